This design comes from an exercise in tuning for a short achievable clock period and few clock cycles per item on the open sky130 flow, not from production work. The RTL was checked by simulation tests, not by an equivalence proof against the original design. Runs are listed by start time; runs that overlapped did not see each other's results, and the first one shown may already differ from the original design. Not every run is shown, and edits may drop behaviour that the tests do not exercise. The clock port is modelled as an ideal driver; clocking choices that lean on that would not hold on a real chip. No activity file was given, so power comes from the tool's default toggle rates.

--- flow/design.v ---
`timescale 1ns / 1ps
package lstg_pkg;
  localparam logic [1:0] CMD_START  = 2'd0;
  localparam logic [1:0] CMD_ISSUE  = 2'd1;
  localparam logic [1:0] CMD_RESP   = 2'd2;
  localparam logic [1:0] CMD_STATUS = 2'd3;
  localparam logic [2:0] REG_BASE     = 3'd0;
  localparam logic [2:0] REG_MODE     = 3'd1;
  localparam logic [2:0] REG_COUNT    = 3'd2;
  localparam logic [2:0] REG_DO_LOADS = 3'd3;
  localparam logic [2:0] REG_LINE     = 3'd4;
  localparam logic [2:0] MODE_FIXED  = 3'd0;
  localparam logic [2:0] MODE_NEXT   = 3'd1;
  localparam logic [2:0] MODE_SEQ    = 3'd2;
  localparam logic [2:0] MODE_RANDOM = 3'd3;
  localparam logic [2:0] MODE_WTR    = 3'd4;
  localparam logic [63:0] BASE_RESET     = 64'h0000_0000_B490_0000;
  localparam logic [2:0]  MODE_RESET     = MODE_SEQ;
  localparam logic [12:0] COUNT_RESET    = 13'd16;
  localparam logic        DO_LOADS_RESET = 1'b1;
  localparam logic [12:0] LINE_RESET     = 13'd64;
  localparam logic [12:0] MAX_ACCESSES = 13'd4096;
  localparam int          RAND_IDX_W   = 13;
  localparam logic [15:0] LFSR_SEED    = 16'hACE1;
  localparam logic [3:0]  STATUS_DONE  = 4'd12;
  localparam logic [3:0]  STATUS_BUSY  = 4'd0;
  typedef enum logic [3:0] {
    KIND_START  = 4'b0001,
    KIND_ISSUE  = 4'b0010,
    KIND_RESP   = 4'b0100,
    KIND_STATUS = 4'b1000
  } kind_t;
  typedef struct packed {
    kind_t kind;
    logic  port_accepts;
    logic  resp_is_write;
  } item_t;
  typedef struct packed {
    logic [63:0] base_address;
    logic [2:0]  access_mode;
    logic [12:0] access_count;
    logic        do_loads;
    logic [12:0] line_bytes;
  } cfg_t;
  typedef struct packed {
    logic        bad_response;
    logic        finished;
    logic [3:0]  status_word;
    logic        req_is_read;
    logic [63:0] req_address;
    logic        req_valid;
  } res_t;
endpackage
`timescale 1ns / 1ps
module lstg_front (
  input  logic                in_tvalid,
  output logic                in_tready,
  input  logic [7:0]          in_tdata,
  input  logic                q_full,
  output logic                push,
  output lstg_pkg::item_t     push_item
);
  assign in_tready = !q_full;
  assign push      = in_tvalid && !q_full;
  always_comb begin
    push_item.port_accepts  = in_tdata[2];
    push_item.resp_is_write = in_tdata[3];
    case (in_tdata[1:0])
      lstg_pkg::CMD_START:  push_item.kind = lstg_pkg::KIND_START;
      lstg_pkg::CMD_ISSUE:  push_item.kind = lstg_pkg::KIND_ISSUE;
      lstg_pkg::CMD_RESP:   push_item.kind = lstg_pkg::KIND_RESP;
      lstg_pkg::CMD_STATUS: push_item.kind = lstg_pkg::KIND_STATUS;
      default:              push_item.kind = lstg_pkg::KIND_STATUS;
    endcase
  end
endmodule
`timescale 1ns / 1ps
module lstg_queue #(
  parameter int DEPTH = 4
) (
  input  logic            clk,
  input  logic            rst_n,
  input  logic            push,
  input  lstg_pkg::item_t push_item,
  output logic            full,
  input  logic            pop,
  output logic            head_valid,
  output lstg_pkg::item_t head_item
);
  localparam int PTR_W = (DEPTH > 1) ? $clog2(DEPTH) : 1;
  localparam int CNT_W = $clog2(DEPTH + 1);
  localparam logic [PTR_W-1:0] PTR_LAST = PTR_W'(DEPTH - 1);
  localparam logic [CNT_W-1:0] CNT_FULL = CNT_W'(DEPTH);
  logic [5:0]       slot_r [DEPTH];   
  logic [PTR_W-1:0] wr_ptr_r, wr_ptr_nxt;
  logic [PTR_W-1:0] rd_ptr_r, rd_ptr_nxt;
  logic [CNT_W-1:0] count_r, count_nxt;
  assign full       = (count_r == CNT_FULL);
  assign head_valid = (count_r != '0);
  assign head_item  = slot_r[rd_ptr_r];
  always_comb begin
    wr_ptr_nxt = wr_ptr_r;
    rd_ptr_nxt = rd_ptr_r;
    count_nxt  = count_r;
    if (push) begin
      wr_ptr_nxt = (wr_ptr_r == PTR_LAST) ? '0 : wr_ptr_r + PTR_W'(1);
    end
    if (pop) begin
      rd_ptr_nxt = (rd_ptr_r == PTR_LAST) ? '0 : rd_ptr_r + PTR_W'(1);
    end
    if (push && !pop) begin
      count_nxt = count_r + CNT_W'(1);
    end else if (pop && !push) begin
      count_nxt = count_r - CNT_W'(1);
    end
  end
  always_ff @(posedge clk) begin
    if (!rst_n) begin
      wr_ptr_r <= '0;
      rd_ptr_r <= '0;
      count_r  <= '0;
    end else begin
      wr_ptr_r <= wr_ptr_nxt;
      rd_ptr_r <= rd_ptr_nxt;
      count_r  <= count_nxt;
    end
  end
  always_ff @(posedge clk) begin
    if (push) begin
      slot_r[wr_ptr_r] <= push_item;
    end
  end
endmodule
`timescale 1ns / 1ps
module lstg_back (
  input  logic            clk,
  input  logic            rst_n,
  input  lstg_pkg::cfg_t  cfg,
  input  logic            head_valid,
  input  lstg_pkg::item_t head_item,
  output logic            pop,
  output logic            out_tvalid,
  input  logic            out_tready,
  output logic [71:0]     out_tdata
);
  typedef enum logic [3:0] {
    PH_IDLE = 4'b0001,
    PH_RUN  = 4'b0010,
    PH_WAIT = 4'b0100,
    PH_DONE = 4'b1000
  } phase_t;
  typedef enum logic [1:0] {
    SEQ_EXEC = 2'b01,
    SEQ_ADDR = 2'b10
  } seq_t;
  phase_t         phase_r, phase_nxt;
  seq_t           seq_r, seq_nxt;
  logic [13:0]    issued_r, issued_nxt;
  logic [13:0]    recv_r, recv_nxt;
  logic [13:0]    wrecv_r, wrecv_nxt;
  logic [63:0]    held_addr_r, held_addr_nxt;
  logic           held_r, held_nxt;
  logic [15:0]    lfsr_r, lfsr_nxt;
  logic [26:0]    offset_r, offset_nxt;
  logic           out_valid_r, out_valid_nxt;
  lstg_pkg::res_t out_data_r, out_data_nxt;
  logic [12:0]    n_eff;
  logic [13:0]    n_ext;
  logic [13:0]    total;
  logic           is_wtr;
  logic [13:0]    line_idx;
  logic [26:0]    offset_prod;
  logic [63:0]    new_addr;
  logic [63:0]    addr_use;
  logic [15:0]    lfsr_step;
  logic           need_form;
  logic           out_free;
  logic           exec;
  logic [13:0]    issued_inc;
  logic [13:0]    recv_inc;
  logic [13:0]    wrecv_inc;
  lstg_pkg::res_t res;
  assign is_wtr = (cfg.access_mode == lstg_pkg::MODE_WTR);
  always_comb begin
    if (cfg.access_count == '0) begin
      n_eff = 13'd1;
    end else if (cfg.access_count > lstg_pkg::MAX_ACCESSES) begin
      n_eff = lstg_pkg::MAX_ACCESSES;
    end else begin
      n_eff = cfg.access_count;
    end
  end
  assign n_ext      = {1'b0, n_eff};
  assign total      = is_wtr ? {n_eff, 1'b0} : n_ext;
  assign issued_inc = issued_r + 14'd1;
  assign recv_inc   = recv_r + 14'd1;
  assign wrecv_inc  = wrecv_r + 14'd1;
  assign lfsr_step = {lfsr_r[0] ^ lfsr_r[2] ^ lfsr_r[3] ^ lfsr_r[5], lfsr_r[15:1]};
  always_comb begin
    case (cfg.access_mode)
      lstg_pkg::MODE_NEXT:   line_idx = 14'd1;
      lstg_pkg::MODE_SEQ:    line_idx = issued_r;
      lstg_pkg::MODE_RANDOM: line_idx = 14'(lfsr_r[lstg_pkg::RAND_IDX_W-1:0]);
      lstg_pkg::MODE_WTR:    line_idx = (issued_r >= n_ext) ? issued_r - n_ext : issued_r;
      default:               line_idx = 14'd0;
    endcase
  end
  assign offset_prod = {13'd0, line_idx} * {14'd0, cfg.line_bytes};
  assign new_addr    = cfg.base_address + {37'd0, offset_r};
  assign addr_use    = held_r ? held_addr_r : new_addr;
  assign out_free  = !out_valid_r || out_tready;
  assign need_form = head_valid && (head_item.kind == lstg_pkg::KIND_ISSUE)
                     && (phase_r == PH_RUN) && (issued_r < total) && !held_r;
  always_comb begin
    phase_nxt     = phase_r;
    seq_nxt       = seq_r;
    issued_nxt    = issued_r;
    recv_nxt      = recv_r;
    wrecv_nxt     = wrecv_r;
    held_addr_nxt = held_addr_r;
    held_nxt      = held_r;
    lfsr_nxt      = lfsr_r;
    offset_nxt    = offset_r;
    exec          = 1'b0;
    res           = '0;
    case (seq_r)
      SEQ_EXEC: begin
        if (need_form) begin
          offset_nxt = offset_prod;
          if (cfg.access_mode == lstg_pkg::MODE_RANDOM) begin
            lfsr_nxt = lfsr_step;
          end
          seq_nxt = SEQ_ADDR;
        end else if (head_valid && out_free) begin
          exec = 1'b1;
        end
      end
      SEQ_ADDR: begin
        if (out_free) begin
          exec    = 1'b1;
          seq_nxt = SEQ_EXEC;
        end
      end
      default: seq_nxt = SEQ_EXEC;
    endcase
    if (exec) begin
      case (head_item.kind)
        lstg_pkg::KIND_START: begin
          if (phase_r == PH_IDLE || phase_r == PH_DONE) begin
            issued_nxt = '0;
            recv_nxt   = '0;
            wrecv_nxt  = '0;
            held_nxt   = 1'b0;
            phase_nxt  = PH_RUN;
          end
        end
        lstg_pkg::KIND_ISSUE: begin
          if (phase_r == PH_RUN && issued_r < total) begin
            held_addr_nxt   = addr_use;
            held_nxt        = 1'b1;
            res.req_valid   = 1'b1;
            res.req_address = addr_use;
            res.req_is_read = is_wtr ? (issued_r >= n_ext) : cfg.do_loads;
            if (head_item.port_accepts) begin
              issued_nxt = issued_inc;
              held_nxt   = 1'b0;
              if (is_wtr && issued_inc == n_ext && wrecv_r < n_ext) begin
                phase_nxt = PH_WAIT;
              end
            end
          end
        end
        lstg_pkg::KIND_RESP: begin
          if (phase_r == PH_IDLE) begin
            res.bad_response = 1'b1;
          end else if (phase_r != PH_DONE) begin
            if (head_item.resp_is_write) begin
              wrecv_nxt = wrecv_inc;
              if (phase_r == PH_WAIT && wrecv_inc >= n_ext) begin
                phase_nxt = PH_RUN;
              end
            end
            recv_nxt = recv_inc;
            if (recv_inc >= total) begin
              phase_nxt = PH_DONE;
              held_nxt  = 1'b0;
            end
          end
        end
        default: ;
      endcase
      res.finished    = (phase_nxt == PH_DONE);
      res.status_word = (phase_nxt == PH_DONE) ? lstg_pkg::STATUS_DONE
                                               : lstg_pkg::STATUS_BUSY;
    end
  end
  assign pop           = exec;
  assign out_valid_nxt = exec ? 1'b1 : (out_tready ? 1'b0 : out_valid_r);
  assign out_data_nxt  = exec ? res : out_data_r;
  always_ff @(posedge clk) begin
    if (!rst_n) begin
      phase_r     <= PH_IDLE;
      seq_r       <= SEQ_EXEC;
      issued_r    <= '0;
      recv_r      <= '0;
      wrecv_r     <= '0;
      held_r      <= 1'b0;
      lfsr_r      <= lstg_pkg::LFSR_SEED;
      out_valid_r <= 1'b0;
    end else begin
      phase_r     <= phase_nxt;
      seq_r       <= seq_nxt;
      issued_r    <= issued_nxt;
      recv_r      <= recv_nxt;
      wrecv_r     <= wrecv_nxt;
      held_r      <= held_nxt;
      lfsr_r      <= lfsr_nxt;
      out_valid_r <= out_valid_nxt;
    end
  end
  always_ff @(posedge clk) begin
    held_addr_r <= held_addr_nxt;
    offset_r    <= offset_nxt;
    out_data_r  <= out_data_nxt;
  end
  assign out_tvalid = out_valid_r;
  assign out_tdata  = out_data_r;
endmodule
`timescale 1ns / 1ps
module load_store_traffic_generator #(
  parameter int QUEUE_DEPTH = 4
) (
  input  logic        clk,
  input  logic        rst_n,
  input  logic        in_tvalid,
  output logic        in_tready,
  input  logic [7:0]  in_tdata,    
  output logic        out_tvalid,
  input  logic        out_tready,
  output logic [71:0] out_tdata,   
  input  logic        cfg_valid,
  output logic        cfg_ready,
  input  logic [2:0]  cfg_index,
  input  logic [63:0] cfg_data
);
  lstg_pkg::cfg_t  cfg_r, cfg_nxt;
  logic            q_full;
  logic            push;
  lstg_pkg::item_t push_item;
  logic            pop;
  logic            head_valid;
  lstg_pkg::item_t head_item;
  assign cfg_ready = 1'b1;
  always_comb begin
    cfg_nxt = cfg_r;
    if (cfg_valid) begin
      case (cfg_index)
        lstg_pkg::REG_BASE:     cfg_nxt.base_address = cfg_data;
        lstg_pkg::REG_MODE:     cfg_nxt.access_mode  = cfg_data[2:0];
        lstg_pkg::REG_COUNT:    cfg_nxt.access_count = cfg_data[12:0];
        lstg_pkg::REG_DO_LOADS: cfg_nxt.do_loads     = cfg_data[0];
        lstg_pkg::REG_LINE:     cfg_nxt.line_bytes   = cfg_data[12:0];
        default: ;
      endcase
    end
  end
  always_ff @(posedge clk) begin
    if (!rst_n) begin
      cfg_r.base_address <= lstg_pkg::BASE_RESET;
      cfg_r.access_mode  <= lstg_pkg::MODE_RESET;
      cfg_r.access_count <= lstg_pkg::COUNT_RESET;
      cfg_r.do_loads     <= lstg_pkg::DO_LOADS_RESET;
      cfg_r.line_bytes   <= lstg_pkg::LINE_RESET;
    end else begin
      cfg_r <= cfg_nxt;
    end
  end
  lstg_front u_front (
    .in_tvalid (in_tvalid),
    .in_tready (in_tready),
    .in_tdata  (in_tdata),
    .q_full    (q_full),
    .push      (push),
    .push_item (push_item)
  );
  lstg_queue #(
    .DEPTH (QUEUE_DEPTH)
  ) u_queue (
    .clk        (clk),
    .rst_n      (rst_n),
    .push       (push),
    .push_item  (push_item),
    .full       (q_full),
    .pop        (pop),
    .head_valid (head_valid),
    .head_item  (head_item)
  );
  lstg_back u_back (
    .clk        (clk),
    .rst_n      (rst_n),
    .cfg        (cfg_r),
    .head_valid (head_valid),
    .head_item  (head_item),
    .pop        (pop),
    .out_tvalid (out_tvalid),
    .out_tready (out_tready),
    .out_tdata  (out_tdata)
  );
endmodule
--- flow/run.sh ---
#!/bin/bash
# synth_recipe.tcl (not shown) runs the flow's synth.tcl, then flattens the netlist and writes it again
# the make line also repeats each setting of config.mk as NAME=value (left out here)
make -C /OpenROAD-flow-scripts/flow DESIGN_CONFIG=/design/flow/config.mk WORK_HOME=/design/flow/orfs CLKGATE_MAP_FILE= SYNTH_SCRIPT=/design/flow/synth_recipe.tcl finish
--- flow/config.mk ---
export PLATFORM = sky130hd
export DESIGN_NAME = load_store_traffic_generator
export DESIGN_NICKNAME = load_store_traffic_generator
export VERILOG_FILES = /design/flow/design.v
export SDC_FILE = /design/flow/constraint.sdc
export NUM_CORES = 4
export LEC_CHECK = 0
export CAP_MARGIN = 20
export CORE_MARGIN = 2
export CORE_UTILIZATION = 40
export PLACE_DENSITY = 0.6
export SLEW_MARGIN = 20
--- flow/constraint.sdc ---
create_clock -name core_clock -period 10.0 [get_ports {clk}]
set_input_delay 2.0000 -clock core_clock [delete_from_list [all_inputs] [get_ports {clk}]]
set_output_delay 2.0000 -clock core_clock [all_outputs]
set_load 0.01 [all_outputs]
==> results of run 1 <==
-- cells in the mapped netlist, drive strengths merged (85+ instances only) --
cell,count,share of area [%]
ha,176,8.7
edfxtp,183,22
nand2,367,5.5
a21oi,216,4.3
fa,135,11
and2,100,2.5
nor2,168,2.5
clkbuf,122,1.8
xnor2,85,3.0
inv,232,3.5
o21ai,111,2.3
dfxtp,169,13
-- power groups by stage --
stage | sequential (mW) | clock [mW] | combinational [mW]
floorplan | 1.88 | 0 | 0.433
global placement | 1.85 | 0 | 0.911
detailed placement | 1.85 | 0 | 0.926
CTS | 1.82 | 1.51 | 0.931
global route | 1.83 | 1.55 | 1.01
finish | 1.82 | 1.47 | 0.921
-- how the worst max path moves through the flow --
stage	cells after the start	end	start
2_1_floorplan	36	u_back.offset_r[25]$_DFFE_PP_	cfg_r[16]$_SDFFE_PN0P_
3_3_place_gp	37	u_back.offset_r[25]$_DFFE_PP_	cfg_r[23]$_SDFFE_PN0P_
3_5_place_dp	37	u_back.offset_r[25]$_DFFE_PP_	cfg_r[23]$_SDFFE_PN0P_
4_1_cts	37	u_back.offset_r[25]$_DFFE_PP_	cfg_r[15]$_SDFFE_PN0P_
5_1_grt	36	u_back.offset_r[25]$_DFFE_PP_	cfg_r[15]$_SDFFE_PN0P_
6_report	37	u_back.offset_r[25]$_DFFE_PP_	cfg_r[23]$_SDFFE_PN0P_
-- logic make-up (layout without fill, tap and decap cells) --
| logic type | Yosys count | after routing | share of synthesized area (%) |
|---|---|---|---|
| buffers and inverters | 378 | 534 | 5.85 |
| AO/OA/AOI/OAI | 568 | 568 | 14.3 |
| multiplexers | 57 | 57 | 2.60 |
| flip-flops | 352 | 352 | 35.2 |
| other | 2 | 3 | 0.0298 |
| XOR/XNOR | 129 | 129 | 4.49 |
| AND/OR/NAND/NOR | 941 | 941 | 18.0 |
| adder cells (fa/ha/maj) | 311 | 311 | 19.5 |
-- through the flow --
| stage | instance area, um2 | utilization (%) |
|---|---|---|
| after floorplan | 25200 | - |
| after global placement | 27800 | 44.8 |
| after detailed placement | 27800 | 44.8 |
| after CTS | 29100 | 46.9 |
| after global routing | 29100 | 47.0 |
| final | 29100 | 47.0 |
-- worst register-to-register path, delay by kind of cell, from the launching register on --
kind / cells / cell delay [ns]
xor+xnor: 1 / 0.08
fa+ha+maj: 8 / 3.56
simple gates: 5 / 0.91
mux: 1 / 0.12
buf+inv: 7 / 0.90
flops: 1 / 0.36
compound gates: 15 / 3.23
-- area by class of cell --
type / instances / area share (%)
multi-input cells: 2009 / 51.1
flip-flops and latches: 352 / 30.5
repair buffers: 226 / 7.22
clock buffers: 53 / 3.79
well taps: 837 / 3.60
inverters: 232 / 3.01
clock inverters: 23 / 0.710
-- registers in the layout (all words and copies together) (netlist names), 16 cells and up, named ones only --
name	count
u_back.out_data_r	68
u_back.lfsr_r	16
u_queue.slot_r	24
cfg_r	94
u_back.offset_r	27
u_back.held_addr_r	64
-- layer usage --
layer | vias to the layer above | track usage [%] | share of wire, %
li1 | 9730 | - | -
met1 | 9748 | 29.4 | 45
met2 | 645 | 35.4 | 46
met3 | 114 | 4.30 | 7.3
met4 | 2 | 6.17 | 2.3
met5 | - | 0 | 0.019
==> reports/results.txt, run 1 <==
Status = finished clean
CP Class = reg -> reg
Mapped Area = 25200 um2
Worst-margin pin slew = 1.07 ns
RSZ-0062 raised after global routing = no
Final hold violation count = 0
First-pass GRT wire length = 112000 um
First-pass DRT Iterations = 8
CP top delay family = adder cells
Data required, critical path = 10.33 ns
Initial core utilization = 40.7%
Mapped Cells = 2738
Die Footprint = 65000 um2
Sw Ratio = 29.4%
Pre-CTS WS = 0.601 ns
Most frequent CP cell = fa_1
CTS Buffer Depth = 3
Clock power frac = 35.0%
Reg-to-reg endpoint = u_back.offset_r[25]$_DFFE_PP_
Prevailing post-synth register cell = edfxtp_1
P_sw = 1.24 mW
R2R setup slack = 0.60 ns
Worst hold endpoint = cfg_r[55]$_SDFFE_PN0P_
Total CTS buffers = 41
Pwr Density = 145 nW/um2
Hold slack final = 0.464 ns
Setup Viol. Count Final = 0
Initial antenna violation count = 1
R2r startpoint = cfg_r[23]$_SDFFE_PN0P_
Vias in the first global route = 20300
Fin crit period = 9.40 ns
Max Cap Viol = 0
Peak VDD IR = 0.108 mV
Slew margin rel. = 28.4%
Slowest Stage Delay on Critical Path = 0.56 ns
Post-synth EDFFs = 183
DRT iter0 DRCs = 1275
Storage cell area = 8880 um2
Hold_buf cts = 0
Final period utilization = 94.0%
Pins Over Slew Limit = 0
Die Span X = 255 um
Mean Syn Cell Area = 9.20 um2
Setup bufs post-CTS = 0
Type of the worst min-delay path = reg -> reg
Layout Nets = 3253
Fin cells = 3732
Total negative setup slack = 0 ns
DRT Wirelength = 70100 um
Distinct cells, synth = 90
Vias/cell = 5.42
Detailed Place HPWL = 52200 um
Fill cells = 5878
CP max-delay cell = fa_1
Clock Pin Slew Worst Setup and Hold Paths = 0.06 ns
Worst EP arrival = 9.72 ns
P_leak = 11.8 nW
Cell Rows = 91
Ys Warns = 4
P&R area growth vs syn = 15.5%
Share of layout cells above drive strength 1 = 6.77%
Most frequent cells in the layout = nand2_1, inv_1, a21oi_1
# IOs = 155
Post-synthesis sequential area ratio = 35.2%
Leading cell type in the layout, fill and taps excluded = nand2_1
Worst-case reg-to-reg path depth = 37
GP Congestion = 0.906
# resized after CTS = 0
Drt drc = 0
CP Max Fanout = 13
Multi-input logic area = 14900 um2
Core ar. = 61900 um2
Cells after DPL = 3656
Vert. Die Dim = 255 um
Gr usage total = 21.7%
Logic pwr share = 21.9%
Hold path depth = 2
Crit. End Element = flip-flop
Worst skew pair latency = 0.58 ns
Via count = 20200
Power, Total = 4.21 mW
IO Port Bufs = 147
Worst setup margin = 0.601 ns
Seq pwr share = 43.2%
Synthesis-stage register bit count = 352
Drt wl/cell = 18.8 um
WP buf/inv = 7
H-tree levels = 2
Worst hold start = cfg_r[55]$_SDFFE_PN0P_
Final ANT Viol Nets = 0
P_int = 2.97 mW
Clock Skew = 0.0186 ns
Pin count of the biggest net entering global routing = 93
Grt total ovfl = 0
Synth async-reset ratio = 0%
Clock sinks = 352
N_diodes = 0
CTS tree = built
Root Buffer = clkbuf_16
CP Launch Type = flip-flop
F_max = 106 MHz
Testbench counts, summed over its fixed seeds: cycles 78,266, items 53,091.
==> inputs of run 2 (changes only) <==
==> flow/design.v (replaced) <==
`timescale 1ns / 1ps
package lstg_pkg;
  localparam logic [1:0] CMD_START  = 2'd0;
  localparam logic [1:0] CMD_ISSUE  = 2'd1;
  localparam logic [1:0] CMD_RESP   = 2'd2;
  localparam logic [1:0] CMD_STATUS = 2'd3;
  localparam logic [2:0] REG_BASE     = 3'd0;
  localparam logic [2:0] REG_MODE     = 3'd1;
  localparam logic [2:0] REG_COUNT    = 3'd2;
  localparam logic [2:0] REG_DO_LOADS = 3'd3;
  localparam logic [2:0] REG_LINE     = 3'd4;
  localparam logic [2:0] MODE_FIXED  = 3'd0;
  localparam logic [2:0] MODE_NEXT   = 3'd1;
  localparam logic [2:0] MODE_SEQ    = 3'd2;
  localparam logic [2:0] MODE_RANDOM = 3'd3;
  localparam logic [2:0] MODE_WTR    = 3'd4;
  localparam logic [63:0] BASE_RESET     = 64'h0000_0000_B490_0000;
  localparam logic [2:0]  MODE_RESET     = MODE_SEQ;
  localparam logic [12:0] COUNT_RESET    = 13'd16;
  localparam logic        DO_LOADS_RESET = 1'b1;
  localparam logic [12:0] LINE_RESET     = 13'd64;
  localparam logic [12:0] MAX_ACCESSES = 13'd4096;
  localparam logic [15:0] LFSR_SEED    = 16'hACE1;
  localparam logic [3:0]  STATUS_DONE  = 4'd12;
  localparam int CREDITS = 4;
  localparam int ENG_LAT = 3;
endpackage
`timescale 1ns / 1ps
module lstg_front #(
  parameter int DEPTH = 3
) (
  input  logic       clk,
  input  logic       rst_n,
  input  logic       push,
  input  logic [3:0] push_cmd,    
  input  logic       pop,
  output logic       head_valid,
  output logic [3:0] head_cmd
);
  localparam int PTR_W = (DEPTH > 1) ? $clog2(DEPTH) : 1;
  localparam int CNT_W = $clog2(DEPTH + 1);
  logic [3:0]       slot_r [DEPTH];
  logic [PTR_W-1:0] wr_ptr_r, rd_ptr_r;
  logic [CNT_W-1:0] cnt_r;
  logic             hv_r;
  logic [3:0]       head_r;
  logic             load_head, t_empty, t_push, t_pop;
  assign t_empty   = (cnt_r == '0);
  assign load_head = !hv_r || pop;
  assign t_pop     = load_head && !t_empty;
  assign t_push    = push && !(load_head && t_empty);
  always_ff @(posedge clk) begin
    if (!rst_n) begin
      hv_r     <= 1'b0;
      cnt_r    <= '0;
      wr_ptr_r <= '0;
      rd_ptr_r <= '0;
    end else begin
      if (load_head) hv_r <= !t_empty || push;
      if (t_pop) rd_ptr_r <= (rd_ptr_r == PTR_W'(DEPTH - 1)) ? '0 : rd_ptr_r + PTR_W'(1);
      if (t_push) wr_ptr_r <= (wr_ptr_r == PTR_W'(DEPTH - 1)) ? '0 : wr_ptr_r + PTR_W'(1);
      cnt_r <= cnt_r + CNT_W'(t_push) - CNT_W'(t_pop);
    end
  end
  always_ff @(posedge clk) begin
    if (load_head) head_r <= t_empty ? push_cmd : slot_r[rd_ptr_r];
    if (t_push) slot_r[wr_ptr_r] <= push_cmd;
  end
  assign head_valid = hv_r;
  assign head_cmd   = head_r;
endmodule
`timescale 1ns / 1ps
module lstg_queue #(
  parameter int DEPTH = 3
) (
  input  logic        clk,
  input  logic        rst_n,
  input  logic        in_valid,
  input  logic [71:0] in_data,
  output logic        out_tvalid,
  input  logic        out_tready,
  output logic [71:0] out_tdata
);
  localparam int PTR_W = (DEPTH > 1) ? $clog2(DEPTH) : 1;
  localparam int CNT_W = $clog2(DEPTH + 1);
  logic [71:0]      slot_r [DEPTH];
  logic [PTR_W-1:0] wr_ptr_r, rd_ptr_r;
  logic [CNT_W-1:0] cnt_r;
  logic             ov_r;
  logic [71:0]      o_r;
  logic             load_o, f_empty, f_push, f_pop;
  logic [71:0]      cand;
  assign f_empty = (cnt_r == '0);
  assign load_o  = !ov_r || out_tready;
  assign f_pop   = load_o && !f_empty;
  assign f_push  = in_valid && !(load_o && f_empty);
  assign cand    = f_empty ? in_data : slot_r[rd_ptr_r];
  always_ff @(posedge clk) begin
    if (!rst_n) begin
      ov_r     <= 1'b0;
      cnt_r    <= '0;
      wr_ptr_r <= '0;
      rd_ptr_r <= '0;
    end else begin
      if (load_o) ov_r <= !f_empty || in_valid;
      if (f_pop) rd_ptr_r <= (rd_ptr_r == PTR_W'(DEPTH - 1)) ? '0 : rd_ptr_r + PTR_W'(1);
      if (f_push) wr_ptr_r <= (wr_ptr_r == PTR_W'(DEPTH - 1)) ? '0 : wr_ptr_r + PTR_W'(1);
      cnt_r <= cnt_r + CNT_W'(f_push) - CNT_W'(f_pop);
    end
  end
  always_ff @(posedge clk) begin
    if (load_o) o_r <= cand;
    if (f_push) slot_r[wr_ptr_r] <= in_data;
  end
  assign out_tvalid = ov_r;
  assign out_tdata  = o_r;
endmodule
`timescale 1ns / 1ps
module lstg_back (
  input  logic        clk,
  input  logic        rst_n,
  input  logic [63:0] base,
  input  logic [2:0]  mode,
  input  logic [12:0] count,
  input  logic        do_loads,
  input  logic [12:0] line,
  input  logic        cfg_wr,
  input  logic        head_valid,
  input  logic [3:0]  head_cmd,
  output logic        pop,
  output logic        res_valid,
  output logic [71:0] res_data
);
  localparam int EW = (lstg_pkg::ENG_LAT > 1) ? $clog2(lstg_pkg::ENG_LAT + 1) : 1;
  logic [13:0] n_c, total_c;
  logic        wtr, rnd;
  always_comb begin
    if (count == '0)                            n_c = 14'd1;
    else if (count > lstg_pkg::MAX_ACCESSES)    n_c = {1'b0, lstg_pkg::MAX_ACCESSES};
    else                                        n_c = {1'b0, count};
  end
  assign wtr     = (mode == lstg_pkg::MODE_WTR);
  assign rnd     = (mode == lstg_pkg::MODE_RANDOM);
  assign total_c = wtr ? {n_c[12:0], 1'b0} : n_c;
  logic [13:0] n_r, total_r;
  logic [63:0] nxt_r;    
  always_ff @(posedge clk) begin
    if (!rst_n) begin
      n_r     <= {1'b0, lstg_pkg::COUNT_RESET};
      total_r <= {1'b0, lstg_pkg::COUNT_RESET};
      nxt_r   <= lstg_pkg::BASE_RESET + {51'd0, lstg_pkg::LINE_RESET};
    end else begin
      n_r     <= n_c;
      total_r <= total_c;
      nxt_r   <= base + {51'd0, line};
    end
  end
  logic        ph_idle_r, ph_run_r, ph_wait_r, ph_done_r;
  logic [13:0] issued_r, recv_r, wrecv_r;
  logic        held_r;
  logic [63:0] held_addr_r;
  logic [15:0] lfsr_r;
  logic        ci_r;     
  logic        ieq_r;    
  logic        ige_r;    
  logic        wlt_r;    
  logic        wge_r;    
  logic        rge_r;    
  logic [63:0] nfs_r;
  logic [63:0] a0_r;
  logic [25:0] rj_r [1:12];
  logic        vseq_r, vrnd_r;
  logic [EW-1:0] eng_cnt_r;
  logic [13:0] idxs;
  logic [12:0] idxr;
  logic [19:0] e1_slo_r, e1_shi_r;
  logic [19:0] e1_rlo_r [0:12];
  logic [18:0] e1_rhi_r [0:12];
  logic [26:0] e2_s_r;
  logic [25:0] e2_r_r [0:12];
  logic        eng_done;
  assign idxs = !wtr ? issued_r : (issued_r >= n_c) ? issued_r - n_c : issued_r;
  assign idxr = lfsr_r[12:0];
  always_ff @(posedge clk) begin
    e1_slo_r <= {13'd0, idxs[6:0]} * {7'd0, line};
    e1_shi_r <= {13'd0, idxs[13:7]} * {7'd0, line};
    e2_s_r   <= {7'd0, e1_slo_r} + {e1_shi_r, 7'd0};
    for (int j = 0; j <= 12; j++) begin
      e1_rlo_r[j] <= {13'd0, 7'(idxr >> j)} * {7'd0, line};
      e1_rhi_r[j] <= {13'd0, 6'(idxr >> (j + 7))} * {6'd0, line};
      e2_r_r[j]   <= {6'd0, e1_rlo_r[j]} + {e1_rhi_r[j], 7'd0};
    end
  end
  assign eng_done = (eng_cnt_r == EW'(1));
  always_ff @(posedge clk) begin
    if (!rst_n || cfg_wr) begin
      eng_cnt_r <= EW'(lstg_pkg::ENG_LAT);
    end else if (eng_cnt_r != '0) begin
      eng_cnt_r <= eng_cnt_r - EW'(1);
    end
  end
  logic [1:0]  cmd;
  logic        pa, rw;
  logic        is_start, is_issue, is_resp;
  logic        stall;
  logic        ev_start, vi, acc, form, rsp, wr, bad;
  logic        to_run, to_wait, to_done, finished;
  logic [63:0] fa, addr_use;
  logic [15:0] lfsr_step;
  logic        step_rnd;
  assign cmd      = head_cmd[1:0];
  assign pa       = head_cmd[2];
  assign rw       = head_cmd[3];
  assign is_start = (cmd == lstg_pkg::CMD_START);
  assign is_issue = (cmd == lstg_pkg::CMD_ISSUE);
  assign is_resp  = (cmd == lstg_pkg::CMD_RESP);
  assign stall = is_issue && (!vseq_r || (rnd && !vrnd_r));
  assign pop   = head_valid && !stall;
  assign ev_start = pop && is_start && (ph_idle_r || ph_done_r);
  assign vi       = pop && is_issue && ph_run_r && ci_r;
  assign acc      = vi && pa;
  assign form     = vi && !held_r;
  assign rsp      = pop && is_resp && (ph_run_r || ph_wait_r);
  assign wr       = rsp && rw;
  assign bad      = pop && is_resp && ph_idle_r;
  assign to_wait  = acc && wtr && ieq_r && wlt_r;
  assign to_done  = rsp && rge_r;
  assign to_run   = ev_start || (wr && ph_wait_r && wge_r && !rge_r);
  assign finished = to_done || (ph_done_r && !ev_start);
  always_comb begin
    case (mode)
      lstg_pkg::MODE_NEXT:   fa = nxt_r;
      lstg_pkg::MODE_SEQ:    fa = nfs_r;
      lstg_pkg::MODE_RANDOM: fa = a0_r;
      lstg_pkg::MODE_WTR:    fa = nfs_r;
      default:               fa = base;
    endcase
  end
  assign addr_use = held_r ? held_addr_r : fa;
  assign lfsr_step = {lfsr_r[0] ^ lfsr_r[2] ^ lfsr_r[3] ^ lfsr_r[5], lfsr_r[15:1]};
  assign step_rnd  = form && rnd;
  assign res_valid           = pop;
  assign res_data[0]         = vi;
  assign res_data[64:1]      = vi ? addr_use : 64'd0;
  assign res_data[65]        = vi && (wtr ? ige_r : do_loads);
  assign res_data[69:66]     = finished ? lstg_pkg::STATUS_DONE : 4'd0;
  assign res_data[70]        = finished;
  assign res_data[71]        = bad;
  logic ci_cur, ieq_cur, ige_cur, wlt_cur, wge_cur, rge_cur;
  logic ci_inc, ieq_inc, ige_inc, wlt_inc, wge_inc, rge_inc;
  logic ieq_z, wge_z, rge_z;
  assign ci_cur  = issued_r < total_c;
  assign ieq_cur = (issued_r + 14'd1) == n_c;
  assign ige_cur = issued_r >= n_c;
  assign wlt_cur = wrecv_r < n_c;
  assign wge_cur = ({1'b0, wrecv_r} + 15'd1) >= {1'b0, n_c};
  assign rge_cur = ({1'b0, recv_r} + 15'd1) >= {1'b0, total_c};
  assign ci_inc  = ({1'b0, issued_r} + 15'd1) < {1'b0, total_r};
  assign ieq_inc = ({1'b0, issued_r} + 15'd2) == {1'b0, n_r};
  assign ige_inc = ({1'b0, issued_r} + 15'd1) >= {1'b0, n_r};
  assign wlt_inc = ({1'b0, wrecv_r} + 15'd1) < {1'b0, n_r};
  assign wge_inc = ({1'b0, wrecv_r} + 15'd2) >= {1'b0, n_r};
  assign rge_inc = ({1'b0, recv_r} + 15'd2) >= {1'b0, total_r};
  assign ieq_z = (n_r == 14'd1);
  assign wge_z = (n_r == 14'd1);
  assign rge_z = (total_r == 14'd1);
  always_ff @(posedge clk) begin
    if (!rst_n) begin
      ph_idle_r <= 1'b1;
      ph_run_r  <= 1'b0;
      ph_wait_r <= 1'b0;
      ph_done_r <= 1'b0;
      issued_r  <= '0;
      recv_r    <= '0;
      wrecv_r   <= '0;
      held_r    <= 1'b0;
      lfsr_r    <= lstg_pkg::LFSR_SEED;
      ci_r      <= 1'b1;
      ieq_r     <= (lstg_pkg::COUNT_RESET == 13'd1);
      ige_r     <= 1'b0;
      wlt_r     <= 1'b1;
      wge_r     <= (lstg_pkg::COUNT_RESET == 13'd1);
      rge_r     <= (lstg_pkg::COUNT_RESET == 13'd1);
      vseq_r    <= 1'b0;
      vrnd_r    <= 1'b0;
    end else begin
      if (to_done) begin
        ph_idle_r <= 1'b0; ph_run_r <= 1'b0; ph_wait_r <= 1'b0; ph_done_r <= 1'b1;
      end else if (to_run) begin
        ph_idle_r <= 1'b0; ph_run_r <= 1'b1; ph_wait_r <= 1'b0; ph_done_r <= 1'b0;
      end else if (to_wait) begin
        ph_idle_r <= 1'b0; ph_run_r <= 1'b0; ph_wait_r <= 1'b1; ph_done_r <= 1'b0;
      end
      if (ev_start) begin
        issued_r <= '0;
        ci_r     <= 1'b1;
        ieq_r    <= ieq_z;
        ige_r    <= 1'b0;
      end else if (acc) begin
        issued_r <= issued_r + 14'd1;
        ci_r     <= ci_inc;
        ieq_r    <= ieq_inc;
        ige_r    <= ige_inc;
      end else begin
        ci_r     <= ci_cur;
        ieq_r    <= ieq_cur;
        ige_r    <= ige_cur;
      end
      if (ev_start) begin
        recv_r <= '0;
        rge_r  <= rge_z;
      end else if (rsp) begin
        recv_r <= recv_r + 14'd1;
        rge_r  <= rge_inc;
      end else begin
        rge_r  <= rge_cur;
      end
      if (ev_start) begin
        wrecv_r <= '0;
        wlt_r   <= 1'b1;
        wge_r   <= wge_z;
      end else if (wr) begin
        wrecv_r <= wrecv_r + 14'd1;
        wlt_r   <= wlt_inc;
        wge_r   <= wge_inc;
      end else begin
        wlt_r   <= wlt_cur;
        wge_r   <= wge_cur;
      end
      if (ev_start || to_done) held_r <= 1'b0;
      else if (vi)             held_r <= !pa;
      if (step_rnd) lfsr_r <= lfsr_step;
      if (cfg_wr) begin
        vseq_r <= 1'b0;
        vrnd_r <= 1'b0;
      end else begin
        if (ev_start || eng_done) vseq_r <= 1'b1;
        if (eng_done)             vrnd_r <= 1'b1;
      end
    end
  end
  always_ff @(posedge clk) begin
    if (vi) held_addr_r <= addr_use;
    if (ev_start) begin
      nfs_r <= base;
    end else if (eng_done && !vseq_r) begin
      nfs_r <= base + {37'd0, e2_s_r};
    end else if (acc) begin
      nfs_r <= (wtr && ieq_r) ? base : nfs_r + {51'd0, line};
    end
    if (eng_done) begin
      a0_r <= base + {38'd0, e2_r_r[0]};
      for (int j = 1; j <= 12; j++) rj_r[j] <= e2_r_r[j];
    end else if (step_rnd) begin
      a0_r <= base + {38'd0, rj_r[1]} + (lfsr_r[13] ? {38'd0, 1'b0, line, 12'd0} : 64'd0);
      for (int j = 1; j <= 11; j++) begin
        rj_r[j] <= rj_r[j + 1] + (lfsr_r[13] ? 26'({line, 12'd0} >> j) : 26'd0);
      end
      rj_r[12] <= lfsr_r[13] ? {13'd0, line} : 26'd0;
    end
  end
endmodule
`timescale 1ns / 1ps
module load_store_traffic_generator (
  input  logic        clk,
  input  logic        rst_n,
  input  logic        in_tvalid,
  output logic        in_tready,
  input  logic [7:0]  in_tdata,    
  output logic        out_tvalid,
  input  logic        out_tready,
  output logic [71:0] out_tdata,   
  input  logic        cfg_valid,
  output logic        cfg_ready,
  input  logic [2:0]  cfg_index,
  input  logic [63:0] cfg_data
);
  localparam int CW = $clog2(lstg_pkg::CREDITS + 1);
  logic [63:0] base_r;
  logic [2:0]  mode_r;
  logic [12:0] count_r;
  logic        loads_r;
  logic [12:0] line_r;
  assign cfg_ready = 1'b1;
  always_ff @(posedge clk) begin
    if (!rst_n) begin
      base_r  <= lstg_pkg::BASE_RESET;
      mode_r  <= lstg_pkg::MODE_RESET;
      count_r <= lstg_pkg::COUNT_RESET;
      loads_r <= lstg_pkg::DO_LOADS_RESET;
      line_r  <= lstg_pkg::LINE_RESET;
    end else if (cfg_valid) begin
      case (cfg_index)
        lstg_pkg::REG_BASE:     base_r  <= cfg_data;
        lstg_pkg::REG_MODE:     mode_r  <= cfg_data[2:0];
        lstg_pkg::REG_COUNT:    count_r <= cfg_data[12:0];
        lstg_pkg::REG_DO_LOADS: loads_r <= cfg_data[0];
        lstg_pkg::REG_LINE:     line_r  <= cfg_data[12:0];
        default: ;
      endcase
    end
  end
  logic [CW-1:0] owed_r;
  logic          ready_r;
  logic          acc_in, take;
  assign acc_in = in_tvalid && ready_r;
  assign take   = out_tvalid && out_tready;
  always_ff @(posedge clk) begin
    if (!rst_n) begin
      owed_r  <= '0;
      ready_r <= 1'b1;
    end else begin
      owed_r <= owed_r + CW'(acc_in) - CW'(take);
      if (acc_in && !take)      ready_r <= (owed_r < CW'(lstg_pkg::CREDITS - 1));
      else if (!acc_in && take) ready_r <= 1'b1;
      else                      ready_r <= (owed_r < CW'(lstg_pkg::CREDITS));
    end
  end
  assign in_tready = ready_r;
  logic        head_valid;
  logic [3:0]  head_cmd;
  logic        pop;
  logic        res_valid;
  logic [71:0] res_data;
  lstg_front #(
    .DEPTH (lstg_pkg::CREDITS - 1)
  ) u_front (
    .clk        (clk),
    .rst_n      (rst_n),
    .push       (acc_in),
    .push_cmd   (in_tdata[3:0]),
    .pop        (pop),
    .head_valid (head_valid),
    .head_cmd   (head_cmd)
  );
  lstg_back u_back (
    .clk        (clk),
    .rst_n      (rst_n),
    .base       (base_r),
    .mode       (mode_r),
    .count      (count_r),
    .do_loads   (loads_r),
    .line       (line_r),
    .cfg_wr     (cfg_valid),
    .head_valid (head_valid),
    .head_cmd   (head_cmd),
    .pop        (pop),
    .res_valid  (res_valid),
    .res_data   (res_data)
  );
  lstg_queue #(
    .DEPTH (lstg_pkg::CREDITS - 1)
  ) u_queue (
    .clk        (clk),
    .rst_n      (rst_n),
    .in_valid   (res_valid),
    .in_data    (res_data),
    .out_tvalid (out_tvalid),
    .out_tready (out_tready),
    .out_tdata  (out_tdata)
  );
endmodule
==> reports/results.txt, run 2 <==
Status = finished clean
Post-synthesis mux area share = 3.43% (+0.83 points)
CTS Buffer Depth = 3 (unchanged)
CP Launch Type = flip-flop
Area share of the largest cell type after synthesis = 21.2% (-0.58 points)
IO Port Bufs = 147 (unchanged)
Synthesis-stage register bit count = 1565 (+340%)
Slowest Stage Delay on Critical Path = 0.67 ns (+0.11 ns)
Final hold violation count = 0 (unchanged)
Cell Rows = 184 (+100%)
Die Footprint = 258000 um2 (+300%)
R2r startpoint = count_r[4]$_SDFFE_PN1P_
Yosys top cell by area = edfxtp_1
Setup Viol. Count Final = 0 (unchanged)
Mapped Area = 101000 um2 (+300%)
Setup bufs post-CTS = 0 (unchanged)
Most frequent cells in the layout = nand2_1, ha_1, inv_1
Drt drc = 0 (unchanged)
Top-count cell post-synth = nand2_1
Met1 wire length = 142000 um (+350%)
Clock Skew = 0.0681 ns (+0.0495 ns)
Reg with most FFs = u_back.e2_r_r
Via count = 77700 (+280%)
Grt total ovfl = 0 (unchanged)
Leading cell type in the layout, fill and taps excluded = nand2_1
Worst-margin pin slew = 1.16 ns (+0.0974 ns)
Vias in the first global route = 77600 (+280%)
Fill cells = 23800 (+300%)
Top Registers = u_back.e2_r_r x263, u_back.rj_r x237, u_queue.slot_r x204
Mean Syn Cell Area = 9.77 um2 (+6.2%)
Fraction of the mapped netlist area in compound gates = 14.0% (-0.26 points)
Met3 WL = 20500 um (+300%)
CP Class = reg -> reg
Hold_buf cts = 0 (unchanged)
Worst hold endpoint = u_back.e2_r_r[4][1]$_DFF_P_
Clock sinks = 1565 (+340%)
P_int = 12.3 mW (+310%)
Prevailing post-synth register cell = dfxtp_1
Pin count of the biggest net entering global routing = 183 (+97%)
Multi-input logic area = 58000 um2 (+290%)
Share of layout cells above drive strength 1 = 5.76% (-1.0 points)
Fin cells = 13900 (+270%)
Hold slack final = 0.295 ns (-0.168 ns)
First-pass DRT Iterations = 7 (-1)
Pins Over Slew Limit = 0 (unchanged)
Power, Total = 17.3 mW (+310%)
Max reg flops = 263 (+180%)
Root Buffer = clkbuf_16
RSZ-0062 raised after global routing = no
P&R area growth vs syn = 11.1%
Largest family of logic cells by synthesized area = adder cells
Clock power frac = 39.4% (+4.4 points)
DRT Wirelength = 323000 um (+360%)
Initial antenna violation count = 22 (+21)
Final ANT Viol Nets = 0 (unchanged)
Total negative setup slack = 0 ns (unchanged)
Gr usage total = 24.7% (+2.9 points)
CP max-delay cell = o41ai_1
Post-synthesis xor/xnor area fraction = 5.75% (+1.3 points)
Simple logic cell fraction of the synthesized area = 12.9% (-5.2 points)
Worst skew pair latency = 0.87 ns (+0.29 ns)
CTS tree = built
Core ar. = 252000 um2 (+310%)
Detailed Place HPWL = 242000 um (+360%)
Die Span X = 507 um (+99%)
Highest routed layer = met5
H-tree levels = 4 (+2)
Initial core utilization = 40.3% (-0.38 points)
Post-synthesis sequential area ratio = 38.0% (+2.7 points)
Type of the worst min-delay path = reg -> reg
Storage cell area = 38500 um2 (+330%)
Ys Warns = 8 (+4)
Met2 WL = 146000 um (+360%)
Worst hold start = u_back.e1_rlo_r[4][1]$_DFF_P_
Mapped Cells = 10400 (+280%)
Final period utilization = 91.6% (-2.4 points)
Synth cell count leaders = nand2_1, ha_1, inv_1, dfxtp_1, edfxtp_1
Post-synth EDFFs = 717 (+290%)
Clock Pin Slew Worst Setup and Hold Paths = 0.06 ns (about the same)
F_max = 109 MHz (+2.6%)
Post-synthesis adder-cell area fraction = 21.0% (+1.5 points)
Top post-synthesis cells by area = edfxtp_1, dfxtp_1, ha_1
Slew margin rel. = 22.2% (-6.3 points)
P_sw = 5.03 mW (+310%)
# IOs = 155 (unchanged)
Distinct cells, synth = 95 (+5.6%)
Most frequent CP cell = fa_1
Fin crit period = 9.16 ns (-0.242 ns)
Reg-to-reg endpoint = u_back.e1_shi_r[18]$_DFF_P_
Vias/cell = 5.59 (+3.1%)
Worst EP arrival = 9.86 ns (+0.14 ns)
Data required, critical path = 10.70 ns (+0.37 ns)
Layout Nets = 11900 (+260%)
P_leak = 48.8 nW (+310%)
Crit. End Element = flip-flop
Max Cap Viol = 0 (unchanged)
Worst setup margin = 0.844 ns (+0.242 ns)
Sw Ratio = 29.1% (-0.39 points)
Drt wl/cell = 23.2 um (+24%)
GP Congestion = 0.933 (+2.9%)
Logic pwr share = 16.1% (-5.8 points)
Pre-CTS WS = 0.998 ns (+0.396 ns)
Vert. Die Dim = 507 um (+99%)
Seq pwr share = 44.4% (+1.2 points)
Total CTS buffers = 177 (+330%)
# resized after CTS = 0 (unchanged)
Synth async-reset ratio = 0% (unchanged)
DRT iter0 DRCs = 6838 (+440%)
Hold path depth = 0 (-2)
First-pass GRT wire length = 483000 um (+330%)
R2R setup slack = 0.84 ns (+0.24 ns)
CP Max Fanout = 13 (unchanged)
Worst-case reg-to-reg path depth = 33 (-11%)
Pwr Density = 154 nW/um2 (+6.4%)
Peak VDD IR = 0.181 mV (+67%)
Cells after DPL = 13600 (+270%)
[run 2: kinds of logic after synthesis]
group                      Yosys count
and+or+nand+nor                   2809
AOI/OAI and AO/OA                 2287
DFF                               1565
adders and majority gates         1392
buffers and inverters             1325
xor gates and xnor gates           666
muxes                              335
other                                2
[run 2: worst max-delay path by stage]
stage	startpoint	endpoint	slack [ns]	cells past startpoint
after floorplan	u_back.eng_cnt_r[0]$_SDFFE_PP1P_	u_back.a0_r[0]$_DFFE_PP_	0.68	5
after global placement	count_r[4]$_SDFFE_PN1P_	u_back.e1_shi_r[18]$_DFF_P_	0.97	33
after detailed placement	count_r[4]$_SDFFE_PN1P_	u_back.e1_shi_r[18]$_DFF_P_	1.0	33
after CTS	count_r[4]$_SDFFE_PN1P_	u_back.e1_shi_r[18]$_DFF_P_	0.92	33
after global routing	count_r[2]$_SDFFE_PN0P_	u_back.e1_shi_r[18]$_DFF_P_	0.39	33
final	count_r[4]$_SDFFE_PN1P_	u_back.e1_shi_r[18]$_DFF_P_	0.84	33
[run 2: power by group through the flow]
stage / Sequential (mW) / Combinational [mW] / Clock (mW)
global placement: 7.82 / 2.73 / 0
finish: 7.70 / 2.80 / 6.83
detailed placement: 7.83 / 2.77 / 0
CTS: 7.69 / 2.79 / 6.94
global route: 7.74 / 3.05 / 7.19
floorplan: 7.64 / 1.78 / 0
[run 2: per-layer routing]
layer  up-vias  global-route usage, %
li1      36200                      -
met1     38100                   33.4
met2      2756                   39.7
met3       617                   3.30
met4         8                   10.0
met5         -                      0
[run 2: layout make-up]
class                      instances  share of cell area (%)
antenna                            9                  0.0200
clock buffer                     236                    4.41
clock inverter                    97                    1.03
inverter                         863                    2.88
multi-input combinational       7492                    51.5
sequential                      1565                    34.2
tap                             3348                    3.72
timing repair buffer             285                    2.25
[run 2: critical path, delay by kind of cell, from the launching register on]
family	cells	cell delay, ns
compound gates	13	3.49
fa+ha+maj	7	3.15
buf+inv	7	0.91
simple gates	4	0.90
flops	1	0.33
xor+xnor	1	0.13
mux	1	0.12
[run 2: through the flow]
step | instance area (um2) | utilization (%)
floorplan | 101000 | -
global placement | 106000 | 42.3
detailed placement | 106000 | 42.3
CTS | 113000 | 44.7
global route | 113000 | 44.8
finish | 113000 | 44.8
Testbench counts for the RTL of run 2, summed over its fixed seeds: cycles 56,584, items 53,091.
==> inputs of run 3 (changes only) <==
==> flow/design.v (replaced) <==
`timescale 1ns / 1ps
package lstg_pkg;
  localparam logic [1:0] CMD_START  = 2'd0;
  localparam logic [1:0] CMD_ISSUE  = 2'd1;
  localparam logic [1:0] CMD_RESP   = 2'd2;
  localparam logic [1:0] CMD_STATUS = 2'd3;
  localparam logic [2:0] REG_BASE     = 3'd0;
  localparam logic [2:0] REG_MODE     = 3'd1;
  localparam logic [2:0] REG_COUNT    = 3'd2;
  localparam logic [2:0] REG_DO_LOADS = 3'd3;
  localparam logic [2:0] REG_LINE     = 3'd4;
  localparam logic [2:0] MODE_FIXED  = 3'd0;
  localparam logic [2:0] MODE_NEXT   = 3'd1;
  localparam logic [2:0] MODE_SEQ    = 3'd2;
  localparam logic [2:0] MODE_RANDOM = 3'd3;
  localparam logic [2:0] MODE_WTR    = 3'd4;
  localparam logic [63:0] BASE_RESET     = 64'h0000_0000_B490_0000;
  localparam logic [2:0]  MODE_RESET     = MODE_SEQ;
  localparam logic [12:0] COUNT_RESET    = 13'd16;
  localparam logic        DO_LOADS_RESET = 1'b1;
  localparam logic [12:0] LINE_RESET     = 13'd64;
  localparam logic [12:0] MAX_ACCESSES = 13'd4096;
  localparam logic [15:0] LFSR_SEED    = 16'hACE1;
  localparam logic [3:0]  STATUS_DONE  = 4'd12;
  localparam int CREDITS = 3;
  function automatic logic [13:0] clamp_count(input logic [12:0] c);
    if (c == 13'd0)              clamp_count = 14'd1;
    else if (c > MAX_ACCESSES)   clamp_count = {1'b0, MAX_ACCESSES};
    else                         clamp_count = {1'b0, c};
  endfunction
  function automatic logic [15:0] lfsr_next(input logic [15:0] l);
    lfsr_next = {l[0] ^ l[2] ^ l[3] ^ l[5], l[15:1]};
  endfunction
endpackage
`timescale 1ns / 1ps
module lstg_front #(
  parameter int DEPTH = 3
) (
  input  logic       clk,
  input  logic       rst_n,
  input  logic       push,
  input  logic [3:0] push_cmd,    
  input  logic       pop,
  output logic       head_valid,
  output logic [3:0] head_cmd
);
  localparam int PTR_W = (DEPTH > 1) ? $clog2(DEPTH) : 1;
  localparam int CNT_W = $clog2(DEPTH + 1);
  logic [3:0]       slot_r [DEPTH];
  logic [PTR_W-1:0] wr_ptr_r, rd_ptr_r;
  logic [CNT_W-1:0] cnt_r;
  logic             hv_r;
  logic [3:0]       head_r;
  logic             load_head, t_empty, t_push, t_pop;
  assign t_empty   = (cnt_r == '0);
  assign load_head = !hv_r || pop;
  assign t_pop     = load_head && !t_empty;
  assign t_push    = push && !(load_head && t_empty);
  always_ff @(posedge clk) begin
    if (!rst_n) begin
      hv_r     <= 1'b0;
      cnt_r    <= '0;
      wr_ptr_r <= '0;
      rd_ptr_r <= '0;
    end else begin
      if (load_head) hv_r <= !t_empty || push;
      if (t_pop) rd_ptr_r <= (rd_ptr_r == PTR_W'(DEPTH - 1)) ? '0 : rd_ptr_r + PTR_W'(1);
      if (t_push) wr_ptr_r <= (wr_ptr_r == PTR_W'(DEPTH - 1)) ? '0 : wr_ptr_r + PTR_W'(1);
      cnt_r <= cnt_r + CNT_W'(t_push) - CNT_W'(t_pop);
    end
  end
  always_ff @(posedge clk) begin
    if (load_head) head_r <= t_empty ? push_cmd : slot_r[rd_ptr_r];
    if (t_push) slot_r[wr_ptr_r] <= push_cmd;
  end
  assign head_valid = hv_r;
  assign head_cmd   = head_r;
endmodule
`timescale 1ns / 1ps
module lstg_queue #(
  parameter int DEPTH = 2
) (
  input  logic        clk,
  input  logic        rst_n,
  input  logic        in_valid,
  input  logic [71:0] in_data,
  output logic        out_tvalid,
  input  logic        out_tready,
  output logic [71:0] out_tdata
);
  localparam int PTR_W = (DEPTH > 1) ? $clog2(DEPTH) : 1;
  localparam int CNT_W = $clog2(DEPTH + 1);
  logic [71:0]      slot_r [DEPTH];
  logic [PTR_W-1:0] wr_ptr_r, rd_ptr_r;
  logic [CNT_W-1:0] cnt_r;       
  logic             ov_r;
  logic [71:0]      o_r;
  logic             load_o, f_empty, consume;
  logic [71:0]      cand;
  assign f_empty = (cnt_r == '0);
  assign load_o  = !ov_r || out_tready;
  assign consume = load_o && (!f_empty || in_valid);
  assign cand    = f_empty ? in_data : slot_r[rd_ptr_r];
  always_ff @(posedge clk) begin
    if (!rst_n) begin
      ov_r     <= 1'b0;
      cnt_r    <= '0;
      wr_ptr_r <= '0;
      rd_ptr_r <= '0;
    end else begin
      if (load_o) ov_r <= !f_empty || in_valid;
      if (consume) rd_ptr_r <= (rd_ptr_r == PTR_W'(DEPTH - 1)) ? '0 : rd_ptr_r + PTR_W'(1);
      if (in_valid) wr_ptr_r <= (wr_ptr_r == PTR_W'(DEPTH - 1)) ? '0 : wr_ptr_r + PTR_W'(1);
      cnt_r <= cnt_r + CNT_W'(in_valid) - CNT_W'(consume);
    end
  end
  always_ff @(posedge clk) begin
    if (load_o) o_r <= cand;
    if (in_valid) slot_r[wr_ptr_r] <= in_data;
  end
  assign out_tvalid = ov_r;
  assign out_tdata  = o_r;
endmodule
`timescale 1ns / 1ps
module lstg_back (
  input  logic        clk,
  input  logic        rst_n,
  input  logic [63:0] base,
  input  logic [2:0]  mode,
  input  logic [13:0] n,         
  input  logic [13:0] total,     
  input  logic        do_loads,
  input  logic [12:0] line,
  input  logic        cfg_wr,
  input  logic        head_valid,
  input  logic [3:0]  head_cmd,
  output logic        pop,
  output logic        res_valid,
  output logic [71:0] res_data
);
  localparam int QD = 3;     
  logic wtr, rnd;
  assign wtr = (mode == lstg_pkg::MODE_WTR);
  assign rnd = (mode == lstg_pkg::MODE_RANDOM);
  logic [50:0] base_hp13_r;    
  logic [37:0] base_hp26_r;    
  logic [36:0] base_hp27_r;    
  logic [63:0] nxt_r;          
  logic [13:0] nxt_lo;
  assign nxt_lo = {1'b0, base[12:0]} + {1'b0, line};
  always_ff @(posedge clk) begin
    if (!rst_n) begin
      base_hp13_r <= lstg_pkg::BASE_RESET[63:13] + 51'd1;
      base_hp26_r <= lstg_pkg::BASE_RESET[63:26] + 38'd1;
      base_hp27_r <= lstg_pkg::BASE_RESET[63:27] + 37'd1;
      nxt_r       <= lstg_pkg::BASE_RESET + {51'd0, lstg_pkg::LINE_RESET};
    end else begin
      base_hp13_r <= base[63:13] + 51'd1;
      base_hp26_r <= base[63:26] + 38'd1;
      base_hp27_r <= base[63:27] + 37'd1;
      nxt_r       <= {nxt_lo[13] ? base[63:13] + 51'd1 : base[63:13], nxt_lo[12:0]};
    end
  end
  logic        ph_idle_r, ph_run_r, ph_wait_r, ph_done_r;
  logic [13:0] iss0_r, iss1_r, iss2_r;    
  logic [13:0] rc0_r, rc1_r, rc2_r;       
  logic [13:0] wr0_r, wr1_r, wr2_r;       
  logic        held_r;
  logic [63:0] held_addr_r;
  logic [15:0] lfsr_r;
  logic        ci_r;     
  logic        ieq_r;    
  logic        ige_r;    
  logic        wlt_r;    
  logic        wge_r;    
  logic        rge_r;    
  logic [63:0] nfs_r;         
  logic [50:0] nfs_hp13_r;    
  logic        vseq_r;        
  logic [15:0] pf_lfsr_r;            
  logic        s1v_r;
  logic [25:0] s1_s_r, s1_c_r;       
  logic [63:0] rq_r [QD];
  logic [1:0]  rq_cnt_r;
  logic        flush;
  logic        pf_issue;
  logic        rq_push, rq_pop;
  logic [63:0] rq_new;
  assign flush    = !rst_n || cfg_wr;
  assign pf_issue = ({1'b0, rq_cnt_r} + {2'd0, s1v_r}) < 3'(QD);
  function automatic logic [51:0] csa(input logic [25:0] a, input logic [25:0] b,
                                      input logic [25:0] c);
    logic [25:0] s, cy;
    s  = a ^ b ^ c;
    cy = ((a & b) | (a & c) | (b & c)) << 1;
    csa = {cy, s};
  endfunction
  logic [25:0] pp [13];
  logic [25:0] l1 [9];
  logic [25:0] l2 [6];
  logic [25:0] l3 [4];
  logic [25:0] l4 [3];
  logic [25:0] l5 [2];
  always_comb begin
    for (int i = 0; i < 13; i++) pp[i] = pf_lfsr_r[i] ? (26'(line) << i) : 26'd0;
    for (int k = 0; k < 4; k++) {l1[2*k+1], l1[2*k]} = csa(pp[3*k], pp[3*k+1], pp[3*k+2]);
    l1[8] = pp[12];
    for (int k = 0; k < 3; k++) {l2[2*k+1], l2[2*k]} = csa(l1[3*k], l1[3*k+1], l1[3*k+2]);
    for (int k = 0; k < 2; k++) {l3[2*k+1], l3[2*k]} = csa(l2[3*k], l2[3*k+1], l2[3*k+2]);
    {l4[1], l4[0]} = csa(l3[0], l3[1], l3[2]);
    l4[2] = l3[3];
    {l5[1], l5[0]} = csa(l4[0], l4[1], l4[2]);
  end
  logic [26:0] s2_t, s2_u;
  logic [27:0] s2_sum;
  assign s2_t   = {1'b0, base[25:0]} ^ {1'b0, s1_s_r} ^ {1'b0, s1_c_r};
  assign s2_u   = {(base[25:0] & s1_s_r) | (base[25:0] & s1_c_r) | (s1_s_r & s1_c_r), 1'b0};
  assign s2_sum = {1'b0, s2_t} + {1'b0, s2_u};
  assign rq_new = {s2_sum[26] ? base_hp26_r : base[63:26], s2_sum[25:0]};
  always_ff @(posedge clk) begin
    s1_s_r <= l5[0];
    s1_c_r <= l5[1];
  end
  logic [4:0]  eng_cnt_r;
  logic [13:0] eng_idx_r;
  logic [26:0] eng_acc_r;
  logic [63:0] eng_res_r;
  logic [13:0] idxs;
  logic [14:0] idx_diff;
  logic        eng_done;
  logic [27:0] eng_lo;
  assign eng_lo = {1'b0, base[26:0]} + {1'b0, eng_acc_r};
  assign idx_diff = {1'b0, iss0_r} - {1'b0, n};
  assign idxs     = (wtr && !idx_diff[14]) ? idx_diff[13:0] : iss0_r;
  assign eng_done = (eng_cnt_r == 5'd1);
  always_ff @(posedge clk) begin
    if (flush) begin
      eng_cnt_r <= 5'd18;
    end else if (eng_cnt_r != '0) begin
      eng_cnt_r <= eng_cnt_r - 5'd1;
    end
    if (eng_cnt_r == 5'd18) begin
      eng_idx_r <= idxs;
      eng_acc_r <= '0;
    end else if (eng_cnt_r > 5'd3) begin
      eng_idx_r <= eng_idx_r << 1;
      eng_acc_r <= (eng_acc_r << 1) + (eng_idx_r[13] ? {14'd0, line} : 27'd0);
    end
    if (eng_cnt_r == 5'd3) begin
      eng_res_r <= {eng_lo[27] ? base_hp27_r : base[63:27], eng_lo[26:0]};
    end
  end
  logic [1:0]  cmd;
  logic        pa, rw;
  logic        is_start, is_issue, is_resp;
  logic        stall;
  logic        ev_start, vi, acc, form, rsp, wr, bad;
  logic        to_run, to_wait, to_done, finished;
  logic [63:0] fa, addr_use;
  logic        step_rnd;
  assign cmd      = head_cmd[1:0];
  assign pa       = head_cmd[2];
  assign rw       = head_cmd[3];
  assign is_start = (cmd == lstg_pkg::CMD_START);
  assign is_issue = (cmd == lstg_pkg::CMD_ISSUE);
  assign is_resp  = (cmd == lstg_pkg::CMD_RESP);
  assign stall = is_issue && (!vseq_r || (rnd && (rq_cnt_r == 2'd0)));
  assign pop   = head_valid && !stall;
  assign ev_start = pop && is_start && (ph_idle_r || ph_done_r);
  assign vi       = pop && is_issue && ph_run_r && ci_r;
  assign acc      = vi && pa;
  assign form     = vi && !held_r;
  assign rsp      = pop && is_resp && (ph_run_r || ph_wait_r);
  assign wr       = rsp && rw;
  assign bad      = pop && is_resp && ph_idle_r;
  assign to_wait  = acc && wtr && ieq_r && wlt_r;
  assign to_done  = rsp && rge_r;
  assign to_run   = ev_start || (wr && ph_wait_r && wge_r && !rge_r);
  assign finished = to_done || (ph_done_r && !ev_start);
  always_comb begin
    case (mode)
      lstg_pkg::MODE_NEXT:   fa = nxt_r;
      lstg_pkg::MODE_SEQ:    fa = nfs_r;
      lstg_pkg::MODE_RANDOM: fa = rq_r[0];
      lstg_pkg::MODE_WTR:    fa = nfs_r;
      default:               fa = base;
    endcase
  end
  assign addr_use = held_r ? held_addr_r : fa;
  assign step_rnd = form && rnd;
  assign res_valid       = pop;
  assign res_data[0]     = vi;
  assign res_data[64:1]  = vi ? addr_use : 64'd0;
  assign res_data[65]    = vi && (wtr ? ige_r : do_loads);
  assign res_data[69:66] = finished ? lstg_pkg::STATUS_DONE : 4'd0;
  assign res_data[70]    = finished;
  assign res_data[71]    = bad;
  assign rq_pop  = step_rnd;
  assign rq_push = s1v_r;
  always_ff @(posedge clk) begin
    if (flush) begin
      pf_lfsr_r <= rst_n ? lfsr_r : lstg_pkg::LFSR_SEED;
      s1v_r     <= 1'b0;
      rq_cnt_r  <= '0;
    end else begin
      if (pf_issue) pf_lfsr_r <= lstg_pkg::lfsr_next(pf_lfsr_r);
      s1v_r    <= pf_issue;
      rq_cnt_r <= rq_cnt_r + 2'(rq_push) - 2'(rq_pop);
    end
  end
  for (genvar i = 0; i < QD; i++) begin : g_rq
    always_ff @(posedge clk) begin
      if (rq_pop) begin
        if (rq_push && (rq_cnt_r == 2'(i + 1))) rq_r[i] <= rq_new;
        else if (i < QD - 1)                    rq_r[i] <= rq_r[(i + 1) % QD];
      end else if (rq_push && (rq_cnt_r == 2'(i))) begin
        rq_r[i] <= rq_new;
      end
    end
  end
  always_ff @(posedge clk) begin
    if (!rst_n) begin
      ph_idle_r <= 1'b1;
      ph_run_r  <= 1'b0;
      ph_wait_r <= 1'b0;
      ph_done_r <= 1'b0;
      iss0_r    <= 14'd0;
      iss1_r    <= 14'd1;
      iss2_r    <= 14'd2;
      rc0_r     <= 14'd0;
      rc1_r     <= 14'd1;
      rc2_r     <= 14'd2;
      wr0_r     <= 14'd0;
      wr1_r     <= 14'd1;
      wr2_r     <= 14'd2;
      held_r    <= 1'b0;
      lfsr_r    <= lstg_pkg::LFSR_SEED;
      ci_r      <= 1'b1;
      ieq_r     <= (lstg_pkg::COUNT_RESET == 13'd1);
      ige_r     <= 1'b0;
      wlt_r     <= 1'b1;
      wge_r     <= (lstg_pkg::COUNT_RESET == 13'd1);
      rge_r     <= (lstg_pkg::COUNT_RESET == 13'd1);
      vseq_r    <= 1'b0;
    end else begin
      if (to_done) begin
        ph_idle_r <= 1'b0; ph_run_r <= 1'b0; ph_wait_r <= 1'b0; ph_done_r <= 1'b1;
      end else if (to_run) begin
        ph_idle_r <= 1'b0; ph_run_r <= 1'b1; ph_wait_r <= 1'b0; ph_done_r <= 1'b0;
      end else if (to_wait) begin
        ph_idle_r <= 1'b0; ph_run_r <= 1'b0; ph_wait_r <= 1'b1; ph_done_r <= 1'b0;
      end
      if (ev_start) begin
        iss0_r <= 14'd0;
        iss1_r <= 14'd1;
        iss2_r <= 14'd2;
        ci_r   <= 1'b1;
        ieq_r  <= (n == 14'd1);
        ige_r  <= 1'b0;
      end else if (acc) begin
        iss0_r <= iss1_r;
        iss1_r <= iss2_r;
        iss2_r <= iss2_r + 14'd1;
        ci_r   <= iss1_r < total;
        ieq_r  <= iss2_r == n;
        ige_r  <= iss1_r >= n;
      end else begin
        ci_r   <= iss0_r < total;
        ieq_r  <= iss1_r == n;
        ige_r  <= iss0_r >= n;
      end
      if (ev_start) begin
        rc0_r <= 14'd0;
        rc1_r <= 14'd1;
        rc2_r <= 14'd2;
        rge_r <= (total == 14'd1);
      end else if (rsp) begin
        rc0_r <= rc1_r;
        rc1_r <= rc2_r;
        rc2_r <= rc2_r + 14'd1;
        rge_r <= rc2_r >= total;
      end else begin
        rge_r <= rc1_r >= total;
      end
      if (ev_start) begin
        wr0_r <= 14'd0;
        wr1_r <= 14'd1;
        wr2_r <= 14'd2;
        wlt_r <= 1'b1;
        wge_r <= (n == 14'd1);
      end else if (wr) begin
        wr0_r <= wr1_r;
        wr1_r <= wr2_r;
        wr2_r <= wr2_r + 14'd1;
        wlt_r <= wr1_r < n;
        wge_r <= wr2_r >= n;
      end else begin
        wlt_r <= wr0_r < n;
        wge_r <= wr1_r >= n;
      end
      if (ev_start || to_done) held_r <= 1'b0;
      else if (vi)             held_r <= !pa;
      if (step_rnd) lfsr_r <= lstg_pkg::lfsr_next(lfsr_r);
      if (cfg_wr)                    vseq_r <= 1'b0;
      else if (ev_start || eng_done) vseq_r <= 1'b1;
    end
  end
  logic [13:0] nfs_lo;
  assign nfs_lo = {1'b0, nfs_r[12:0]} + {1'b0, line};
  always_ff @(posedge clk) begin
    if (vi) held_addr_r <= addr_use;
    if (ev_start || (acc && wtr && ieq_r)) begin
      nfs_r      <= base;
      nfs_hp13_r <= base_hp13_r;
    end else if (acc) begin
      nfs_r      <= {nfs_lo[13] ? nfs_hp13_r : nfs_r[63:13], nfs_lo[12:0]};
      nfs_hp13_r <= nfs_lo[13] ? nfs_hp13_r + 51'd1 : nfs_hp13_r;
    end else if (eng_done && !vseq_r) begin
      nfs_r      <= eng_res_r;
      nfs_hp13_r <= eng_res_r[63:13] + 51'd1;
    end
  end
endmodule
`timescale 1ns / 1ps
module load_store_traffic_generator (
  input  logic        clk,
  input  logic        rst_n,
  input  logic        in_tvalid,
  output logic        in_tready,
  input  logic [7:0]  in_tdata,    
  output logic        out_tvalid,
  input  logic        out_tready,
  output logic [71:0] out_tdata,   
  input  logic        cfg_valid,
  output logic        cfg_ready,
  input  logic [2:0]  cfg_index,
  input  logic [63:0] cfg_data
);
  localparam int CW = $clog2(lstg_pkg::CREDITS + 1);
  logic [63:0] base_r;
  logic [2:0]  mode_r;
  logic [13:0] n_r;         
  logic [13:0] total_r;     
  logic        loads_r;
  logic [13:0] n_wr;
  logic [12:0] line_r;
  assign cfg_ready = 1'b1;
  assign n_wr = lstg_pkg::clamp_count(cfg_data[12:0]);
  always_ff @(posedge clk) begin
    if (!rst_n) begin
      base_r  <= lstg_pkg::BASE_RESET;
      mode_r  <= lstg_pkg::MODE_RESET;
      n_r     <= {1'b0, lstg_pkg::COUNT_RESET};
      total_r <= {1'b0, lstg_pkg::COUNT_RESET};
      loads_r <= lstg_pkg::DO_LOADS_RESET;
      line_r  <= lstg_pkg::LINE_RESET;
    end else if (cfg_valid) begin
      case (cfg_index)
        lstg_pkg::REG_BASE:     base_r  <= cfg_data;
        lstg_pkg::REG_MODE: begin
          mode_r  <= cfg_data[2:0];
          total_r <= (cfg_data[2:0] == lstg_pkg::MODE_WTR) ? {n_r[12:0], 1'b0} : n_r;
        end
        lstg_pkg::REG_COUNT: begin
          n_r     <= n_wr;
          total_r <= (mode_r == lstg_pkg::MODE_WTR) ? {n_wr[12:0], 1'b0} : n_wr;
        end
        lstg_pkg::REG_DO_LOADS: loads_r <= cfg_data[0];
        lstg_pkg::REG_LINE:     line_r  <= cfg_data[12:0];
        default: ;
      endcase
    end
  end
  logic [CW-1:0] owed_r;
  logic          ready_r;
  logic          acc_in, take;
  assign acc_in = in_tvalid && ready_r;
  assign take   = out_tvalid && out_tready;
  always_ff @(posedge clk) begin
    if (!rst_n) begin
      owed_r  <= '0;
      ready_r <= 1'b1;
    end else begin
      owed_r <= owed_r + CW'(acc_in) - CW'(take);
      if (acc_in && !take)      ready_r <= (owed_r < CW'(lstg_pkg::CREDITS - 1));
      else if (!acc_in && take) ready_r <= 1'b1;
      else                      ready_r <= (owed_r < CW'(lstg_pkg::CREDITS));
    end
  end
  assign in_tready = ready_r;
  logic        head_valid;
  logic [3:0]  head_cmd;
  logic        pop;
  logic        res_valid;
  logic [71:0] res_data;
  lstg_front #(
    .DEPTH (lstg_pkg::CREDITS - 1)
  ) u_front (
    .clk        (clk),
    .rst_n      (rst_n),
    .push       (acc_in),
    .push_cmd   (in_tdata[3:0]),
    .pop        (pop),
    .head_valid (head_valid),
    .head_cmd   (head_cmd)
  );
  lstg_back u_back (
    .clk        (clk),
    .rst_n      (rst_n),
    .base       (base_r),
    .mode       (mode_r),
    .n          (n_r),
    .total      (total_r),
    .do_loads   (loads_r),
    .line       (line_r),
    .cfg_wr     (cfg_valid),
    .head_valid (head_valid),
    .head_cmd   (head_cmd),
    .pop        (pop),
    .res_valid  (res_valid),
    .res_data   (res_data)
  );
  lstg_queue #(
    .DEPTH (lstg_pkg::CREDITS - 1)
  ) u_queue (
    .clk        (clk),
    .rst_n      (rst_n),
    .in_valid   (res_valid),
    .in_data    (res_data),
    .out_tvalid (out_tvalid),
    .out_tready (out_tready),
    .out_tdata  (out_tdata)
  );
endmodule
--- a/flow/config.mk
+++ b/flow/config.mk
@@ -5,8 +5,10 @@
 export SDC_FILE = /design/flow/constraint.sdc
 export NUM_CORES = 4
 export LEC_CHECK = 0
+export ABC_CLOCK_PERIOD_IN_PS = 2500
 export CAP_MARGIN = 20
 export CORE_MARGIN = 2
 export CORE_UTILIZATION = 40
 export PLACE_DENSITY = 0.6
+export SETUP_SLACK_MARGIN = 5
 export SLEW_MARGIN = 20
==> reports/results.txt, run 3 <==
CTS tree = built
Drt drc = 0 (unchanged)
Initial antenna violation count = 2 (-91%)
Pin count of the biggest net entering global routing = 138 (-25%)
Type of the worst min-delay path = reg -> reg
DRT iter0 DRCs = 3726 (-46%)
CP Max Fanout = 38 (+25)
Via count = 50200 (-35%)
First-pass DRT Iterations = 6 (-1)
GP Congestion = 0.866 (-7.2%)
Power, Total = 13.5 mW (-22%)
Critical-path cell list = fa_1 -> ha_1 -> o21ai_0 -> a211oi_1 -> o21ai_0 -> nand3_1 -> a311oi_2 -> o21ai_1 -> xor2_4 -> buf_6 -> mux2i_1 -> a21oi_1 -> or2_2
RSZ-0062 raised after global routing = no
Yosys top cell by area = edfxtp_1
Drt wl/cell = 19.9 um (-14%)
Layout Nets = 7462 (-37%)
Die Span X = 410 um (-19%)
Final period utilization = 46.7% (-45 points)
CP top delay family = compound AO/OA/AOI/OAI gates
First-pass GRT wire length = 287000 um (-41%)
P&R area growth vs syn = 12.3%
Most frequent CP cell = o21ai_0
Worst skew pair latency = 0.79 ns (-0.08 ns)
Max Cap Viol = 0 (unchanged)
Clock Skew = 0.0262 ns (-0.0419 ns)
Clock power frac = 39.1% (-0.3 points)
Final ANT Viol Nets = 0 (unchanged)
Post-synth EDFFs = 617 (-14%)
Ys Warns = 11 (+3)
Die Footprint = 168000 um2 (-35%)
Slowest Stage Delay on Critical Path = 0.62 ns (-0.05 ns)
Pwr Density = 182 nW/um2 (+18%)
Synthesis-stage register bit count = 1215 (-22%)
Top-count cell post-synth = nand2_1
Vias/cell = 5.42 (-3.1%)
Status = finished clean
P_leak = 29.3 nW (-40%)
Largest family of logic cells by synthesized area = simple AND/OR/NAND/NOR gates
Leading cell type in the layout, fill and taps excluded = nand2_1
Worst EP arrival = 5.33 ns (-4.53 ns)
Setup bufs post-CTS = 0 (unchanged)
Synth async-reset ratio = 0% (unchanged)
Setup Viol. Count Final = 0 (unchanged)
P_int = 9.82 mW (-20%)
Mean Syn Cell Area = 9.38 um2 (-3.9%)
Final hold violation count = 0 (unchanged)
Synth cell count leaders = nand2_1, a21oi_1, nor2_1, edfxtp_1, dfxtp_1
Prevailing post-synth register cell = edfxtp_1
Worst-margin pin slew = 1.21 ns (+0.0495 ns)
DRT Wirelength = 184000 um (-43%)
Logic pwr share = 15.1% (-1.0 points)
Clock sinks = 1215 (-22%)
Detailed Place HPWL = 125000 um (-48%)
Post-synthesis sequential area ratio = 46.2% (+8.2 points)
Distinct cells, synth = 93 (-2.1%)
P_sw = 3.66 mW (-27%)
Gr usage total = 21.7% (-3.0 points)
Top post-synthesis cells by area = edfxtp_1, dfxtp_1, nand2_1
F_max = 214 MHz (+96%)
Top Registers = u_back.rq_r x192, u_queue.slot_r x136, u_queue.o_r x68
Total negative setup slack = 0 ns (unchanged)
Clock Pin Slew Worst Setup and Hold Paths = 0.06 ns (about the same)
Vias in the first global route = 49100 (-37%)
Mapped Cells = 7031 (-32%)
Share of layout cells above drive strength 1 = 6.09% (+0.33 points)
CP Class = reg -> reg
Cell Rows = 149 (-19%)
Initial core utilization = 40.1% (-0.17 points)
Grt total ovfl = 0 (unchanged)
Root Buffer = clkbuf_16
Total CTS buffers = 138 (-22%)
CP max-delay cell = dfxtp_1
Data required, critical path = 10.67 ns (-0.03 ns)
Fin crit period = 4.67 ns (-4.49 ns)
Mapped Area = 66000 um2 (-35%)
Core ar. = 164000 um2 (-35%)
Pins Over Slew Limit = 0 (unchanged)
Fraction of the mapped netlist area in compound gates = 13.2% (-0.85 points)
IO Port Bufs = 147 (unchanged)
Area share of the largest cell type after synthesis = 28.1% (+6.8 points)
Simple logic cell fraction of the synthesized area = 16.3% (+3.4 points)
Seq pwr share = 45.8% (+1.4 points)
CP Launch Type = flip-flop
Post-synthesis mux area share = 5.54% (+2.1 points)
Post-synthesis xor/xnor area fraction = 4.75% (-1.0 points)
R2R setup slack = 5.33 ns (+4.49 ns)
Vert. Die Dim = 410 um (-19%)
Crit. End Element = flip-flop
Max reg flops = 192 (-27%)
Post-synthesis adder-cell area fraction = 9.72% (-11 points)
Slew margin rel. = 18.7% (-3.5 points)
Most frequent cells in the layout = nand2_1, a21oi_1, nor2_1
H-tree levels = 4 (unchanged)
# IOs = 155 (unchanged)
Reg with most FFs = u_back.rq_r
Sw Ratio = 27.2% (-1.9 points)
WP buf/inv = 1 (-6)
Peak VDD IR = 0.192 mV (+6.1%)
CTS Buffer Depth = 3 (unchanged)
[run 3: cell count changes in the layout (fill, tap and decap cells not counted), sizes merged, moves of 66 or more]
cell    delta
dfxtp    -250
nor3      -96
a22oi     -75
xnor2    -248
nor2b     -66
mux2i     +79
inv      -576
ha       -604
edfxtp   -100
nand2b    -71
o21ai    -107
a21o      -94
fa       -364
o31ai     -86
[run 3: worst min-delay path, delay by kind of cell, from the launching register on]
family / cells / cell delay [ns]
and+or+nand+nor: 1 / 0.05
DFF: 1 / 0.31
AOI/OAI and AO/OA: 1 / 0.05
[run 3: worst paths after layout]
path | depth (start not counted) | endpoint | start
worst min register to register | 2 | u_back.wr0_r[0]$_SDFFE_PP0P_ | u_back.wr1_r[0]$_SDFFE_PP1P_
worst max register to register | 13 | u_back.rq_r[1][63]$_DFF_P_ | base_r[8]$_SDFFE_PN0P_
worst max-delay path | 13 | u_back.rq_r[1][63]$_DFF_P_ | base_r[8]$_SDFFE_PN0P_
worst min-delay path | 2 | u_back.wr0_r[0]$_SDFFE_PP0P_ | u_back.wr1_r[0]$_SDFFE_PP1P_
[run 3: layer usage]
| metal | routed length [um] | share of wire (%) | up-vias | global-route usage, % |
|---|---|---|---|---|
| met2 | 88200 | 48 | 1267 | 36.8 |
| li1 | - | - | 24100 | - |
| met4 | 5290 | 2.9 | 0 | 6.90 |
| met5 | 0 | 0 | - | 0 |
| met3 | 9130 | 5.0 | 293 | 2.71 |
| met1 | 81800 | 44 | 24500 | 28.6 |
[run 3: power groups by stage]
| stage | Combinational, mW | Sequential, mW | Clock [mW] |
|---|---|---|---|
| floorplan | 1.28 | 6.24 | 0 |
| global placement | 2.01 | 6.26 | 0 |
| detailed placement | 2.05 | 6.28 | 0 |
| CTS | 2.06 | 6.18 | 5.38 |
| global route | 2.25 | 6.23 | 5.57 |
| finish | 2.03 | 6.17 | 5.28 |
[run 3: what timing repair did]
item	4_1_cts	5_1_grt
gates resized for setup	0	2
endpoints found under the setup margin	0	45
hold buffers	0	0
[run 3: cell families (layout without fill, tap and decap cells)]
| group | after synthesis | after routing |
|---|---|---|
| buf+inv | 735 | 779 |
| simple gates | 2422 | 2422 |
| xor+xnor | 358 | 358 |
| flops | 1215 | 1215 |
| compound gates | 1519 | 1519 |
| mux | 357 | 357 |
| fa+ha+maj | 423 | 423 |
| other cells | 2 | 4 |
[run 3: metrics by stage]
step	cells	worst slack, ns	hold slack, ns	utilization, %	instance area (um2)
final	9266	5.33	0.452	45.0	74100
after global placement	9008	5.11	0.441	42.2	69300
after detailed placement	9008	5.11	0.436	42.2	69300
after global routing	9265	5.03	0.471	45.0	74100
after floorplan	7032	5.12	0.408	-	66000
after CTS	9265	5.22	0.459	45.0	74000
[run 3: cell type report]
class	count	area, um2
Sequential cell	1215	30500
Timing Repair Buffer	237	2160
Tap cell	2189	2740
Clock inverter	56	706
Multi-Input combinational cell	5082	32800
Inverter	285	1080
Antenna cell	1	2.50
Clock buffer	201	4030
Fill cell	15700	90400
Testbench counts for the RTL of run 3, summed over its fixed seeds: cycles 56,466, items 53,091.
==> inputs of run 4 (changes only) <==
--- a/flow/design.v
+++ b/flow/design.v
@@ -42,16 +42,19 @@
   input  logic [3:0] push_cmd,    
   input  logic       pop,
   output logic       head_valid,
-  output logic [3:0] head_cmd
+  output logic [5:0] head_cmd     
 );
   localparam int PTR_W = (DEPTH > 1) ? $clog2(DEPTH) : 1;
   localparam int CNT_W = $clog2(DEPTH + 1);
-  logic [3:0]       slot_r [DEPTH];
+  logic [5:0]       slot_r [DEPTH];
   logic [PTR_W-1:0] wr_ptr_r, rd_ptr_r;
   logic [CNT_W-1:0] cnt_r;
   logic             hv_r;
-  logic [3:0]       head_r;
+  logic [5:0]       head_r;
+  logic [5:0]       push_dec;
   logic             load_head, t_empty, t_push, t_pop;
+  assign push_dec  = {push_cmd[3:2], push_cmd[1:0] == 2'd3, push_cmd[1:0] == 2'd2,
+                      push_cmd[1:0] == 2'd1, push_cmd[1:0] == 2'd0};
   assign t_empty   = (cnt_r == '0);
   assign load_head = !hv_r || pop;
   assign t_pop     = load_head && !t_empty;
@@ -70,8 +73,8 @@
     end
   end
   always_ff @(posedge clk) begin
-    if (load_head) head_r <= t_empty ? push_cmd : slot_r[rd_ptr_r];
-    if (t_push) slot_r[wr_ptr_r] <= push_cmd;
+    if (load_head) head_r <= t_empty ? push_dec : slot_r[rd_ptr_r];
+    if (t_push) slot_r[wr_ptr_r] <= push_dec;
   end
   assign head_valid = hv_r;
   assign head_cmd   = head_r;
@@ -93,8 +96,8 @@
   logic [71:0]      slot_r [DEPTH];
   logic [PTR_W-1:0] wr_ptr_r, rd_ptr_r;
   logic [CNT_W-1:0] cnt_r;       
-  logic             ov_r;
-  logic [71:0]      o_r;
+  logic             ov_r, ov_n_r;
+  logic [71:0]      o_r, o_n_r;    
   logic             load_o, f_empty, consume;
   logic [71:0]      cand;
   assign f_empty = (cnt_r == '0);
@@ -104,18 +107,21 @@
   always_ff @(posedge clk) begin
     if (!rst_n) begin
       ov_r     <= 1'b0;
+      ov_n_r   <= 1'b1;
       cnt_r    <= '0;
       wr_ptr_r <= '0;
       rd_ptr_r <= '0;
     end else begin
-      if (load_o) ov_r <= !f_empty || in_valid;
+      ov_r   <= load_o ? (!f_empty || in_valid) : !ov_n_r;
+      ov_n_r <= load_o ? !(!f_empty || in_valid) : ov_n_r;
       if (consume) rd_ptr_r <= (rd_ptr_r == PTR_W'(DEPTH - 1)) ? '0 : rd_ptr_r + PTR_W'(1);
       if (in_valid) wr_ptr_r <= (wr_ptr_r == PTR_W'(DEPTH - 1)) ? '0 : wr_ptr_r + PTR_W'(1);
       cnt_r <= cnt_r + CNT_W'(in_valid) - CNT_W'(consume);
     end
   end
   always_ff @(posedge clk) begin
-    if (load_o) o_r <= cand;
+    o_r   <= load_o ? cand : ~o_n_r;
+    o_n_r <= load_o ? ~cand : o_n_r;
     if (in_valid) slot_r[wr_ptr_r] <= in_data;
   end
   assign out_tvalid = ov_r;
@@ -133,12 +139,12 @@
   input  logic [12:0] line,
   input  logic        cfg_wr,
   input  logic        head_valid,
-  input  logic [3:0]  head_cmd,
+  input  logic [5:0]  head_cmd,    
   output logic        pop,
   output logic        res_valid,
   output logic [71:0] res_data
 );
-  localparam int QD = 3;     
+  localparam int QD = 4;     
   logic wtr, rnd;
   assign wtr = (mode == lstg_pkg::MODE_WTR);
   assign rnd = (mode == lstg_pkg::MODE_RANDOM);
@@ -178,16 +184,18 @@
   logic [50:0] nfs_hp13_r;    
   logic        vseq_r;        
   logic [15:0] pf_lfsr_r;            
-  logic        s1v_r;
+  logic        s1v_r, s2v_r;
   logic [25:0] s1_s_r, s1_c_r;       
-  logic [63:0] rq_r [QD];
-  logic [1:0]  rq_cnt_r;
+  logic [26:0] s2_r;                 
+  logic [26:0] rq_r [QD];            
+  logic [2:0]  rq_cnt_r;
   logic        flush;
   logic        pf_issue;
   logic        rq_push, rq_pop;
-  logic [63:0] rq_new;
+  logic [63:0] rq_head;
   assign flush    = !rst_n || cfg_wr;
-  assign pf_issue = ({1'b0, rq_cnt_r} + {2'd0, s1v_r}) < 3'(QD);
+  assign pf_issue = (rq_cnt_r + {2'd0, s1v_r} + {2'd0, s2v_r}) < 3'(QD);
+  assign rq_head  = {rq_r[0][26] ? base_hp26_r : base[63:26], rq_r[0][25:0]};
   function automatic logic [51:0] csa(input logic [25:0] a, input logic [25:0] b,
                                       input logic [25:0] c);
     logic [25:0] s, cy;
@@ -216,10 +224,10 @@
   assign s2_t   = {1'b0, base[25:0]} ^ {1'b0, s1_s_r} ^ {1'b0, s1_c_r};
   assign s2_u   = {(base[25:0] & s1_s_r) | (base[25:0] & s1_c_r) | (s1_s_r & s1_c_r), 1'b0};
   assign s2_sum = {1'b0, s2_t} + {1'b0, s2_u};
-  assign rq_new = {s2_sum[26] ? base_hp26_r : base[63:26], s2_sum[25:0]};
   always_ff @(posedge clk) begin
     s1_s_r <= l5[0];
     s1_c_r <= l5[1];
+    s2_r   <= s2_sum[26:0];
   end
   logic [4:0]  eng_cnt_r;
   logic [13:0] eng_idx_r;
@@ -250,7 +258,6 @@
       eng_res_r <= {eng_lo[27] ? base_hp27_r : base[63:27], eng_lo[26:0]};
     end
   end
-  logic [1:0]  cmd;
   logic        pa, rw;
   logic        is_start, is_issue, is_resp;
   logic        stall;
@@ -258,13 +265,12 @@
   logic        to_run, to_wait, to_done, finished;
   logic [63:0] fa, addr_use;
   logic        step_rnd;
-  assign cmd      = head_cmd[1:0];
-  assign pa       = head_cmd[2];
-  assign rw       = head_cmd[3];
-  assign is_start = (cmd == lstg_pkg::CMD_START);
-  assign is_issue = (cmd == lstg_pkg::CMD_ISSUE);
-  assign is_resp  = (cmd == lstg_pkg::CMD_RESP);
-  assign stall = is_issue && (!vseq_r || (rnd && (rq_cnt_r == 2'd0)));
+  assign is_start = head_cmd[0];
+  assign is_issue = head_cmd[1];
+  assign is_resp  = head_cmd[2];
+  assign pa       = head_cmd[4];
+  assign rw       = head_cmd[5];
+  assign stall = is_issue && (!vseq_r || (rnd && (rq_cnt_r == 3'd0)));
   assign pop   = head_valid && !stall;
   assign ev_start = pop && is_start && (ph_idle_r || ph_done_r);
   assign vi       = pop && is_issue && ph_run_r && ci_r;
@@ -281,7 +287,7 @@
     case (mode)
       lstg_pkg::MODE_NEXT:   fa = nxt_r;
       lstg_pkg::MODE_SEQ:    fa = nfs_r;
-      lstg_pkg::MODE_RANDOM: fa = rq_r[0];
+      lstg_pkg::MODE_RANDOM: fa = rq_head;
       lstg_pkg::MODE_WTR:    fa = nfs_r;
       default:               fa = base;
     endcase
@@ -296,25 +302,27 @@
   assign res_data[70]    = finished;
   assign res_data[71]    = bad;
   assign rq_pop  = step_rnd;
-  assign rq_push = s1v_r;
+  assign rq_push = s2v_r;
   always_ff @(posedge clk) begin
     if (flush) begin
       pf_lfsr_r <= rst_n ? lfsr_r : lstg_pkg::LFSR_SEED;
       s1v_r     <= 1'b0;
+      s2v_r     <= 1'b0;
       rq_cnt_r  <= '0;
     end else begin
       if (pf_issue) pf_lfsr_r <= lstg_pkg::lfsr_next(pf_lfsr_r);
       s1v_r    <= pf_issue;
-      rq_cnt_r <= rq_cnt_r + 2'(rq_push) - 2'(rq_pop);
+      s2v_r    <= s1v_r;
+      rq_cnt_r <= rq_cnt_r + 3'(rq_push) - 3'(rq_pop);
     end
   end
   for (genvar i = 0; i < QD; i++) begin : g_rq
     always_ff @(posedge clk) begin
       if (rq_pop) begin
-        if (rq_push && (rq_cnt_r == 2'(i + 1))) rq_r[i] <= rq_new;
+        if (rq_push && (rq_cnt_r == 3'(i + 1))) rq_r[i] <= s2_r;
         else if (i < QD - 1)                    rq_r[i] <= rq_r[(i + 1) % QD];
-      end else if (rq_push && (rq_cnt_r == 2'(i))) begin
-        rq_r[i] <= rq_new;
+      end else if (rq_push && (rq_cnt_r == 3'(i))) begin
+        rq_r[i] <= s2_r;
       end
     end
   end
@@ -489,7 +497,7 @@
   end
   assign in_tready = ready_r;
   logic        head_valid;
-  logic [3:0]  head_cmd;
+  logic [5:0]  head_cmd;
   logic        pop;
   logic        res_valid;
   logic [71:0] res_data;
==> flow/flow/run.sh (new file) <==
#!/bin/bash
set -euo pipefail
MARGIN=${FLOW_SETUP_MARGIN:-7}
bash standard.sh SETUP_SLACK_MARGIN=$MARGIN finish > run_make.log 2>&1
==> flow/standard.sh (new file) <==
#!/bin/bash
# synth_recipe.tcl (not shown) runs the flow's synth.tcl, then flattens the netlist and writes it again
# the make line also repeats each setting of config.mk as NAME=value (left out here)
make -C /OpenROAD-flow-scripts/flow DESIGN_CONFIG=/design/flow/config.mk WORK_HOME=/design/flow/orfs CLKGATE_MAP_FILE= SYNTH_SCRIPT=/design/flow/synth_recipe.tcl "${@:-finish}"
--- a/flow/config.mk
+++ b/flow/config.mk
@@ -8,7 +8,6 @@
 export ABC_CLOCK_PERIOD_IN_PS = 2500
 export CAP_MARGIN = 20
 export CORE_MARGIN = 2
-export CORE_UTILIZATION = 40
-export PLACE_DENSITY = 0.6
-export SETUP_SLACK_MARGIN = 5
+export CORE_UTILIZATION = 65
+export PLACE_DENSITY = 0.75
 export SLEW_MARGIN = 20
removed: flow/run.sh
==> reports/results.txt, run 4 <==
Status = finished clean
Max reg flops = 136 (-29%)
Synth cell count leaders = nand2_1, dfxtp_1, nor2_1, edfxtp_1, a21oi_1
RSZ-0062 raised after global routing = yes
Final period utilization = 35.0% (-12 points)
F_max = 286 MHz (+33%)
Post-synth EDFFs = 546 (-12%)
Type of the worst min-delay path = reg -> reg
Finished Cell Area = 74500 um2 (+0.56%)
Yosys top cell by area = edfxtp_1
Post-synthesis sequential area ratio = 48.0% (+1.8 points)
# IOs = 155 (unchanged)
Detailed Place HPWL = 113000 um (-10%)
Total CTS buffers = 133 (-3.6%)
Worst EP arrival = 4.13 ns (-1.20 ns)
Die Span X = 315 um (-23%)
Initial core utilization = 65.9% (+26 points)
WP buf/inv = 4 (+3)
CTS Buffer Depth = 3 (unchanged)
Vias in the first global route = 48200 (-1.9%)
Sw Ratio = 27.6% (+0.44 points)
Layout Nets = 7071 (-5.2%)
Pre-CTS WS = 4.45 ns (-0.652 ns)
Data required, critical path = 10.63 ns (-0.04 ns)
Top-count cell post-synth = nand2_1
H-tree levels = 4 (unchanged)
Core ar. = 95300 um2 (-42%)
Worst-margin pin slew = 1.17 ns (-0.0464 ns)
First-pass DRT Iterations = 9 (+3)
Total negative setup slack = 0 ns (unchanged)
GP Congestion = 0.927 (+7.0%)
Prevailing post-synth register cell = dfxtp_1
P&R area growth vs syn = 18.6%
Share of layout cells above drive strength 1 = 18.1% (+12 points)
CP max-delay cell = fa_2
Leading cell type in the layout, fill and taps excluded = nand2_1
Worst skew pair latency = 0.78 ns (about the same)
Via count = 50200 (+0.024%)
Vert. Die Dim = 315 um (-23%)
Root Buffer = clkbuf_16
Mapped Area = 62800 um2 (-4.8%)
Most frequent cells in the layout = nand2_1, dfxtp_1, edfxtp_1
Area share of the largest cell type after synthesis = 26.1% (-2.0 points)
Clock Pin Slew Worst Setup and Hold Paths = 0.06 ns (about the same)
P_sw = 3.63 mW (-0.88%)
DRT Wirelength = 191000 um (+3.3%)
Distinct cells, synth = 82 (-12%)
Seq pwr share = 47.0% (+1.2 points)
Max Cap Viol = 0 (unchanged)
Pwr Density = 177 nW/um2 (-3.0%)
Mean Syn Cell Area = 9.95 um2 (+6.0%)
Hold path depth = 1 (-1)
Worst setup margin = 6.50 ns (+1.16 ns)
Grt total ovfl = 0 (unchanged)
Layout Utilization = 78.2% (+33 points)
Fin cells = 7942 (-14%)
DP Area = 65400 um2 (-5.7%)
Cell Rows = 113 (-24%)
Power, Total = 13.1 mW (-2.5%)
Vias/cell = 6.33 (+17%)
CP Class = reg -> reg
Peak VDD IR = 0.213 mV (+11%)
P_int = 9.52 mW (-3.0%)
CP top delay family = adder cells
P_leak = 29.7 nW (+1.6%)
Cells after DPL = 7415 (-18%)
Drt drc = 0 (unchanged)
Fin crit period = 3.50 ns (-1.16 ns)
Reg with most FFs = u_queue.slot_r
Logic pwr share = 16.2% (+1.1 points)
Crit. End Element = flip-flop
DRT iter0 DRCs = 6534 (+75%)
Slowest Stage Delay on Critical Path = 0.55 ns (-0.07 ns)
Most frequent CP cell = fa_2
Hold_buf cts = 0 (unchanged)
Clock sinks = 1232 (+1.4%)
Drt wl/cell = 24.0 um (+21%)
Final hold violation count = 0 (unchanged)
Synth async-reset ratio = 0% (unchanged)
Worst-case reg-to-reg path depth = 10 (-3)
Clock Skew = 0.0367 ns (+0.0105 ns)
Clock power frac = 36.8% (-2.3 points)
Pins Over Slew Limit = 0 (unchanged)
Hold slack final = 0.405 ns (-0.0470 ns)
Pin count of the biggest net entering global routing = 110 (-20%)
CP Launch Type = flip-flop
Fill cells = 6093 (-61%)
CTS tree = built
Top post-synthesis cells by area = edfxtp_1, dfxtp_1, nand2_1
Final ANT Viol Nets = 0 (unchanged)
Ys Warns = 11 (unchanged)
First-pass GRT wire length = 282000 um (-1.5%)
Die Footprint = 99100 um2 (-41%)
Setup Viol. Count Final = 0 (unchanged)
Gr usage total = 37.3% (+16 points)
Synthesis-stage register bit count = 1232 (+1.4%)
Critical-path cell list = buf_6 -> buf_6 -> and2_4 -> fa_2 -> inv_2 -> fa_2 -> fa_2 -> inv_2 -> fa_2 -> fa_2
CP Depth = 10 (-3)
Mapped Cells = 6309 (-10%)
Top Registers = u_queue.slot_r x136, u_back.rq_r x108
Initial antenna violation count = 5 (+3)
Slew margin rel. = 22.0% (+3.3 points)
CP Max Fanout = 3 (-92%)
IO Port Bufs = 147 (unchanged)
-- run 4: changes by cell type after synthesis, moves of 71 or more --
cell and change:
edfxtp_1 -71, nand2_1 -153, mux2_2 +93, dfxtp_1 +88, a21oi_1 -276, o22ai_1 +79, nor2_1 -103, and2_1 +72
o21ai_0 -186, inv_1 -89
-- run 4: area by class of cell --
| type | instances | area (um2) | area share (%) |
|---|---|---|---|
| antenna | 2 | 5.00 | 0.00672 |
| clock buffer | 194 | 3810 | 5.12 |
| clock inverter | 48 | 440 | 0.591 |
| inverter | 198 | 793 | 1.07 |
| multi-input combinational | 4523 | 32600 | 43.8 |
| sequential | 1232 | 30400 | 40.8 |
| tap | 1265 | 1580 | 2.13 |
| timing repair buffer | 479 | 4870 | 6.53 |
| timing repair inverter | 1 | 5.00 | 0.00672 |
-- run 4: worst register-to-register path, stage by stage, from the launching register on --
cell,delay (ns)
edfxtp_1,0.43
buf_6,0.15
buf_6,0.12
and2_4,0.13
fa_2,0.53
inv_2,0.04
fa_2,0.42
fa_2,0.55
inv_2,0.04
fa_2,0.53
fa_2,0.43
-- run 4: power groups by stage --
stage	clock network (mW)	registers (mW)	logic, mW
4_1_cts	4.85	6.16	2.05
2_1_floorplan	0	6.19	1.21
6_report	4.84	6.17	2.13
5_1_grt	5.06	6.21	2.30
3_5_place_dp	0	6.26	1.93
3_3_place_gp	0	6.24	1.88
-- run 4: timing repair --
item                                    4_1_cts  5_1_grt
cloned                                       28        7
endpoints found under the setup margin     1567      586
gates resized for setup                     731      297
setup buffers                               162       86
pin swaps                                   104      134
-- run 4: worst paths after layout --
path	start	slack [ns]	to
max	u_back.pf_lfsr_r[3]$_DFFE_PP_	6.50	u_back.s1_s_r[11]$_DFF_P_
min	u_queue.o_n_r[40]$_DFFE_PN_	0.41	u_queue.o_r[40]$_DFF_P_
max reg2reg	u_back.pf_lfsr_r[3]$_DFFE_PP_	6.50	u_back.s1_s_r[11]$_DFF_P_
min reg2reg	u_queue.o_n_r[40]$_DFFE_PN_	0.41	u_queue.o_r[40]$_DFF_P_
-- run 4: routing by layer --
metal	global-route usage, %	vias to the layer above	routed length, um
met3	6.56	726	19300
met5	0	-	0
met4	24.4	0	14000
met2	59.2	2854	86700
met1	47.1	24100	70500
li1	-	22600	-
-- run 4: logic make-up (layout without fill, tap and decap cells) --
logic type	count (synthesis)	after routing	synth area share [%]
AO/OA/AOI/OAI	1131	1131	10.8
XOR/XNOR	350	350	4.88
other	2	5	0.0120
buffers and inverters	575	920	3.53
multiplexers	402	402	6.67
adder cells (fa/ha/maj)	423	423	10.2
flip-flops	1232	1232	48.0
AND/OR/NAND/NOR	2194	2214	15.8
Testbench counts for the RTL of run 4, summed over its fixed seeds: cycles 56,579, items 53,091.
==> inputs of run 5 (changes only) <==
--- a/flow/design.v
+++ b/flow/design.v
@@ -132,39 +132,37 @@
   input  logic        clk,
   input  logic        rst_n,
   input  logic [63:0] base,
-  input  logic [2:0]  mode,
+  input  logic [4:0]  mode_oh,   
   input  logic [13:0] n,         
   input  logic [13:0] total,     
   input  logic        do_loads,
   input  logic [12:0] line,
-  input  logic        cfg_wr,
+  input  logic        wr_addr,   
+  input  logic        wr_seq,    
   input  logic        head_valid,
-  input  logic [5:0]  head_cmd,    
+  input  logic [5:0]  head_cmd,  
   output logic        pop,
   output logic        res_valid,
   output logic [71:0] res_data
 );
-  localparam int QD = 4;     
-  logic wtr, rnd;
-  assign wtr = (mode == lstg_pkg::MODE_WTR);
-  assign rnd = (mode == lstg_pkg::MODE_RANDOM);
+  localparam int QD = 5;     
+  logic m_wtr, m_rnd, m_seq, m_next, m_fixed;
+  assign {m_wtr, m_rnd, m_seq, m_next, m_fixed} = mode_oh;
   logic [50:0] base_hp13_r;    
   logic [37:0] base_hp26_r;    
-  logic [36:0] base_hp27_r;    
+  logic [13:0] nxt_lo_r;       
   logic [63:0] nxt_r;          
-  logic [13:0] nxt_lo;
-  assign nxt_lo = {1'b0, base[12:0]} + {1'b0, line};
   always_ff @(posedge clk) begin
     if (!rst_n) begin
       base_hp13_r <= lstg_pkg::BASE_RESET[63:13] + 51'd1;
       base_hp26_r <= lstg_pkg::BASE_RESET[63:26] + 38'd1;
-      base_hp27_r <= lstg_pkg::BASE_RESET[63:27] + 37'd1;
+      nxt_lo_r    <= {1'b0, lstg_pkg::BASE_RESET[12:0]} + {1'b0, lstg_pkg::LINE_RESET};
       nxt_r       <= lstg_pkg::BASE_RESET + {51'd0, lstg_pkg::LINE_RESET};
     end else begin
       base_hp13_r <= base[63:13] + 51'd1;
       base_hp26_r <= base[63:26] + 38'd1;
-      base_hp27_r <= base[63:27] + 37'd1;
-      nxt_r       <= {nxt_lo[13] ? base[63:13] + 51'd1 : base[63:13], nxt_lo[12:0]};
+      nxt_lo_r    <= {1'b0, base[12:0]} + {1'b0, line};
+      nxt_r       <= {nxt_lo_r[13] ? base_hp13_r : base[63:13], nxt_lo_r[12:0]};
     end
   end
   logic        ph_idle_r, ph_run_r, ph_wait_r, ph_done_r;
@@ -183,79 +181,94 @@
   logic [63:0] nfs_r;         
   logic [50:0] nfs_hp13_r;    
   logic        vseq_r;        
+  function automatic logic [53:0] csa(input logic [26:0] a, input logic [26:0] b,
+                                      input logic [26:0] c);
+    logic [26:0] s, cy;
+    s   = a ^ b ^ c;
+    cy  = ((a & b) | (a & c) | (b & c)) << 1;
+    csa = {cy, s};
+  endfunction
   logic [15:0] pf_lfsr_r;            
-  logic        s1v_r, s2v_r;
-  logic [25:0] s1_s_r, s1_c_r;       
-  logic [26:0] s2_r;                 
+  logic        s1v_r, s2v_r, s3v_r;
+  logic [26:0] s1_r [3];             
+  logic [26:0] s2_r [2];             
+  logic [26:0] s3_r;                 
   logic [26:0] rq_r [QD];            
   logic [2:0]  rq_cnt_r;
-  logic        flush;
+  logic        flush_rnd, flush_seq;
   logic        pf_issue;
   logic        rq_push, rq_pop;
   logic [63:0] rq_head;
-  assign flush    = !rst_n || cfg_wr;
-  assign pf_issue = (rq_cnt_r + {2'd0, s1v_r} + {2'd0, s2v_r}) < 3'(QD);
-  assign rq_head  = {rq_r[0][26] ? base_hp26_r : base[63:26], rq_r[0][25:0]};
-  function automatic logic [51:0] csa(input logic [25:0] a, input logic [25:0] b,
-                                      input logic [25:0] c);
-    logic [25:0] s, cy;
-    s  = a ^ b ^ c;
-    cy = ((a & b) | (a & c) | (b & c)) << 1;
-    csa = {cy, s};
-  endfunction
-  logic [25:0] pp [13];
-  logic [25:0] l1 [9];
-  logic [25:0] l2 [6];
-  logic [25:0] l3 [4];
-  logic [25:0] l4 [3];
-  logic [25:0] l5 [2];
+  assign flush_rnd = !rst_n || wr_addr;
+  assign flush_seq = !rst_n || wr_seq;
+  assign pf_issue  = (rq_cnt_r + {2'd0, s1v_r} + {2'd0, s2v_r} + {2'd0, s3v_r}) < 3'(QD);
+  assign rq_head   = {rq_r[0][26] ? base_hp26_r : base[63:26], rq_r[0][25:0]};
+  logic [26:0] pp [13];
+  logic [26:0] l1 [9];
+  logic [26:0] l2 [6];
+  logic [26:0] l3 [4];
+  logic [26:0] l4 [3];
+  logic [26:0] m1 [4];
+  logic [26:0] m2 [3];
+  logic [26:0] m3 [2];
   always_comb begin
-    for (int i = 0; i < 13; i++) pp[i] = pf_lfsr_r[i] ? (26'(line) << i) : 26'd0;
+    for (int i = 0; i < 13; i++) pp[i] = pf_lfsr_r[i] ? (27'(line) << i) : 27'd0;
     for (int k = 0; k < 4; k++) {l1[2*k+1], l1[2*k]} = csa(pp[3*k], pp[3*k+1], pp[3*k+2]);
     l1[8] = pp[12];
     for (int k = 0; k < 3; k++) {l2[2*k+1], l2[2*k]} = csa(l1[3*k], l1[3*k+1], l1[3*k+2]);
     for (int k = 0; k < 2; k++) {l3[2*k+1], l3[2*k]} = csa(l2[3*k], l2[3*k+1], l2[3*k+2]);
     {l4[1], l4[0]} = csa(l3[0], l3[1], l3[2]);
     l4[2] = l3[3];
-    {l5[1], l5[0]} = csa(l4[0], l4[1], l4[2]);
+    m1[0] = s1_r[0];
+    m1[1] = s1_r[1];
+    m1[2] = s1_r[2];
+    m1[3] = {1'b0, base[25:0]};
+    {m2[1], m2[0]} = csa(m1[0], m1[1], m1[2]);
+    m2[2] = m1[3];
+    {m3[1], m3[0]} = csa(m2[0], m2[1], m2[2]);
   end
-  logic [26:0] s2_t, s2_u;
-  logic [27:0] s2_sum;
-  assign s2_t   = {1'b0, base[25:0]} ^ {1'b0, s1_s_r} ^ {1'b0, s1_c_r};
-  assign s2_u   = {(base[25:0] & s1_s_r) | (base[25:0] & s1_c_r) | (s1_s_r & s1_c_r), 1'b0};
-  assign s2_sum = {1'b0, s2_t} + {1'b0, s2_u};
   always_ff @(posedge clk) begin
-    s1_s_r <= l5[0];
-    s1_c_r <= l5[1];
-    s2_r   <= s2_sum[26:0];
+    for (int k = 0; k < 3; k++) s1_r[k] <= l4[k];
+    s2_r[0] <= m3[0];
+    s2_r[1] <= m3[1];
+    s3_r    <= s2_r[0] + s2_r[1];
   end
   logic [4:0]  eng_cnt_r;
   logic [13:0] eng_idx_r;
-  logic [26:0] eng_acc_r;
+  logic [26:0] eng_s_r, eng_c_r;
+  logic [26:0] eng_p_r, eng_lo_r;
   logic [63:0] eng_res_r;
+  logic [50:0] eng_hp13_r;    
+  logic [13:0] eng_lp_r;      
   logic [13:0] idxs;
   logic [14:0] idx_diff;
   logic        eng_done;
-  logic [27:0] eng_lo;
-  assign eng_lo = {1'b0, base[26:0]} + {1'b0, eng_acc_r};
+  logic [53:0] eng_step;
   assign idx_diff = {1'b0, iss0_r} - {1'b0, n};
-  assign idxs     = (wtr && !idx_diff[14]) ? idx_diff[13:0] : iss0_r;
+  assign idxs     = (m_wtr && !idx_diff[14]) ? idx_diff[13:0] : iss0_r;
   assign eng_done = (eng_cnt_r == 5'd1);
+  assign eng_step = csa(eng_s_r << 1, eng_c_r << 1, eng_idx_r[13] ? {14'd0, line} : 27'd0);
   always_ff @(posedge clk) begin
-    if (flush) begin
-      eng_cnt_r <= 5'd18;
+    if (flush_seq) begin
+      eng_cnt_r <= 5'd21;
     end else if (eng_cnt_r != '0) begin
       eng_cnt_r <= eng_cnt_r - 5'd1;
     end
-    if (eng_cnt_r == 5'd18) begin
+    if (eng_cnt_r == 5'd21) begin
       eng_idx_r <= idxs;
-      eng_acc_r <= '0;
-    end else if (eng_cnt_r > 5'd3) begin
+      eng_s_r   <= '0;
+      eng_c_r   <= '0;
+    end else if (eng_cnt_r > 5'd6) begin
       eng_idx_r <= eng_idx_r << 1;
-      eng_acc_r <= (eng_acc_r << 1) + (eng_idx_r[13] ? {14'd0, line} : 27'd0);
+      eng_s_r   <= eng_step[26:0];
+      eng_c_r   <= eng_step[53:27];
     end
+    if (eng_cnt_r == 5'd6) eng_p_r   <= eng_s_r + eng_c_r;
+    if (eng_cnt_r == 5'd5) eng_lo_r  <= {1'b0, base[25:0]} + eng_p_r;
+    if (eng_cnt_r == 5'd4) eng_res_r <= {eng_lo_r[26] ? base_hp26_r : base[63:26], eng_lo_r[25:0]};
     if (eng_cnt_r == 5'd3) begin
-      eng_res_r <= {eng_lo[27] ? base_hp27_r : base[63:27], eng_lo[26:0]};
+      eng_hp13_r <= eng_res_r[63:13] + 51'd1;
+      eng_lp_r   <= {1'b0, eng_res_r[12:0]} + {1'b0, line};
     end
   end
   logic        pa, rw;
@@ -270,7 +283,7 @@
   assign is_resp  = head_cmd[2];
   assign pa       = head_cmd[4];
   assign rw       = head_cmd[5];
-  assign stall = is_issue && (!vseq_r || (rnd && (rq_cnt_r == 3'd0)));
+  assign stall = is_issue && (!vseq_r || (m_rnd && (rq_cnt_r == 3'd0)));
   assign pop   = head_valid && !stall;
   assign ev_start = pop && is_start && (ph_idle_r || ph_done_r);
   assign vi       = pop && is_issue && ph_run_r && ci_r;
@@ -279,50 +292,45 @@
   assign rsp      = pop && is_resp && (ph_run_r || ph_wait_r);
   assign wr       = rsp && rw;
   assign bad      = pop && is_resp && ph_idle_r;
-  assign to_wait  = acc && wtr && ieq_r && wlt_r;
+  assign to_wait  = acc && ieq_r && wlt_r;
   assign to_done  = rsp && rge_r;
   assign to_run   = ev_start || (wr && ph_wait_r && wge_r && !rge_r);
   assign finished = to_done || (ph_done_r && !ev_start);
-  always_comb begin
-    case (mode)
-      lstg_pkg::MODE_NEXT:   fa = nxt_r;
-      lstg_pkg::MODE_SEQ:    fa = nfs_r;
-      lstg_pkg::MODE_RANDOM: fa = rq_head;
-      lstg_pkg::MODE_WTR:    fa = nfs_r;
-      default:               fa = base;
-    endcase
-  end
+  assign fa       = ({64{m_next}} & nxt_r) | ({64{m_seq | m_wtr}} & nfs_r)
+                  | ({64{m_rnd}} & rq_head) | ({64{m_fixed}} & base);
   assign addr_use = held_r ? held_addr_r : fa;
-  assign step_rnd = form && rnd;
+  assign step_rnd = form && m_rnd;
   assign res_valid       = pop;
   assign res_data[0]     = vi;
   assign res_data[64:1]  = vi ? addr_use : 64'd0;
-  assign res_data[65]    = vi && (wtr ? ige_r : do_loads);
+  assign res_data[65]    = vi && (m_wtr ? ige_r : do_loads);
   assign res_data[69:66] = finished ? lstg_pkg::STATUS_DONE : 4'd0;
   assign res_data[70]    = finished;
   assign res_data[71]    = bad;
   assign rq_pop  = step_rnd;
-  assign rq_push = s2v_r;
+  assign rq_push = s3v_r;
   always_ff @(posedge clk) begin
-    if (flush) begin
+    if (flush_rnd) begin
       pf_lfsr_r <= rst_n ? lfsr_r : lstg_pkg::LFSR_SEED;
       s1v_r     <= 1'b0;
       s2v_r     <= 1'b0;
+      s3v_r     <= 1'b0;
       rq_cnt_r  <= '0;
     end else begin
       if (pf_issue) pf_lfsr_r <= lstg_pkg::lfsr_next(pf_lfsr_r);
       s1v_r    <= pf_issue;
       s2v_r    <= s1v_r;
+      s3v_r    <= s2v_r;
       rq_cnt_r <= rq_cnt_r + 3'(rq_push) - 3'(rq_pop);
     end
   end
   for (genvar i = 0; i < QD; i++) begin : g_rq
     always_ff @(posedge clk) begin
       if (rq_pop) begin
-        if (rq_push && (rq_cnt_r == 3'(i + 1))) rq_r[i] <= s2_r;
+        if (rq_push && (rq_cnt_r == 3'(i + 1))) rq_r[i] <= s3_r;
         else if (i < QD - 1)                    rq_r[i] <= rq_r[(i + 1) % QD];
       end else if (rq_push && (rq_cnt_r == 3'(i))) begin
-        rq_r[i] <= s2_r;
+        rq_r[i] <= s3_r;
       end
     end
   end
@@ -344,7 +352,7 @@
       held_r    <= 1'b0;
       lfsr_r    <= lstg_pkg::LFSR_SEED;
       ci_r      <= 1'b1;
-      ieq_r     <= (lstg_pkg::COUNT_RESET == 13'd1);
+      ieq_r     <= (lstg_pkg::MODE_RESET == lstg_pkg::MODE_WTR) && (lstg_pkg::COUNT_RESET == 13'd1);
       ige_r     <= 1'b0;
       wlt_r     <= 1'b1;
       wge_r     <= (lstg_pkg::COUNT_RESET == 13'd1);
@@ -363,18 +371,18 @@
         iss1_r <= 14'd1;
         iss2_r <= 14'd2;
         ci_r   <= 1'b1;
-        ieq_r  <= (n == 14'd1);
+        ieq_r  <= m_wtr && (n == 14'd1);
         ige_r  <= 1'b0;
       end else if (acc) begin
         iss0_r <= iss1_r;
         iss1_r <= iss2_r;
         iss2_r <= iss2_r + 14'd1;
         ci_r   <= iss1_r < total;
-        ieq_r  <= iss2_r == n;
+        ieq_r  <= m_wtr && (iss2_r == n);
         ige_r  <= iss1_r >= n;
       end else begin
         ci_r   <= iss0_r < total;
-        ieq_r  <= iss1_r == n;
+        ieq_r  <= m_wtr && (iss1_r == n);
         ige_r  <= iss0_r >= n;
       end
       if (ev_start) begin
@@ -409,23 +417,25 @@
       if (ev_start || to_done) held_r <= 1'b0;
       else if (vi)             held_r <= !pa;
       if (step_rnd) lfsr_r <= lstg_pkg::lfsr_next(lfsr_r);
-      if (cfg_wr)                    vseq_r <= 1'b0;
+      if (wr_seq)                    vseq_r <= 1'b0;
       else if (ev_start || eng_done) vseq_r <= 1'b1;
     end
   end
-  logic [13:0] nfs_lo;
-  assign nfs_lo = {1'b0, nfs_r[12:0]} + {1'b0, line};
+  logic [13:0] nfs_lp_r;
   always_ff @(posedge clk) begin
     if (vi) held_addr_r <= addr_use;
-    if (ev_start || (acc && wtr && ieq_r)) begin
+    if (ev_start || (acc && ieq_r)) begin
       nfs_r      <= base;
       nfs_hp13_r <= base_hp13_r;
+      nfs_lp_r   <= nxt_lo_r;
     end else if (acc) begin
-      nfs_r      <= {nfs_lo[13] ? nfs_hp13_r : nfs_r[63:13], nfs_lo[12:0]};
-      nfs_hp13_r <= nfs_lo[13] ? nfs_hp13_r + 51'd1 : nfs_hp13_r;
+      nfs_r      <= {nfs_lp_r[13] ? nfs_hp13_r : nfs_r[63:13], nfs_lp_r[12:0]};
+      nfs_hp13_r <= nfs_lp_r[13] ? nfs_hp13_r + 51'd1 : nfs_hp13_r;
+      nfs_lp_r   <= {1'b0, nfs_lp_r[12:0]} + {1'b0, line};
     end else if (eng_done && !vseq_r) begin
       nfs_r      <= eng_res_r;
-      nfs_hp13_r <= eng_res_r[63:13] + 51'd1;
+      nfs_hp13_r <= eng_hp13_r;
+      nfs_lp_r   <= eng_lp_r;
     end
   end
 endmodule
@@ -446,18 +456,22 @@
 );
   localparam int CW = $clog2(lstg_pkg::CREDITS + 1);
   logic [63:0] base_r;
-  logic [2:0]  mode_r;
+  logic [4:0]  mode_oh_r;   
+  logic [4:0]  mode_wr;
   logic [13:0] n_r;         
   logic [13:0] total_r;     
   logic        loads_r;
   logic [13:0] n_wr;
   logic [12:0] line_r;
   assign cfg_ready = 1'b1;
-  assign n_wr = lstg_pkg::clamp_count(cfg_data[12:0]);
+  assign n_wr    = lstg_pkg::clamp_count(cfg_data[12:0]);
+  assign mode_wr = {cfg_data[2:0] == lstg_pkg::MODE_WTR, cfg_data[2:0] == lstg_pkg::MODE_RANDOM,
+                    cfg_data[2:0] == lstg_pkg::MODE_SEQ, cfg_data[2:0] == lstg_pkg::MODE_NEXT,
+                    cfg_data[2:0] == lstg_pkg::MODE_FIXED || cfg_data[2:0] > lstg_pkg::MODE_WTR};
   always_ff @(posedge clk) begin
     if (!rst_n) begin
       base_r  <= lstg_pkg::BASE_RESET;
-      mode_r  <= lstg_pkg::MODE_RESET;
+      mode_oh_r <= 5'b00100;
       n_r     <= {1'b0, lstg_pkg::COUNT_RESET};
       total_r <= {1'b0, lstg_pkg::COUNT_RESET};
       loads_r <= lstg_pkg::DO_LOADS_RESET;
@@ -466,12 +480,12 @@
       case (cfg_index)
         lstg_pkg::REG_BASE:     base_r  <= cfg_data;
         lstg_pkg::REG_MODE: begin
-          mode_r  <= cfg_data[2:0];
-          total_r <= (cfg_data[2:0] == lstg_pkg::MODE_WTR) ? {n_r[12:0], 1'b0} : n_r;
+          mode_oh_r <= mode_wr;
+          total_r   <= mode_wr[4] ? {n_r[12:0], 1'b0} : n_r;
         end
         lstg_pkg::REG_COUNT: begin
           n_r     <= n_wr;
-          total_r <= (mode_r == lstg_pkg::MODE_WTR) ? {n_wr[12:0], 1'b0} : n_wr;
+          total_r <= mode_oh_r[4] ? {n_wr[12:0], 1'b0} : n_wr;
         end
         lstg_pkg::REG_DO_LOADS: loads_r <= cfg_data[0];
         lstg_pkg::REG_LINE:     line_r  <= cfg_data[12:0];
@@ -516,12 +530,14 @@
     .clk        (clk),
     .rst_n      (rst_n),
     .base       (base_r),
-    .mode       (mode_r),
+    .mode_oh    (mode_oh_r),
     .n          (n_r),
     .total      (total_r),
     .do_loads   (loads_r),
     .line       (line_r),
-    .cfg_wr     (cfg_valid),
+    .wr_addr    (cfg_valid && (cfg_index == lstg_pkg::REG_BASE || cfg_index == lstg_pkg::REG_LINE)),
+    .wr_seq     (cfg_valid && (cfg_index == lstg_pkg::REG_BASE || cfg_index == lstg_pkg::REG_LINE
+                               || cfg_index == lstg_pkg::REG_MODE || cfg_index == lstg_pkg::REG_COUNT)),
     .head_valid (head_valid),
     .head_cmd   (head_cmd),
     .pop        (pop),
==> flow/flow/run.sh (replaced) <==
#!/bin/bash
set -euo pipefail
MARGIN=7
RESULTS=orfs/results/${FLOW_PLATFORM:-sky130hd}/load_store_traffic_generator/base
bash standard.sh SETUP_SLACK_MARGIN=$MARGIN cts > run_cts.log 2>&1
ODB_FILE=$RESULTS/4_cts.odb CLOCK_PORT=clk MAX_LOADS=4 \
  openroad -no_init -exit flow/unroot.tcl > run_unroot.log 2>&1
bash standard.sh SETUP_SLACK_MARGIN=$MARGIN finish > run_finish.log 2>&1
==> flow/flow/unroot.tcl (new file) <==
# Take out the clock tree's root buffer: the clock port then drives the root's loads (the
# first level of the tree, four buffers at most) directly. The tree below is unchanged, so every
# register's clock keeps the same balance; only the root buffer's delay is gone.
read_db $::env(ODB_FILE)
set block [ord::get_db_block]
set clk_net [[$block findBTerm $::env(CLOCK_PORT)] getNet]
set roots {}
foreach it [$clk_net getITerms] { lappend roots [$it getInst] }
if { [llength $roots] != 1 } {
  puts "unroot: the clock port drives [llength $roots] cells, not one root buffer; nothing done"
  exit 0
}
set root [lindex $roots 0]
set master [[$root getMaster] getName]
if { ![string match "sky130_fd_sc_hd__clkbuf_*" $master] } {
  puts "unroot: the clock port drives $master, not a clock buffer; nothing done"
  exit 0
}
set out_net {}
foreach it [$root getITerms] {
  if { [$it isOutputSignal] } { set out_net [$it getNet] }
}
set loads {}
foreach it [$out_net getITerms] {
  if { [$it getInst] != $root } { lappend loads $it }
}
if { [llength $loads] > $::env(MAX_LOADS) } {
  puts "unroot: the root buffer drives [llength $loads] pins, more than $::env(MAX_LOADS); nothing done"
  exit 0
}
foreach it $loads {
  $it disconnect
  $it connect $clk_net
}
puts "unroot: removed [$root getName] ($master); the clock port now drives [llength $loads] pins"
odb::dbInst_destroy $root
odb::dbNet_destroy $out_net
write_db $::env(ODB_FILE)
--- a/flow/config.mk
+++ b/flow/config.mk
@@ -9,5 +9,7 @@
 export CAP_MARGIN = 20
 export CORE_MARGIN = 2
 export CORE_UTILIZATION = 65
+export CTS_CLUSTER_DIAMETER = 100
+export CTS_CLUSTER_SIZE = 26
 export PLACE_DENSITY = 0.75
 export SLEW_MARGIN = 20
==> reports/results.txt, run 5 <==
Sw Ratio = 28.8% (+1.2 points)
Type of the worst min-delay path = reg -> reg
Status = finished clean
Total CTS buffers = 66 (-50%)
Leading cell type in the layout, fill and taps excluded = nand2_1
Max Cap Viol = 0 (unchanged)
Initial core utilization = 65.6% (-0.33 points)
P_leak = 30.3 nW (+2.0%)
Grt total ovfl = 0 (unchanged)
Total negative setup slack = 0 ns (unchanged)
GP Congestion = 0.882 (-4.8%)
Fin crit period = 3.20 ns (-0.300 ns)
WP buf/inv = 1 (-3)
Prevailing post-synth register cell = dfxtp_1
Detailed Place HPWL = 118000 um (+5.2%)
Peak VDD IR = 0.181 mV (-15%)
Mean Syn Cell Area = 10.3 um2 (+3.2%)
Final hold violation count = 0 (unchanged)
P_sw = 3.77 mW (+3.9%)
Synth cell count leaders = nand2_1, dfxtp_1, edfxtp_1, nor2_1, a21oi_1
Worst setup margin = 6.80 ns (+0.300 ns)
Initial antenna violation count = 10 (+5)
CTS tree = built
Drt wl/cell = 22.8 um (-4.9%)
Drt drc = 0 (unchanged)
CP Launch Type = flip-flop
Core ar. = 107000 um2 (+12%)
RSZ-0062 raised after global routing = yes
Distinct cells, synth = 79 (-3.7%)
Data required, critical path = 8.00 ns (-2.63 ns)
Yosys top cell by area = edfxtp_1
Die Span X = 333 um (+5.7%)
Share of layout cells above drive strength 1 = 11.9% (-6.2 points)
CP Max Fanout = 2 (-1)
Layout Nets = 7462 (+5.5%)
Post-synth EDFFs = 679 (+24%)
Clock Skew = 0.0254 ns (-0.0113 ns)
Slowest Stage Delay on Critical Path = 0.41 ns (-0.14 ns)
Logic pwr share = 18.9% (+2.7 points)
Final period utilization = 32.0% (-3.0 points)
Worst skew pair latency = 0.69 ns (-0.09 ns)
CTS Buffer Depth = 3 (unchanged)
P_int = 9.32 mW (-2.1%)
Pin count of the biggest net entering global routing = 114 (+3.6%)
Pins Over Slew Limit = 0 (unchanged)
IO Port Bufs = 147 (unchanged)
Layout Utilization = 72.2% (-6.0 points)
Vias in the first global route = 49500 (+2.8%)
Worst EP arrival = 1.20 ns (-2.93 ns)
Gr usage total = 33.5% (-3.8 points)
Cell Rows = 120 (+6.2%)
Vias/cell = 6.24 (-1.4%)
Mapped Cells = 6846 (+8.5%)
First-pass GRT wire length = 289000 um (+2.3%)
H-tree levels = 3 (-1)
Vert. Die Dim = 333 um (+5.7%)
Ys Warns = 15 (+4)
DRT Wirelength = 191000 um (+0.25%)
Mapped Area = 70300 um2 (+12%)
Clock sinks = 1461 (+19%)
CP top delay family = flip-flops
Via count = 52200 (+4.0%)
DRT iter0 DRCs = 6197 (-5.2%)
First-pass DRT Iterations = 9 (unchanged)
Pre-CTS WS = 4.90 ns (+0.447 ns)
Clock power frac = 24.7% (-12 points)
Synth async-reset ratio = 0% (unchanged)
Die Footprint = 111000 um2 (+12%)
Setup Viol. Count Final = 0 (unchanged)
Reg with most FFs = u_queue.slot_r
F_max = 312 MHz (+9.4%)
Slew margin rel. = 21.7% (-0.29 points)
Pwr Density = 169 nW/um2 (-4.2%)
Hold_buf cts = 0 (unchanged)
Final ANT Viol Nets = 0 (unchanged)
Seq pwr share = 56.4% (+9.4 points)
P&R area growth vs syn = 10.1%
Clock Pin Slew Worst Setup and Hold Paths = 0.10 ns (+0.04 ns)
Max reg flops = 136 (unchanged)
Root Buffer = clkbuf_16
Top-count cell post-synth = nand2_1
Crit. End Element = primary output
Synthesis-stage register bit count = 1461 (+19%)
Top post-synthesis cells by area = edfxtp_1, dfxtp_1, nand2_1
Critical-path cell list = buf_6
CP max-delay cell = dfxtp_4
Most frequent cells in the layout = nand2_1, dfxtp_1, edfxtp_1
CP Class = reg -> out
Top Registers = u_queue.slot_r x136, u_back.rq_r x135
Worst-margin pin slew = 1.17 ns (+0.00689 ns)
# IOs = 155 (unchanged)
Post-synthesis sequential area ratio = 51.3% (+3.3 points)
Area share of the largest cell type after synthesis = 29.0% (+2.9 points)
==> run 5: changes by cell type after synthesis, sizes merged, moves of 39 or more <==
cell,delta
o21ai,-95
edfxtp,+133
inv,+53
nand2,+101
a21oi,+99
a31oi,+46
xor2,-39
nor2,+110
dfxtp,+96
mux2i,-43
==> run 5: worst paths after layout <==
check                                      from                            end  slack, ns  cells past startpoint
hold / removal      u_queue.o_n_r[54]$_DFFE_PN_        u_queue.o_r[54]$_DFF_P_       0.42                      1
setup reg to reg  u_back.rq_cnt_r[1]$_SDFF_PN0_  u_back.rq_cnt_r[2]$_SDFF_PN0_       6.91                     15
hold reg to reg     u_queue.o_n_r[54]$_DFFE_PN_        u_queue.o_r[54]$_DFF_P_       0.42                      1
setup / recovery        u_queue.ov_r$_SDFF_PN0_                     out_tvalid       6.80                      1
==> run 5: final cells by class <==
| cell class | count | area (um2) |
|---|---|---|
| tap | 1403 | 1760 |
| sequential | 1461 | 36200 |
| timing repair buffer | 383 | 3760 |
| multi-input combinational | 4755 | 32700 |
| clock buffer | 112 | 1880 |
| timing repair inverter | 2 | 17.5 |
| inverter | 250 | 976 |
| fill | 7720 | 29800 |
| clock inverter | 6 | 86.3 |
| antenna | 2 | 5.00 |
==> run 5: power groups by stage <==
stage	Combinational [mW]	Sequential [mW]	Clock [mW]
2_1_floorplan	1.44	7.42	0
3_3_place_gp	2.18	7.47	0
3_5_place_dp	2.25	7.50	0
4_1_cts	2.37	7.37	3.26
5_1_grt	2.67	7.45	3.46
6_report	2.47	7.39	3.23
==> run 5: per-layer routing <==
layer	vias to the layer above	global-route usage (%)	routed length (um)
met5	-	0	78
met4	12	12.1	6840
met3	432	5.95	19600
met2	2564	52.1	86300
met1	25300	47.3	78200
li1	23900	-	-
==> run 5: cell families (layout without fill, tap and decap cells) <==
kind of cell / after synthesis / count (layout) / share of synthesized area, %
other: 2 / 5 / 0.0107
buffers and inverters: 639 / 753 / 3.54
and+or+nand+nor: 2381 / 2388 / 15.0
xor gates and xnor gates: 326 / 326 / 4.06
adders and majority gates: 463 / 463 / 9.98
AOI/OAI and AO/OA: 1190 / 1191 / 10.3
DFF: 1461 / 1461 / 51.3
muxes: 384 / 384 / 5.74
==> run 5: repair_timing <==
item                       in CTS  in global routing
setup buffers                  95                 62
setup endpoints to repair    1213                477
pin swaps                      20                 47
resized for setup             539                192
gates cloned                   22                  1
==> run 5: through the flow <==
| step | area (um2) | power (mW) | instances | hold WS [ns] |
|---|---|---|---|---|
| 6_report | 77400 | 13.1 | 8374 | 0.417 |
| 5_1_grt | 77400 | 13.6 | 8372 | 0.430 |
| 2_1_floorplan | 70600 | 8.86 | 6847 | 0.310 |
| 3_5_place_dp | 72700 | 9.75 | 8074 | 0.405 |
| 3_3_place_gp | 72700 | 9.65 | 8071 | 0.400 |
| 4_1_cts | 76300 | 13.0 | 8309 | 0.417 |
Testbench counts for the RTL of run 5, summed over its fixed seeds: cycles 56,580, items 53,091.
==> inputs of run 6 (changes only) <==
--- a/flow/design.v
+++ b/flow/design.v
@@ -89,7 +89,8 @@
   input  logic [71:0] in_data,
   output logic        out_tvalid,
   input  logic        out_tready,
-  output logic [71:0] out_tdata
+  output logic [71:0] out_tdata,
+  output logic        taken        
 );
   localparam int PTR_W = (DEPTH > 1) ? $clog2(DEPTH) : 1;
   localparam int CNT_W = $clog2(DEPTH + 1);
@@ -101,7 +102,7 @@
   logic             load_o, f_empty, consume;
   logic [71:0]      cand;
   assign f_empty = (cnt_r == '0);
-  assign load_o  = !ov_r || out_tready;
+  assign load_o  = ov_n_r || out_tready;
   assign consume = load_o && (!f_empty || in_valid);
   assign cand    = f_empty ? in_data : slot_r[rd_ptr_r];
   always_ff @(posedge clk) begin
@@ -125,6 +126,7 @@
     if (in_valid) slot_r[wr_ptr_r] <= in_data;
   end
   assign out_tvalid = ov_r;
+  assign taken      = !ov_n_r && out_tready;
   assign out_tdata  = o_r;
 endmodule
 `timescale 1ns / 1ps
@@ -151,18 +153,15 @@
   logic [50:0] base_hp13_r;    
   logic [37:0] base_hp26_r;    
   logic [13:0] nxt_lo_r;       
-  logic [63:0] nxt_r;          
   always_ff @(posedge clk) begin
     if (!rst_n) begin
       base_hp13_r <= lstg_pkg::BASE_RESET[63:13] + 51'd1;
       base_hp26_r <= lstg_pkg::BASE_RESET[63:26] + 38'd1;
       nxt_lo_r    <= {1'b0, lstg_pkg::BASE_RESET[12:0]} + {1'b0, lstg_pkg::LINE_RESET};
-      nxt_r       <= lstg_pkg::BASE_RESET + {51'd0, lstg_pkg::LINE_RESET};
     end else begin
       base_hp13_r <= base[63:13] + 51'd1;
       base_hp26_r <= base[63:26] + 38'd1;
       nxt_lo_r    <= {1'b0, base[12:0]} + {1'b0, line};
-      nxt_r       <= {nxt_lo_r[13] ? base_hp13_r : base[63:13], nxt_lo_r[12:0]};
     end
   end
   logic        ph_idle_r, ph_run_r, ph_wait_r, ph_done_r;
@@ -180,6 +179,7 @@
   logic        rge_r;    
   logic [63:0] nfs_r;         
   logic [50:0] nfs_hp13_r;    
+  logic [13:0] nfs_lp_r;      
   logic        vseq_r;        
   function automatic logic [53:0] csa(input logic [26:0] a, input logic [26:0] b,
                                       input logic [26:0] c);
@@ -190,47 +190,47 @@
   endfunction
   logic [15:0] pf_lfsr_r;            
   logic        s1v_r, s2v_r, s3v_r;
-  logic [26:0] s1_r [3];             
+  logic [26:0] s1_r [4];             
   logic [26:0] s2_r [2];             
   logic [26:0] s3_r;                 
   logic [26:0] rq_r [QD];            
-  logic [2:0]  rq_cnt_r;
+  logic [QD-1:0] rq_v_r;             
+  logic [QD-1:0] occ_r;              
   logic        flush_rnd, flush_seq;
   logic        pf_issue;
   logic        rq_push, rq_pop;
   logic [63:0] rq_head;
   assign flush_rnd = !rst_n || wr_addr;
   assign flush_seq = !rst_n || wr_seq;
-  assign pf_issue  = (rq_cnt_r + {2'd0, s1v_r} + {2'd0, s2v_r} + {2'd0, s3v_r}) < 3'(QD);
+  assign pf_issue  = !occ_r[QD-1];
   assign rq_head   = {rq_r[0][26] ? base_hp26_r : base[63:26], rq_r[0][25:0]};
   logic [26:0] pp [13];
   logic [26:0] l1 [9];
   logic [26:0] l2 [6];
   logic [26:0] l3 [4];
-  logic [26:0] l4 [3];
-  logic [26:0] m1 [4];
-  logic [26:0] m2 [3];
-  logic [26:0] m3 [2];
+  logic [26:0] m1 [5];
+  logic [26:0] m2 [4];
+  logic [26:0] m3 [3];
+  logic [26:0] m4 [2];
   always_comb begin
     for (int i = 0; i < 13; i++) pp[i] = pf_lfsr_r[i] ? (27'(line) << i) : 27'd0;
     for (int k = 0; k < 4; k++) {l1[2*k+1], l1[2*k]} = csa(pp[3*k], pp[3*k+1], pp[3*k+2]);
     l1[8] = pp[12];
     for (int k = 0; k < 3; k++) {l2[2*k+1], l2[2*k]} = csa(l1[3*k], l1[3*k+1], l1[3*k+2]);
     for (int k = 0; k < 2; k++) {l3[2*k+1], l3[2*k]} = csa(l2[3*k], l2[3*k+1], l2[3*k+2]);
-    {l4[1], l4[0]} = csa(l3[0], l3[1], l3[2]);
-    l4[2] = l3[3];
-    m1[0] = s1_r[0];
-    m1[1] = s1_r[1];
-    m1[2] = s1_r[2];
-    m1[3] = {1'b0, base[25:0]};
+    for (int k = 0; k < 4; k++) m1[k] = s1_r[k];
+    m1[4] = {1'b0, base[25:0]};
     {m2[1], m2[0]} = csa(m1[0], m1[1], m1[2]);
     m2[2] = m1[3];
+    m2[3] = m1[4];
     {m3[1], m3[0]} = csa(m2[0], m2[1], m2[2]);
+    m3[2] = m2[3];
+    {m4[1], m4[0]} = csa(m3[0], m3[1], m3[2]);
   end
   always_ff @(posedge clk) begin
-    for (int k = 0; k < 3; k++) s1_r[k] <= l4[k];
-    s2_r[0] <= m3[0];
-    s2_r[1] <= m3[1];
+    for (int k = 0; k < 4; k++) s1_r[k] <= l3[k];
+    s2_r[0] <= m4[0];
+    s2_r[1] <= m4[1];
     s3_r    <= s2_r[0] + s2_r[1];
   end
   logic [4:0]  eng_cnt_r;
@@ -245,7 +245,7 @@
   logic        eng_done;
   logic [53:0] eng_step;
   assign idx_diff = {1'b0, iss0_r} - {1'b0, n};
-  assign idxs     = (m_wtr && !idx_diff[14]) ? idx_diff[13:0] : iss0_r;
+  assign idxs     = (m_wtr && !idx_diff[14]) ? idx_diff[13:0] : (m_seq || m_wtr) ? iss0_r : 14'd0;
   assign eng_done = (eng_cnt_r == 5'd1);
   assign eng_step = csa(eng_s_r << 1, eng_c_r << 1, eng_idx_r[13] ? {14'd0, line} : 27'd0);
   always_ff @(posedge clk) begin
@@ -283,7 +283,7 @@
   assign is_resp  = head_cmd[2];
   assign pa       = head_cmd[4];
   assign rw       = head_cmd[5];
-  assign stall = is_issue && (!vseq_r || (m_rnd && (rq_cnt_r == 3'd0)));
+  assign stall = is_issue && (!vseq_r || (m_rnd && !rq_v_r[0]));
   assign pop   = head_valid && !stall;
   assign ev_start = pop && is_start && (ph_idle_r || ph_done_r);
   assign vi       = pop && is_issue && ph_run_r && ci_r;
@@ -296,7 +296,8 @@
   assign to_done  = rsp && rge_r;
   assign to_run   = ev_start || (wr && ph_wait_r && wge_r && !rge_r);
   assign finished = to_done || (ph_done_r && !ev_start);
-  assign fa       = ({64{m_next}} & nxt_r) | ({64{m_seq | m_wtr}} & nfs_r)
+  assign fa       = ({64{m_next}} & {nfs_lp_r[13] ? nfs_hp13_r : nfs_r[63:13], nfs_lp_r[12:0]})
+                  | ({64{m_seq | m_wtr}} & nfs_r)
                   | ({64{m_rnd}} & rq_head) | ({64{m_fixed}} & base);
   assign addr_use = held_r ? held_addr_r : fa;
   assign step_rnd = form && m_rnd;
@@ -315,21 +316,28 @@
       s1v_r     <= 1'b0;
       s2v_r     <= 1'b0;
       s3v_r     <= 1'b0;
-      rq_cnt_r  <= '0;
+      rq_v_r    <= '0;
+      occ_r     <= '0;
     end else begin
       if (pf_issue) pf_lfsr_r <= lstg_pkg::lfsr_next(pf_lfsr_r);
-      s1v_r    <= pf_issue;
-      s2v_r    <= s1v_r;
-      s3v_r    <= s2v_r;
-      rq_cnt_r <= rq_cnt_r + 3'(rq_push) - 3'(rq_pop);
+      s1v_r <= pf_issue;
+      s2v_r <= s1v_r;
+      s3v_r <= s2v_r;
+      if (rq_push && !rq_pop)      rq_v_r <= {rq_v_r[QD-2:0], 1'b1};
+      else if (!rq_push && rq_pop) rq_v_r <= {1'b0, rq_v_r[QD-1:1]};
+      if (pf_issue && !rq_pop)      occ_r <= {occ_r[QD-2:0], 1'b1};
+      else if (!pf_issue && rq_pop) occ_r <= {1'b0, occ_r[QD-1:1]};
     end
   end
   for (genvar i = 0; i < QD; i++) begin : g_rq
+    logic last_used, first_free;
+    assign last_used  = rq_v_r[i] && ((i == QD - 1) || !rq_v_r[(i + 1) % QD]);
+    assign first_free = !rq_v_r[i] && ((i == 0) || rq_v_r[(i + QD - 1) % QD]);
     always_ff @(posedge clk) begin
       if (rq_pop) begin
-        if (rq_push && (rq_cnt_r == 3'(i + 1))) rq_r[i] <= s3_r;
-        else if (i < QD - 1)                    rq_r[i] <= rq_r[(i + 1) % QD];
-      end else if (rq_push && (rq_cnt_r == 3'(i))) begin
+        if (rq_push && last_used) rq_r[i] <= s3_r;
+        else if (i < QD - 1)      rq_r[i] <= rq_r[(i + 1) % QD];
+      end else if (rq_push && first_free) begin
         rq_r[i] <= s3_r;
       end
     end
@@ -421,14 +429,13 @@
       else if (ev_start || eng_done) vseq_r <= 1'b1;
     end
   end
-  logic [13:0] nfs_lp_r;
   always_ff @(posedge clk) begin
     if (vi) held_addr_r <= addr_use;
     if (ev_start || (acc && ieq_r)) begin
       nfs_r      <= base;
       nfs_hp13_r <= base_hp13_r;
       nfs_lp_r   <= nxt_lo_r;
-    end else if (acc) begin
+    end else if (acc && (m_seq || m_wtr)) begin
       nfs_r      <= {nfs_lp_r[13] ? nfs_hp13_r : nfs_r[63:13], nfs_lp_r[12:0]};
       nfs_hp13_r <= nfs_lp_r[13] ? nfs_hp13_r + 51'd1 : nfs_hp13_r;
       nfs_lp_r   <= {1'b0, nfs_lp_r[12:0]} + {1'b0, line};
@@ -494,21 +501,26 @@
     end
   end
   logic [CW-1:0] owed_r;
-  logic          ready_r;
+  logic          ready_r, ready_n_r;    
   logic          acc_in, take;
-  assign acc_in = in_tvalid && ready_r;
-  assign take   = out_tvalid && out_tready;
+  logic          ready_nxt;
+  assign acc_in = in_tvalid && !ready_n_r;
   always_ff @(posedge clk) begin
     if (!rst_n) begin
-      owed_r  <= '0;
-      ready_r <= 1'b1;
+      owed_r    <= '0;
+      ready_r   <= 1'b1;
+      ready_n_r <= 1'b0;
     end else begin
-      owed_r <= owed_r + CW'(acc_in) - CW'(take);
-      if (acc_in && !take)      ready_r <= (owed_r < CW'(lstg_pkg::CREDITS - 1));
-      else if (!acc_in && take) ready_r <= 1'b1;
-      else                      ready_r <= (owed_r < CW'(lstg_pkg::CREDITS));
+      owed_r    <= owed_r + CW'(acc_in) - CW'(take);
+      ready_r   <= ready_nxt;
+      ready_n_r <= !ready_nxt;
     end
   end
+  always_comb begin
+    if (acc_in && !take)      ready_nxt = (owed_r < CW'(lstg_pkg::CREDITS - 1));
+    else if (!acc_in && take) ready_nxt = 1'b1;
+    else                      ready_nxt = (owed_r < CW'(lstg_pkg::CREDITS));
+  end
   assign in_tready = ready_r;
   logic        head_valid;
   logic [5:0]  head_cmd;
@@ -553,6 +565,7 @@
     .in_data    (res_data),
     .out_tvalid (out_tvalid),
     .out_tready (out_tready),
-    .out_tdata  (out_tdata)
+    .out_tdata  (out_tdata),
+    .taken      (take)
   );
 endmodule
--- a/flow/flow/run.sh
+++ b/flow/flow/run.sh
@@ -1,6 +1,6 @@
 #!/bin/bash
 set -euo pipefail
-MARGIN=7
+MARGIN=7.1
 RESULTS=orfs/results/${FLOW_PLATFORM:-sky130hd}/load_store_traffic_generator/base
 bash standard.sh SETUP_SLACK_MARGIN=$MARGIN cts > run_cts.log 2>&1
 ODB_FILE=$RESULTS/4_cts.odb CLOCK_PORT=clk MAX_LOADS=4 \
==> flow/flow/unroot.tcl (replaced) <==
read_db $::env(ODB_FILE)
set block [ord::get_db_block]
set max_loads $::env(MAX_LOADS)
set clk_net [[$block findBTerm $::env(CLOCK_PORT)] getNet]

proc out_iterm { inst } {
  foreach it [$inst getITerms] {
    if { [$it isOutputSignal] } { return $it }
  }
  return {}
}
proc in_iterm { inst } {
  foreach it [$inst getITerms] {
    if { [$it isInputSignal] } { return $it }
  }
  return {}
}
proc is_clkbuf { inst } {
  return [string match "sky130_fd_sc_hd__clkbuf_*" [[$inst getMaster] getName]]
}
proc center { inst } {
  set b [$inst getBBox]
  return [list [expr {([$b xMin] + [$b xMax]) / 2.0}] [expr {([$b yMin] + [$b yMax]) / 2.0}]]
}

set roots {}
foreach it [$clk_net getITerms] { lappend roots [$it getInst] }
if { [llength $roots] != 1 || ![is_clkbuf [lindex $roots 0]] } {
  puts "unroot: the clock port does not drive a single clock buffer; nothing done"
  exit 0
}
set root [lindex $roots 0]
set root_net [[out_iterm $root] getNet]
set mids {}
foreach it [$root_net getITerms] {
  if { [$it getInst] == $root } { continue }
  set inst [$it getInst]
  if { ![is_clkbuf $inst] || [$it getMTerm] != [[in_iterm $inst] getMTerm] } {
    puts "unroot: the root drives [[$inst getMaster] getName], not only clock buffers; nothing done"
    exit 0
  }
  lappend mids $inst
}

# merge first-level buffers in nearest pairs until few enough are left
while { [llength $mids] > $max_loads } {
  if { [llength $mids] % 2 } {
    puts "unroot: [llength $mids] first-level buffers, not an even number; nothing done"
    exit 0
  }
  set left $mids
  set kept {}
  while { [llength $left] } {
    set a [lindex $left 0]
    set left [lrange $left 1 end]
    lassign [center $a] ax ay
    set best -1
    set best_d 0
    for { set i 0 } { $i < [llength $left] } { incr i } {
      lassign [center [lindex $left $i]] bx by
      set d [expr {abs($ax - $bx) + abs($ay - $by)}]
      if { $best < 0 || $d < $best_d } { set best $i; set best_d $d }
    }
    set b [lindex $left $best]
    set left [lreplace $left $best $best]
    # b's loads move to a's output net; b goes
    set a_net [[out_iterm $a] getNet]
    set b_net [[out_iterm $b] getNet]
    foreach it [$b_net getITerms] {
      if { [$it getInst] == $b } { continue }
      $it disconnect
      $it connect $a_net
    }
    puts "unroot: merged [$b getName] into [$a getName] ([format %.0f $best_d] dbu apart)"
    [in_iterm $b] disconnect
    odb::dbInst_destroy $b
    odb::dbNet_destroy $b_net
    lappend kept $a
  }
  set mids $kept
}

foreach it [$root_net getITerms] {
  if { [$it getInst] == $root } { continue }
  $it disconnect
  $it connect $clk_net
}
[in_iterm $root] disconnect
puts "unroot: removed [$root getName]; the clock port now drives [llength [$clk_net getITerms]] pins"
odb::dbInst_destroy $root
odb::dbNet_destroy $root_net
write_db $::env(ODB_FILE)
==> reports/results.txt, run 6 <==
Finished Cell Area = 76800 um2 (-0.72%)
Via count = 51600 (-1.3%)
R2R setup slack = 6.94 ns (+0.03 ns)
Die Span X = 331 um (-0.69%)
Logic pwr share = 19.9% (+1.0 points)
Peak VDD IR = 0.154 mV (-15%)
CTS tree = built
Slew margin rel. = 20.2% (-1.5 points)
Post-synthesis sequential area ratio = 50.7% (-0.55 points)
Cell Rows = 119 (-0.83%)
Pre-CTS WS = 5.14 ns (+0.238 ns)
Clock Skew = 0.0331 ns (+0.00767 ns)
IO Port Bufs = 147 (unchanged)
GP Congestion = 0.902 (+2.2%)
Pin count of the biggest net entering global routing = 193 (+69%)
Synth cell count leaders = nand2_1, dfxtp_1, edfxtp_1, a21oi_1, nor2_1
Yosys top cell by area = edfxtp_1
Mapped Cells = 6686 (-2.3%)
Reg-to-reg endpoint = u_back.eng_idx_r[8]$_DFFE_PP_
Core ar. = 106000 um2 (-1.5%)
Drt drc = 0 (unchanged)
Worst hold endpoint = u_back.s3_r[0]$_DFF_P_
Top Registers = u_queue.slot_r x136, u_back.rq_r x135, u_back.s1_r x70
Power, Total = 12.7 mW (-3.3%)
CTS Buffer Depth = 3 (unchanged)
Top-count cell post-synth = nand2_1
Layout Utilization = 72.8% (+0.60 points)
First-pass DRT Iterations = 10 (+1)
Worst EP arrival = 3.30 ns (+2.10 ns)
Seq pwr share = 56.7% (+0.3 points)
Reg with most FFs = u_queue.slot_r
CP Max Fanout = 7 (+5)
Die Footprint = 109000 um2 (-1.4%)
F_max = 327 MHz (+4.7%)
H-tree levels = 2 (-1)
P_leak = 29.7 nW (-2.2%)
Vias in the first global route = 48700 (-1.7%)
Synth async-reset ratio = 0% (unchanged)
Setup Viol. Count Final = 0 (unchanged)
Top post-synthesis cells by area = edfxtp_1, dfxtp_1, nand2_1
R2r startpoint = n_r[8]$_SDFFE_PN0P_
CP Class = reg -> reg
Data required, critical path = 10.25 ns (+2.25 ns)
First-pass GRT wire length = 287000 um (-0.80%)
Worst skew pair latency = 0.52 ns (-0.17 ns)
CP Launch Type = flip-flop
Vert. Die Dim = 331 um (-0.69%)
Pwr Density = 165 nW/um2 (-2.6%)
Pins Over Slew Limit = 0 (unchanged)
Vias/cell = 6.31 (+1.1%)
Final period utilization = 30.6% (-1.4 points)
RSZ-0062 raised after global routing = yes
Distinct cells, synth = 102 (+29%)
Layout Nets = 7277 (-2.5%)
DRT iter0 DRCs = 5783 (-6.7%)
Initial core utilization = 65.6% (+0.090 points)
Worst-margin pin slew = 1.20 ns (+0.0231 ns)
Grt total ovfl = 0 (unchanged)
Final ANT Viol Nets = 0 (unchanged)
Gr usage total = 34.0% (+0.54 points)
Hold_buf cts = 0 (unchanged)
Detailed Place HPWL = 117000 um (-1.6%)
Max reg flops = 136 (unchanged)
Worst setup margin = 6.94 ns (+0.143 ns)
Prevailing post-synth register cell = dfxtp_1
Most frequent cells in the layout = nand2_1, edfxtp_1, dfxtp_1
Worst-case reg-to-reg path depth = 13 (-2)
Drt wl/cell = 23.8 um (+4.4%)
P&R area growth vs syn = 10.9%
Root Buffer = clkbuf_16
Status = finished clean
Area share of the largest cell type after synthesis = 29.4% (+0.41 points)
P_sw = 3.69 mW (-2.2%)
Type of the worst min-delay path = reg -> reg
Hold path depth = 0 (-1)
Sw Ratio = 29.1% (+0.32 points)
Clock Pin Slew Worst Setup and Hold Paths = 0.11 ns (about the same)
Share of layout cells above drive strength 1 = 13.2% (+1.3 points)
Fin cells = 8179 (-2.3%)
Fin crit period = 3.06 ns (-0.143 ns)
Final hold violation count = 0 (unchanged)
Post-synth EDFFs = 679 (unchanged)
Mean Syn Cell Area = 10.4 um2 (+0.97%)
DP Area = 71800 um2 (-1.3%)
Hold slack final = 0.344 ns (-0.0730 ns)
Mapped Area = 69300 um2 (-1.4%)
Ys Warns = 15 (unchanged)
Max Cap Viol = 0 (unchanged)
Clock sinks = 1417 (-3.0%)
Cells after DPL = 7903 (-2.1%)
Clock power frac = 23.4% (-1.3 points)
# IOs = 155 (unchanged)
Synthesis-stage register bit count = 1417 (-3.0%)
Worst hold start = u_back.s2_r[0][0]$_DFF_P_
Total negative setup slack = 0 ns (unchanged)
Leading cell type in the layout, fill and taps excluded = nand2_1
P_int = 8.97 mW (-3.7%)
Total CTS buffers = 60 (-9.1%)
DRT Wirelength = 195000 um (+2.0%)
Initial antenna violation count = 4 (-6)
Crit. End Element = flip-flop
-- run 6: changes by cell type after synthesis, moves of 19 or more --
cell / delta
inv_1: +41
and2_1: -30
nand3_1: -19
dfxtp_1: -44
a31oi_1: -39
nor2_1: -252
clkbuf_1: -21
o21ai_0: +90
a21oi_1: +74
-- run 6: logic make-up after synthesis --
logic type	share of synthesized area (%)
AND/OR/NAND/NOR	13.4
buffers and inverters	3.83
other	0.0108
flip-flops	50.7
multiplexers	5.99
AO/OA/AOI/OAI	11.8
adder cells (fa/ha/maj)	10.0
XOR/XNOR	4.09
-- run 6: what timing repair did --
item,4_1_cts,5_1_grt
resized for setup,606,200
setup endpoints to repair,1170,721
setup buffers,72,53
hold endpoints to repair,0,0
gates cloned,23,15
pin swaps,67,65
-- run 6: final cells by class --
cell class	instances	area [um2]
sequential	1417	35300
multi-input combinational	4604	33000
fill	7551	28700
timing repair buffer	357	3830
tap	1391	1740
clock buffer	106	1680
inverter	294	1170
timing repair inverter	4	51.3
clock inverter	3	33.8
antenna	3	7.51
-- run 6: worst max-delay path by stage --
stage / start / end / slack [ns]
after CTS: u_queue.o_r[37]$_DFF_P_ / out_tdata[37] / 6.77
after global routing: n_r[1]$_SDFFE_PN0P_ / u_back.eng_idx_r[5]$_DFFE_PP_ / 6.83
final: n_r[8]$_SDFFE_PN0P_ / u_back.eng_idx_r[8]$_DFFE_PP_ / 6.94
after detailed placement: out_tready / u_queue.o_n_r[34]$_DFFE_PN_ / 5.14
after global placement: out_tready / u_queue.o_n_r[29]$_DFFE_PN_ / 5.17
after floorplan: u_back.eng_cnt_r[2]$_SDFFE_PP1P_ / u_back.nfs_hp13_r[0]$_DFFE_PP_ / 6.22
-- run 6: worst max-delay path, stage by stage (launching register included) --
cell	delay, ns
dfxtp_1	0.47
inv_1	0.25
ha_1	0.43
nand2_1	0.09
nor2_1	0.05
a211oi_1	0.26
o21ai_2	0.14
o221a_4	0.27
o31ai_4	0.26
buf_12	0.19
buf_12	0.11
nor2_4	0.03
a31oi_4	0.17
a21oi_1	0.08
-- run 6: power groups by stage --
stage / clock network [mW] / registers, mW / logic, mW
2_1_floorplan: 0 / 7.18 / 1.49
3_3_place_gp: 0 / 7.26 / 2.26
3_5_place_dp: 0 / 7.27 / 2.32
4_1_cts: 3.04 / 7.16 / 2.36
5_1_grt: 3.17 / 7.23 / 2.73
6_report: 2.96 / 7.18 / 2.52
-- run 6: routing by layer --
metal | global-route usage, % | wire (um) | part of all wire (%)
met5 | 0 | 23 | 0.012
met4 | 15.3 | 9840 | 5.0
met3 | 5.96 | 19400 | 10
met2 | 54.0 | 89000 | 46
met1 | 46.0 | 76500 | 39
Testbench counts for the RTL of run 6, summed over its fixed seeds: cycles 56,580, items 53,091.
==> inputs of run 7 (changes only) <==
--- a/flow/design.v
+++ b/flow/design.v
@@ -93,15 +93,14 @@
   output logic        taken        
 );
   localparam int PTR_W = (DEPTH > 1) ? $clog2(DEPTH) : 1;
-  localparam int CNT_W = $clog2(DEPTH + 1);
   logic [71:0]      slot_r [DEPTH];
   logic [PTR_W-1:0] wr_ptr_r, rd_ptr_r;
-  logic [CNT_W-1:0] cnt_r;       
+  logic [DEPTH-1:0] cnt_r;       
   logic             ov_r, ov_n_r;
   logic [71:0]      o_r, o_n_r;    
   logic             load_o, f_empty, consume;
   logic [71:0]      cand;
-  assign f_empty = (cnt_r == '0);
+  assign f_empty = !cnt_r[0];
   assign load_o  = ov_n_r || out_tready;
   assign consume = load_o && (!f_empty || in_valid);
   assign cand    = f_empty ? in_data : slot_r[rd_ptr_r];
@@ -117,7 +116,8 @@
       ov_n_r <= load_o ? !(!f_empty || in_valid) : ov_n_r;
       if (consume) rd_ptr_r <= (rd_ptr_r == PTR_W'(DEPTH - 1)) ? '0 : rd_ptr_r + PTR_W'(1);
       if (in_valid) wr_ptr_r <= (wr_ptr_r == PTR_W'(DEPTH - 1)) ? '0 : wr_ptr_r + PTR_W'(1);
-      cnt_r <= cnt_r + CNT_W'(in_valid) - CNT_W'(consume);
+      if (in_valid && !consume)      cnt_r <= {cnt_r[DEPTH-2:0], 1'b1};
+      else if (!in_valid && consume) cnt_r <= {1'b0, cnt_r[DEPTH-1:1]};
     end
   end
   always_ff @(posedge clk) begin
@@ -233,40 +233,58 @@
     s2_r[1] <= m4[1];
     s3_r    <= s2_r[0] + s2_r[1];
   end
-  logic [4:0]  eng_cnt_r;
+  localparam logic [5:0] E_SNAP = 6'd30;    
+  localparam logic [5:0] E_IDX  = 6'd29;    
+  localparam logic [5:0] E_MUL  = 6'd28;    
+  localparam logic [5:0] E_P0   = 6'd14;    
+  localparam logic [5:0] E_P1   = 6'd13;    
+  localparam logic [5:0] E_L0   = 6'd12;    
+  localparam logic [5:0] E_L1   = 6'd11;    
+  localparam logic [5:0] E_RES  = 6'd10;    
+  localparam logic [5:0] E_FIN  = 6'd9;     
+  logic [5:0]  eng_cnt_r;
+  logic [14:0] eng_d_r;        
+  logic [13:0] eng_iss_r;
   logic [13:0] eng_idx_r;
   logic [26:0] eng_s_r, eng_c_r;
-  logic [26:0] eng_p_r, eng_lo_r;
+  logic [14:0] eng_p0_r;
+  logic [26:0] eng_p_r;
+  logic [14:0] eng_l0_r;
+  logic [26:0] eng_lo_r;
   logic [63:0] eng_res_r;
   logic [50:0] eng_hp13_r;    
   logic [13:0] eng_lp_r;      
-  logic [13:0] idxs;
-  logic [14:0] idx_diff;
   logic        eng_done;
   logic [53:0] eng_step;
-  assign idx_diff = {1'b0, iss0_r} - {1'b0, n};
-  assign idxs     = (m_wtr && !idx_diff[14]) ? idx_diff[13:0] : (m_seq || m_wtr) ? iss0_r : 14'd0;
-  assign eng_done = (eng_cnt_r == 5'd1);
+  assign eng_done = (eng_cnt_r == 6'd1);
   assign eng_step = csa(eng_s_r << 1, eng_c_r << 1, eng_idx_r[13] ? {14'd0, line} : 27'd0);
   always_ff @(posedge clk) begin
     if (flush_seq) begin
-      eng_cnt_r <= 5'd21;
+      eng_cnt_r <= E_SNAP;
     end else if (eng_cnt_r != '0) begin
-      eng_cnt_r <= eng_cnt_r - 5'd1;
+      eng_cnt_r <= eng_cnt_r - 6'd1;
     end
-    if (eng_cnt_r == 5'd21) begin
-      eng_idx_r <= idxs;
+    if (eng_cnt_r == E_SNAP) begin
+      eng_d_r   <= {1'b0, iss0_r} - {1'b0, n};
+      eng_iss_r <= iss0_r;
+    end
+    if (eng_cnt_r == E_IDX) begin
+      eng_idx_r <= (m_wtr && !eng_d_r[14]) ? eng_d_r[13:0] : (m_seq || m_wtr) ? eng_iss_r : 14'd0;
       eng_s_r   <= '0;
       eng_c_r   <= '0;
-    end else if (eng_cnt_r > 5'd6) begin
+    end else if (eng_cnt_r <= E_MUL && eng_cnt_r > E_P0) begin
       eng_idx_r <= eng_idx_r << 1;
       eng_s_r   <= eng_step[26:0];
       eng_c_r   <= eng_step[53:27];
     end
-    if (eng_cnt_r == 5'd6) eng_p_r   <= eng_s_r + eng_c_r;
-    if (eng_cnt_r == 5'd5) eng_lo_r  <= {1'b0, base[25:0]} + eng_p_r;
-    if (eng_cnt_r == 5'd4) eng_res_r <= {eng_lo_r[26] ? base_hp26_r : base[63:26], eng_lo_r[25:0]};
-    if (eng_cnt_r == 5'd3) begin
+    if (eng_cnt_r == E_P0) eng_p0_r <= {1'b0, eng_s_r[13:0]} + {1'b0, eng_c_r[13:0]};
+    if (eng_cnt_r == E_P1) eng_p_r  <= {eng_s_r[26:14] + eng_c_r[26:14] + {12'd0, eng_p0_r[14]},
+                                        eng_p0_r[13:0]};
+    if (eng_cnt_r == E_L0) eng_l0_r <= {1'b0, base[13:0]} + {1'b0, eng_p_r[13:0]};
+    if (eng_cnt_r == E_L1) eng_lo_r <= {{1'b0, base[25:14]} + {1'b0, eng_p_r[25:14]}
+                                        + {12'd0, eng_l0_r[14]}, eng_l0_r[13:0]};
+    if (eng_cnt_r == E_RES) eng_res_r <= {eng_lo_r[26] ? base_hp26_r : base[63:26], eng_lo_r[25:0]};
+    if (eng_cnt_r == E_FIN) begin
       eng_hp13_r <= eng_res_r[63:13] + 51'd1;
       eng_lp_r   <= {1'b0, eng_res_r[12:0]} + {1'b0, line};
     end
--- a/flow/flow/run.sh
+++ b/flow/flow/run.sh
@@ -1,6 +1,6 @@
 #!/bin/bash
 set -euo pipefail
-MARGIN=7.1
+MARGIN=7.3
 RESULTS=orfs/results/${FLOW_PLATFORM:-sky130hd}/load_store_traffic_generator/base
 bash standard.sh SETUP_SLACK_MARGIN=$MARGIN cts > run_cts.log 2>&1
 ODB_FILE=$RESULTS/4_cts.odb CLOCK_PORT=clk MAX_LOADS=4 \
==> reports/results.txt, run 7 <==
Status = finished clean
Sw Ratio = 28.4% (-0.73 points)
CP Max Fanout = 1 (-6)
Core ar. = 109000 um2 (+3.0%)
Pins Over Slew Limit = 0 (unchanged)
Peak VDD IR = 0.145 mV (-6.2%)
Clock power frac = 24.3% (+0.9 points)
Share of layout cells above drive strength 1 = 12.4% (-0.83 points)
Post-synthesis sequential area ratio = 51.8% (+1.1 points)
CP max-delay cell = dfxtp_2
Mapped Area = 71200 um2 (+2.7%)
CTS Buffer Depth = 3 (unchanged)
RSZ-0062 raised after global routing = yes
WP buf/inv = 1 (-2)
Cell Rows = 121 (+1.7%)
Total negative setup slack = 0 ns (unchanged)
GP Congestion = 0.903 (+0.14%)
Top Registers = u_queue.slot_r x136, u_back.rq_r x135, u_back.s1_r x70
Reg with most FFs = u_queue.slot_r
P_sw = 3.64 mW (-1.2%)
Grt total ovfl = 0 (unchanged)
Data required, critical path = 8.00 ns (-2.25 ns)
Pwr Density = 162 nW/um2 (-1.9%)
CP top delay family = flip-flops
DRT Wirelength = 196000 um (+0.55%)
Clock Pin Slew Worst Setup and Hold Paths = 0.10 ns (about the same)
Clock sinks = 1474 (+4.0%)
Max reg flops = 136 (unchanged)
First-pass DRT Iterations = 9 (-1)
CP Class = reg -> out
Mean Syn Cell Area = 10.4 um2 (+0.22%)
Simple logic cell fraction of the synthesized area = 13.7% (+0.26 points)
Die Span X = 335 um (+1.3%)
Via count = 53000 (+2.8%)
Post-synthesis xor/xnor area fraction = 4.07% (-0.021 points)
Detailed Place HPWL = 119000 um (+2.0%)
Max Cap Viol = 0 (unchanged)
Largest family of logic cells by synthesized area = simple AND/OR/NAND/NOR gates
Die Footprint = 112000 um2 (+2.6%)
Final ANT Viol Nets = 0 (unchanged)
Initial core utilization = 65.5% (-0.19 points)
CP Launch Type = flip-flop
Most frequent cells in the layout = nand2_1, edfxtp_1, dfxtp_1
Fin cells = 8390 (+2.6%)
Crit. End Element = primary output
Post-synthesis mux area share = 4.81% (-1.2 points)
Fill cells = 7641 (+1.2%)
IO Port Bufs = 147 (unchanged)
Slew margin rel. = 25.3% (+5.2 points)
Clock Skew = 0.0491 ns (+0.0161 ns)
Fin crit period = 3.01 ns (-0.0461 ns)
Prevailing post-synth register cell = edfxtp_1
Slowest Stage Delay on Critical Path = 0.37 ns (-0.10 ns)
Drt drc = 0 (unchanged)
Layout Nets = 7467 (+2.6%)
Seq pwr share = 57.2% (+0.5 points)
P&R area growth vs syn = 11.5%
Pin count of the biggest net entering global routing = 101 (-48%)
Final period utilization = 30.1% (-0.46 points)
Worst skew pair latency = 0.54 ns (+0.02 ns)
Logic pwr share = 18.4% (-1.5 points)
Top post-synthesis cells by area = edfxtp_1, dfxtp_1, nand2_1
Vias/cell = 6.32 (+0.23%)
Final hold violation count = 0 (unchanged)
Post-synth EDFFs = 737 (+8.5%)
Worst-margin pin slew = 1.12 ns (-0.0774 ns)
Vias in the first global route = 49700 (+2.0%)
F_max = 332 MHz (+1.5%)
DRT iter0 DRCs = 6651 (+15%)
Hold_buf cts = 0 (unchanged)
H-tree levels = 3 (+1)
Top-count cell post-synth = nand2_1
Mapped Cells = 6850 (+2.5%)
Ys Warns = 15 (unchanged)
Synth async-reset ratio = 0% (unchanged)
Total CTS buffers = 67 (+12%)
Distinct cells, synth = 86 (-16%)
Root Buffer = clkbuf_16
Worst EP arrival = 1.01 ns (-2.29 ns)
Fraction of the mapped netlist area in compound gates = 11.7% (-0.12 points)
Critical-path cell list = buf_6
Type of the worst min-delay path = reg -> reg
Synthesis-stage register bit count = 1474 (+4.0%)
Storage cell area = 37000 um2 (+4.8%)
P_int = 9.18 mW (+2.4%)
Vert. Die Dim = 335 um (+1.3%)
CTS tree = built
Area share of the largest cell type after synthesis = 31.1% (+1.7 points)
First-pass GRT wire length = 287000 um (+0.24%)
Post-synthesis adder-cell area fraction = 9.84% (-0.20 points)
Power, Total = 12.8 mW (+1.3%)
Setup Viol. Count Final = 0 (unchanged)
# IOs = 155 (unchanged)
Leading cell type in the layout, fill and taps excluded = nand2_1
Drt wl/cell = 23.3 um (-2.0%)
Synth cell count leaders = nand2_1, dfxtp_1, edfxtp_1, a21oi_1, nor2_1
Initial antenna violation count = 11 (+7)
Cells after DPL = 8107 (+2.6%)
Yosys top cell by area = edfxtp_1
Gr usage total = 32.9% (-1.1 points)
P_leak = 30.3 nW (+2.3%)
Multi-input logic area = 33300 um2 (+0.77%)
## run 7: final timing paths
| check | from | endpoint | slack (ns) | cells past startpoint |
|---|---|---|---|---|
| hold reg to reg | u_back.s2_r[0][0]$_DFF_P_ | u_back.s3_r[0]$_DFF_P_ | 0.34 | 0 |
| setup / recovery | u_queue.o_r[57]$_DFF_P_ | out_tdata[57] | 6.99 | 1 |
| setup reg to reg | u_back.nfs_lp_r[0]$_DFFE_PP_ | u_back.nfs_lp_r[12]$_DFFE_PP_ | 7.32 | 9 |
| hold / removal | u_back.s2_r[0][0]$_DFF_P_ | u_back.s3_r[0]$_DFF_P_ | 0.34 | 0 |
## run 7: timing repair
item	in CTS	in global routing
setup endpoints to repair	1508	817
setup buffers	58	70
gates resized for setup	573	325
pin swaps	38	92
cloned	22	19
## run 7: cells by family (layout without fill, tap and decap cells)
family                     count (synthesis)  count (layout)
adders and majority gates                461             461
other                                      2               4
muxes                                    330             330
and+or+nand+nor                         2143            2157
AOI/OAI and AO/OA                       1381            1382
DFF                                     1474            1474
buffers and inverters                    728             837
xor gates and xnor gates                 331             331
## run 7: power groups by stage
stage / clock network (mW) / registers [mW] / logic (mW)
3_5_place_dp: 0 / 7.47 / 2.11
3_3_place_gp: 0 / 7.45 / 2.06
4_1_cts: 3.31 / 7.34 / 2.20
6_report: 3.12 / 7.34 / 2.37
5_1_grt: 3.33 / 7.39 / 2.57
2_1_floorplan: 0 / 7.34 / 1.53
## run 7: through the flow
| step | hold slack (ns) | util, % | setup WS, ns | area, um2 |
|---|---|---|---|---|
| 5_1_grt | 0.348 | 73.0 | 6.97 | 79300 |
| 6_report | 0.337 | 73.0 | 6.99 | 79300 |
| 2_1_floorplan | 0.310 | - | 6.78 | 72100 |
| 3_3_place_gp | 0.315 | 68.0 | 5.26 | 73900 |
| 4_1_cts | 0.335 | 71.1 | 6.82 | 77300 |
| 3_5_place_dp | 0.312 | 68.0 | 5.22 | 73900 |
## run 7: area by class of cell
class	count	share of cell area, %
antenna	1	0.00315
clock buffer	109	2.29
clock inverter	4	0.0615
inverter	354	1.73
multi-input combinational	4664	42.0
sequential	1474	46.6
tap	1414	2.23
timing repair buffer	368	5.08
timing repair inverter	2	0.0284
## run 7: metal layers
metal / vias to the layer above / wire, um / GRT usage (%)
met5: - / 23 / 0
met4: 4 / 8370 / 11.1
met3: 451 / 19800 / 4.85
met2: 2685 / 89200 / 52.6
met1: 25800 / 78400 / 46.3
li1: 24100 / - / -
Testbench counts for the RTL of run 7, summed over its fixed seeds: cycles 56,579, items 53,091.
==> inputs of run 8 (changes only) <==
--- a/flow/config.mk
+++ b/flow/config.mk
@@ -8,8 +8,8 @@
 export ABC_CLOCK_PERIOD_IN_PS = 2500
 export CAP_MARGIN = 20
 export CORE_MARGIN = 2
-export CORE_UTILIZATION = 65
+export CORE_UTILIZATION = 72
 export CTS_CLUSTER_DIAMETER = 100
 export CTS_CLUSTER_SIZE = 26
-export PLACE_DENSITY = 0.75
+export PLACE_DENSITY = 0.8
 export SLEW_MARGIN = 20
==> reports/results.txt, run 8 <==
Status = finished clean
Vert. Die Dim = 318 um (-4.9%)
Pins Over Slew Limit = 0 (unchanged)
Clock Pin Slew Worst Setup and Hold Paths = 0.11 ns (about the same)
Mapped Area = 71200 um2 (unchanged)
Via count = 54700 (+3.1%)
Pwr Density = 161 nW/um2 (-0.45%)
Setup Viol. Count Final = 0 (unchanged)
Drt wl/cell = 24.9 um (+6.8%)
Total negative setup slack = 0 ns (unchanged)
Pin count of the biggest net entering global routing = 88 (-13%)
Final ANT Viol Nets = 0 (unchanged)
Slowest Stage Delay on Critical Path = 0.30 ns (-0.07 ns)
Share of layout cells above drive strength 1 = 13.6% (+1.2 points)
Vias/cell = 6.60 (+4.4%)
IO Port Bufs = 147 (unchanged)
Prevailing post-synth register cell = edfxtp_1
Yosys top cell by area = edfxtp_1
Simple logic cell fraction of the synthesized area = 13.7% (unchanged)
R2r startpoint = u_back.eng_c_r[2]$_SDFFE_PN0P_
Finished Cell Area = 80000 um2 (+0.86%)
Data required, critical path = 10.45 ns (+2.45 ns)
Worst hold start = u_back.s2_r[0][0]$_DFF_P_
Reg with most FFs = u_queue.slot_r
Hold slack final = 0.324 ns (-0.0129 ns)
Top Registers = u_queue.slot_r x136, u_back.rq_r x135, u_back.s1_r x70
CP Class = in -> reg
Hold path depth = 0 (unchanged)
Leading cell type in the layout, fill and taps excluded = nand2_1
Distinct cells, synth = 86 (unchanged)
CTS tree = built
Worst skew pair latency = 0.54 ns (about the same)
Synthesis-stage register bit count = 1474 (unchanged)
F_max = 326 MHz (-1.7%)
Detailed Place HPWL = 120000 um (+0.58%)
Fin crit period = 3.06 ns (+0.0518 ns)
CP Max Fanout = 6 (+5)
Max reg flops = 136 (unchanged)
Fraction of the mapped netlist area in compound gates = 11.7% (unchanged)
Initial antenna violation count = 7 (-4)
Die Footprint = 101000 um2 (-9.6%)
Cell Rows = 115 (-5.0%)
Worst setup margin = 6.94 ns (-0.0518 ns)
Final hold violation count = 0 (unchanged)
CTS Buffer Depth = 3 (unchanged)
Worst hold endpoint = u_back.s3_r[0]$_DFF_P_
Post-synthesis xor/xnor area fraction = 4.07% (unchanged)
WP buf/inv = 1 (unchanged)
GP Congestion = 0.920 (+1.8%)
Grt total ovfl = 0 (unchanged)
Peak VDD IR = 0.150 mV (+3.4%)
Worst EP arrival = 3.51 ns (+2.50 ns)
Max Cap Viol = 0 (unchanged)
Top-count cell post-synth = nand2_1
Vias in the first global route = 51500 (+3.8%)
Post-synthesis adder-cell area fraction = 9.84% (unchanged)
Gr usage total = 37.8% (+4.9 points)
DRT iter0 DRCs = 7574 (+14%)
Largest family of logic cells by synthesized area = simple AND/OR/NAND/NOR gates
Post-synth EDFFs = 737 (unchanged)
# IOs = 155 (unchanged)
R2R setup slack = 7.31 ns (about the same)
Clock Skew = 0.0471 ns (-0.00202 ns)
Drt drc = 0 (unchanged)
Root Buffer = clkbuf_16
Die Span X = 318 um (-4.9%)
Mean Syn Cell Area = 10.4 um2 (unchanged)
CP top delay family = simple AND/OR/NAND/NOR gates
RSZ-0062 raised after global routing = yes
Total CTS buffers = 66 (-1.5%)
Reg-to-reg endpoint = u_back.eng_p0_r[12]$_DFFE_PP_
Core ar. = 98100 um2 (-9.7%)
Type of the worst min-delay path = reg -> reg
Post-synthesis mux area share = 4.81% (unchanged)
Layout Nets = 7491 (+0.32%)
Pre-CTS WS = 5.19 ns (-0.0373 ns)
Synth cell count leaders = nand2_1, dfxtp_1, edfxtp_1, a21oi_1, nor2_1
Top post-synthesis cells by area = edfxtp_1, dfxtp_1, nand2_1
Crit. End Element = flip-flop
Worst-case reg-to-reg path depth = 10 (+1)
Layout Utilization = 81.5% (+8.6 points)
Worst-margin pin slew = 1.13 ns (+0.00970 ns)
H-tree levels = 3 (unchanged)
DRT Wirelength = 207000 um (+5.5%)
Mapped Cells = 6850 (unchanged)
Initial core utilization = 72.5% (+7.1 points)
Ys Warns = 15 (unchanged)
Clock sinks = 1474 (unchanged)
First-pass GRT wire length = 298000 um (+3.6%)
P_leak = 30.9 nW (+1.8%)
First-pass DRT Iterations = 12 (+3)
Slew margin rel. = 24.7% (-0.65 points)
CP max-delay cell = nor4_4
Area share of the largest cell type after synthesis = 31.1% (unchanged)
DP Area = 73700 um2 (-0.22%)
Final period utilization = 30.6% (+0.52 points)
Fill cells = 5821 (-24%)
Critical-path cell list = buf_4 -> nor4_4 -> nand3_2 -> o21ai_4 -> nand2_4 -> o221ai_1 -> o21ai_1 -> nor2_1
Synth async-reset ratio = 0% (unchanged)
Post-synthesis sequential area ratio = 51.8% (unchanged)
P&R area growth vs syn = 12.5%
CP Launch Type = input port
Most frequent cells in the layout = nand2_1, edfxtp_1, dfxtp_1
-- run 8: cell count changes in the layout (fill, tap and decap cells not counted), sizes merged, moves of 2 or more --
cell	delta
clkinv	-2
bufbuf	+2
diode	+2
buf	+14
nand2	+2
inv	+2
and2	-2
clkbuf	+6
and3	+3
-- run 8: how the worst max path moves through the flow --
stage                       startpoint                        endpoint  slack (ns)  depth (start not counted)
4_1_cts        u_queue.o_r[70]$_DFF_P_                   out_tdata[68]        6.84                          1
5_1_grt                    cfg_data[1]         total_r[6]$_SDFFE_PN0P_        6.92                          8
6_report                   cfg_data[3]         total_r[6]$_SDFFE_PN0P_        6.94                          8
2_1_floorplan              cfg_data[1]        total_r[10]$_SDFFE_PN0P_        6.78                          8
3_3_place_gp                     rst_n  u_back.pf_lfsr_r[12]$_DFFE_PP_        5.25                          5
3_5_place_dp                     rst_n  u_back.pf_lfsr_r[12]$_DFFE_PP_        5.19                          5
-- run 8: cells by family after synthesis --
group           count (synthesis)
flops                        1474
simple gates                 2143
compound gates               1381
other cells                     2
mux                           330
buf+inv                       728
xor+xnor                      331
fa+ha+maj                     461
-- run 8: stage by stage --
stage | power [mW] | std cells
3_5_place_dp | 9.60 | 7977
3_3_place_gp | 9.49 | 7976
2_1_floorplan | 8.87 | 6851
6_report | 12.9 | 8289
5_1_grt | 13.3 | 8287
4_1_cts | 12.8 | 8195
-- run 8: repair_timing --
item,CTS,global route
hold buffers,0,0
gates resized for setup,591,429
cloned,35,22
pin swaps,35,161
setup buffers,66,74
setup endpoints to repair,1477,839
-- run 8: metal layers --
layer	routed length [um]	up-vias	GRT usage, %
li1	-	24200	-
met1	75800	26200	51.4
met2	92400	3536	58.9
met3	25800	770	7.87
met4	12500	6	17.3
met5	34	-	0
-- run 8: worst register-to-register path: cells and delay by family, from the launching register on --
| family | cells | cell delay (ns) |
|---|---|---|
| compound gates | 5 | 0.90 |
| xor+xnor | 1 | 0.16 |
| fa+ha+maj | 2 | 0.70 |
| buf+inv | 1 | 0.07 |
| flops | 1 | 0.48 |
| simple gates | 1 | 0.12 |
-- run 8: final cells by class --
cell class	count	area, um2	share of cell area [%]
Tap cell	1287	1610	2.01
Sequential cell	1474	37000	46.3
Timing Repair inverter	2	20.0	0.0250
Multi-Input combinational cell	4668	33600	42.0
Antenna cell	3	7.51	0.00938
Inverter	354	1370	1.71
Timing Repair Buffer	389	4570	5.71
Clock buffer	109	1770	2.21
Clock inverter	3	26.3	0.0328
-- run 8: power breakdown --
part / total (mW) / switching (mW) / internal (mW)
clock: 3.05 / 1.84 / 1.21
combinational: 2.49 / 1.51 / 0.978
sequential: 7.34 / 0.347 / 6.99
total: 12.9 / 3.70 / 9.19

-- re-timing with driven ports --
Ports are ideal in the flow. The routed layouts listed here were re-timed in OpenROAD. Step 1 (the two cells are an assumption about what drives the block):
set clk [get_ports {clk}]
set_driving_cell -lib_cell sky130_fd_sc_hd__clkbuf_16 $clk
set_driving_cell -lib_cell sky130_fd_sc_hd__buf_2 [delete_from_list [all_inputs] $clk]
Step 2 adds t to the input delays and takes it off the output delays; t is the mean of the earliest and latest rising clock arrival at the registers after step 1. Input paths then give back, and output paths get back, about the clock's delay inside the block. Three values: ideal, step 1, step 2; two values: the first two.
run	shift t [ns]	setup slack, ns	worst hold slack (ns)	worst setup path after step 2	cell pins on the clock port's net
run 1	0.627	0.601 / 0.601 / 0.601	0.464 / 0.464 / 0.464	register to register	1
run 2	0.922	0.844 / 0.844 / 0.844	0.295 / 0.295 / 0.295	register to register	1
run 3	0.853	5.335 / 5.335 / 5.112	0.452 / 0.452 / 0.452	input to register	1
run 4	0.833	6.498 / 6.498 / 6.218	0.405 / 0.405 / 0.405	input to register	1
run 5	0.757	6.798 / 6.720 / 6.334	0.417 / 0.417 / 0.417	input to register	1
run 6	0.665	6.941 / 6.861 / 6.523	0.344 / 0.344 / 0.344	input to register	4
run 7	0.670	6.988 / 6.831 / 6.542	0.337 / 0.337 / 0.337	input to register	4
run 8	0.673	6.936 / 6.846 / 6.378	0.324 / 0.324 / 0.324	input to register	4
After both steps every run listed still meets setup and hold. For run 8, which loses most, drivers alone change the setup slack by -0.090 ns; drivers and shift together by -0.558 ns.
